This is an optimization exercise on Yosys and OpenROAD, whose aim is small area, a short achievable clock period and few clock cycles per item, not a production implementation. Function was checked by simulation only, so behaviour that the tests miss may differ from the original. Order is by start time. A run may have started before the one above it ended, and the first run may already hold edits. The series may have gaps, and a smaller design here may also do less where the tests do not look. Power is estimated from default activity; no workload was simulated.

==> design.v <==
package vc_pkg;
   localparam int TAG_W    = 27;
   localparam int LINE_W   = 256;
   localparam int ENTRIES  = 8;
   localparam int VC_IDX_W = 3;
endpackage
import vc_pkg::*;
module vc_tag_match
(
   input  logic [ENTRIES-1:0]            valid_nx,   
   input  logic [ENTRIES-1:0]            wr_en,      
   input  logic [ENTRIES-1:0][TAG_W-1:0] tags,       
   input  logic [TAG_W-1:0]              wr_tag,     
   input  logic [TAG_W-1:0]              req_tag,
   output logic [ENTRIES-1:0]            match       
);
   logic wr_match;
   assign wr_match = (wr_tag == req_tag);
   always_comb begin
      for (int i = 0; i < ENTRIES; i++) begin
         match[i] = valid_nx[i] & (wr_en[i] ? wr_match : (tags[i] == req_tag));
      end
   end
endmodule
import vc_pkg::*;
module vc_ctrl
(
   input  logic                clk,
   input  logic                rst,
   input  logic                req_valid,
   output logic                req_ready,
   input  logic [TAG_W-1:0]    req_tag,
   input  logic                req_has_vic,
   input  logic [TAG_W-1:0]    vic_tag,
   input  logic [LINE_W-1:0]   vic_data,
   input  logic                vic_dirty,
   output logic                rsp_valid,
   input  logic                rsp_ready,
   output logic                rsp_hit,
   output logic [LINE_W-1:0]   rsp_data,
   output logic                rsp_dirty,
   output logic                wb_valid,
   input  logic                wb_ready,
   output logic [TAG_W-1:0]    wb_tag,
   output logic [LINE_W-1:0]   wb_data,
   output logic                acc_en,
   output logic [VC_IDX_W-1:0] acc_idx,
   input  logic [VC_IDX_W-1:0] lru_idx
);
   logic [ENTRIES-1:0]             valid_q, valid_d;
   logic [ENTRIES-1:0]             dirty_q, dirty_d;
   logic [ENTRIES-1:0][TAG_W-1:0]  tag_q;
   logic [ENTRIES-1:0][LINE_W-1:0] data_q;
   logic                           b_valid_q;
   logic                           b_hv_q;
   logic                           b_vdirty_q;
   logic [TAG_W-1:0]               b_vtag_q;
   logic [LINE_W-1:0]              b_vdata_q;
   logic [ENTRIES-1:0]             b_match_q;
   logic                           rsp_valid_q, rsp_hit_q, rsp_dirty_q;
   logic                           wb_valid_q;
   logic [TAG_W-1:0]               wb_tag_q;
   logic [LINE_W-1:0]              out_q;
   logic                           out_free, go;
   logic                           hit, full, use_lru;
   logic [ENTRIES-1:0]             hit_oh, free_oh, lru_oh, idx_oh, sel_oh, we, clr;
   logic [VC_IDX_W-1:0]            idx_enc;
   logic [ENTRIES-1:0]             match_d;
   logic [TAG_W-1:0]               rd_tag;
   logic [LINE_W-1:0]              rd_data;
   logic                           rd_dirty_hit, rd_dirty_lru;
   assign out_free  = (~rsp_valid_q | rsp_ready) & (~wb_valid_q | wb_ready);
   assign go        = b_valid_q & out_free;
   assign req_ready = ~b_valid_q | out_free;
   always_comb begin
      hit_oh  = '0;
      free_oh = '0;
      for (int i = ENTRIES - 1; i >= 0; i--) begin
         hit_oh[i] = b_match_q[i] & ~|(b_match_q & ((ENTRIES'(1) << i) - ENTRIES'(1)));
         free_oh[i] = ~valid_q[i] & &(valid_q | ~((ENTRIES'(1) << i) - ENTRIES'(1)));
      end
      for (int i = 0; i < ENTRIES; i++) begin
         lru_oh[i] = (lru_idx == VC_IDX_W'(i));
      end
   end
   assign hit     = |b_match_q;
   assign full    = &valid_q;
   assign use_lru = b_hv_q & ~hit & full;
   assign idx_oh  = hit ? hit_oh : free_oh;
   assign sel_oh  = use_lru ? lru_oh : idx_oh;
   assign we      = {ENTRIES{go & b_hv_q}} & sel_oh;
   assign clr     = {ENTRIES{go & ~b_hv_q}} & hit_oh;
   always_comb begin
      idx_enc = '0;
      for (int i = 0; i < ENTRIES; i++) begin
         if (idx_oh[i]) idx_enc = idx_enc | VC_IDX_W'(i);
      end
   end
   assign valid_d = (valid_q & ~clr) | we;
   assign dirty_d = (dirty_q & ~clr & ~we) | (we & {ENTRIES{b_vdirty_q}});
   always_comb begin
      rd_tag       = '0;
      rd_data      = '0;
      rd_dirty_hit = 1'b0;
      rd_dirty_lru = 1'b0;
      for (int i = 0; i < ENTRIES; i++) begin
         rd_tag       = rd_tag  | ({TAG_W{sel_oh[i]}} & tag_q[i]);
         rd_data      = rd_data | ({LINE_W{sel_oh[i]}} & data_q[i]);
         rd_dirty_hit = rd_dirty_hit | (hit_oh[i] & dirty_q[i]);
         rd_dirty_lru = rd_dirty_lru | (lru_oh[i] & dirty_q[i]);
      end
   end
   vc_tag_match u_match (
      .valid_nx (valid_d),
      .wr_en    (we),
      .tags     (tag_q),
      .wr_tag   (b_vtag_q),
      .req_tag  (req_tag),
      .match    (match_d)
   );
   always_ff @(posedge clk or negedge rst) begin
      if (!rst) begin
         valid_q     <= '0;
         dirty_q     <= '0;
         b_valid_q   <= 1'b0;
         rsp_valid_q <= 1'b0;
         wb_valid_q  <= 1'b0;
      end else begin
         valid_q     <= valid_d;
         dirty_q     <= dirty_d;
         b_valid_q   <= req_ready ? req_valid : 1'b1;
         rsp_valid_q <= go | (rsp_valid_q & ~rsp_ready);
         wb_valid_q  <= (go & use_lru & rd_dirty_lru) | (wb_valid_q & ~wb_ready);
      end
   end
   always_ff @(posedge clk) begin
      for (int i = 0; i < ENTRIES; i++) begin
         if (we[i]) begin
            tag_q[i]  <= b_vtag_q;
            data_q[i] <= b_vdata_q;
         end
      end
      if (req_ready) begin
         b_hv_q     <= req_has_vic;
         b_vdirty_q <= vic_dirty;
         b_vtag_q   <= vic_tag;
         b_vdata_q  <= vic_data;
         b_match_q  <= match_d;
      end
      if (go) begin
         rsp_hit_q   <= hit;
         rsp_dirty_q <= rd_dirty_hit;
         wb_tag_q    <= rd_tag;
         out_q       <= rd_data;
      end
   end
   assign rsp_valid = rsp_valid_q;
   assign rsp_hit   = rsp_hit_q;
   assign rsp_dirty = rsp_dirty_q;
   assign rsp_data  = out_q;
   assign wb_valid  = wb_valid_q;
   assign wb_tag    = wb_tag_q;
   assign wb_data   = out_q;
   assign acc_en    = go & b_hv_q;
   assign acc_idx   = use_lru ? lru_idx : idx_enc;
endmodule
==> run.sh <==
#!/bin/bash
# synth_recipe.tcl (not shown) runs the flow's synth.tcl, then flattens the netlist and writes it again
# the make line also repeats each setting of config.mk as NAME=value (left out here)
make -C /OpenROAD-flow-scripts/flow DESIGN_CONFIG=/design/flow/config.mk WORK_HOME=/design/flow/orfs CLKGATE_MAP_FILE= SYNTH_SCRIPT=/design/flow/synth_recipe.tcl finish
==> config.mk <==
export PLATFORM = sky130hd
export DESIGN_NAME = vc_ctrl
export DESIGN_NICKNAME = vc_ctrl
export VERILOG_FILES = /design/flow/design.v
export SDC_FILE = /design/flow/constraint.sdc
export NUM_CORES = 4
export LEC_CHECK = 0
export CAP_MARGIN = 20
export CORE_MARGIN = 2
export CORE_UTILIZATION = 40
export SLEW_MARGIN = 20
==> constraint.sdc <==
create_clock -name core_clock -period 6.0 [get_ports {clk}]
set_input_delay 1.2000 -clock core_clock [delete_from_list [all_inputs] [get_ports {clk}]]
set_output_delay 1.2000 -clock core_clock [all_outputs]
set_load 0.01 [all_outputs]
==> results of run 1 <==
==> worst max-delay path by stage <==
stage,to,startpoint,slack (ns)
after floorplan,b_match_q[6]$_DFFE_PN_,wb_ready,-4.39
after global placement,acc_en,wb_ready,1.26
after detailed placement,acc_en,wb_ready,1.27
after CTS,acc_idx[2],b_match_q[0]$_DFFE_PN_,0.62
after global routing,acc_idx[2],b_match_q[0]$_DFFE_PN_,0.49
final,acc_idx[2],b_match_q[0]$_DFFE_PN_,0.58
==> metrics by stage <==
step                      utilization  power, uW  area (sq um)  setup WS, ns
after floorplan                     -      28000        102000         -4.39
after global placement          0.448      31300        114000          1.26
after detailed placement        0.448      31300        114000          1.27
after CTS                       0.485      49000        123000         0.623
after global routing            0.485      50200        123000         0.490
final                           0.485      48700        123000         0.582
==> sequential cells by signal, indices dropped and copies added (netlist names), 27 cells and up <==
register,cells
wb_tag_q,27
data_q,2048
b_vtag_q,27
b_vdata_q,256
out_q,256
tag_q,216
==> where the power goes <==
part / leakage, uW / switching [uW] / internal, uW / total, uW
Sequential: 0.0265 / 1050 / 23700 / 24700
Clock: 0.00452 / 7420 / 10300 / 17800
Combinational: 0.00818 / 3460 / 2690 / 6150
==> layout make-up <==
type,count,area (sq um),share of cell area
antenna,14,35.0,0.000285
clock inverter,143,1150,0.00934
clock buffer,380,8170,0.0664
sequential,2861,85800,0.698
timing repair buffer,1020,10600,0.0862
multi-input combinational,1632,13000,0.106
tap,3366,4210,0.0342
inverter,5,22.5,0.000183
==> tightest hold or removal path: cells and delay by family, from the launching register on <==
kind / cells / cell delay, ns
AOI/OAI and AO/OA: 1 / 0.06
and+or+nand+nor: 1 / 0.07
DFF: 1 / 0.31
==> synthesized netlist by cell type (all sizes together), types with 18 or more instances <==
master and n:
edfxtp 2842, a222oi 559, buf 366, nand3 308, a22oi 285, clkbuf 179
xor2 167, xnor2 76, nor4 50, nand2 33, nand4 29, dfrtp 19
o21ai 18
==> layer usage <==
layer,vias to the layer above,track usage
met5,-,0
met4,30,0.0575
met3,453,0.0378
met1,28000,0.281
li1,22800,-
met2,2887,0.329
==> logic make-up after synthesis <==
kind of cell / share of synthesized area
AO/OA/AOI/OAI: 0.0801
XOR/XNOR: 0.0209
AND/OR/NAND/NOR: 0.0248
flip-flops: 0.843
buffers and inverters: 0.0312
multiplexers: 0.000393
==> impl_metrics.json, run 1 <==
{
  "drt-met1-wl_microns": 109000,
  "met2_wirelength_microns": 132000,
  "grt_pass1_vias": 52400,
  "postSynthAreaPerCell_sq_um": 20.2,
  "worstSetupStartpointType": "register",
  "reg2reg_depth": 8,
  "worst_hold_slack_ns": 0.473,
  "dr_total_vias": 54100,
  "synth-seq-cells": 2861,
  "netlist_top_cells_area": "edfxtp_1 84%, a222oi_1 5.5%, a22oi_1 2.1%, buf_4 1.9%, nand3_1 1.5%",
  "cp.depth": 6,
  "critPathRequiredTime_ns": 4.80,
  "path_buf_inv": 1,
  "synthCells": 5043,
  "hp-class": "register to register",
  "final_cells": 9421,
  "synth-main-ff-cell": "edfxtp_1",
  "layout.nets": 6151,
  "post-route-period-util": 0.903,
  "initial_utilization": 0.401,
  "reg2reg_from": "b_match_q[0]$_DFFE_PN_",
  "hold_path.startpoint": "data_q[483]$_DFFE_PP_",
  "status": "complete, no violations",
  "fin_crit_ns": 5.42,
  "report.final.slew_viol_count": 0,
  "power_leakage_uw": 0.0392,
  "nFillCells": 20600,
  "hpwl_microns": 156000,
  "ys_warn_count": 2,
  "pin_count": 868,
  "finClkSkew_ns": 0.100,
  "maxCapViolations": 0,
  "cts.clk_slew.worst_paths_ns": 0.06,
  "gp_congestion": 0.880,
  "cts-resized-gates": 0,
  "dieArea_sq_um": 259000,
  "dp_cells": 8884,
  "first_pass_iters": 9,
  "critPathSlowestCell": "clkdlybuf4s50_1",
  "cp_cell_sequence": "or4_1 > nor2_1 > o21ai_0 > nand4_1 > o21a_1 > clkdlybuf4s50_1",
  "numCtsBuffers": 311,
  "cts_hold_buf": 0,
  "final_cell_mix": "2842 x edfxtp_1, 867 x clkdlybuf4s50_1, 559 x a222oi_1, 316 x clkbuf_16, 307 x nand3_1",
  "synthToLayoutAreaGrowth_pct": 20.8,
  "fp.dieH_microns": 509,
  "hold_viol_final": 0,
  "powerDensity_nw_per_um2": 396,
  "totalWireLength_microns": 272000,
  "htreeDepth": 5,
  "routedWlPerCell_microns": 28.9,
  "via_per_inst": 5.75,
  "grt_setup_unrepaired": "false",
  "top_layer_used": "met5",
  "drt_iter0_markers": 8210,
  "grt_max_degree": 126,
  "fp.coreArea_sq_um": 254000,
  "endpoint_kind": "output port",
  "grt_pass1_wl_microns": 383000,
  "synth_seq_area_share": 0.843,
  "hold_end": "out_q[227]$_DFFE_PP_",
  "ant_nets": 0,
  "slew_headroom": 0.210,
  "crit_fanout": 11,
  "critPathKind": "register to output port",
  "synth_top_area_frac": 0.838,
  "synth_cell_types": 52,
  "io_buffers": 867,
  "hold_path_depth": 2,
  "rows": 185,
  "max_slew.worst_pin.slew_ns": 1.19,
  "syn_nets": 5363,
  "cts_tree": "built",
  "met3_length_microns": 24200,
  "setup_viol": 0,
  "drive_above_1_share": 0.0947,
  "finalSetupTns_ns": 0,
  "crit_family": "simple AND/OR/NAND/NOR gates",
  "reg2reg_slack_ns": 1.47,
  "root_buffer": "clkbuf_16",
  "mostFrequentLayoutCell": "edfxtp_1",
  "slowest_delay_ns": 0.67,
  "r2r_end": "out_q[205]$_DFFE_PP_",
  "die_x_microns": 509,
  "cts_setup_buffers": 0,
  "critPathArrivalTime_ns": 4.22,
  "globalRouteOverflowTotal": 0,
  "antenna_found_initial": 36,
  "peakVddDrop_uv": 278,
  "cts_sinks": 2861,
  "async_reset_ff_frac": 0.00664,
  "drc_errors": 0,
  "ctsLongestPathBuffers": 4,
  "synth-edff-count": 2842,
  "insertion_delay_ns": 0.95,
  "yosys.area.top_type": "edfxtp_1",
  "synth.cell_area_sq_um": 102000,
  "grt_usage": 0.203,
  "max_freq_mhz": 185
}
Testbench counts, summed over its fixed seeds: cycles 3,216, items 3,200.
==> run 2: changes to the inputs <==
==> design.v (replaced) <==
package vc_pkg;
   localparam int TAG_W    = 27;
   localparam int LINE_W   = 256;
   localparam int ENTRIES  = 8;
   localparam int VC_IDX_W = 3;
endpackage
import vc_pkg::*;
module vc_tag_match
(
   input  logic [ENTRIES-1:0]            valid_nx,   
   input  logic [ENTRIES-1:0]            wr_en,      
   input  logic [ENTRIES-1:0][TAG_W-1:0] tags,       
   input  logic [TAG_W-1:0]              wr_tag,     
   input  logic [TAG_W-1:0]              req_tag,
   output logic [ENTRIES-1:0]            match       
);
   logic wr_match;
   assign wr_match = (wr_tag == req_tag);
   always_comb begin
      for (int i = 0; i < ENTRIES; i++) begin
         match[i] = valid_nx[i] & (wr_en[i] ? wr_match : (tags[i] == req_tag));
      end
   end
endmodule
import vc_pkg::*;
module vc_ctrl
(
   input  logic                clk,
   input  logic                rst,
   input  logic                req_valid,
   output logic                req_ready,
   input  logic [TAG_W-1:0]    req_tag,
   input  logic                req_has_vic,
   input  logic [TAG_W-1:0]    vic_tag,
   input  logic [LINE_W-1:0]   vic_data,
   input  logic                vic_dirty,
   output logic                rsp_valid,
   input  logic                rsp_ready,
   output logic                rsp_hit,
   output logic [LINE_W-1:0]   rsp_data,
   output logic                rsp_dirty,
   output logic                wb_valid,
   input  logic                wb_ready,
   output logic [TAG_W-1:0]    wb_tag,
   output logic [LINE_W-1:0]   wb_data,
   output logic                acc_en,
   output logic [VC_IDX_W-1:0] acc_idx,
   input  logic [VC_IDX_W-1:0] lru_idx
);
   logic [ENTRIES-1:0]             valid_q, valid_d;
   logic [ENTRIES-1:0]             dirty_q, dirty_d;
   logic [ENTRIES-1:0][TAG_W-1:0]  tag_q;
   logic [ENTRIES-1:0][LINE_W-1:0] data_q;
   logic                           b_valid_q;     
   logic                           b_hv_q;        
   logic                           b_hit_q;
   logic                           b_use_lru_q;   
   logic [ENTRIES-1:0]             b_idx_oh_q;    
   logic [VC_IDX_W-1:0]            b_idx_q;
   logic                           b_vdirty_q;
   logic [TAG_W-1:0]               b_vtag_q;
   logic [LINE_W-1:0]              b_vdata_q;
   logic                           rsp_valid_q, rsp_hit_q, rsp_dirty_q;
   logic                           wb_valid_q;
   logic [TAG_W-1:0]               wb_tag_q;
   logic [LINE_W-1:0]              out_q;
   logic                           out_free, go;
   logic [ENTRIES-1:0]             lru_oh, sel_oh, rd_oh, we, clr;
   logic [TAG_W-1:0]               wb_tag_d;
   logic [LINE_W-1:0]              out_d;
   logic                           rsp_dirty_d, lru_dirty;
   logic [ENTRIES-1:0]             match_d, hit_oh_d, free_oh_d, idx_oh_d;
   logic                           hit_d, full_d;
   logic [VC_IDX_W-1:0]            idx_d;
   assign out_free  = (~rsp_valid_q | rsp_ready) & (~wb_valid_q | wb_ready);
   assign go        = b_valid_q & out_free;
   assign req_ready = ~b_valid_q | out_free;
   always_comb begin
      for (int i = 0; i < ENTRIES; i++) begin
         lru_oh[i] = (lru_idx == VC_IDX_W'(i));
      end
   end
   assign sel_oh  = b_use_lru_q ? lru_oh : b_idx_oh_q;
   assign we      = {ENTRIES{go & b_hv_q}} & sel_oh;
   assign clr     = {ENTRIES{go & b_hit_q & ~b_hv_q}} & b_idx_oh_q;
   assign valid_d = (valid_q & ~clr) | we;
   assign dirty_d = (dirty_q & ~clr & ~we) | (we & {ENTRIES{b_vdirty_q}});
   assign rd_oh = {ENTRIES{go}} & sel_oh;
   always_comb begin
      out_d       = {LINE_W{~go}} & out_q;
      wb_tag_d    = {TAG_W{~go}} & wb_tag_q;
      rsp_dirty_d = ~go & rsp_dirty_q;
      lru_dirty   = 1'b0;
      for (int i = 0; i < ENTRIES; i++) begin
         out_d       = out_d    | ({LINE_W{rd_oh[i]}} & data_q[i]);
         wb_tag_d    = wb_tag_d | ({TAG_W{rd_oh[i]}} & tag_q[i]);
         rsp_dirty_d = rsp_dirty_d | (rd_oh[i] & dirty_q[i]);
         lru_dirty   = lru_dirty | (lru_oh[i] & dirty_q[i]);
      end
   end
   vc_tag_match u_match (
      .valid_nx (valid_d),
      .wr_en    (we),
      .tags     (tag_q),
      .wr_tag   (b_vtag_q),
      .req_tag  (req_tag),
      .match    (match_d)
   );
   always_comb begin
      for (int i = 0; i < ENTRIES; i++) begin
         hit_oh_d[i]  = match_d[i] & ~|(match_d & ((ENTRIES'(1) << i) - ENTRIES'(1)));
         free_oh_d[i] = ~valid_d[i] & &(valid_d | ~((ENTRIES'(1) << i) - ENTRIES'(1)));
      end
   end
   assign hit_d    = |match_d;
   assign full_d   = &valid_d;
   assign idx_oh_d = hit_d ? hit_oh_d : free_oh_d;
   always_comb begin
      idx_d = '0;
      for (int i = 0; i < ENTRIES; i++) begin
         if (idx_oh_d[i]) idx_d = idx_d | VC_IDX_W'(i);
      end
   end
   always_ff @(posedge clk or negedge rst) begin
      if (!rst) begin
         valid_q     <= '0;
         dirty_q     <= '0;
         b_valid_q   <= 1'b0;
         b_hv_q      <= 1'b0;
         rsp_valid_q <= 1'b0;
         wb_valid_q  <= 1'b0;
      end else begin
         valid_q     <= valid_d;
         dirty_q     <= dirty_d;
         if (req_ready) begin
            b_valid_q <= req_valid;
            b_hv_q    <= req_valid & req_has_vic;
         end
         rsp_valid_q <= go | (rsp_valid_q & ~rsp_ready);
         wb_valid_q  <= (go & b_use_lru_q & lru_dirty) | (wb_valid_q & ~wb_ready);
      end
   end
   always_ff @(posedge clk) begin
      for (int i = 0; i < ENTRIES; i++) begin
         if (we[i]) begin
            tag_q[i]  <= b_vtag_q;
            data_q[i] <= b_vdata_q;
         end
      end
      if (req_ready) begin
         b_hit_q     <= hit_d;
         b_use_lru_q <= req_has_vic & ~hit_d & full_d;
         b_idx_oh_q  <= idx_oh_d;
         b_idx_q     <= idx_d;
         b_vdirty_q  <= vic_dirty;
         b_vtag_q    <= vic_tag;
         b_vdata_q   <= vic_data;
      end
      if (go) begin
         rsp_hit_q <= b_hit_q;
      end
      rsp_dirty_q <= rsp_dirty_d;
      wb_tag_q    <= wb_tag_d;
      out_q       <= out_d;
   end
   assign rsp_valid = rsp_valid_q;
   assign rsp_hit   = rsp_hit_q;
   assign rsp_dirty = rsp_dirty_q;
   assign rsp_data  = out_q;
   assign wb_valid  = wb_valid_q;
   assign wb_tag    = wb_tag_q;
   assign wb_data   = out_q;
   assign acc_en    = b_hv_q & out_free;
   assign acc_idx   = b_use_lru_q ? lru_idx : b_idx_q;
endmodule
--- a/config.mk
+++ b/config.mk
@@ -9,3 +9,4 @@
 export CORE_MARGIN = 2
 export CORE_UTILIZATION = 40
+export SETUP_SLACK_MARGIN = 3.0
 export SLEW_MARGIN = 20
==> impl_metrics.json, run 2 <==
{
  "postSynthAreaPerCell_sq_um": 18.1,
  "htreeDepth": 5,
  "hpwl_microns": 170000,
  "io_buffers": 867,
  "first_pass_iters": 8,
  "dieArea_sq_um": 262000,
  "final_cell_mix": "2562 x edfxtp_1, 541 x a221oi_1, 541 x dlygate4sd2_1, 323 x clkbuf_16, 292 x o21ai_0",
  "synth_top_area_frac": 0.746,
  "synth-seq-cells": 2866,
  "grt_pass1_vias": 58100,
  "report.final.slew_viol_count": 0,
  "fp.coreArea_sq_um": 257000,
  "multi_input_area_sq_um": 17600,
  "reg2reg_from": "b_use_lru_q$_DFFE_PP_",
  "rows": 186,
  "drt-met1-wl_microns": 131000,
  "cts.clk_slew.worst_paths_ns": 0.06,
  "synth_most_common_cell": "edfxtp_1",
  "globalRouteOverflowTotal": 0,
  "pin_count": 868,
  "numCtsBuffers": 311,
  "grt_max_degree": 126,
  "grt_setup_unrepaired": "true",
  "maxCapViolations": 0,
  "met3_length_microns": 25100,
  "synthTopCellsByCount": "2562 x edfxtp_1, 551 x a221oi_1, 300 x clkbuf_1, 298 x o21ai_0",
  "yosys.area.top_type": "edfxtp_1",
  "fin_crit_ns": 3.20,
  "critPathArrivalTime_ns": 2.00,
  "mostFrequentLayoutCell": "edfxtp_1",
  "reg_top3": "data_q x2048, b_vdata_q x256, out_q x256",
  "setup_viol": 0,
  "antenna_found_initial": 33,
  "powerDensity_nw_per_um2": 400,
  "regMostFlops": "data_q",
  "syn_nets": 6027,
  "largest_reg_flops": 2048,
  "fp.dieH_microns": 512,
  "seqCellArea_sq_um": 83400,
  "met2_wirelength_microns": 147000,
  "totalWireLength_microns": 313000,
  "cts_hold_buf": 0,
  "r2r_end": "b_idx_q[0]$_SDFFCE_PP1P_",
  "ys_warn_count": 2,
  "top_layer_used": "met5",
  "layout.nets": 6885,
  "critPathKind": "register to output port",
  "synthCells": 5707,
  "synth_seq_area_share": 0.806,
  "hold_viol_final": 0,
  "initial_utilization": 0.402,
  "dr_total_vias": 59800,
  "synth_cell_types": 60,
  "reg2reg_slack_ns": 2.93,
  "die_x_microns": 512,
  "drc_errors": 0,
  "cts_sinks": 2866,
  "ctsLongestPathBuffers": 4,
  "ant_nets": 0,
  "worst_hold_slack_ns": 0.276,
  "worstSetupStartpointType": "register",
  "via_per_inst": 5.87,
  "drive_above_1_share": 0.153,
  "power_leakage_uw": 0.0415,
  "peakVddDrop_uv": 295,
  "drt_iter0_markers": 6847,
  "status": "complete, no violations",
  "grt_usage": 0.229,
  "post-route-period-util": 0.533,
  "synthToLayoutAreaGrowth_pct": 22.8,
  "endpoint_kind": "output port",
  "hp-class": "input port to asynchronous set/reset pin",
  "synth-main-ff-cell": "edfxtp_1",
  "gp_congestion": 0.919,
  "critPathRequiredTime_ns": 4.80,
  "netlist_top_cells_area": "edfxtp_1 75%, dfxtp_1 5.5%, a221oi_1 4.7%, a221o_1 2.7%, a22o_1 2.4%",
  "crit_fanout": 4,
  "insertion_delay_ns": 0.96,
  "root_buffer": "clkbuf_16",
  "slew_headroom": 0.188,
  "routedWlPerCell_microns": 30.8,
  "synth.cell_area_sq_um": 103000,
  "max_freq_mhz": 313,
  "cts_tree": "built",
  "grt_pass1_wl_microns": 435000,
  "power_uw": 50700,
  "max_slew.worst_pin.slew_ns": 1.22,
  "nFillCells": 21100,
  "async_reset_ff_frac": 0.00698,
  "reg2reg_depth": 10,
  "finClkSkew_ns": 0.0720,
  "synth-edff-count": 2562
}
[run 2: critical path, stage by stage, from the launching register on]
cell	delay, ns
edfxtp_1	0.48
buf_6	0.17
mux2_4	0.30
buf_6	0.12
[run 2: worst max path at each step]
stage                               start  slack [ns]                  endpoint  depth (start not counted)
global route        b_use_lru_q$_DFFE_PP_        2.75                acc_idx[2]                          3
finish              b_use_lru_q$_DFFE_PP_        2.80                acc_idx[2]                          3
global placement               lru_idx[0]        1.14  b_idx_q[0]$_SDFFCE_PP1P_                         11
CTS                 b_use_lru_q$_DFFE_PP_        2.76                acc_idx[2]                          3
detailed placement             lru_idx[1]        1.12  b_idx_q[0]$_SDFFCE_PP1P_                         10
floorplan                      lru_idx[0]       -6.44  b_idx_q[0]$_SDFFCE_PP1P_                          9
[run 2: layout make-up]
class	count	share of cell area
antenna	10	0.000198
timing repair inverter	5	0.000366
inverter	21	0.00134
clock inverter	123	0.00949
multi-input combinational	2218	0.139
tap	3384	0.0334
sequential	2866	0.659
timing repair buffer	1142	0.0891
clock buffer	423	0.0683
[run 2: cells by family (layout without fill, tap and decap cells)]
family                    Yosys count  after routing  share of synthesized area
AOI/OAI and AO/OA                1483           1483                      0.119
xor gates and xnor gates          243            243                     0.0206
buffers and inverters             623           1714                     0.0324
DFF                              2866           2866                      0.806
muxes                               7              7                   0.000958
other                               0             10                          0
and+or+nand+nor                   485            485                     0.0216
[run 2: routing by layer]
metal	vias to the layer above	global-route usage
met5	-	0
met4	22	0.0788
met3	544	0.0390
met2	3140	0.365
met1	31100	0.320
li1	25000	-
[run 2: repair_timing]
item | 4_1_cts | 5_1_grt
pin swaps | 20 | 24
resized for setup | 977 | 120
gates cloned | 19 | 7
setup buffers | 53 | 47
endpoints found under the setup margin | 3073 | 775
endpoints found under the hold margin | 0 | 0
[run 2: through the flow]
step,utilization,TNS (ns),instance area (sq um),worst slack (ns),std cells
after floorplan,-,-7379.36,103000,-6.44,5707
after global placement,0.447,0,115000,1.14,9510
after global routing,0.493,0,127000,2.75,10200
final,0.493,0,127000,2.80,10200
after CTS,0.490,0,126000,2.76,10100
after detailed placement,0.447,0,115000,1.12,9510
[run 2: power breakdown]
group | leakage [uW] | switching, uW | total, uW | internal, uW
Combinational | 0.0105 | 3900 | 6890 | 3000
Sequential | 0.0261 | 1680 | 25100 | 23500
Clock | 0.00485 | 7530 | 18600 | 11100
Total | 0.0415 | 13100 | 50700 | 37600
Testbench counts for the RTL of run 2, summed over its fixed seeds: cycles 3,216, items 3,200.
==> run 3: changes to the inputs <==
--- a/config.mk
+++ b/config.mk
@@ -9,4 +9,3 @@
 export CORE_MARGIN = 2
 export CORE_UTILIZATION = 40
-export SETUP_SLACK_MARGIN = 3.0
 export SLEW_MARGIN = 20
==> impl_metrics.json, run 3 <==
{
  "status": "complete, no violations",
  "grt_pass1_wl_microns": 420000,
  "critPathRequiredTime_ns": 4.80,
  "hold_viol_final": 0,
  "cts-resized-gates": 0,
  "nFillCells": 21000,
  "antenna_found_initial": 23,
  "hp-class": "input port to asynchronous set/reset pin",
  "syn_nets": 6027,
  "drt_iter0_markers": 5879,
  "final_cell_area_sq_um": 125000,
  "fin_crit_ns": 4.47,
  "max_freq_mhz": 224,
  "final_cell_mix": "2562 x edfxtp_1, 866 x clkdlybuf4s50_1, 551 x a221oi_1, 317 x clkbuf_16, 297 x o21ai_0",
  "synthTopCellsByCount": "2562 x edfxtp_1, 551 x a221oi_1, 300 x clkbuf_1, 298 x o21ai_0",
  "gp_congestion": 0.919,
  "p_int_uw": 38200,
  "synth_top_area_frac": 0.746,
  "ys_warn_count": 2,
  "crit_fanout": 13,
  "seqCellArea_sq_um": 83100,
  "reg2reg_depth": 9,
  "dr_total_vias": 58300,
  "grt_setup_unrepaired": "false",
  "powerDensity_nw_per_um2": 410,
  "ctsLongestPathBuffers": 4,
  "synth_seq_area_share": 0.806,
  "totalWireLength_microns": 296000,
  "top_layer_used": "met5",
  "synth_most_common_cell": "edfxtp_1",
  "cts_tree": "built",
  "slew_headroom": 0.160,
  "reg2reg_slack_ns": 2.14,
  "p_comb_frac": 0.147,
  "fp.dieH_microns": 512,
  "cp_cell_sequence": "clkdlybuf4s50_1 > nor2b_2 > o21ai_4 > clkdlybuf4s50_1",
  "dp_cells": 9510,
  "synth_cell_types": 60,
  "ant_nets": 0,
  "r2r_end": "b_idx_q[0]$_SDFFCE_PP1P_",
  "worstSetupStartpointType": "input port",
  "largest_reg_flops": 2048,
  "numCtsBuffers": 311,
  "endpoint_kind": "output port",
  "synthCells": 5707,
  "crit_start": "wb_ready",
  "cts_sinks": 2866,
  "critPathArrivalTime_ns": 3.27,
  "path_buf_inv": 2,
  "reg2reg_from": "b_use_lru_q$_DFFE_PP_",
  "rows": 186,
  "reg_top3": "data_q x2048, b_vdata_q x256, out_q x256",
  "globalRouteOverflowTotal": 0,
  "synthToLayoutAreaGrowth_pct": 20.9,
  "cts.clk_slew.worst_paths_ns": 0.06,
  "synth.cell_area_sq_um": 103000,
  "first_pass_iters": 6,
  "met2_wirelength_microns": 140000,
  "routedWlPerCell_microns": 29.4,
  "insertion_delay_ns": 0.96,
  "synth-main-ff-cell": "edfxtp_1",
  "critPathKind": "input port to output port",
  "finClkSkew_ns": 0.0711,
  "p_clk_frac": 0.363,
  "setup_slack_ns": 1.53,
  "drt-met1-wl_microns": 124000,
  "maxCapViolations": 0,
  "grt_pass1_vias": 57400,
  "grt_usage": 0.219,
  "seq_power_share": 0.490,
  "synth-seq-cells": 2866,
  "synth-edff-count": 2562,
  "drc_errors": 0,
  "mostFrequentLayoutCell": "edfxtp_1",
  "path_common_cell": "clkdlybuf4s50_1",
  "postSynthAreaPerCell_sq_um": 18.1,
  "fp.coreArea_sq_um": 257000,
  "peakVddDrop_uv": 296,
  "crit_family": "buffers and inverters",
  "layout.nets": 6759,
  "post-route-period-util": 0.745,
  "async_reset_ff_frac": 0.00698,
  "grt_max_degree": 126,
  "hpwl_microns": 170000,
  "power.switching_uw": 13000,
  "sw_frac_of_total": 0.253,
  "pin_count": 868,
  "yosys.area.top_type": "edfxtp_1",
  "io_buffers": 867,
  "power_uw": 51100,
  "critPathSlowestCell": "nor2b_2",
  "final_cells": 10100,
  "htreeDepth": 5,
  "drive_above_1_share": 0.0932,
  "regMostFlops": "data_q",
  "slowest_delay_ns": 0.85,
  "cts_hold_buf": 0,
  "via_per_inst": 5.80,
  "setup_viol": 0,
  "report.final.slew_viol_count": 0,
  "root_buffer": "clkbuf_16",
  "max_slew.worst_pin.slew_ns": 1.26,
  "met3_length_microns": 22500,
  "die_x_microns": 512,
  "preCtsSetupSlack_ns": 1.12,
  "cts_setup_buffers": 0,
  "place_area_sq_um": 115000,
  "power_leakage_uw": 0.0401,
  "finalSetupTns_ns": 0,
  "dieArea_sq_um": 262000,
  "initial_utilization": 0.402,
  "netlist_top_cells_area": "edfxtp_1 75%, dfxtp_1 5.5%, a221oi_1 4.7%, a221o_1 2.7%, a22o_1 2.4%",
  "multi_input_area_sq_um": 16800
}
run 3: cells by family (layout without fill, tap and decap cells):
logic type	after synthesis	after routing	share of synthesized area
flip-flops	2866	2866	0.806
multiplexers	7	7	0.000958
AND/OR/NAND/NOR	485	485	0.0216
AO/OA/AOI/OAI	1483	1483	0.119
XOR/XNOR	243	243	0.0206
other	0	6	0
buffers and inverters	623	1588	0.0324
run 3: stage by stage:
step                hold slack, ns  utilization
floorplan                    0.445            -
global placement             0.449        0.447
detailed placement           0.454        0.447
CTS                          0.423        0.486
global route                 0.259        0.486
finish                       0.263        0.486
run 3: worst max-delay path by stage:
stage / to / slack (ns) / cells after the start
3_3_place_gp: b_idx_q[0]$_SDFFCE_PP1P_ / 1.14 / 11
3_5_place_dp: b_idx_q[0]$_SDFFCE_PP1P_ / 1.12 / 10
5_1_grt: req_ready / 1.45 / 4
2_1_floorplan: b_idx_q[0]$_SDFFCE_PP1P_ / -6.44 / 9
6_report: req_ready / 1.53 / 4
4_1_cts: req_ready / 1.50 / 4
run 3: layout make-up:
| class | instances | area share |
|---|---|---|
| inverters | 21 | 0.000933 |
| clock inverters | 123 | 0.00963 |
| flip-flops and latches | 2866 | 0.667 |
| clock buffers | 423 | 0.0694 |
| diodes | 6 | 0.000120 |
| repair buffers | 1021 | 0.0843 |
| multi-input cells | 2218 | 0.135 |
| well taps | 3384 | 0.0340 |
run 3: metal layers:
metal / track usage / vias up
met3: 0.0379 / 511
met1: 0.303 / 30400
met4: 0.0663 / 18
li1: - / 24700
met2: 0.354 / 2694
met5: 0 / -
run 3: power by group through the flow:
stage	Combinational, uW	Clock (uW)	Sequential, uW
6_report	7500	18600	25100
2_1_floorplan	3700	0	25000
3_5_place_dp	7510	0	25500
3_3_place_gp	7500	0	25400
5_1_grt	7920	19600	25200
4_1_cts	7550	18900	25100
==> run 4: changes to the inputs <==
--- a/design.v
+++ b/design.v
@@ -57,5 +57,5 @@
    logic                           b_use_lru_q;   
    logic [ENTRIES-1:0]             b_idx_oh_q;    
-   logic [VC_IDX_W-1:0]            b_idx_q;
+   logic [VC_IDX_W-1:0]            b_acc_idx_q;   
    logic                           b_vdirty_q;
    logic [TAG_W-1:0]               b_vtag_q;
@@ -71,5 +71,5 @@
    logic                           rsp_dirty_d, lru_dirty;
    logic [ENTRIES-1:0]             match_d, hit_oh_d, free_oh_d, idx_oh_d;
-   logic                           hit_d, full_d;
+   logic                           hit_d, full_d, use_lru_d;
    logic [VC_IDX_W-1:0]            idx_d;
    assign out_free  = (~rsp_valid_q | rsp_ready) & (~wb_valid_q | wb_ready);
@@ -116,4 +116,5 @@
    assign full_d   = &valid_d;
    assign idx_oh_d = hit_d ? hit_oh_d : free_oh_d;
+   assign use_lru_d = req_has_vic & ~hit_d & full_d;
    always_comb begin
       idx_d = '0;
@@ -148,9 +149,9 @@
          end
       end
+      b_use_lru_q <= (req_ready & use_lru_d) | (~req_ready & b_use_lru_q);
+      b_acc_idx_q <= ({VC_IDX_W{req_ready & ~use_lru_d}} & idx_d) | ({VC_IDX_W{~req_ready}} & b_acc_idx_q);
       if (req_ready) begin
          b_hit_q     <= hit_d;
-         b_use_lru_q <= req_has_vic & ~hit_d & full_d;
          b_idx_oh_q  <= idx_oh_d;
-         b_idx_q     <= idx_d;
          b_vdirty_q  <= vic_dirty;
          b_vtag_q    <= vic_tag;
@@ -172,4 +173,4 @@
    assign wb_data   = out_q;
    assign acc_en    = b_hv_q & out_free;
-   assign acc_idx   = b_use_lru_q ? lru_idx : b_idx_q;
+   assign acc_idx   = ({VC_IDX_W{b_use_lru_q}} & lru_idx) | b_acc_idx_q;
 endmodule
==> flow/run.sh (new file) <==
#!/bin/bash
# The standard layout, except that ports are buffered with a plain buf_1
# (the resizer still upsizes it where timing needs) instead of a delay cell.
set -euo pipefail
here="$(cd "$(dirname "${BASH_SOURCE[0]}")/.." && pwd)"
cd "$here"
export BUFFER_PORTS_ARGS="-buffer_cell sky130_fd_sc_hd__buf_1"
bash standard.sh finish > standard_make.log 2>&1
==> standard.sh (new file) <==
#!/bin/bash
# synth_recipe.tcl (not shown) runs the flow's synth.tcl, then flattens the netlist and writes it again
# the make line also repeats each setting of config.mk as NAME=value (left out here)
make -C /OpenROAD-flow-scripts/flow DESIGN_CONFIG=/design/flow/config.mk WORK_HOME=/design/flow/orfs CLKGATE_MAP_FILE= SYNTH_SCRIPT=/design/flow/synth_recipe.tcl "${@:-finish}"
--- a/config.mk
+++ b/config.mk
@@ -9,3 +9,4 @@
 export CORE_MARGIN = 2
 export CORE_UTILIZATION = 40
+export SETUP_SLACK_MARGIN = 3.0
 export SLEW_MARGIN = 20
removed: run.sh
==> impl_metrics.json, run 4 <==
{
  "mostFrequentLayoutCell": "edfxtp_1",
  "post-route-period-util": 0.530,
  "setup_viol": 0,
  "place_area_sq_um": 109000,
  "io_buffers": 867,
  "gp_congestion": 0.892,
  "synthCells": 5719,
  "postSynthAreaPerCell_sq_um": 18.0,
  "synth_most_common_cell": "edfxtp_1",
  "synth.cell_area_sq_um": 103000,
  "synth_cell_types": 65,
  "cts_sinks": 2866,
  "largest_reg_flops": 2048,
  "finClkSkew_ns": 0.0812,
  "finalSetupTns_ns": 0,
  "numCtsBuffers": 314,
  "maxCapViolations": 0,
  "critPathRequiredTime_ns": 4.80,
  "reg2reg_depth": 10,
  "slew_headroom": 0.142,
  "report.final.slew_viol_count": 0,
  "cts.clk_slew.worst_paths_ns": 0.06,
  "pin_count": 868,
  "critPathKind": "input port to output port",
  "synth_top_area_frac": 0.745,
  "drive_above_1_share": 0.113,
  "async_reset_ff_frac": 0.00698,
  "netlist_top_cells_area": "edfxtp_1 74%, dfxtp_1 5.6%, a221oi_1 4.2%, a221o_1 2.8%, xnor2_1 2.0%",
  "synth-main-ff-cell": "edfxtp_1",
  "rows": 186,
  "final_cell_area_sq_um": 121000,
  "insertion_delay_ns": 0.95,
  "powerDensity_nw_per_um2": 420,
  "totalWireLength_microns": 306000,
  "die_x_microns": 512,
  "fp.coreArea_sq_um": 257000,
  "initial_utilization": 0.402,
  "crit_start": "wb_ready",
  "grt_pass1_wl_microns": 424000,
  "dr_total_vias": 59400,
  "dieArea_sq_um": 262000,
  "regMostFlops": "data_q",
  "crit_fanout": 3,
  "reg_top3": "data_q x2048, b_vdata_q x256, out_q x256",
  "worstSetupStartpointType": "input port",
  "grt_pass1_vias": 57400,
  "fp.dieH_microns": 512,
  "drc_errors": 0,
  "antenna_found_initial": 29,
  "ctsLongestPathBuffers": 4,
  "max_slew.worst_pin.slew_ns": 1.29,
  "root_buffer": "clkbuf_16",
  "synthTopCellsByCount": "2559 x edfxtp_1, 490 x a221oi_1, 306 x clkbuf_1, 297 x nor2_1, 296 x o21ai_0",
  "grt_setup_unrepaired": "true",
  "status": "complete, no violations",
  "peakVddDrop_uv": 343,
  "yosys.area.top_type": "edfxtp_1",
  "grt_usage": 0.221,
  "ys_warn_count": 2,
  "ant_nets": 0,
  "globalRouteOverflowTotal": 0,
  "layout.nets": 6845,
  "hp-class": "input port to asynchronous set/reset pin",
  "via_per_inst": 5.84,
  "critPathArrivalTime_ns": 1.98,
  "power_leakage_uw": 0.0385,
  "max_freq_mhz": 314,
  "cts_hold_buf": 0,
  "synth-edff-count": 2559,
  "drt_iter0_markers": 7194,
  "final_cell_mix": "2559 x edfxtp_1, 846 x buf_1, 489 x a221oi_1, 328 x clkbuf_16, 296 x nor2_1",
  "endpoint_kind": "output port",
  "grt_max_degree": 134,
  "syn_nets": 6039,
  "synthToLayoutAreaGrowth_pct": 17.2,
  "cts_tree": "built",
  "fin_crit_ns": 3.18,
  "hpwl_microns": 161000,
  "synth_seq_area_share": 0.805,
  "hold_viol_final": 0,
  "htreeDepth": 5,
  "routedWlPerCell_microns": 30.2,
  "fin_util": 0.471,
  "synth-seq-cells": 2866,
  "first_pass_iters": 7
}
[run 4: kinds of logic after synthesis]
group,share of synthesized area
AND/OR/NAND/NOR,0.0223
AO/OA/AOI/OAI,0.119
multiplexers,0.000533
buffers and inverters,0.0324
XOR/XNOR,0.0206
flip-flops,0.805
[run 4: final timing paths]
check / slack, ns / to
max reg2reg: 2.84 / out_q[132]$_DFF_P_
min reg2reg: 0.43 / out_q[145]$_DFF_P_
min in group core_clock: 0.42 / b_vdata_q[228]$_DFFE_PP_
min: 0.26 / valid_q[4]$_DFF_PN0_
max in group asynchronous: 5.43 / wb_valid_q$_DFF_PN0_
max: 2.82 / req_ready
[run 4: repair_timing]
| action | in CTS | in global routing |
|---|---|---|
| setup endpoints to repair | 2110 | 888 |
| resized for setup | 92 | 63 |
| setup buffers | 50 | 21 |
| cloned | 11 | 14 |
| pin swaps | 13 | 22 |
[run 4: metrics by stage]
step           total power, uW  hold WS (ns)  setup slack [ns]  std cells
2_1_floorplan            29600         0.443             -7.00       5719
3_3_place_gp             32200         0.449              1.23       9496
3_5_place_dp             32300         0.454              1.10       9496
4_1_cts                  50900         0.189              2.83      10100
5_1_grt                  52400         0.240              2.77      10200
6_report                 50800         0.262              2.82      10200
[run 4: report_power, final]
group | internal [uW] | switching [uW]
Clock | 10900 | 7630
Combinational | 2490 | 4590
Sequential | 23400 | 1700
[run 4: critical path, cell delays in order]
cell      delay (ns)
buf_8           0.10
nand2b_4        0.15
a21oi_2         0.15
buf_6           0.17
inv_16          0.05
buf_8           0.13
[run 4: cell type report]
type,instances,area [sq um]
Sequential cell,2866,83100
Timing Repair inverter,2,17.5
Tap cell,3384,4230
Fill cell,21600,136000
Multi-Input combinational cell,2237,17300
Inverter,11,106
Antenna cell,16,40.0
Timing Repair Buffer,1093,6340
Clock inverter,115,1080
Clock buffer,441,8800
[run 4: routing by layer]
layer / track usage / vias to the layer above / routed length, microns
met5: 0 / - / 116
met4: 0.0715 / 18 / 9670
met3: 0.0366 / 521 / 24700
met2: 0.362 / 2952 / 148000
met1: 0.301 / 30900 / 124000
li1: - / 24900 / -
Testbench counts for the RTL of run 4, summed over its fixed seeds: cycles 3,216, items 3,200.
==> run 5: changes to the inputs <==
--- a/config.mk
+++ b/config.mk
@@ -8,5 +8,7 @@
 export CAP_MARGIN = 20
 export CORE_MARGIN = 2
-export CORE_UTILIZATION = 40
+export CORE_UTILIZATION = 55
+export CTS_BUF_LIST = sky130_fd_sc_hd__clkbuf_4 sky130_fd_sc_hd__clkbuf_8
+export CTS_CLUSTER_SIZE = 24
 export SETUP_SLACK_MARGIN = 3.0
 export SLEW_MARGIN = 20
==> impl_metrics.json, run 5 <==
{
  "preCtsSetupSlack_ns": 1.16,
  "critPathSlowestCell": "dfrtp_1",
  "slowest_delay_ns": 0.39,
  "dr_total_vias": 60000,
  "synth-edff-count": 2559,
  "grt_pass1_wl_microns": 415000,
  "setup_viol": 0,
  "met2_wirelength_microns": 143000,
  "io_buffers": 867,
  "routedWlPerCell_microns": 31.5,
  "mostFrequentLayoutCell": "edfxtp_1",
  "synth-seq-cells": 2866,
  "critPathRequiredTime_ns": 4.80,
  "synth_top_area_frac": 0.745,
  "ant_nets": 0,
  "drc_errors": 0,
  "max_slew.worst_pin.slew_ns": 1.02,
  "syn_nets": 6039,
  "cp_cell_sequence": "nand2b_4 > a21oi_4 > buf_6 > inv_16 > buf_6",
  "synth_most_common_cell": "edfxtp_1",
  "critPathArrivalTime_ns": 2.09,
  "grt_setup_unrepaired": "true",
  "reg_top3": "data_q x2048, b_vdata_q x256, out_q x256",
  "hp-class": "input port to asynchronous set/reset pin",
  "layout.nets": 6969,
  "grt_pass1_vias": 57200,
  "worstSetupStartpointType": "register",
  "drt_iter0_markers": 7110,
  "cts_sinks": 2866,
  "via_per_inst": 6.30,
  "async_reset_ff_frac": 0.00698,
  "synth-main-ff-cell": "edfxtp_1",
  "post-route-period-util": 0.548,
  "grt_usage": 0.302,
  "path_buf_inv": 3,
  "postSynthAreaPerCell_sq_um": 18.0,
  "first_pass_iters": 8,
  "critPathKind": "register to output port",
  "cts_hold_buf": 0,
  "fp.dieH_microns": 437,
  "fin_crit_ns": 3.29,
  "maxCapViolations": 0,
  "path_common_cell": "buf_6",
  "crit_family": "flip-flops",
  "numCtsBuffers": 457,
  "slew_headroom": 0.319,
  "cts_tree": "built",
  "root_buffer": "clkbuf_8",
  "synth_cell_types": 65,
  "synthCells": 5719,
  "top_layer_used": "met5",
  "status": "complete, no violations",
  "ys_warn_count": 2,
  "finalSetupTns_ns": 0,
  "final_cell_mix": "2559 x edfxtp_1, 843 x buf_1, 536 x clkbuf_8, 485 x a221oi_1, 296 x nor2_1",
  "initial_utilization": 0.555,
  "peakVddDrop_uv": 256,
  "max_freq_mhz": 304,
  "fp.coreArea_sq_um": 186000,
  "met3_length_microns": 25900,
  "crit_fanout": 5,
  "gp_congestion": 0.897,
  "endpoint_kind": "output port",
  "pin_count": 868,
  "totalWireLength_microns": 301000,
  "rows": 158,
  "globalRouteOverflowTotal": 0,
  "regMostFlops": "data_q",
  "drive_above_1_share": 0.171,
  "insertion_delay_ns": 1.12,
  "htreeDepth": 5,
  "ctsLongestPathBuffers": 4,
  "powerDensity_nw_per_um2": 414,
  "power_leakage_uw": 0.0386,
  "cts.clk_slew.worst_paths_ns": 0.06,
  "report.final.slew_viol_count": 0,
  "largest_reg_flops": 2048,
  "drt-met1-wl_microns": 120000,
  "netlist_top_cells_area": "edfxtp_1 74%, dfxtp_1 5.6%, a221oi_1 4.2%, a221o_1 2.8%, xnor2_1 2.0%",
  "synthTopCellsByCount": "2559 x edfxtp_1, 490 x a221oi_1, 306 x clkbuf_1, 297 x nor2_1, 296 x o21ai_0",
  "setup_slack_ns": 2.71,
  "synthToLayoutAreaGrowth_pct": 15.7,
  "nFillCells": 13200,
  "hold_viol_final": 0,
  "hpwl_microns": 146000,
  "antenna_found_initial": 54,
  "finClkSkew_ns": 0.0714,
  "dieArea_sq_um": 191000,
  "synth.cell_area_sq_um": 103000,
  "yosys.area.top_type": "edfxtp_1",
  "die_x_microns": 437,
  "grt_max_degree": 125,
  "synth_seq_area_share": 0.805
}
run 5: final cells by class:
class                      count  area [sq um]  share of cell area
timing repair inverter         1          8.76           0.0000734
sequential                  2866         83300               0.697
multi-input combinational   2239         17300               0.145
clock inverter               117           796             0.00667
inverter                      11          93.8            0.000786
antenna                       30          75.1            0.000629
clock buffer                 712          8700              0.0729
tap                         2480          3100              0.0260
timing repair buffer        1073          6050              0.0507
run 5: what timing repair did:
item	CTS	global route
endpoints found under the setup margin	2609	556
cloned	17	9
pin swaps	17	28
setup buffers	58	26
gates resized for setup	223	67
run 5: path summary, 6_finish.rpt:
path,from,endpoint,slack (ns),cells after the start
min in group core_clock,vic_data[215],b_vdata_q[215]$_DFFE_PP_,0.25,1
max in group asynchronous,rst,b_hv_q$_DFFE_PN0P_,5.51,2
setup reg to reg,rsp_valid_q$_DFF_PN0_,b_acc_idx_q[2]$_DFF_P_,2.86,13
hold reg to reg,data_q[1997]$_DFFE_PP_,out_q[205]$_DFF_P_,0.42,1
setup / recovery,rsp_valid_q$_DFF_PN0_,req_ready,2.71,5
hold / removal,rst,valid_q[0]$_DFF_PN0_,0.15,2
run 5: kinds of logic (layout without fill, tap and decap cells):
| logic type | Yosys count | count (layout) | synth area share |
|---|---|---|---|
| DFF | 2866 | 2866 | 0.805 |
| buffers and inverters | 620 | 1914 | 0.0324 |
| muxes | 3 | 3 | 0.000533 |
| xor gates and xnor gates | 243 | 243 | 0.0206 |
| and+or+nand+nor | 500 | 505 | 0.0223 |
| AOI/OAI and AO/OA | 1487 | 1488 | 0.119 |
| other | 0 | 30 | 0 |
run 5: metal layers:
layer,vias to the layer above,track usage
li1,25300,-
met1,30900,0.422
met2,3247,0.475
met3,624,0.0559
met4,28,0.118
met5,-,0
run 5: worst register-to-register path: stages, from the launching register on:
cell and delay (ns):
dfrtp_1 0.40, buf_4 0.14, buf_4 0.13, nor2b_1 0.14
buf_6 0.18, nor4_4 0.22, buf_6 0.18, nand2_1 0.15
nand4b_1 0.22, nand2_1 0.11, or4b_4 0.58, or2_4 0.26
a211oi_1 0.20, a221o_1 0.13
run 5: stage by stage:
stage / cell area (sq um) / power, uW / std cells / hold WS (ns) / utilization
floorplan: 103000 / 29600 / 5719 / 0.443 / -
global placement: 108000 / 32000 / 8560 / 0.449 / 0.579
detailed placement: 108000 / 32100 / 8560 / 0.454 / 0.579
CTS: 119000 / 49400 / 9464 / 0.0356 / 0.638
global route: 119000 / 51100 / 9520 / 0.0992 / 0.642
finish: 119000 / 49400 / 9529 / 0.149 / 0.642
run 5: report_power, final:
part	total (uW)	internal, uW	leakage [uW]	switching [uW]
combinational	7150	2530	0.00735	4620
sequential	25200	23500	0.0261	1650
clock	17100	9570	0.00509	7500
==> run 6: changes to the inputs <==
--- a/design.v
+++ b/design.v
@@ -65,5 +65,5 @@
    logic [TAG_W-1:0]               wb_tag_q;
    logic [LINE_W-1:0]              out_q;
-   logic                           out_free, go;
+   logic                           out_free, go, take;
    logic [ENTRIES-1:0]             lru_oh, sel_oh, rd_oh, we, clr;
    logic [TAG_W-1:0]               wb_tag_d;
@@ -76,4 +76,5 @@
    assign go        = b_valid_q & out_free;
    assign req_ready = ~b_valid_q | out_free;
+   assign take      = req_valid & req_ready;
    always_comb begin
       for (int i = 0; i < ENTRIES; i++) begin
@@ -149,7 +150,7 @@
          end
       end
-      b_use_lru_q <= (req_ready & use_lru_d) | (~req_ready & b_use_lru_q);
-      b_acc_idx_q <= ({VC_IDX_W{req_ready & ~use_lru_d}} & idx_d) | ({VC_IDX_W{~req_ready}} & b_acc_idx_q);
-      if (req_ready) begin
+      b_use_lru_q <= (take & use_lru_d) | (~take & b_use_lru_q);
+      b_acc_idx_q <= ({VC_IDX_W{take & ~use_lru_d}} & idx_d) | ({VC_IDX_W{~take}} & b_acc_idx_q);
+      if (take) begin
          b_hit_q     <= hit_d;
          b_idx_oh_q  <= idx_oh_d;
==> config.mk (replaced) <==
export PLATFORM = sky130hd
export DESIGN_NAME = vc_ctrl
export DESIGN_NICKNAME = vc_ctrl
export VERILOG_FILES = /design/flow/design.v
export SDC_FILE = /design/flow/constraint.sdc
export NUM_CORES = 4
export LEC_CHECK = 0
export CAP_MARGIN = 40
export CORE_MARGIN = 2
export CORE_UTILIZATION = 40
export SETUP_SLACK_MARGIN = 3.0
export SLEW_MARGIN = 60
==> impl_metrics.json, run 6 <==
{
  "regMostFlops": "data_q",
  "ant_nets": 0,
  "fin_util": 0.478,
  "drc_errors": 0,
  "critPathRequiredTime_ns": 4.80,
  "synth-edff-count": 2559,
  "syn_nets": 6034,
  "fp.coreArea_sq_um": 257000,
  "path_common_cell": "buf_6",
  "root_buffer": "clkbuf_16",
  "htreeDepth": 5,
  "dr_total_vias": 59700,
  "gp_congestion": 0.927,
  "maxCapViolations": 0,
  "largest_reg_flops": 2048,
  "reg2reg_slack_ns": 2.91,
  "synth_cell_types": 59,
  "worst_hold_slack_ns": 0.367,
  "crit_fanout": 3,
  "setup_viol": 0,
  "hold_viol_final": 0,
  "max_freq_mhz": 317,
  "dp_cells": 9565,
  "async_reset_ff_frac": 0.00698,
  "peakVddDrop_uv": 336,
  "endpoint_kind": "output port",
  "worstSetupStartpointType": "input port",
  "synth_top_area_frac": 0.745,
  "post-route-period-util": 0.526,
  "insertion_delay_ns": 0.87,
  "finClkSkew_ns": 0.0656,
  "power_leakage_uw": 0.0393,
  "cts_hold_buf": 0,
  "postSynthAreaPerCell_sq_um": 18.1,
  "drive_above_1_share": 0.133,
  "max_slew.worst_pin.slew_ns": 0.609,
  "critPathSlowestCell": "nor3_4",
  "pin_count": 868,
  "netlist_top_cells_area": "edfxtp_1 74%, dfxtp_1 5.6%, a221o_1 3.6%, a221oi_1 3.3%, buf_4 1.9%",
  "synthTopCellsByCount": "2559 x edfxtp_1, 389 x a221oi_1, 374 x a221o_1, 303 x clkbuf_1, 298 x o21ai_0",
  "grt_max_degree": 86,
  "critPathArrivalTime_ns": 1.96,
  "nFillCells": 21300,
  "finalSetupTns_ns": 0,
  "synth-main-ff-cell": "edfxtp_1",
  "antenna_found_initial": 32,
  "synth.cell_area_sq_um": 103000,
  "path_buf_inv": 4,
  "cts.clk_slew.worst_paths_ns": 0.06,
  "globalRouteOverflowTotal": 0,
  "slew_headroom": 0.591,
  "critPathKind": "input port to output port",
  "yosys.area.top_type": "edfxtp_1",
  "cts_tree": "built",
  "status": "complete, no violations",
  "rows": 186,
  "io_buffers": 867,
  "initial_utilization": 0.402,
  "synth-seq-cells": 2866,
  "fin_crit_ns": 3.16,
  "slowest_delay_ns": 0.20,
  "cts_sinks": 2866,
  "synth_seq_area_share": 0.805,
  "routedWlPerCell_microns": 30.0,
  "via_per_inst": 5.84,
  "final_cell_mix": "2559 x edfxtp_1, 839 x buf_1, 374 x a221o_1, 368 x a221oi_1, 320 x clkbuf_16",
  "grt_pass1_vias": 57200,
  "grt_pass1_wl_microns": 424000,
  "hp-class": "input port to asynchronous set/reset pin",
  "hpwl_microns": 174000,
  "reg_top3": "data_q x2048, b_vdata_q x256, out_q x256",
  "mostFrequentLayoutCell": "edfxtp_1",
  "grt_usage": 0.221,
  "final_cells": 10200,
  "synthToLayoutAreaGrowth_pct": 18.9,
  "dieArea_sq_um": 262000,
  "synth_most_common_cell": "edfxtp_1",
  "cp_cell_sequence": "buf_2 > nor2b_4 > buf_8 > nor3_4 > buf_6 > buf_6",
  "ctsLongestPathBuffers": 4,
  "grt_setup_unrepaired": "true",
  "fp.dieH_microns": 512,
  "totalWireLength_microns": 307000,
  "report.final.slew_viol_count": 0,
  "powerDensity_nw_per_um2": 388,
  "numCtsBuffers": 302,
  "drt_iter0_markers": 6727,
  "crit_family": "buffers and inverters",
  "ys_warn_count": 2,
  "layout.nets": 6921,
  "die_x_microns": 512,
  "synthCells": 5714,
  "first_pass_iters": 6
}
[run 6: report_power, final]
group | internal, uW | total, uW | switching [uW]
Combinational | 1920 | 5310 | 3390
Sequential | 23000 | 24200 | 1220
Clock | 10500 | 18200 | 7660
[run 6: cell families after synthesis]
kind of cell           after synthesis  synth area share
AND/OR/NAND/NOR                    500            0.0236
multiplexers                         6          0.000849
buffers and inverters              624            0.0325
flip-flops                        2866             0.805
XOR/XNOR                           243            0.0206
AO/OA/AOI/OAI                     1475             0.117
[run 6: routing by layer]
layer  GRT usage  vias up  part of all wire
met1       0.312    31000              0.42
met5           0        -           0.00049
li1            -    25100                 -
met4      0.0638       24             0.029
met3      0.0363      539             0.082
met2       0.352     3096              0.47
[run 6: through the flow]
stage	setup WS (ns)	area [sq um]	total power [uW]
finish	2.84	123000	47700
global route	2.80	123000	49100
CTS	2.82	121000	47800
detailed placement	1.42	111000	29600
global placement	1.32	110000	29400
floorplan	-6.26	103000	27400
[run 6: area by class of cell]
type,count,area [sq um],area share
inverters,14,166,0.00136
repair buffers,1188,8090,0.0659
clock inverters,142,1320,0.0108
well taps,3384,4230,0.0345
flip-flops and latches,2866,83100,0.677
multi-input cells,2225,17500,0.143
diodes,6,15.0,0.000122
repair inverters,4,35.0,0.000285
clock buffers,403,8260,0.0673
[run 6: repair_timing]
| item | CTS | global route |
|---|---|---|
| setup buffers | 38 | 45 |
| endpoints found under the setup margin | 1484 | 552 |
| gates resized for setup | 91 | 96 |
| pin swaps | 13 | 28 |
| cloned | 11 | 18 |
[run 6: worst register-to-register path, cell delays in order (launching register included)]
cell      delay, ns
edfxtp_1       0.43
buf_2          0.23
buf_4          0.14
nand2b_1       0.30
a21o_4         0.26
inv_16         0.09
or4_4          0.60
nor4b_4        0.16
nor2b_4        0.16
a32oi_2        0.21
o211ai_1       0.12
mux2_2         0.27
[run 6: final timing paths]
path                                       startpoint                      to  cells after the start
max in group asynchronous                         rst      b_hv_q$_DFFE_PN0N_                      2
worst min-delay path                              rst    dirty_q[3]$_DFF_PN0_                      2
worst max-delay path                         wb_ready                  acc_en                      6
worst min register to register  data_q[461]$_DFFE_PP_      out_q[205]$_DFF_P_                      1
worst max register to register               register  b_acc_idx_q[2]$_DFF_P_                     11
min in group core_clock         data_q[461]$_DFFE_PP_      out_q[205]$_DFF_P_                      1
Testbench counts for the RTL of run 6, summed over its fixed seeds: cycles 3,216, items 3,200.
==> run 7: changes to the inputs <==
==> flow/run.sh (replaced) <==
#!/bin/bash
# The standard layout, except that ports are buffered with a plain buf_1
# (the resizer still upsizes it where timing needs) instead of a delay cell,
# and the control ports are kept together (flow/io.tcl).
set -euo pipefail
here="$(cd "$(dirname "${BASH_SOURCE[0]}")/.." && pwd)"
cd "$here"
export BUFFER_PORTS_ARGS="-buffer_cell sky130_fd_sc_hd__buf_1"
export IO_CONSTRAINTS="$here/flow/io.tcl"
bash standard.sh finish > standard_make.log 2>&1
==> flow/io.tcl (new file) <==
# Keep the ports of the short input-to-output and register-to-output control
# paths together, in the middle of the bottom edge.
set_io_pin_constraint -region bottom:230-290 -pin_names {
  lru_idx[0] lru_idx[1] lru_idx[2] acc_idx[0] acc_idx[1] acc_idx[2] acc_en
  req_ready req_valid rsp_ready wb_ready rsp_valid wb_valid
}
--- a/config.mk
+++ b/config.mk
@@ -6,7 +6,7 @@
 export NUM_CORES = 4
 export LEC_CHECK = 0
-export CAP_MARGIN = 40
+export CAP_MARGIN = 20
 export CORE_MARGIN = 2
 export CORE_UTILIZATION = 40
 export SETUP_SLACK_MARGIN = 3.0
-export SLEW_MARGIN = 60
+export SLEW_MARGIN = 20
==> impl_metrics.json, run 7 <==
{
  "grt_setup_unrepaired": "true",
  "preCtsSetupSlack_ns": 1.12,
  "via_per_inst": 5.89,
  "hp-class": "input port to asynchronous set/reset pin",
  "synth_cell_types": 59,
  "post-route-period-util": 0.527,
  "synth.cell_area_sq_um": 103000,
  "synth_xor_area_frac": 0.0206,
  "ys_warn_count": 2,
  "netlist_top_cells_area": "edfxtp_1 74%, dfxtp_1 5.6%, a221o_1 3.6%, a221oi_1 3.3%, buf_4 1.9%",
  "initial_utilization": 0.402,
  "root_buffer": "clkbuf_16",
  "cts_hold_buf": 0,
  "pin_count": 868,
  "cts_tree": "built",
  "synth_compound_area_frac": 0.117,
  "crit_fanout": 9,
  "slew_headroom": 0.225,
  "critPathArrivalTime_ns": 3.93,
  "reg2reg_depth": 9,
  "synth-seq-cells": 2866,
  "first_pass_iters": 6,
  "synth_top_area_frac": 0.745,
  "setup_slack_ns": 2.84,
  "cp_cell_sequence": "buf_1 > buf_4 > xor2_1 > nor4_2 > nand4_1 > or4_4 > nor4b_4 > nor2b_2 > a211oi_1 > o21ai_0 > mux2_2",
  "endpoint_kind": "register",
  "die_x_microns": 512,
  "synth_seq_area_share": 0.805,
  "fin_crit_ns": 3.16,
  "gp_congestion": 0.919,
  "reg_top3": "data_q x2048, b_vdata_q x256, out_q x256",
  "setup_viol": 0,
  "synth_most_common_cell": "edfxtp_1",
  "final_cell_mix": "2559 x edfxtp_1, 838 x buf_1, 374 x a221o_1, 351 x a221oi_1, 326 x clkbuf_16",
  "max_slew.worst_pin.slew_ns": 1.16,
  "muxShareOfSynthArea": 0.000849,
  "status": "complete, no violations",
  "hpwl_microns": 167000,
  "drt_iter0_markers": 6796,
  "max_freq_mhz": 316,
  "fp.dieH_microns": 512,
  "ant_nets": 0,
  "rows": 186,
  "grt_pass1_vias": 57700,
  "dieArea_sq_um": 262000,
  "largest_reg_flops": 2048,
  "synthToLayoutAreaGrowth_pct": 17.8,
  "insertion_delay_ns": 0.96,
  "drc_errors": 0,
  "grt_max_degree": 119,
  "antenna_found_initial": 30,
  "synth-edff-count": 2559,
  "postSynthAreaPerCell_sq_um": 18.1,
  "routedWlPerCell_microns": 30.9,
  "dp_cells": 9492,
  "worstSetupStartpointType": "input port",
  "synth-simple-area-share": 0.0236,
  "final_cells": 10200,
  "nFillCells": 21500,
  "htreeDepth": 5,
  "synth_comb_area_leader": "compound AO/OA/AOI/OAI gates",
  "critPathSlowestCell": "or4_4",
  "regMostFlops": "data_q",
  "mostFrequentLayoutCell": "edfxtp_1",
  "grt_pass1_wl_microns": 436000,
  "power_leakage_uw": 0.0387,
  "fp.coreArea_sq_um": 257000,
  "async_reset_ff_frac": 0.00698,
  "report.final.slew_viol_count": 0,
  "synthCells": 5714,
  "maxCapViolations": 0,
  "powerDensity_nw_per_um2": 395,
  "grt_usage": 0.229,
  "r2r_end": "wb_tag_q[26]$_DFF_P_",
  "finClkSkew_ns": 0.0864,
  "numCtsBuffers": 315,
  "peakVddDrop_uv": 311,
  "layout.nets": 6874,
  "synthTopCellsByCount": "2559 x edfxtp_1, 389 x a221oi_1, 374 x a221o_1, 303 x clkbuf_1, 298 x o21ai_0",
  "globalRouteOverflowTotal": 0,
  "cts_sinks": 2866,
  "drive_above_1_share": 0.127,
  "hold_viol_final": 0,
  "reg2reg_slack_ns": 2.93,
  "synth_adder_area_share": 0,
  "io_buffers": 867,
  "dr_total_vias": 60000,
  "cts.clk_slew.worst_paths_ns": 0.06,
  "ctsLongestPathBuffers": 4,
  "critPathRequiredTime_ns": 6.77,
  "slowest_delay_ns": 0.60,
  "syn_nets": 6034,
  "yosys.area.top_type": "edfxtp_1",
  "critPathKind": "input port to register",
  "synth-main-ff-cell": "edfxtp_1",
  "totalWireLength_microns": 315000
}
run 7: metrics by stage:
step / TNS, ns / hold WS, ns / utilization / area, sq um / power (uW)
detailed placement: 0 / 0.455 / 0.425 / 109000 / 29500
global placement: 0 / 0.449 / 0.425 / 109000 / 29400
global route: 0 / 0.262 / 0.473 / 121000 / 49400
finish: 0 / 0.277 / 0.473 / 122000 / 48000
floorplan: -4916.76 / 0.448 / - / 103000 / 27400
CTS: 0 / 0.221 / 0.469 / 120000 / 48100
run 7: worst max-delay path by stage:
stage / from / to / slack [ns] / cells past startpoint
4_1_cts: lru_idx[0] / b_idx_oh_q[6]$_DFFE_PP_ / 2.86 / 9
6_report: req_tag[8] / b_acc_idx_q[1]$_DFF_P_ / 2.84 / 11
5_1_grt: register / b_acc_idx_q[1]$_DFF_P_ / 2.83 / 12
3_3_place_gp: lru_idx[0] / out_q[210]$_DFF_P_ / 1.14 / 8
2_1_floorplan: lru_idx[0] / b_acc_idx_q[2]$_DFF_P_ / -6.26 / 8
3_5_place_dp: lru_idx[0] / out_q[210]$_DFF_P_ / 1.12 / 8
run 7: repair_timing:
action                     in CTS  in global routing
setup buffers                  65                 39
gates cloned                   16                  9
pin swaps                      15                 25
resized for setup             109                126
setup endpoints to repair    2235                230
run 7: kinds of logic after synthesis:
logic type | Yosys count
AOI/OAI and AO/OA | 1475
xor gates and xnor gates | 243
buffers and inverters | 624
DFF | 2866
muxes | 6
and+or+nand+nor | 500
run 7: worst max-delay path: cells and delay by family:
kind,cells,cell delay [ns]
buffers and inverters,2,0.26
multiplexers,1,0.27
XOR/XNOR,1,0.18
AO/OA/AOI/OAI,2,0.33
AND/OR/NAND/NOR,5,1.68
run 7: layout make-up:
cell class,count,area [sq um],area share
Timing Repair Buffer,1122,6490,0.0534
Inverter,14,169,0.00139
Timing Repair inverter,6,52.6,0.000432
Clock buffer,444,8810,0.0725
Sequential cell,2866,83100,0.684
Antenna cell,10,25.0,0.000206
Multi-Input combinational cell,2229,17600,0.145
Clock inverter,116,1020,0.00842
Tap cell,3384,4230,0.0348
run 7: where the power goes:
group / total, uW / internal, uW / switching (uW) / leakage [uW]
Combinational: 5250 / 1820 / 3430 / 0.00794
Sequential: 24200 / 23000 / 1260 / 0.0260
Clock: 18500 / 10900 / 7650 / 0.00479
run 7: metal layers:
layer | wire [microns] | track usage
met5 | 176 | 0
met4 | 11800 | 0.0757
met3 | 27300 | 0.0423
met2 | 148000 | 0.367
met1 | 128000 | 0.316
==> run 8: changes to the inputs <==
--- a/design.v
+++ b/design.v
@@ -66,8 +66,8 @@
    logic [LINE_W-1:0]              out_q;
    logic                           out_free, go, take;
-   logic [ENTRIES-1:0]             lru_oh, sel_oh, rd_oh, we, clr;
-   logic [TAG_W-1:0]               wb_tag_d;
-   logic [LINE_W-1:0]              out_d;
-   logic                           rsp_dirty_d, lru_dirty;
+   logic [ENTRIES-1:0]             lru_oh, sel_oh, we, clr;
+   logic [TAG_W-1:0]               rd_tag;
+   logic [LINE_W-1:0]              rd_data;
+   logic                           rd_dirty, lru_dirty;
    logic [ENTRIES-1:0]             match_d, hit_oh_d, free_oh_d, idx_oh_d;
    logic                           hit_d, full_d, use_lru_d;
@@ -87,15 +87,14 @@
    assign valid_d = (valid_q & ~clr) | we;
    assign dirty_d = (dirty_q & ~clr & ~we) | (we & {ENTRIES{b_vdirty_q}});
-   assign rd_oh = {ENTRIES{go}} & sel_oh;
    always_comb begin
-      out_d       = {LINE_W{~go}} & out_q;
-      wb_tag_d    = {TAG_W{~go}} & wb_tag_q;
-      rsp_dirty_d = ~go & rsp_dirty_q;
-      lru_dirty   = 1'b0;
+      rd_data   = '0;
+      rd_tag    = '0;
+      rd_dirty  = 1'b0;
+      lru_dirty = 1'b0;
       for (int i = 0; i < ENTRIES; i++) begin
-         out_d       = out_d    | ({LINE_W{rd_oh[i]}} & data_q[i]);
-         wb_tag_d    = wb_tag_d | ({TAG_W{rd_oh[i]}} & tag_q[i]);
-         rsp_dirty_d = rsp_dirty_d | (rd_oh[i] & dirty_q[i]);
-         lru_dirty   = lru_dirty | (lru_oh[i] & dirty_q[i]);
+         rd_data   = rd_data | ({LINE_W{sel_oh[i]}} & data_q[i]);
+         rd_tag    = rd_tag  | ({TAG_W{sel_oh[i]}} & tag_q[i]);
+         rd_dirty  = rd_dirty | (sel_oh[i] & dirty_q[i]);
+         lru_dirty = lru_dirty | (lru_oh[i] & dirty_q[i]);
       end
    end
@@ -160,9 +159,9 @@
       end
       if (go) begin
-         rsp_hit_q <= b_hit_q;
+         rsp_hit_q   <= b_hit_q;
+         rsp_dirty_q <= rd_dirty;
+         wb_tag_q    <= rd_tag;
+         out_q       <= rd_data;
       end
-      rsp_dirty_q <= rsp_dirty_d;
-      wb_tag_q    <= wb_tag_d;
-      out_q       <= out_d;
    end
    assign rsp_valid = rsp_valid_q;
==> impl_metrics.json, run 8 <==
{
  "critPathSlowestCell": "nor3_1",
  "max_freq_mhz": 315,
  "totalWireLength_microns": 286000,
  "synth_most_common_cell": "edfxtp_1",
  "critPathArrivalTime_ns": 3.88,
  "synth_comb_area_leader": "compound AO/OA/AOI/OAI gates",
  "dr_total_vias": 55900,
  "final_cell_area_sq_um": 120000,
  "synth_adder_area_share": 0,
  "fp.dieH_microns": 512,
  "netlist_top_cells_area": "edfxtp_1 83%, a22oi_1 8.3%, nand4_1 2.1%, xnor2_1 2.0%, buf_4 1.9%",
  "nFillCells": 21400,
  "cts_sinks": 2866,
  "layout.nets": 6496,
  "synth_xor_area_frac": 0.0206,
  "slew_headroom": 0.301,
  "gp_congestion": 0.977,
  "globalRouteOverflowTotal": 0,
  "synth-simple-area-share": 0.0286,
  "final_cell_mix": "2843 x edfxtp_1, 1139 x a22oi_1, 831 x buf_1, 352 x nand4_1, 311 x clkbuf_16",
  "powerDensity_nw_per_um2": 380,
  "cts_hold_buf": 0,
  "drt_iter0_markers": 6803,
  "synth_compound_area_frac": 0.0875,
  "grt_max_degree": 112,
  "hpwl_microns": 157000,
  "rows": 186,
  "dieArea_sq_um": 262000,
  "numCtsBuffers": 302,
  "ys_warn_count": 2,
  "setup_viol": 0,
  "post-route-period-util": 0.529,
  "hp-class": "input port to asynchronous set/reset pin",
  "synthToLayoutAreaGrowth_pct": 16.3,
  "critPathKind": "input port to register",
  "grt_pass1_vias": 54100,
  "peakVddDrop_uv": 279,
  "synth_top_area_frac": 0.827,
  "regMostFlops": "data_q",
  "reg_top3": "data_q x2048, b_vdata_q x256, out_q x256",
  "htreeDepth": 5,
  "synthTopCellsByCount": "2843 x edfxtp_1, 1139 x a22oi_1, 352 x nand4_1, 258 x buf_4, 241 x clkbuf_1",
  "antenna_found_initial": 33,
  "path_buf_inv": 1,
  "cts.clk_slew.worst_paths_ns": 0.07,
  "crit_fanout": 9,
  "grt_usage": 0.209,
  "io_buffers": 867,
  "ctsLongestPathBuffers": 4,
  "mostFrequentLayoutCell": "edfxtp_1",
  "place_area_sq_um": 109000,
  "slowest_delay_ns": 0.53,
  "fin_crit_ns": 3.18,
  "synth.cell_area_sq_um": 103000,
  "synth_cell_types": 59,
  "maxCapViolations": 0,
  "max_slew.worst_pin.slew_ns": 1.05,
  "cts_tree": "built",
  "syn_nets": 5691,
  "power_leakage_uw": 0.0369,
  "largest_reg_flops": 2048,
  "initial_utilization": 0.402,
  "path_common_cell": "nand4_1",
  "fp.coreArea_sq_um": 257000,
  "synth_seq_area_share": 0.832,
  "insertion_delay_ns": 0.85,
  "worstSetupStartpointType": "input port",
  "status": "complete, no violations",
  "muxShareOfSynthArea": 0.000533,
  "drive_above_1_share": 0.109,
  "grt_pass1_wl_microns": 402000,
  "first_pass_iters": 7,
  "via_per_inst": 5.70,
  "yosys.area.top_type": "edfxtp_1",
  "die_x_microns": 512,
  "hold_viol_final": 0,
  "crit_family": "simple AND/OR/NAND/NOR gates",
  "grt_setup_unrepaired": "true",
  "finalSetupTns_ns": 0,
  "synth-edff-count": 2843,
  "synthCells": 5371,
  "routedWlPerCell_microns": 29.1,
  "fin_util": 0.468,
  "cp_cell_sequence": "clkdlybuf4s15_2 > xnor2_1 > nand4_1 > nor3_1 > nand4_1 > o21ai_2 > nor4_4 > a21oi_1 > nand4b_1 > a22o_1",
  "postSynthAreaPerCell_sq_um": 19.2,
  "report.final.slew_viol_count": 0,
  "ant_nets": 0,
  "critPathRequiredTime_ns": 6.70,
  "synth-main-ff-cell": "edfxtp_1",
  "async_reset_ff_frac": 0.00698,
  "pin_count": 868,
  "root_buffer": "clkbuf_16",
  "finClkSkew_ns": 0.0630,
  "synth-seq-cells": 2866,
  "drc_errors": 0,
  "endpoint_kind": "register"
}
==> run 8: cell types whose count changed after synthesis, sizes merged, moves of 89 or more <==
cell    change
a22oi     +958
a221oi    -389
a221o     -374
nand4     +298
dfxtp     -284
edfxtp    +284
o21ai     -277
nor2      -198
a22o      -194
nand3      -89
==> run 8: logic make-up (layout without fill, tap and decap cells) <==
kind of cell / count (synthesis) / count (layout)
DFF: 2866 / 2866
AOI/OAI and AO/OA: 1208 / 1208
buffers and inverters: 570 / 1608
and+or+nand+nor: 481 / 485
xor gates and xnor gates: 243 / 243
muxes: 3 / 3
other: 0 / 18
==> run 8: worst reg2reg max path: stages, from the launching register on <==
cell and delay (ns):
dfrtp_1 0.39, buf_4 0.13, buf_4 0.13, nand2b_2 0.19, nand3_4 0.19, inv_8 0.11, nand3_1 0.14, o2111ai_4 0.30
nand2_2 0.10, or4_4 0.58, or3_4 0.42, a31oi_1 0.19, a21o_1 0.10
==> run 8: worst paths after layout <==
check                                             from                      to  slack (ns)  depth (start not counted)
worst min register to register  data_q[1655]$_DFFE_PP_    out_q[119]$_DFFE_PN_        0.52                          2
worst min-delay path                               rst    wb_valid_q$_DFF_PN0_        0.33                          2
max in group asynchronous                          rst      b_hv_q$_DFFE_PN0N_        5.36                          2
worst max-delay path                        req_tag[2]  b_acc_idx_q[0]$_DFF_P_        2.82                         10
worst max register to register    wb_valid_q$_DFF_PN0_  b_acc_idx_q[2]$_DFF_P_        2.95                         12
min in group core_clock                      vic_dirty    b_vdirty_q$_DFFE_PP_        0.52                          1
==> run 8: layout make-up <==
class / count / area, sq um / area share
timing repair buffer: 1039 / 5470 / 0.0455
clock inverter: 168 / 1690 / 0.0141
sequential: 2866 / 85900 / 0.716
tap: 3384 / 4230 / 0.0353
clock buffer: 373 / 7990 / 0.0666
antenna: 18 / 45.0 / 0.000375
multi-input combinational: 1939 / 14500 / 0.121
inverter: 24 / 165 / 0.00138
timing repair inverter: 4 / 42.5 / 0.000354
==> run 8: repair_timing <==
item / 4_1_cts / 5_1_grt
resized for setup: 81 / 38
endpoints found under the hold margin: 0 / 0
endpoints found under the setup margin: 2188 / 285
pin swaps: 9 / 16
gates cloned: 8 / 4
setup buffers: 31 / 16
==> run 8: power by group <==
part           internal [uW]  total, uW  switching (uW)
sequential             23200      23900             733
combinational            968       3370            2400
clock                  10700      18300            7600
==> run 8: per-stage QoR <==
| step | worst slack (ns) | total power, uW | hold slack (ns) | cells |
|---|---|---|---|---|
| 2_1_floorplan | -1.25 | 26100 | 0.417 | 5371 |
| 3_3_place_gp | 1.62 | 27500 | 0.526 | 9197 |
| 3_5_place_dp | 1.61 | 27600 | 0.533 | 9197 |
| 4_1_cts | 2.84 | 45900 | 0.244 | 9777 |
| 5_1_grt | 2.80 | 46900 | 0.291 | 9810 |
| 6_report | 2.82 | 45600 | 0.328 | 9815 |
==> run 8: per-layer routing <==
| layer | GRT usage | up-vias | share of wire |
|---|---|---|---|
| met3 | 0.0376 | 504 | 0.083 |
| met1 | 0.289 | 29000 | 0.41 |
| met5 | 0 | - | 0.00039 |
| li1 | - | 23600 | - |
| met2 | 0.336 | 2854 | 0.48 |
| met4 | 0.0689 | 18 | 0.031 |
Testbench counts for the RTL of run 8, summed over its fixed seeds: cycles 3,216, items 3,200.
==> run 9: changes to the inputs <==
--- a/design.v
+++ b/design.v
@@ -150,5 +150,5 @@
       end
       b_use_lru_q <= (take & use_lru_d) | (~take & b_use_lru_q);
-      b_acc_idx_q <= ({VC_IDX_W{take & ~use_lru_d}} & idx_d) | ({VC_IDX_W{~take}} & b_acc_idx_q);
+      b_acc_idx_q <= ({VC_IDX_W{take}} & idx_d) | ({VC_IDX_W{~take}} & b_acc_idx_q);
       if (take) begin
          b_hit_q     <= hit_d;
==> impl_metrics.json, run 9 <==
{
  "netlist_top_cells_area": "edfxtp_1 82%, a22oi_1 4.1%, a222oi_1 2.8%, xnor2_1 2.0%, a21boi_0 1.9%",
  "reg_top3": "data_q x2048, b_vdata_q x256, out_q x256",
  "ant_nets": 0,
  "antenna_found_initial": 34,
  "critPathArrivalTime_ns": 1.87,
  "dr_total_vias": 55200,
  "htreeDepth": 5,
  "dieArea_sq_um": 263000,
  "slew_headroom": 0.161,
  "rows": 186,
  "synth_compound_area_frac": 0.0948,
  "synth_comb_area_leader": "compound AO/OA/AOI/OAI gates",
  "worst_hold_slack_ns": 0.382,
  "routedWlPerCell_microns": 28.5,
  "synth-seq-cells": 2866,
  "final_cell_area_sq_um": 120000,
  "endpoint_kind": "output port",
  "die_x_microns": 513,
  "first_pass_iters": 9,
  "report.final.slew_viol_count": 0,
  "numCtsBuffers": 306,
  "synth-simple-area-share": 0.0245,
  "peakVddDrop_uv": 340,
  "cts_sinks": 2866,
  "postSynthAreaPerCell_sq_um": 19.4,
  "root_buffer": "clkbuf_16",
  "synth_seq_area_share": 0.829,
  "synth.cell_area_sq_um": 104000,
  "grt_setup_unrepaired": "true",
  "post-route-period-util": 0.511,
  "critPathSlowestCell": "nor3_4",
  "pin_count": 868,
  "grt_pass1_wl_microns": 390000,
  "synthTopCellsByCount": "2846 x edfxtp_1, 568 x a22oi_1, 300 x nand3_1, 285 x a222oi_1, 267 x a21boi_0",
  "async_reset_ff_frac": 0.00698,
  "ys_warn_count": 2,
  "syn_nets": 5666,
  "maxCapViolations": 0,
  "io_buffers": 867,
  "critPathKind": "input port to output port",
  "synth_most_common_cell": "edfxtp_1",
  "synth_top_area_frac": 0.824,
  "status": "complete, no violations",
  "grt_max_degree": 119,
  "synthCells": 5346,
  "hold_viol_final": 0,
  "fin_crit_ns": 3.07,
  "fp.coreArea_sq_um": 257000,
  "synth-edff-count": 2846,
  "sw_frac_of_total": 0.239,
  "setup_viol": 0,
  "p_comb_frac": 0.085,
  "yosys.area.top_type": "edfxtp_1",
  "grt_pass1_vias": 53700,
  "muxShareOfSynthArea": 0.000543,
  "p_clk_frac": 0.399,
  "reg2reg_slack_ns": 2.97,
  "seq_power_share": 0.516,
  "power_leakage_uw": 0.0373,
  "mostFrequentLayoutCell": "edfxtp_1",
  "place_area_sq_um": 110000,
  "worstSetupStartpointType": "input port",
  "synthToLayoutAreaGrowth_pct": 15.9,
  "globalRouteOverflowTotal": 0,
  "finClkSkew_ns": 0.0425,
  "totalWireLength_microns": 278000,
  "ctsLongestPathBuffers": 4,
  "cts_tree": "built",
  "cp_cell_sequence": "buf_4 > nor2b_4 > nor3_4 > buf_2",
  "layout.nets": 6444,
  "synth_adder_area_share": 0,
  "gp_congestion": 0.907,
  "regMostFlops": "data_q",
  "initial_utilization": 0.403,
  "slowest_delay_ns": 0.28,
  "powerDensity_nw_per_um2": 385,
  "p_int_uw": 35300,
  "largest_reg_flops": 2048,
  "max_freq_mhz": 326,
  "power.switching_uw": 11000,
  "synth_xor_area_frac": 0.0205,
  "hpwl_microns": 151000,
  "fp.dieH_microns": 513,
  "grt_usage": 0.202,
  "cts.clk_slew.worst_paths_ns": 0.06,
  "synth_cell_types": 71,
  "drive_above_1_share": 0.105,
  "max_slew.worst_pin.slew_ns": 1.26,
  "via_per_inst": 5.66,
  "crit_family": "simple AND/OR/NAND/NOR gates",
  "crit_fanout": 4,
  "drt_iter0_markers": 7249,
  "drc_errors": 0,
  "insertion_delay_ns": 0.83,
  "path_buf_inv": 2,
  "synth-main-ff-cell": "edfxtp_1",
  "final_cell_mix": "2846 x edfxtp_1, 836 x buf_1, 568 x a22oi_1, 315 x clkbuf_16, 300 x nand3_1",
  "hp-class": "input port to asynchronous set/reset pin",
  "critPathRequiredTime_ns": 4.80
}
==> run 9: final timing paths <==
kind                                             to  depth (start not counted)                    from
setup / recovery                             acc_en                          4               rsp_ready
hold reg to reg                out_q[126]$_DFFE_PN_                          2  data_q[1150]$_DFFE_PP_
setup reg to reg             wb_tag_q[23]$_DFFE_PN_                          8                register
max in group asynchronous      wb_valid_q$_DFF_PN0_                          2                     rst
hold / removal                 dirty_q[5]$_DFF_PN0_                          2                     rst
min in group core_clock    b_vdata_q[167]$_DFFE_PP_                          1           vic_data[167]
==> run 9: through the flow <==
step                instances  setup slack (ns)  TNS (ns)  power, uW  utilization
floorplan                5346             -1.00   -371.00      26400            -
global placement         9156              1.64         0      28000        0.426
detailed placement       9156              1.64         0      28100        0.426
CTS                      9722              2.86         0      46600        0.466
global route             9745              2.88         0      47600        0.467
finish                   9751              2.93         0      46300        0.467
==> run 9: per-layer routing <==
| layer | vias to the layer above | part of all wire | global-route usage |
|---|---|---|---|
| met5 | - | 0.00067 | 0 |
| met4 | 28 | 0.028 | 0.0601 |
| met3 | 464 | 0.084 | 0.0388 |
| met2 | 2709 | 0.48 | 0.331 |
| met1 | 28600 | 0.40 | 0.275 |
| li1 | 23500 | - | - |
==> run 9: repair_timing <==
action                                  in CTS  in global routing
cloned                                       5                  4
setup buffers                               25                 10
hold buffers                                 0                  0
hold endpoints to repair                     0                  0
pin swaps                                    7                  6
gates resized for setup                     65                 33
endpoints found under the setup margin    1980                319
==> run 9: kinds of logic (layout without fill, tap and decap cells) <==
logic type	Yosys count	count (layout)
xor+xnor	243	243
other cells	0	15
flops	2866	2866
mux	3	3
buf+inv	566	1567
compound gates	1204	1204
simple gates	464	469
==> run 9: power groups by stage <==
stage / sequential [uW] / clock [uW] / combinational [uW]
floorplan: 24200 / 0 / 2280
detailed placement: 24300 / 0 / 3790
global placement: 24300 / 0 / 3780
global route: 24000 / 19500 / 4180
CTS: 23900 / 18800 / 3920
finish: 23900 / 18500 / 3930
==> run 9: cell type report <==
cell class	count	area (sq um)
fill	21500	137000
sequential	2866	86000
multi-input combinational	1919	14900
clock buffer	368	8060
timing repair buffer	1006	5120
tap	3384	4230
clock inverter	168	1680
inverter	22	161
antenna	15	37.5
timing repair inverter	3	28.8
Testbench counts for the RTL of run 9, summed over its fixed seeds: cycles 3,216, items 3,200.
==> run 10: changes to the inputs <==
--- a/design.v
+++ b/design.v
@@ -115,12 +115,21 @@
    assign hit_d    = |match_d;
    assign full_d   = &valid_d;
-   assign idx_oh_d = hit_d ? hit_oh_d : free_oh_d;
+   assign idx_oh_d = hit_oh_d | ({ENTRIES{~hit_d}} & free_oh_d);
    assign use_lru_d = req_has_vic & ~hit_d & full_d;
+   logic [VC_IDX_W-1:0] free_idx;
+   logic [ENTRIES-1:0]  m;
    always_comb begin
-      idx_d = '0;
+      free_idx = '0;
       for (int i = 0; i < ENTRIES; i++) begin
-         if (idx_oh_d[i]) idx_d = idx_d | VC_IDX_W'(i);
+         if (free_oh_d[i]) free_idx = free_idx | VC_IDX_W'(i);
       end
    end
+   assign m = match_d;
+   assign idx_d[2] = ~(m[0] | m[1] | m[2] | m[3]) & (m[4] | m[5] | m[6] | m[7] | free_idx[2]);
+   assign idx_d[1] = ~(m[0] | m[1]) & ((m[2] | m[3]) | (~(m[4] | m[5]) & (m[6] | m[7] | free_idx[1])));
+   assign idx_d[0] = (~m[0] & m[1])
+                   | (~m[0] & ~m[2] & m[3])
+                   | (~m[0] & ~m[2] & ~m[4] & m[5])
+                   | (~m[0] & ~m[2] & ~m[4] & ~m[6] & (m[7] | free_idx[0]));
    always_ff @(posedge clk or negedge rst) begin
       if (!rst) begin
==> impl_metrics.json, run 10 <==
{
  "async_reset_ff_frac": 0.00698,
  "grt_pass1_wl_microns": 403000,
  "die_x_microns": 513,
  "mostFrequentLayoutCell": "edfxtp_1",
  "final_cell_area_sq_um": 120000,
  "gp_congestion": 1.01,
  "powerDensity_nw_per_um2": 413,
  "hp-class": "input port to asynchronous set/reset pin",
  "final_cell_mix": "2846 x edfxtp_1, 1136 x a22oi_1, 834 x buf_1, 382 x nand4_1, 314 x clkbuf_16",
  "ys_warn_count": 2,
  "totalWireLength_microns": 287000,
  "reg_top3": "data_q x2048, b_vdata_q x256, out_q x256",
  "io_buffers": 867,
  "synthToLayoutAreaGrowth_pct": 16.1,
  "fp.dieH_microns": 513,
  "finClkSkew_ns": 0.0676,
  "postSynthAreaPerCell_sq_um": 19.1,
  "max_freq_mhz": 313,
  "endpoint_kind": "output port",
  "status": "complete, no violations",
  "hpwl_microns": 155000,
  "yosys.area.top_type": "edfxtp_1",
  "insertion_delay_ns": 0.86,
  "layout.nets": 6517,
  "reg2reg_depth": 8,
  "synth_seq_area_share": 0.831,
  "htreeDepth": 5,
  "post-route-period-util": 0.533,
  "final_cells": 9821,
  "first_pass_iters": 7,
  "synthCells": 5419,
  "setup_viol": 0,
  "root_buffer": "clkbuf_16",
  "largest_reg_flops": 2048,
  "synth_most_common_cell": "edfxtp_1",
  "critPathRequiredTime_ns": 4.80,
  "synth-seq-cells": 2866,
  "crit_fanout": 4,
  "synth_cell_types": 54,
  "slew_headroom": 0.122,
  "synth-edff-count": 2846,
  "rows": 186,
  "syn_nets": 5739,
  "fin_util": 0.467,
  "peakVddDrop_uv": 279,
  "numCtsBuffers": 304,
  "ant_nets": 0,
  "synth.cell_area_sq_um": 103000,
  "drive_above_1_share": 0.105,
  "netlist_top_cells_area": "edfxtp_1 83%, a22oi_1 8.2%, nand4_1 2.3%, buf_4 1.9%, xnor2_1 1.9%",
  "synth_top_area_frac": 0.826,
  "routedWlPerCell_microns": 29.2,
  "ctsLongestPathBuffers": 4,
  "drc_errors": 0,
  "via_per_inst": 5.75,
  "critPathKind": "input port to output port",
  "fp.coreArea_sq_um": 257000,
  "cts_tree": "built",
  "antenna_found_initial": 22,
  "grt_usage": 0.209,
  "synthTopCellsByCount": "2846 x edfxtp_1, 1136 x a22oi_1, 382 x nand4_1, 256 x buf_4, 242 x clkbuf_1",
  "fin_crit_ns": 3.20,
  "synth-main-ff-cell": "edfxtp_1",
  "regMostFlops": "data_q",
  "critPathArrivalTime_ns": 2.00,
  "dr_total_vias": 56400,
  "dp_cells": 9221,
  "cts.clk_slew.worst_paths_ns": 0.06,
  "maxCapViolations": 0,
  "cts_sinks": 2866,
  "globalRouteOverflowTotal": 0,
  "worstSetupStartpointType": "input port",
  "grt_max_degree": 130,
  "dieArea_sq_um": 263000,
  "grt_pass1_vias": 54200,
  "max_slew.worst_pin.slew_ns": 1.32,
  "initial_utilization": 0.402,
  "report.final.slew_viol_count": 0,
  "hold_viol_final": 0,
  "pin_count": 868,
  "drt_iter0_markers": 6794,
  "place_area_sq_um": 109000,
  "finalSetupTns_ns": 0,
  "power_leakage_uw": 0.0369,
  "grt_setup_unrepaired": "true"
}
-- run 10: repair_timing --
| action | 4_1_cts | 5_1_grt |
|---|---|---|
| setup buffers | 26 | 12 |
| hold buffers | 0 | 0 |
| endpoints found under the setup margin | 1819 | 493 |
| pin swaps | 9 | 11 |
| resized for setup | 93 | 42 |
| gates cloned | 11 | 5 |
-- run 10: cell type report --
cell class              instances  area (sq um)
fillers                     21400        137000
flip-flops and latches       2866         86000
multi-input cells            1996         14900
clock buffers                 375          8040
repair buffers               1003          5180
well taps                    3384          4230
clock inverters               160          1690
inverters                      24           155
diodes                         11          27.5
repair inverters                2          17.5
-- run 10: routing by layer --
metal	up-vias	global-route usage	wire length (microns)
li1	23800	-	-
met1	29200	0.294	118000
met2	2958	0.335	137000
met3	470	0.0347	24100
met4	24	0.0616	8140
met5	-	0	147
-- run 10: kinds of logic (layout without fill, tap and decap cells) --
family	after synthesis	count (layout)	share of synthesized area
compound gates	1193	1193	0.0859
buf+inv	564	1564	0.0302
simple gates	550	557	0.0322
mux	3	3	0.000532
flops	2866	2866	0.831
xor+xnor	243	243	0.0206
other cells	0	11	0
-- run 10: path summary, 6_finish.rpt --
path                       slack [ns]                  start                       end
max reg2reg                      2.93               register       out_q[49]$_DFFE_PN_
max                              2.80              rsp_ready                    acc_en
max in group asynchronous        5.31                    rst      wb_valid_q$_DFF_PN0_
min reg2reg                      0.52  data_q[933]$_DFFE_PP_      out_q[165]$_DFFE_PN_
min in group core_clock          0.51          vic_data[135]  b_vdata_q[135]$_DFFE_PP_
min                              0.38                    rst        b_hv_q$_DFFE_PN0N_
-- run 10: where the power goes --
group / internal, uW / switching (uW)
Combinational: 1760 / 4470
Sequential: 23900 / 1050
Clock: 10700 / 7650
-- run 10: metrics by stage --
step	power, uW	setup slack (ns)	hold slack, ns
2_1_floorplan	28800	-1.72	0.485
3_3_place_gp	31300	1.46	0.525
3_5_place_dp	31300	1.42	0.529
4_1_cts	49900	2.78	0.286
5_1_grt	51100	2.78	0.324
6_report	49600	2.80	0.377
-- run 10: worst max-delay path: stages --
cell     delay (ns)
buf_6          0.10
and2b_4        0.22
nor3_4         0.28
buf_2          0.19
Testbench counts for the RTL of run 10, summed over its fixed seeds: cycles 3,216, items 3,200.
==> run 11: changes to the inputs <==
--- a/design.v
+++ b/design.v
@@ -115,21 +115,12 @@
    assign hit_d    = |match_d;
    assign full_d   = &valid_d;
-   assign idx_oh_d = hit_oh_d | ({ENTRIES{~hit_d}} & free_oh_d);
+   assign idx_oh_d = hit_d ? hit_oh_d : free_oh_d;
    assign use_lru_d = req_has_vic & ~hit_d & full_d;
-   logic [VC_IDX_W-1:0] free_idx;
-   logic [ENTRIES-1:0]  m;
    always_comb begin
-      free_idx = '0;
+      idx_d = '0;
       for (int i = 0; i < ENTRIES; i++) begin
-         if (free_oh_d[i]) free_idx = free_idx | VC_IDX_W'(i);
+         if (idx_oh_d[i]) idx_d = idx_d | VC_IDX_W'(i);
       end
    end
-   assign m = match_d;
-   assign idx_d[2] = ~(m[0] | m[1] | m[2] | m[3]) & (m[4] | m[5] | m[6] | m[7] | free_idx[2]);
-   assign idx_d[1] = ~(m[0] | m[1]) & ((m[2] | m[3]) | (~(m[4] | m[5]) & (m[6] | m[7] | free_idx[1])));
-   assign idx_d[0] = (~m[0] & m[1])
-                   | (~m[0] & ~m[2] & m[3])
-                   | (~m[0] & ~m[2] & ~m[4] & m[5])
-                   | (~m[0] & ~m[2] & ~m[4] & ~m[6] & (m[7] | free_idx[0]));
    always_ff @(posedge clk or negedge rst) begin
       if (!rst) begin
--- a/config.mk
+++ b/config.mk
@@ -9,4 +9,6 @@
 export CORE_MARGIN = 2
 export CORE_UTILIZATION = 40
+export CTS_CLUSTER_DIAMETER = 100
+export CTS_CLUSTER_SIZE = 24
 export SETUP_SLACK_MARGIN = 3.0
 export SLEW_MARGIN = 20
==> impl_metrics.json, run 11 <==
{
  "power.switching_uw": 9530,
  "fp.coreArea_sq_um": 257000,
  "power_leakage_uw": 0.0345,
  "synth-seq-cells": 2866,
  "postSynthAreaPerCell_sq_um": 19.4,
  "drc_errors": 0,
  "ys_warn_count": 2,
  "numCtsBuffers": 143,
  "mostFrequentLayoutCell": "edfxtp_1",
  "finClkSkew_ns": 0.0315,
  "synth.cell_area_sq_um": 104000,
  "status": "complete, no violations",
  "synth_cell_types": 71,
  "max_freq_mhz": 325,
  "first_pass_iters": 9,
  "p_comb_frac": 0.102,
  "insertion_delay_ns": 0.83,
  "regMostFlops": "data_q",
  "antenna_found_initial": 35,
  "htreeDepth": 4,
  "routedWlPerCell_microns": 29.1,
  "seq_power_share": 0.619,
  "layout.nets": 6284,
  "gp_congestion": 0.907,
  "final_cell_mix": "2846 x edfxtp_1, 839 x buf_1, 568 x a22oi_1, 300 x nand3_1, 285 x a222oi_1",
  "totalWireLength_microns": 273000,
  "slew_headroom": 0.169,
  "via_per_inst": 5.75,
  "grt_pass1_vias": 51600,
  "worstSetupStartpointType": "input port",
  "synth_most_common_cell": "edfxtp_1",
  "maxCapViolations": 0,
  "hpwl_microns": 151000,
  "cts_hold_buf": 0,
  "synthToLayoutAreaGrowth_pct": 10.5,
  "synthCells": 5346,
  "yosys.area.top_type": "edfxtp_1",
  "ant_nets": 0,
  "grt_pass1_wl_microns": 382000,
  "report.final.slew_viol_count": 0,
  "async_reset_ff_frac": 0.00698,
  "largest_reg_flops": 2048,
  "powerDensity_nw_per_um2": 336,
  "power_uw": 38500,
  "globalRouteOverflowTotal": 0,
  "ctsLongestPathBuffers": 3,
  "p_clk_frac": 0.279,
  "synth_seq_area_share": 0.829,
  "initial_utilization": 0.403,
  "dieArea_sq_um": 263000,
  "cts.clk_slew.worst_paths_ns": 0.10,
  "drive_above_1_share": 0.0709,
  "io_buffers": 867,
  "grt_max_degree": 119,
  "cts_tree": "built",
  "syn_nets": 5666,
  "cts_sinks": 2866,
  "final_cell_area_sq_um": 115000,
  "critPathArrivalTime_ns": 1.88,
  "max_slew.worst_pin.slew_ns": 1.25,
  "post-route-period-util": 0.513,
  "fp.dieH_microns": 513,
  "synth-edff-count": 2846,
  "fin_crit_ns": 3.08,
  "critPathKind": "input port to output port",
  "place_area_sq_um": 110000,
  "root_buffer": "clkbuf_16",
  "drt_iter0_markers": 6831,
  "rows": 186,
  "pin_count": 868,
  "grt_setup_unrepaired": "true",
  "synth-main-ff-cell": "edfxtp_1",
  "synth_top_area_frac": 0.824,
  "dr_total_vias": 54100,
  "hp-class": "input port to asynchronous set/reset pin",
  "nFillCells": 22000,
  "sw_frac_of_total": 0.247,
  "hold_viol_final": 0,
  "crit_fanout": 4,
  "final_cells": 9393,
  "peakVddDrop_uv": 304,
  "p_int_uw": 29000,
  "critPathRequiredTime_ns": 4.80,
  "endpoint_kind": "output port",
  "reg_top3": "data_q x2048, b_vdata_q x256, out_q x256",
  "netlist_top_cells_area": "edfxtp_1 82%, a22oi_1 4.1%, a222oi_1 2.8%, xnor2_1 2.0%, a21boi_0 1.9%",
  "setup_viol": 0,
  "grt_usage": 0.198,
  "synthTopCellsByCount": "2846 x edfxtp_1, 568 x a22oi_1, 300 x nand3_1, 285 x a222oi_1, 267 x a21boi_0",
  "die_x_microns": 513,
  "dp_cells": 9156
}
-- run 11: cell count changes in the layout (fill, tap and decap cells not counted), moves of 49 or more --
cell and delta:
a22oi_1 -568, nand4_1 -322, a222oi_1 +285, nand3_1 +277, a21boi_0 +266, clkbuf_16 -162, clkbuf_1 -58, clkinv_2 -49
-- run 11: stage by stage --
step | hold WS (ns) | worst slack [ns] | util | setup TNS (ns)
floorplan | 0.478 | -1.00 | - | -371.00
global placement | 0.512 | 1.64 | 0.426 | 0
detailed placement | 0.518 | 1.64 | 0.426 | 0
CTS | 0.309 | 2.85 | 0.443 | 0
global route | 0.337 | 2.87 | 0.445 | 0
finish | 0.377 | 2.92 | 0.445 | 0
-- run 11: power by group through the flow --
stage / Clock [uW] / Sequential (uW) / Combinational [uW]
after floorplan: 0 / 24200 / 2280
after global placement: 0 / 24300 / 3780
after detailed placement: 0 / 24300 / 3790
after CTS: 11000 / 23800 / 3890
after global routing: 11600 / 23900 / 4180
final: 10800 / 23800 / 3920
-- run 11: worst paths after layout --
check / start / to / slack (ns) / depth (start not counted)
hold / removal: rst / dirty_q[1]$_DFF_PN0_ / 0.38 / 2
setup / recovery: rsp_ready / acc_en / 2.92 / 4
max in group asynchronous: rst / wb_valid_q$_DFF_PN0_ / 5.33 / 2
setup reg to reg: register / out_q[215]$_DFFE_PN_ / 2.92 / 8
min in group core_clock: vic_data[25] / b_vdata_q[25]$_DFFE_PP_ / 0.53 / 1
hold reg to reg: data_q[1187]$_DFFE_PP_ / out_q[163]$_DFFE_PN_ / 0.54 / 2
-- run 11: layer usage --
metal / up-vias / global-route usage / part of all wire
met2: 2497 / 0.327 / 0.49
met5: - / 0 / 0.00064
met1: 28300 / 0.277 / 0.41
met4: 28 / 0.0454 / 0.021
li1: 22900 / - / -
met3: 334 / 0.0319 / 0.075
-- run 11: cells by family after synthesis --
logic type             after synthesis  synth area share
multiplexers                         3          0.000543
flip-flops                        2866             0.829
buffers and inverters              566            0.0304
AO/OA/AOI/OAI                     1204            0.0948
AND/OR/NAND/NOR                    464            0.0245
XOR/XNOR                           243            0.0205
-- run 11: layout make-up --
class                      count  area, sq um  share of cell area
tap                         3384         4230              0.0370
sequential                  2866        86000               0.750
multi-input combinational   1919        14900               0.130
clock inverter                25          359             0.00313
antenna                       11         27.5            0.000240
clock buffer                 154         3750              0.0327
timing repair inverter         3         26.3            0.000229
inverter                      22          158             0.00138
timing repair buffer        1009         5190              0.0453
-- run 11: what timing repair did --
action                                   CTS  global route
endpoints found under the setup margin  2017           537
pin swaps                                  7             6
resized for setup                         63            29
setup buffers                             20            15
cloned                                     6             6
-- run 11: worst max-delay path: stages --
cell and delay, ns:
buf_4 0.13, nor2b_4 0.06, nor3_4 0.29, buf_2 0.20
Testbench counts for the RTL of run 11, summed over its fixed seeds: cycles 3,216, items 3,200.
==> run 12: changes to the inputs <==
--- a/config.mk
+++ b/config.mk
@@ -9,6 +9,6 @@
 export CORE_MARGIN = 2
 export CORE_UTILIZATION = 40
-export CTS_CLUSTER_DIAMETER = 100
-export CTS_CLUSTER_SIZE = 24
+export CTS_CLUSTER_DIAMETER = 150
+export CTS_CLUSTER_SIZE = 20
 export SETUP_SLACK_MARGIN = 3.0
 export SLEW_MARGIN = 20
==> impl_metrics.json, run 12 <==
{
  "synthToLayoutAreaGrowth_pct": 10.7,
  "synth_seq_area_share": 0.829,
  "crit_end": "out_q[215]$_DFFE_PN_",
  "reg2reg_slack_ns": 2.87,
  "maxCapViolations": 0,
  "place_area_sq_um": 110000,
  "synth_cell_types": 71,
  "synth-edff-count": 2846,
  "grt_pass1_wl_microns": 384000,
  "hold_viol_final": 0,
  "dr_total_vias": 54000,
  "fin_util": 0.446,
  "fp.dieH_microns": 513,
  "largest_reg_flops": 2048,
  "grt_pass1_vias": 51900,
  "totalWireLength_microns": 273000,
  "cts_hold_buf": 0,
  "htreeDepth": 4,
  "cts_sinks": 2866,
  "fin_crit_ns": 3.13,
  "max_slew.worst_pin.slew_ns": 1.20,
  "numCtsBuffers": 162,
  "ys_warn_count": 2,
  "peakVddDrop_uv": 292,
  "setup_viol": 0,
  "grt_usage": 0.199,
  "power_leakage_uw": 0.0346,
  "critPathArrivalTime_ns": 3.81,
  "status": "complete, no violations",
  "grt_setup_unrepaired": "true",
  "mostFrequentLayoutCell": "edfxtp_1",
  "root_buffer": "clkbuf_16",
  "report.final.slew_viol_count": 0,
  "initial_utilization": 0.403,
  "finClkSkew_ns": 0.0619,
  "reg2reg_depth": 9,
  "die_x_microns": 513,
  "insertion_delay_ns": 0.86,
  "drive_above_1_share": 0.0715,
  "routedWlPerCell_microns": 29.1,
  "ant_nets": 0,
  "max_freq_mhz": 320,
  "synthTopCellsByCount": "2846 x edfxtp_1, 568 x a22oi_1, 300 x nand3_1, 285 x a222oi_1, 267 x a21boi_0",
  "synth_most_common_cell": "edfxtp_1",
  "layout.nets": 6300,
  "via_per_inst": 5.75,
  "synth.cell_area_sq_um": 104000,
  "syn_nets": 5666,
  "nFillCells": 22000,
  "synthCells": 5346,
  "post-route-period-util": 0.521,
  "yosys.area.top_type": "edfxtp_1",
  "worst_hold_slack_ns": 0.393,
  "multi_input_area_sq_um": 14900,
  "cts_tree": "built",
  "synth_top_area_frac": 0.824,
  "cts.clk_slew.worst_paths_ns": 0.09,
  "postSynthAreaPerCell_sq_um": 19.4,
  "r2r_end": "out_q[215]$_DFFE_PN_",
  "critPathKind": "register to register",
  "drt_iter0_markers": 6928,
  "async_reset_ff_frac": 0.00698,
  "synth-seq-cells": 2866,
  "final_cell_area_sq_um": 115000,
  "antenna_found_initial": 33,
  "critPathRequiredTime_ns": 6.69,
  "powerDensity_nw_per_um2": 339,
  "hpwl_microns": 151000,
  "ctsLongestPathBuffers": 3,
  "reg_top3": "data_q x2048, b_vdata_q x256, out_q x256",
  "globalRouteOverflowTotal": 0,
  "slew_headroom": 0.200,
  "grt_max_degree": 119,
  "drc_errors": 0,
  "io_buffers": 867,
  "first_pass_iters": 9,
  "fp.coreArea_sq_um": 257000,
  "crit_fanout": 109,
  "dieArea_sq_um": 263000,
  "synth-main-ff-cell": "edfxtp_1",
  "endpoint_kind": "register",
  "worstSetupStartpointType": "register",
  "gp_congestion": 0.907,
  "pin_count": 868,
  "netlist_top_cells_area": "edfxtp_1 82%, a22oi_1 4.1%, a222oi_1 2.8%, xnor2_1 2.0%, a21boi_0 1.9%",
  "seqCellArea_sq_um": 86000,
  "rows": 186,
  "regMostFlops": "data_q",
  "hp-class": "input port to asynchronous set/reset pin",
  "final_cell_mix": "2846 x edfxtp_1, 838 x buf_1, 568 x a22oi_1, 300 x nand3_1, 285 x a222oi_1"
}
run 12: cell counts after synthesis:
No cell type changed its count.
run 12: cell type report:
| cell class | count | share of cell area |
|---|---|---|
| Sequential cell | 2866 | 0.749 |
| Clock buffer | 167 | 0.0357 |
| Timing Repair Buffer | 1006 | 0.0446 |
| Clock inverter | 17 | 0.00243 |
| Inverter | 22 | 0.00137 |
| Multi-Input combinational cell | 1919 | 0.130 |
| Tap cell | 3384 | 0.0369 |
| Antenna cell | 12 | 0.000262 |
| Timing Repair inverter | 3 | 0.000229 |
run 12: metrics by stage:
| step | TNS, ns | worst slack, ns | power [uW] | instances |
|---|---|---|---|---|
| floorplan | -371.00 | -1.00 | 26400 | 5346 |
| global placement | 0 | 1.64 | 28000 | 9156 |
| detailed placement | 0 | 1.64 | 28100 | 9156 |
| CTS | 0 | 2.87 | 39100 | 9364 |
| global route | 0 | 2.89 | 40100 | 9391 |
| finish | 0 | 2.87 | 38900 | 9396 |
run 12: routing by layer:
layer | track usage | share of wire | routed length (microns) | vias to the layer above
li1 | - | - | - | 22900
met1 | 0.277 | 0.41 | 113000 | 28200
met2 | 0.328 | 0.49 | 133000 | 2456
met3 | 0.0328 | 0.075 | 20500 | 367
met4 | 0.0486 | 0.023 | 6310 | 26
met5 | 0 | 0.00059 | 162 | -
run 12: cell families (layout without fill, tap and decap cells):
kind of cell | count (synthesis) | in the layout | share of synthesized area
compound gates | 1204 | 1204 | 0.0948
xor+xnor | 243 | 243 | 0.0205
buf+inv | 566 | 1215 | 0.0304
flops | 2866 | 2866 | 0.829
mux | 3 | 3 | 0.000543
other cells | 0 | 12 | 0
simple gates | 464 | 469 | 0.0245
run 12: where the power goes:
part / switching (uW) / total (uW) / internal (uW)
combinational: 2690 / 3920 / 1230
clock: 6200 / 11100 / 4930
sequential: 694 / 23800 / 23100
run 12: how the worst min path moves through the flow:
stage                     depth (start not counted)            startpoint                    to  slack (ns)
after floorplan                                   1  dirty_q[5]$_DFF_PN0_  dirty_q[5]$_DFF_PN0_        0.48
after global placement                            1  dirty_q[3]$_DFF_PN0_  dirty_q[3]$_DFF_PN0_        0.51
after detailed placement                          1  dirty_q[5]$_DFF_PN0_  dirty_q[5]$_DFF_PN0_        0.52
after CTS                                         2                   rst  valid_q[2]$_DFF_PN0_        0.32
after global routing                              2                   rst  dirty_q[6]$_DFF_PN0_        0.35
final                                             2                   rst  valid_q[1]$_DFF_PN0_        0.39
run 12: timing repair:
action | 4_1_cts | 5_1_grt
gates resized for setup | 65 | 30
setup buffers | 18 | 16
pin swaps | 6 | 10
setup endpoints to repair | 1971 | 461
cloned | 6 | 4
run 12: worst max-delay path, cell delays in order (launching register included):
cell,delay (ns)
edfxtp_1,0.34
buf_6,0.14
buf_4,0.15
buf_4,0.15
nand4b_1,0.19
o21ai_4,0.12
buf_8,0.55
buf_16,0.31
a21boi_0,0.28
nand3_1,0.15
==> run 13: changes to the inputs <==
--- a/design.v
+++ b/design.v
@@ -115,12 +115,21 @@
    assign hit_d    = |match_d;
    assign full_d   = &valid_d;
-   assign idx_oh_d = hit_d ? hit_oh_d : free_oh_d;
+   assign idx_oh_d = hit_oh_d | ({ENTRIES{~hit_d}} & free_oh_d);
    assign use_lru_d = req_has_vic & ~hit_d & full_d;
+   logic [VC_IDX_W-1:0] free_idx;
+   logic [ENTRIES-1:0]  m;
    always_comb begin
-      idx_d = '0;
+      free_idx = '0;
       for (int i = 0; i < ENTRIES; i++) begin
-         if (idx_oh_d[i]) idx_d = idx_d | VC_IDX_W'(i);
+         if (free_oh_d[i]) free_idx = free_idx | VC_IDX_W'(i);
       end
    end
+   assign m = match_d;
+   assign idx_d[2] = ~(m[0] | m[1] | m[2] | m[3]) & (m[4] | m[5] | m[6] | m[7] | free_idx[2]);
+   assign idx_d[1] = ~(m[0] | m[1]) & ((m[2] | m[3]) | (~(m[4] | m[5]) & (m[6] | m[7] | free_idx[1])));
+   assign idx_d[0] = (~m[0] & m[1])
+                   | (~m[0] & ~m[2] & m[3])
+                   | (~m[0] & ~m[2] & ~m[4] & m[5])
+                   | (~m[0] & ~m[2] & ~m[4] & ~m[6] & (m[7] | free_idx[0]));
    always_ff @(posedge clk or negedge rst) begin
       if (!rst) begin
--- a/config.mk
+++ b/config.mk
@@ -9,6 +9,6 @@
 export CORE_MARGIN = 2
 export CORE_UTILIZATION = 40
-export CTS_CLUSTER_DIAMETER = 150
-export CTS_CLUSTER_SIZE = 20
+export CTS_CLUSTER_DIAMETER = 100
+export CTS_CLUSTER_SIZE = 24
 export SETUP_SLACK_MARGIN = 3.0
 export SLEW_MARGIN = 20
==> impl_metrics.json, run 13 <==
{
  "endpoint_kind": "output port",
  "totalWireLength_microns": 282000,
  "fin_crit_ns": 3.19,
  "fp.coreArea_sq_um": 257000,
  "grt_usage": 0.206,
  "synth.cell_area_sq_um": 103000,
  "synthCells": 5419,
  "synth_most_common_cell": "edfxtp_1",
  "met2_wirelength_microns": 135000,
  "drt-met1-wl_microns": 118000,
  "top_layer_used": "met5",
  "critPathArrivalTime_ns": 1.99,
  "final_cells": 9458,
  "setup_slack_ns": 2.81,
  "slew_headroom": 0.126,
  "first_pass_iters": 6,
  "htreeDepth": 4,
  "drive_above_1_share": 0.0694,
  "ys_warn_count": 2,
  "insertion_delay_ns": 0.83,
  "layout.nets": 6358,
  "synth-edff-count": 2846,
  "numCtsBuffers": 142,
  "globalRouteOverflowTotal": 0,
  "die_x_microns": 513,
  "netlist_top_cells_area": "edfxtp_1 83%, a22oi_1 8.2%, nand4_1 2.3%, buf_4 1.9%, xnor2_1 1.9%",
  "synthTopCellsByCount": "2846 x edfxtp_1, 1136 x a22oi_1, 382 x nand4_1, 256 x buf_4, 242 x clkbuf_1",
  "fin_util": 0.445,
  "setup_viol": 0,
  "regMostFlops": "data_q",
  "cts_sinks": 2866,
  "met3_length_microns": 21700,
  "pin_count": 868,
  "root_buffer": "clkbuf_16",
  "dieArea_sq_um": 263000,
  "crit_fanout": 3,
  "syn_nets": 5739,
  "dp_cells": 9221,
  "status": "complete, no violations",
  "critPathKind": "input port to output port",
  "synth_cell_types": 54,
  "dr_total_vias": 55100,
  "synth_seq_area_share": 0.831,
  "maxCapViolations": 0,
  "reg_top3": "data_q x2048, b_vdata_q x256, out_q x256",
  "via_per_inst": 5.83,
  "finalSetupTns_ns": 0,
  "routedWlPerCell_microns": 29.8,
  "drt_iter0_markers": 6837,
  "peakVddDrop_uv": 305,
  "synth_top_area_frac": 0.826,
  "ant_nets": 0,
  "largest_reg_flops": 2048,
  "initial_utilization": 0.402,
  "power_leakage_uw": 0.0341,
  "rows": 186,
  "post-route-period-util": 0.532,
  "grt_max_degree": 130,
  "hold_viol_final": 0,
  "cts_tree": "built",
  "worstSetupStartpointType": "input port",
  "drc_errors": 0,
  "grt_pass1_wl_microns": 395000,
  "gp_congestion": 1.01,
  "hpwl_microns": 155000,
  "fp.dieH_microns": 513,
  "mostFrequentLayoutCell": "edfxtp_1",
  "max_slew.worst_pin.slew_ns": 1.31,
  "preCtsSetupSlack_ns": 1.42,
  "async_reset_ff_frac": 0.00698,
  "synth-seq-cells": 2866,
  "postSynthAreaPerCell_sq_um": 19.1,
  "report.final.slew_viol_count": 0,
  "grt_pass1_vias": 52400,
  "grt_setup_unrepaired": "true",
  "hp-class": "input port to asynchronous set/reset pin",
  "synthToLayoutAreaGrowth_pct": 10.5,
  "io_buffers": 867,
  "final_cell_mix": "2846 x edfxtp_1, 1136 x a22oi_1, 835 x buf_1, 382 x nand4_1, 213 x xnor2_1",
  "antenna_found_initial": 23,
  "cts_hold_buf": 0,
  "powerDensity_nw_per_um2": 364,
  "ctsLongestPathBuffers": 3,
  "synth-main-ff-cell": "edfxtp_1",
  "yosys.area.top_type": "edfxtp_1",
  "max_freq_mhz": 313,
  "critPathRequiredTime_ns": 4.80,
  "cts.clk_slew.worst_paths_ns": 0.09,
  "finClkSkew_ns": 0.0521
}
-- run 13: cell count changes in the layout (fill, tap and decap cells not counted), moves of 12 or more --
cell | previous run | this run
xor2_1 | 12 | 24
a22oi_1 | 568 | 1136
buf_12 | 43 | 30
a222oi_1 | 285 | 0
nand3_1 | 300 | 23
xnor2_1 | 227 | 213
a21boi_0 | 266 | 0
nand2_1 | 14 | 29
a21boi_1 | 18 | 1
clkbuf_16 | 165 | 152
nand4_1 | 60 | 382
-- run 13: logic make-up (layout without fill, tap and decap cells) --
kind of cell	after synthesis	in the layout	synth area share
compound gates	1193	1193	0.0859
mux	3	3	0.000532
xor+xnor	243	243	0.0206
buf+inv	564	1205	0.0302
other cells	0	8	0
flops	2866	2866	0.831
simple gates	550	556	0.0322
-- run 13: power by group --
part	switching (uW)	total, uW	internal (uW)
registers	1040	24900	23900
clock network	6070	10600	4530
logic	4450	6200	1740
-- run 13: path summary, 6_finish.rpt --
kind / from / endpoint / slack [ns] / depth (start not counted)
worst max-delay path: rsp_ready / acc_en / 2.81 / 4
worst min register to register: data_q[729]$_DFFE_PP_ / out_q[217]$_DFFE_PN_ / 0.54 / 2
max in group asynchronous: rst / rsp_valid_q$_DFF_PN0_ / 5.27 / 2
worst min-delay path: rst / valid_q[1]$_DFF_PN0_ / 0.37 / 2
min in group core_clock: vic_tag[17] / b_vtag_q[17]$_DFFE_PP_ / 0.53 / 1
worst max register to register: register / out_q[137]$_DFFE_PN_ / 2.99 / 10
-- run 13: repair_timing --
| item | 4_1_cts | 5_1_grt |
|---|---|---|
| setup buffers | 26 | 17 |
| setup endpoints to repair | 1895 | 442 |
| cloned | 10 | 4 |
| gates resized for setup | 95 | 48 |
| pin swaps | 9 | 11 |
-- run 13: cell type report --
| cell class | count | area, sq um |
|---|---|---|
| Clock buffer | 154 | 3750 |
| Multi-Input combinational cell | 1995 | 14900 |
| Timing Repair Buffer | 1007 | 5160 |
| Timing Repair inverter | 2 | 17.5 |
| Clock inverter | 18 | 226 |
| Inverter | 24 | 155 |
| Sequential cell | 2866 | 86000 |
| Tap cell | 3384 | 4230 |
| Antenna cell | 8 | 20.0 |
| Fill cell | 21800 | 143000 |
-- run 13: worst max-delay path: stages --
cell	delay, ns
buf_8	0.09
and2b_4	0.21
nor3_4	0.29
buf_2	0.20
-- run 13: layer usage --
layer	GRT usage	up-vias
met5	0	-
met4	0.0545	30
met3	0.0320	379
met2	0.332	2700
met1	0.292	28800
li1	-	23200
-- run 13: per-stage QoR --
| step | area, sq um | hold WS (ns) | total power, uW |
|---|---|---|---|
| 2_1_floorplan | 104000 | 0.485 | 28800 |
| 3_3_place_gp | 109000 | 0.525 | 31300 |
| 3_5_place_dp | 109000 | 0.529 | 31300 |
| 4_1_cts | 114000 | 0.295 | 41900 |
| 5_1_grt | 114000 | 0.333 | 43000 |
| 6_report | 114000 | 0.372 | 41700 |
Testbench counts for the RTL of run 13, summed over its fixed seeds: cycles 3,216, items 3,200.
==> run 14: changes to the inputs <==
--- a/design.v
+++ b/design.v
@@ -115,21 +115,12 @@
    assign hit_d    = |match_d;
    assign full_d   = &valid_d;
-   assign idx_oh_d = hit_oh_d | ({ENTRIES{~hit_d}} & free_oh_d);
+   assign idx_oh_d = hit_d ? hit_oh_d : free_oh_d;
    assign use_lru_d = req_has_vic & ~hit_d & full_d;
-   logic [VC_IDX_W-1:0] free_idx;
-   logic [ENTRIES-1:0]  m;
    always_comb begin
-      free_idx = '0;
+      idx_d = '0;
       for (int i = 0; i < ENTRIES; i++) begin
-         if (free_oh_d[i]) free_idx = free_idx | VC_IDX_W'(i);
+         if (idx_oh_d[i]) idx_d = idx_d | VC_IDX_W'(i);
       end
    end
-   assign m = match_d;
-   assign idx_d[2] = ~(m[0] | m[1] | m[2] | m[3]) & (m[4] | m[5] | m[6] | m[7] | free_idx[2]);
-   assign idx_d[1] = ~(m[0] | m[1]) & ((m[2] | m[3]) | (~(m[4] | m[5]) & (m[6] | m[7] | free_idx[1])));
-   assign idx_d[0] = (~m[0] & m[1])
-                   | (~m[0] & ~m[2] & m[3])
-                   | (~m[0] & ~m[2] & ~m[4] & m[5])
-                   | (~m[0] & ~m[2] & ~m[4] & ~m[6] & (m[7] | free_idx[0]));
    always_ff @(posedge clk or negedge rst) begin
       if (!rst) begin
--- a/config.mk
+++ b/config.mk
@@ -8,5 +8,5 @@
 export CAP_MARGIN = 20
 export CORE_MARGIN = 2
-export CORE_UTILIZATION = 40
+export CORE_UTILIZATION = 50
 export CTS_CLUSTER_DIAMETER = 100
 export CTS_CLUSTER_SIZE = 24
==> impl_metrics.json, run 14 <==
{
  "synth_seq_area_share": 0.829,
  "syn_nets": 5666,
  "grt_max_degree": 133,
  "grt_setup_unrepaired": "true",
  "synthCells": 5346,
  "synth_most_common_cell": "edfxtp_1",
  "post-route-period-util": 0.515,
  "regMostFlops": "data_q",
  "endpoint_kind": "output port",
  "yosys.area.top_type": "edfxtp_1",
  "via_per_inst": 6.16,
  "postSynthAreaPerCell_sq_um": 19.4,
  "antenna_found_initial": 37,
  "synth.cell_area_sq_um": 104000,
  "globalRouteOverflowTotal": 0,
  "dr_total_vias": 53500,
  "async_reset_ff_frac": 0.00698,
  "fp.dieH_microns": 459,
  "final_cell_mix": "2846 x edfxtp_1, 835 x buf_1, 568 x a22oi_1, 300 x nand3_1, 285 x a222oi_1",
  "status": "complete, no violations",
  "netlist_top_cells_area": "edfxtp_1 82%, a22oi_1 4.1%, a222oi_1 2.8%, xnor2_1 2.0%, a21boi_0 1.9%",
  "worst_hold_slack_ns": 0.372,
  "synth_cell_types": 71,
  "max_slew.worst_pin.slew_ns": 1.22,
  "totalWireLength_microns": 269000,
  "critPathKind": "input port to output port",
  "initial_utilization": 0.502,
  "hold_viol_final": 0,
  "insertion_delay_ns": 0.85,
  "numCtsBuffers": 140,
  "synth-seq-cells": 2866,
  "setup_viol": 0,
  "hpwl_microns": 146000,
  "synth_top_area_frac": 0.824,
  "ctsLongestPathBuffers": 3,
  "powerDensity_nw_per_um2": 337,
  "synth-edff-count": 2846,
  "rows": 167,
  "reg_top3": "data_q x2048, b_vdata_q x256, out_q x256",
  "drive_above_1_share": 0.0648,
  "dieArea_sq_um": 211000,
  "grt_pass1_vias": 50600,
  "gp_congestion": 0.932,
  "fp.coreArea_sq_um": 207000,
  "cts.clk_slew.worst_paths_ns": 0.10,
  "power_leakage_uw": 0.0342,
  "drc_errors": 0,
  "report.final.slew_viol_count": 0,
  "met1_usage": 0.351,
  "ant_nets": 0,
  "largest_reg_flops": 2048,
  "critPathArrivalTime_ns": 1.89,
  "maxCapViolations": 0,
  "crit_start": "wb_ready",
  "synthTopCellsByCount": "2846 x edfxtp_1, 568 x a22oi_1, 300 x nand3_1, 285 x a222oi_1, 267 x a21boi_0",
  "cts_tree": "built",
  "finClkSkew_ns": 0.0348,
  "io_buffers": 867,
  "layout.nets": 6255,
  "met3_usage": 0.0363,
  "die_x_microns": 459,
  "setup_slack_ns": 2.91,
  "root_buffer": "clkbuf_16",
  "pin_count": 868,
  "mostFrequentLayoutCell": "edfxtp_1",
  "first_pass_iters": 9,
  "drt_iter0_markers": 6848,
  "finalSetupTns_ns": 0,
  "crit_fanout": 3,
  "final_cell_area_sq_um": 113000,
  "hp-class": "input port to asynchronous set/reset pin",
  "place_area_sq_um": 109000,
  "grt_usage": 0.246,
  "reg2reg_slack_ns": 2.97,
  "preCtsSetupSlack_ns": 1.66,
  "max_freq_mhz": 324,
  "critPathRequiredTime_ns": 4.80,
  "peakVddDrop_uv": 285,
  "fin_crit_ns": 3.09,
  "gr-usage-met2": 0.396,
  "ys_warn_count": 2,
  "grt_pass1_wl_microns": 375000,
  "cts_sinks": 2866,
  "htreeDepth": 4,
  "slew_headroom": 0.184,
  "synthToLayoutAreaGrowth_pct": 9.25,
  "grt_most_used_layer": "met2",
  "fin_util": 0.548,
  "synth-main-ff-cell": "edfxtp_1",
  "worstSetupStartpointType": "input port",
  "routedWlPerCell_microns": 31.0
}
run 14: routing by layer:
layer  vias up  share of wire
li1      22900              -
met1     27800           0.41
met2      2488           0.48
met3       401          0.077
met4        28          0.031
met5         -        0.00062
run 14: metrics by stage:
step | total power (uW) | cells
finish | 38200 | 8692
global route | 39400 | 8683
CTS | 38400 | 8655
detailed placement | 28100 | 8462
global placement | 28000 | 8462
floorplan | 26400 | 5346
run 14: final timing paths:
kind                                                 end  cells past startpoint
worst max-delay path                              acc_en                      4
worst min-delay path                valid_q[5]$_DFF_PN0_                      2
worst max register to register   b_idx_oh_q[0]$_DFFE_PP_                      8
worst min register to register      out_q[159]$_DFFE_PN_                      2
max in group asynchronous          rsp_valid_q$_DFF_PN0_                      2
min in group core_clock         b_vdata_q[174]$_DFFE_PP_                      1
run 14: report_power, final:
group	switching, uW	total, uW	leakage, uW	internal [uW]
Clock	6070	10500	0.00191	4420
Combinational	2630	3830	0.00621	1200
Sequential	717	23900	0.0261	23100
run 14: timing repair:
item | in CTS | in global routing
hold buffers | 0 | 0
pin swaps | 3 | 5
setup endpoints to repair | 1956 | 475
gates resized for setup | 54 | 40
setup buffers | 17 | 12
gates cloned | 1 | 5
run 14: kinds of logic after synthesis:
group / after synthesis / share of synthesized area
DFF: 2866 / 0.829
AOI/OAI and AO/OA: 1204 / 0.0948
muxes: 3 / 0.000543
and+or+nand+nor: 464 / 0.0245
xor gates and xnor gates: 243 / 0.0205
buffers and inverters: 566 / 0.0304
run 14: worst max-delay path, stage by stage:
cell and delay [ns]:
buf_2 0.15, nor2b_4 0.08, nor3_4 0.27, buf_2 0.18
run 14: cell type report:
cell class | count | area (sq um)
timing repair buffer | 985 | 4890
clock buffer | 154 | 3600
tap | 2704 | 3380
fill | 15800 | 93400
antenna | 20 | 50.0
timing repair inverter | 4 | 36.3
inverter | 22 | 199
sequential | 2866 | 86000
multi-input combinational | 1916 | 14800
clock inverter | 21 | 298
Testbench counts for the RTL of run 14, summed over its fixed seeds: cycles 3,216, items 3,200.
==> run 15: changes to the inputs <==
--- a/design.v
+++ b/design.v
@@ -63,4 +63,5 @@
    logic                           rsp_valid_q, rsp_hit_q, rsp_dirty_q;
    logic                           wb_valid_q;
+   logic                           rsp_free_q, wb_free_q;   
    logic [TAG_W-1:0]               wb_tag_q;
    logic [LINE_W-1:0]              out_q;
@@ -73,5 +74,5 @@
    logic                           hit_d, full_d, use_lru_d;
    logic [VC_IDX_W-1:0]            idx_d;
-   assign out_free  = (~rsp_valid_q | rsp_ready) & (~wb_valid_q | wb_ready);
+   assign out_free  = (rsp_free_q | rsp_ready) & (wb_free_q | wb_ready);
    assign go        = b_valid_q & out_free;
    assign req_ready = ~b_valid_q | out_free;
@@ -115,12 +116,21 @@
    assign hit_d    = |match_d;
    assign full_d   = &valid_d;
-   assign idx_oh_d = hit_d ? hit_oh_d : free_oh_d;
+   assign idx_oh_d = hit_oh_d | ({ENTRIES{~hit_d}} & free_oh_d);
    assign use_lru_d = req_has_vic & ~hit_d & full_d;
+   logic [VC_IDX_W-1:0] free_idx;
+   logic [ENTRIES-1:0]  m;
    always_comb begin
-      idx_d = '0;
+      free_idx = '0;
       for (int i = 0; i < ENTRIES; i++) begin
-         if (idx_oh_d[i]) idx_d = idx_d | VC_IDX_W'(i);
+         if (free_oh_d[i]) free_idx = free_idx | VC_IDX_W'(i);
       end
    end
+   assign m = match_d;
+   assign idx_d[2] = ~(m[0] | m[1] | m[2] | m[3]) & (m[4] | m[5] | m[6] | m[7] | free_idx[2]);
+   assign idx_d[1] = ~(m[0] | m[1]) & ((m[2] | m[3]) | (~(m[4] | m[5]) & (m[6] | m[7] | free_idx[1])));
+   assign idx_d[0] = (~m[0] & m[1])
+                   | (~m[0] & ~m[2] & m[3])
+                   | (~m[0] & ~m[2] & ~m[4] & m[5])
+                   | (~m[0] & ~m[2] & ~m[4] & ~m[6] & (m[7] | free_idx[0]));
    always_ff @(posedge clk or negedge rst) begin
       if (!rst) begin
@@ -131,4 +141,6 @@
          rsp_valid_q <= 1'b0;
          wb_valid_q  <= 1'b0;
+         rsp_free_q  <= 1'b1;
+         wb_free_q   <= 1'b1;
       end else begin
          valid_q     <= valid_d;
@@ -140,4 +152,6 @@
          rsp_valid_q <= go | (rsp_valid_q & ~rsp_ready);
          wb_valid_q  <= (go & b_use_lru_q & lru_dirty) | (wb_valid_q & ~wb_ready);
+         rsp_free_q  <= ~go & (rsp_free_q | rsp_ready);
+         wb_free_q   <= ~(go & b_use_lru_q & lru_dirty) & (wb_free_q | wb_ready);
       end
    end
--- a/config.mk
+++ b/config.mk
@@ -8,5 +8,5 @@
 export CAP_MARGIN = 20
 export CORE_MARGIN = 2
-export CORE_UTILIZATION = 50
+export CORE_UTILIZATION = 40
 export CTS_CLUSTER_DIAMETER = 100
 export CTS_CLUSTER_SIZE = 24
==> impl_metrics.json, run 15 <==
{
  "status": "complete, no violations",
  "dieArea_sq_um": 264000,
  "dr_total_vias": 54600,
  "regMostFlops": "data_q",
  "routedWlPerCell_microns": 28.8,
  "synth_seq_area_share": 0.827,
  "drc_errors": 0,
  "worst_hold_slack_ns": 0.364,
  "hold_viol_final": 0,
  "endpoint_kind": "output port",
  "preCtsSetupSlack_ns": 1.45,
  "met3_usage": 0.0320,
  "r2r_end": "data_q[63]$_DFFE_PP_",
  "grt_max_degree": 131,
  "maxCapViolations": 0,
  "fp.dieH_microns": 514,
  "globalRouteOverflowTotal": 0,
  "mostFrequentLayoutCell": "edfxtp_1",
  "layout.nets": 6396,
  "die_x_microns": 514,
  "ys_warn_count": 2,
  "initial_utilization": 0.402,
  "power_leakage_uw": 0.0348,
  "nFillCells": 22000,
  "largest_reg_flops": 2048,
  "synth-edff-count": 2846,
  "hp-class": "input port to asynchronous set/reset pin",
  "crit_fanout": 4,
  "final_cell_area_sq_um": 115000,
  "setup_slack_ns": 2.95,
  "drive_above_1_share": 0.0722,
  "htreeDepth": 4,
  "totalWireLength_microns": 274000,
  "max_slew.worst_pin.slew_ns": 1.26,
  "finClkSkew_ns": 0.0392,
  "setup_viol": 0,
  "ctsLongestPathBuffers": 3,
  "grt_pass1_vias": 51900,
  "worstSetupStartpointType": "input port",
  "slowest_delay_ns": 0.27,
  "gp_congestion": 0.952,
  "via_per_inst": 5.73,
  "postSynthAreaPerCell_sq_um": 19.2,
  "cts_sinks": 2868,
  "fin_crit_ns": 3.05,
  "grt_usage": 0.199,
  "critPathArrivalTime_ns": 1.85,
  "multi_input_area_sq_um": 15200,
  "drt_iter0_markers": 6258,
  "cts_tree": "built",
  "post-route-period-util": 0.509,
  "report.final.slew_viol_count": 0,
  "synthToLayoutAreaGrowth_pct": 10.9,
  "place_area_sq_um": 110000,
  "synth_most_common_cell": "edfxtp_1",
  "met1_usage": 0.275,
  "seqCellArea_sq_um": 86000,
  "netlist_top_cells_area": "edfxtp_1 82%, a22oi_1 4.1%, a221oi_1 2.4%, a22o_1 2.4%, xnor2_1 2.0%",
  "rows": 187,
  "synth-main-ff-cell": "edfxtp_1",
  "pin_count": 868,
  "grt_most_used_layer": "met2",
  "fin_util": 0.445,
  "grt_setup_unrepaired": "true",
  "grt_pass1_wl_microns": 383000,
  "insertion_delay_ns": 0.84,
  "synth_top_area_frac": 0.822,
  "reg2reg_depth": 6,
  "synthCells": 5429,
  "syn_nets": 5749,
  "synth.cell_area_sq_um": 104000,
  "antenna_found_initial": 29,
  "final_cell_mix": "2846 x edfxtp_1, 845 x buf_1, 568 x a22oi_1, 301 x nand3_1",
  "critPathKind": "input port to output port",
  "cts_hold_buf": 0,
  "slew_headroom": 0.160,
  "powerDensity_nw_per_um2": 331,
  "critPathSlowestCell": "buf_1",
  "numCtsBuffers": 144,
  "synthTopCellsByCount": "2846 x edfxtp_1, 568 x a22oi_1, 302 x nand3_1, 284 x a221oi_1, 284 x a22o_1",
  "gr-usage-met2": 0.329,
  "io_buffers": 867,
  "yosys.area.top_type": "edfxtp_1",
  "reg2reg_from": "wb_free_q$_DFF_PN1_",
  "cts.clk_slew.worst_paths_ns": 0.10,
  "critPathRequiredTime_ns": 4.80,
  "hpwl_microns": 157000,
  "peakVddDrop_uv": 270,
  "synth_cell_types": 58,
  "root_buffer": "clkbuf_16",
  "reg2reg_slack_ns": 3.01,
  "fp.coreArea_sq_um": 259000,
  "max_freq_mhz": 328,
  "ant_nets": 0,
  "reg_top3": "data_q x2048, b_vdata_q x256, out_q x256",
  "async_reset_ff_frac": 0.00767,
  "first_pass_iters": 6,
  "cp_cell_sequence": "buf_1 > o22ai_4 > nor2_1 > buf_2",
  "synth-seq-cells": 2868
}
run 15: changes by cell type after synthesis, moves of 37 or more:
cell,change
a21boi_0,-267
a22o_1,+276
nand4_1,+63
nand2_1,+37
a222oi_1,-285
a221oi_1,+284
run 15: worst max-delay path by stage:
stage,start,cells past startpoint,end
after CTS,rsp_free_q$_DFF_PN1_,3,acc_en
after global routing,register,4,acc_idx[0]
after detailed placement,lru_idx[0],7,data_q[1826]$_DFFE_PP_
after floorplan,wb_ready,10,b_idx_oh_q[4]$_DFFE_PP_
after global placement,lru_idx[0],7,data_q[1862]$_DFFE_PP_
final,wb_ready,4,acc_en
run 15: cell type report:
| type | instances | area share |
|---|---|---|
| clock inverter | 29 | 0.00505 |
| sequential | 2868 | 0.746 |
| timing repair buffer | 1038 | 0.0473 |
| clock buffer | 162 | 0.0318 |
| antenna | 7 | 0.000152 |
| tap | 3402 | 0.0369 |
| timing repair inverter | 3 | 0.000228 |
| inverter | 21 | 0.00164 |
| multi-input combinational | 2000 | 0.131 |
run 15: critical path: cells and delay by family:
kind	cells	cell delay, ns
AND/OR/NAND/NOR	1	0.11
buffers and inverters	2	0.41
AO/OA/AOI/OAI	1	0.13
run 15: logic make-up after synthesis:
kind of cell              count (synthesis)  synth area share
DFF                                    2868             0.827
AOI/OAI and AO/OA                      1200            0.0938
and+or+nand+nor                         550            0.0280
xor gates and xnor gates                243            0.0205
buffers and inverters                   563            0.0301
muxes                                     5          0.000746
run 15: what timing repair did:
action,in CTS,in global routing
setup buffers,19,19
gates cloned,7,4
resized for setup,68,31
setup endpoints to repair,2311,540
pin swaps,7,10
run 15: per-stage QoR:
step                total power, uW  TNS [ns]  cells
floorplan                     26100   -287.43   5429
global route                  39400         0   9525
global placement              27600         0   9282
CTS                           38500         0   9499
detailed placement            27700         0   9282
finish                        38200         0   9530
run 15: metal layers:
metal	wire length [microns]	vias to the layer above	part of all wire
li1	-	23300	-
met3	19700	349	0.072
met4	6420	36	0.023
met1	113000	28500	0.41
met2	135000	2333	0.49
met5	242	-	0.00088
run 15: power breakdown:
part	switching [uW]	total (uW)	internal (uW)	leakage, uW
Clock	6340	10900	4590	0.00205
Sequential	687	23700	23000	0.0262
Combinational	2470	3580	1100	0.00661
Total	9500	38200	28700	0.0348
Testbench counts for the RTL of run 15, summed over its fixed seeds: cycles 3,216, items 3,200.
==> run 16: changes to the inputs <==
--- a/config.mk
+++ b/config.mk
@@ -8,5 +8,5 @@
 export CAP_MARGIN = 20
 export CORE_MARGIN = 2
-export CORE_UTILIZATION = 40
+export CORE_UTILIZATION = 60
 export CTS_CLUSTER_DIAMETER = 100
 export CTS_CLUSTER_SIZE = 24
==> impl_metrics.json, run 16 <==
{
  "async_reset_ff_frac": 0.00767,
  "synth_most_common_cell": "edfxtp_1",
  "p_clk_frac": 0.274,
  "hp-class": "input port to asynchronous set/reset pin",
  "peakVddDrop_uv": 325,
  "power_leakage_uw": 0.0346,
  "root_buffer": "clkbuf_16",
  "crit_family": "buffers and inverters",
  "power.switching_uw": 9110,
  "numCtsBuffers": 137,
  "endpoint_kind": "output port",
  "grt_usage": 0.309,
  "yosys.area.top_type": "edfxtp_1",
  "rows": 152,
  "fp.dieH_microns": 420,
  "finalSetupTns_ns": 0,
  "p_comb_frac": 0.097,
  "post-route-period-util": 0.524,
  "sw_frac_of_total": 0.242,
  "slowest_delay_ns": 0.42,
  "grt_pass1_vias": 51400,
  "netlist_top_cells_area": "edfxtp_1 82%, a22oi_1 4.1%, a221oi_1 2.4%, a22o_1 2.4%, xnor2_1 2.0%",
  "grt_setup_unrepaired": "true",
  "gp_congestion": 0.985,
  "ys_warn_count": 2,
  "die_x_microns": 420,
  "path_common_cell": "buf_6",
  "p_int_uw": 28600,
  "fp.coreArea_sq_um": 172000,
  "regMostFlops": "data_q",
  "totalWireLength_microns": 281000,
  "cts_hold_buf": 0,
  "synth_seq_area_share": 0.827,
  "max_slew.worst_pin.slew_ns": 1.04,
  "worstSetupStartpointType": "register",
  "fin_crit_ns": 3.15,
  "cts_sinks": 2868,
  "final_cell_mix": "2846 x edfxtp_1, 840 x buf_1, 568 x a22oi_1, 301 x nand3_1",
  "ctsLongestPathBuffers": 3,
  "mostFrequentLayoutCell": "edfxtp_1",
  "via_per_inst": 6.56,
  "hpwl_microns": 148000,
  "io_buffers": 867,
  "power_uw": 37700,
  "synth-main-ff-cell": "edfxtp_1",
  "synth-seq-cells": 2868,
  "dieArea_sq_um": 177000,
  "dr_total_vias": 55200,
  "seq_power_share": 0.629,
  "largest_reg_flops": 2048,
  "critPathSlowestCell": "edfxtp_1",
  "initial_utilization": 0.605,
  "synth_top_area_frac": 0.822,
  "maxCapViolations": 0,
  "synthCells": 5429,
  "synth.cell_area_sq_um": 104000,
  "fin_util": 0.660,
  "powerDensity_nw_per_um2": 332,
  "insertion_delay_ns": 0.86,
  "max_freq_mhz": 318,
  "grt_pass1_wl_microns": 385000,
  "critPathRequiredTime_ns": 4.80,
  "layout.nets": 6362,
  "antenna_found_initial": 41,
  "cts_tree": "built",
  "report.final.slew_viol_count": 0,
  "drc_errors": 0,
  "crit_fanout": 2,
  "path_buf_inv": 4,
  "routedWlPerCell_microns": 33.4,
  "synthTopCellsByCount": "2846 x edfxtp_1, 568 x a22oi_1, 302 x nand3_1, 284 x a221oi_1, 284 x a22o_1",
  "drt_iter0_markers": 6555,
  "globalRouteOverflowTotal": 0,
  "dp_cells": 8150,
  "slew_headroom": 0.304,
  "setup_viol": 0,
  "cp_cell_sequence": "buf_6 > buf_6 > buf_6 > a21o_4 > buf_6",
  "first_pass_iters": 5,
  "postSynthAreaPerCell_sq_um": 19.2,
  "final_cells": 8416,
  "ant_nets": 0,
  "synth-edff-count": 2846,
  "syn_nets": 5749,
  "cts.clk_slew.worst_paths_ns": 0.10,
  "htreeDepth": 4,
  "synth_cell_types": 58,
  "status": "complete, no violations",
  "critPathArrivalTime_ns": 1.95,
  "grt_max_degree": 140,
  "finClkSkew_ns": 0.0415,
  "hold_viol_final": 0,
  "reg_top3": "data_q x2048, b_vdata_q x256, out_q x256",
  "synthToLayoutAreaGrowth_pct": 9.13,
  "critPathKind": "register to output port",
  "drive_above_1_share": 0.0660,
  "pin_count": 868
}
run 16: final cells by class:
| type | instances | area [sq um] |
|---|---|---|
| antenna | 19 | 47.5 |
| clock buffer | 176 | 3750 |
| clock inverter | 8 | 87.6 |
| fill | 11600 | 58400 |
| inverter | 21 | 154 |
| multi-input combinational | 2001 | 15200 |
| sequential | 2868 | 86000 |
| tap | 2310 | 2890 |
| timing repair buffer | 1010 | 5340 |
| timing repair inverter | 3 | 22.5 |
run 16: repair_timing:
action / 4_1_cts / 5_1_grt
setup buffers: 27 / 16
gates resized for setup: 62 / 57
endpoints found under the setup margin: 2300 / 372
gates cloned: 11 / 9
pin swaps: 7 / 11
run 16: worst register-to-register path, stage by stage, from the launching register on:
cell       delay [ns]
edfxtp_1         0.42
buf_6            0.14
buf_6            0.11
buf_6            0.11
buf_4            0.13
buf_4            0.15
o22ai_4          0.51
clkbuf_16        0.41
buf_8            0.51
a22o_1           0.22
a221oi_1         0.07
nand3_1          0.13
run 16: power groups by stage:
stage | Combinational (uW) | Clock, uW | Sequential, uW
6_report | 3650 | 10300 | 23700
5_1_grt | 3870 | 11100 | 23800
4_1_cts | 3570 | 10500 | 23700
3_5_place_dp | 3450 | 0 | 24200
3_3_place_gp | 3450 | 0 | 24200
2_1_floorplan | 2110 | 0 | 24000
run 16: stage by stage:
step	hold WS (ns)	worst slack (ns)	instance area (sq um)
6_report	0.370	2.85	114000
5_1_grt	0.365	2.80	114000
3_5_place_dp	0.535	1.54	108000
4_1_cts	0.313	2.79	113000
2_1_floorplan	0.424	-0.763	104000
3_3_place_gp	0.527	1.59	108000
run 16: logic make-up (layout without fill, tap and decap cells):
group | after synthesis | in the layout | share of synthesized area
AO/OA/AOI/OAI | 1200 | 1200 | 0.0938
XOR/XNOR | 243 | 243 | 0.0205
buffers and inverters | 563 | 1218 | 0.0301
flip-flops | 2868 | 2868 | 0.827
multiplexers | 5 | 5 | 0.000746
other | 0 | 19 | 0
AND/OR/NAND/NOR | 550 | 553 | 0.0280
run 16: final timing paths:
path / from / endpoint / slack, ns / cells after the start
max: register / acc_idx[2] / 2.85 / 5
min: rst / dirty_q[1]$_DFF_PN0_ / 0.37 / 2
max reg2reg: register / out_q[49]$_DFFE_PN_ / 2.96 / 11
min reg2reg: data_q[892]$_DFFE_PP_ / out_q[124]$_DFFE_PN_ / 0.54 / 2
max in group asynchronous: rst / rsp_free_q$_DFF_PN1_ / 5.27 / 2
min in group core_clock: vic_data[8] / b_vdata_q[8]$_DFFE_PP_ / 0.52 / 1
run 16: per-layer routing:
layer  global-route usage  share of wire  vias to the layer above
met2                0.499           0.49                     2715
met3               0.0366          0.075                      487
met1                0.432           0.39                    28700
met4                0.130          0.044                       14
li1                     -              -                    23300
met5                    0        0.00035                        -
==> run 17: changes to the inputs <==
--- a/config.mk
+++ b/config.mk
@@ -8,5 +8,5 @@
 export CAP_MARGIN = 20
 export CORE_MARGIN = 2
-export CORE_UTILIZATION = 60
+export CORE_UTILIZATION = 50
 export CTS_CLUSTER_DIAMETER = 100
 export CTS_CLUSTER_SIZE = 24
==> impl_metrics.json, run 17 <==
{
  "largest_reg_flops": 2048,
  "root_buffer": "clkbuf_16",
  "via_per_inst": 6.22,
  "synth-seq-cells": 2868,
  "endpoint_kind": "output port",
  "synthTopCellsByCount": "2846 x edfxtp_1, 568 x a22oi_1, 302 x nand3_1, 284 x a221oi_1, 284 x a22o_1",
  "dr_total_vias": 54600,
  "cts_hold_buf": 0,
  "worst_hold_slack_ns": 0.406,
  "power_uw": 38000,
  "hp-class": "input port to asynchronous set/reset pin",
  "fp.coreArea_sq_um": 207000,
  "worstSetupStartpointType": "input port",
  "dp_cells": 8533,
  "fp.dieH_microns": 460,
  "totalWireLength_microns": 282000,
  "dieArea_sq_um": 212000,
  "mostFrequentLayoutCell": "edfxtp_1",
  "nFillCells": 15900,
  "synth.cell_area_sq_um": 104000,
  "antenna_found_initial": 39,
  "critPathArrivalTime_ns": 1.99,
  "netlist_top_cells_area": "edfxtp_1 82%, a22oi_1 4.1%, a221oi_1 2.4%, a22o_1 2.4%, xnor2_1 2.0%",
  "peakVddDrop_uv": 297,
  "synth-main-ff-cell": "edfxtp_1",
  "die_x_microns": 460,
  "cts.clk_slew.worst_paths_ns": 0.10,
  "drt_iter0_markers": 6204,
  "fin_crit_ns": 3.19,
  "synth_most_common_cell": "edfxtp_1",
  "regMostFlops": "data_q",
  "synth_top_area_frac": 0.822,
  "grt_max_degree": 139,
  "layout.nets": 6354,
  "hpwl_microns": 150000,
  "syn_nets": 5749,
  "pin_count": 868,
  "final_cell_mix": "2846 x edfxtp_1, 834 x buf_1, 568 x a22oi_1, 302 x nand3_1, 284 x a22o_1",
  "htreeDepth": 4,
  "drive_above_1_share": 0.0668,
  "postSynthAreaPerCell_sq_um": 19.2,
  "yosys.area.top_type": "edfxtp_1",
  "critPathRequiredTime_ns": 4.80,
  "setup_viol": 0,
  "cts_sinks": 2868,
  "fin_util": 0.551,
  "post-route-period-util": 0.532,
  "synth_cell_types": 58,
  "first_pass_iters": 5,
  "max_slew.worst_pin.slew_ns": 1.16,
  "insertion_delay_ns": 0.84,
  "io_buffers": 867,
  "max_freq_mhz": 313,
  "critPathKind": "input port to output port",
  "multi_input_area_sq_um": 15200,
  "synthCells": 5429,
  "globalRouteOverflowTotal": 0,
  "reg_top3": "data_q x2048, b_vdata_q x256, out_q x256",
  "drc_errors": 0,
  "grt_pass1_wl_microns": 391000,
  "seqCellArea_sq_um": 86000,
  "initial_utilization": 0.503,
  "numCtsBuffers": 139,
  "grt_setup_unrepaired": "true",
  "synth-edff-count": 2846,
  "ant_nets": 0,
  "routedWlPerCell_microns": 32.1,
  "report.final.slew_viol_count": 0,
  "ctsLongestPathBuffers": 3,
  "status": "complete, no violations",
  "rows": 167,
  "slew_headroom": 0.225,
  "ys_warn_count": 2,
  "crit_fanout": 6,
  "cts_tree": "built",
  "hold_viol_final": 0,
  "grt_usage": 0.259,
  "synth_seq_area_share": 0.827,
  "finClkSkew_ns": 0.0285,
  "async_reset_ff_frac": 0.00767,
  "grt_pass1_vias": 51700,
  "gp_congestion": 0.950,
  "powerDensity_nw_per_um2": 333,
  "maxCapViolations": 0,
  "final_cells": 8782,
  "synthToLayoutAreaGrowth_pct": 9.66,
  "power_leakage_uw": 0.0347
}
## run 17: path summary, 6_finish.rpt
kind | cells after the start | start | slack (ns) | to
max in group asynchronous | 1 | rst | 5.06 | b_hv_q$_DFFE_PN0N_
hold / removal | 1 | rst | 0.41 | dirty_q[5]$_DFF_PN0_
setup reg to reg | 10 | rsp_free_q$_DFF_PN1_ | 2.97 | b_idx_oh_q[4]$_DFFE_PP_
hold reg to reg | 2 | data_q[1410]$_DFFE_PP_ | 0.53 | out_q[130]$_DFFE_PN_
min in group core_clock | 1 | vic_data[245] | 0.53 | b_vdata_q[245]$_DFFE_PP_
setup / recovery | 4 | lru_idx[1] | 2.81 | acc_idx[1]
## run 17: area by class of cell
class	count	area share
clock buffer	158	0.0327
tap	2704	0.0297
clock inverter	12	0.00183
inverter	21	0.00160
multi-input combinational	2000	0.134
timing repair inverter	6	0.000428
sequential	2868	0.754
antenna	15	0.000329
timing repair buffer	998	0.0458
## run 17: through the flow
step           cell area, sq um  worst slack [ns]  TNS [ns]
2_1_floorplan            104000            -0.763   -287.43
3_3_place_gp             109000              1.57         0
3_5_place_dp             109000              1.54         0
4_1_cts                  114000              2.73         0
5_1_grt                  114000              2.79         0
6_report                 114000              2.81         0
## run 17: cells by family after synthesis
| family | count (synthesis) | synth area share |
|---|---|---|
| DFF | 2868 | 0.827 |
| AOI/OAI and AO/OA | 1200 | 0.0938 |
| buffers and inverters | 563 | 0.0301 |
| and+or+nand+nor | 550 | 0.0280 |
| xor gates and xnor gates | 243 | 0.0205 |
| muxes | 5 | 0.000746 |
## run 17: what timing repair did
action,CTS,global route
setup buffers,35,8
resized for setup,83,39
setup endpoints to repair,2343,555
gates cloned,16,4
pin swaps,7,4
## run 17: metal layers
layer | global-route usage | part of all wire
met5 | 0 | 0.00079
met4 | 0.0809 | 0.033
met3 | 0.0392 | 0.072
met2 | 0.415 | 0.48
met1 | 0.370 | 0.41
## run 17: critical path, stage by stage
cell and delay [ns]:
buf_1 0.23, nand2_1 0.22, nand2b_1 0.12, clkbuf_2 0.21
## run 17: power breakdown
part	total, uW	switching, uW	internal [uW]
sequential	23800	710	23000
clock	10600	6000	4590
combinational	3680	2540	1140
total	38000	9250	28800
==> run 18: changes to the inputs <==
--- a/config.mk
+++ b/config.mk
@@ -11,4 +11,4 @@
 export CTS_CLUSTER_DIAMETER = 100
 export CTS_CLUSTER_SIZE = 24
-export SETUP_SLACK_MARGIN = 3.0
+export SETUP_SLACK_MARGIN = 3.2
 export SLEW_MARGIN = 20
==> impl_metrics.json, run 18 <==
{
  "synth.cell_area_sq_um": 104000,
  "p_comb_frac": 0.107,
  "ant_nets": 0,
  "drive_above_1_share": 0.0922,
  "grt_usage": 0.266,
  "gp_congestion": 0.920,
  "drt_iter0_markers": 6846,
  "htreeDepth": 4,
  "sw_frac_of_total": 0.249,
  "worstSetupStartpointType": "register",
  "synth-main-ff-cell": "edfxtp_1",
  "fin_crit_ns": 3.17,
  "via_per_inst": 6.29,
  "preCtsSetupSlack_ns": 1.28,
  "synth-seq-cells": 2868,
  "rows": 167,
  "ctsLongestPathBuffers": 3,
  "grt_max_degree": 141,
  "setup_slack_ns": 2.83,
  "fin_util": 0.562,
  "synthTopCellsByCount": "2846 x edfxtp_1, 568 x a22oi_1, 302 x nand3_1, 284 x a221oi_1, 284 x a22o_1",
  "critPathSlowestCell": "edfxtp_1",
  "slowest_delay_ns": 0.49,
  "netlist_top_cells_area": "edfxtp_1 82%, a22oi_1 4.1%, a221oi_1 2.4%, a22o_1 2.4%, xnor2_1 2.0%",
  "final_cell_area_sq_um": 116000,
  "p_clk_frac": 0.274,
  "post-route-period-util": 0.529,
  "grt_pass1_wl_microns": 399000,
  "cts_hold_buf": 0,
  "cts_tree": "built",
  "synth_most_common_cell": "edfxtp_1",
  "setup_viol": 0,
  "nFillCells": 15600,
  "critPathArrivalTime_ns": 1.97,
  "dieArea_sq_um": 212000,
  "p_int_uw": 28800,
  "layout.nets": 6453,
  "synth_seq_area_share": 0.827,
  "insertion_delay_ns": 0.85,
  "crit_fanout": 3,
  "grt_pass1_vias": 52000,
  "initial_utilization": 0.503,
  "slew_headroom": 0.250,
  "power_uw": 38400,
  "critPathRequiredTime_ns": 4.80,
  "fp.dieH_microns": 460,
  "antenna_found_initial": 24,
  "routedWlPerCell_microns": 33.7,
  "reg2reg_depth": 8,
  "drc_errors": 0,
  "dr_total_vias": 55800,
  "endpoint_kind": "output port",
  "reg2reg_slack_ns": 3.09,
  "root_buffer": "clkbuf_16",
  "powerDensity_nw_per_um2": 330,
  "max_slew.worst_pin.slew_ns": 1.12,
  "largest_reg_flops": 2048,
  "report.final.slew_viol_count": 0,
  "power.switching_uw": 9570,
  "syn_nets": 5749,
  "ys_warn_count": 2,
  "critPathKind": "register to output port",
  "pin_count": 868,
  "numCtsBuffers": 139,
  "synth_top_area_frac": 0.822,
  "yosys.area.top_type": "edfxtp_1",
  "grt_setup_unrepaired": "true",
  "seq_power_share": 0.619,
  "maxCapViolations": 0,
  "fp.coreArea_sq_um": 207000,
  "peakVddDrop_uv": 304,
  "hold_viol_final": 0,
  "synth-edff-count": 2846,
  "mostFrequentLayoutCell": "edfxtp_1",
  "cts.clk_slew.worst_paths_ns": 0.11,
  "reg_top3": "data_q x2048, b_vdata_q x256, out_q x256",
  "cp_cell_sequence": "buf_6 > buf_8 > a21o_1 > buf_2",
  "hp-class": "input port to asynchronous set/reset pin",
  "die_x_microns": 460,
  "power_leakage_uw": 0.0357,
  "hpwl_microns": 154000,
  "cts_sinks": 2868,
  "globalRouteOverflowTotal": 0,
  "final_cell_mix": "2846 x edfxtp_1, 826 x buf_1, 568 x a22oi_1, 296 x nand3_1, 284 x a22o_1",
  "synth_cell_types": 58,
  "async_reset_ff_frac": 0.00767,
  "status": "complete, no violations",
  "io_buffers": 867,
  "first_pass_iters": 5,
  "totalWireLength_microns": 299000,
  "max_freq_mhz": 315,
  "synthCells": 5429,
  "regMostFlops": "data_q",
  "synthToLayoutAreaGrowth_pct": 11.8,
  "place_area_sq_um": 109000,
  "finClkSkew_ns": 0.0433,
  "postSynthAreaPerCell_sq_um": 19.2
}
==> run 18: timing repair <==
item | 4_1_cts | 5_1_grt
setup buffers | 53 | 53
cloned | 23 | 24
hold endpoints to repair | 0 | 0
setup endpoints to repair | 2559 | 962
resized for setup | 156 | 145
pin swaps | 17 | 34
==> run 18: cell families after synthesis <==
| family | count (synthesis) | synth area share |
|---|---|---|
| buffers and inverters | 563 | 0.0301 |
| AOI/OAI and AO/OA | 1200 | 0.0938 |
| muxes | 5 | 0.000746 |
| and+or+nand+nor | 550 | 0.0280 |
| DFF | 2868 | 0.827 |
| xor gates and xnor gates | 243 | 0.0205 |
==> run 18: final cells by class <==
| type | count | area, sq um | share of cell area |
|---|---|---|---|
| clock inverter | 17 | 282 | 0.00242 |
| clock buffer | 153 | 3620 | 0.0311 |
| timing repair buffer | 1096 | 6960 | 0.0599 |
| tap | 2704 | 3380 | 0.0291 |
| inverter | 21 | 211 | 0.00182 |
| multi-input combinational | 1999 | 15700 | 0.135 |
| sequential | 2868 | 86000 | 0.740 |
| antenna | 4 | 10.0 | 0.0000861 |
| timing repair inverter | 8 | 75.1 | 0.000646 |
==> run 18: worst paths after layout <==
check                                startpoint                       end
hold reg to reg            rsp_free_q$_DFF_PN1_      rsp_free_q$_DFF_PN1_
hold / removal                              rst      dirty_q[4]$_DFF_PN0_
setup / recovery                       register                acc_idx[2]
setup reg to reg            wb_free_q$_DFF_PN1_    data_q[1832]$_DFFE_PP_
min in group core_clock           vic_data[114]  b_vdata_q[114]$_DFFE_PP_
max in group asynchronous                   rst        b_hv_q$_DFFE_PN0N_
==> run 18: power by group through the flow <==
stage | sequential (uW) | clock (uW) | combinational, uW
floorplan | 24000 | 0 | 2110
global placement | 24200 | 0 | 3460
detailed placement | 24200 | 0 | 3460
CTS | 23800 | 10700 | 3790
global route | 23800 | 11300 | 4340
finish | 23800 | 10500 | 4120
==> run 18: worst max-delay path, delay by kind of cell, from the launching register on <==
kind / cells / cell delay, ns
AO/OA/AOI/OAI: 1 / 0.20
buffers and inverters: 3 / 0.45
flip-flops: 1 / 0.49
==> run 18: per-layer routing <==
metal / share of wire / up-vias / track usage / wire length, microns
li1: - / 23500 / - / -
met1: 0.40 / 29200 / 0.375 / 120000
met2: 0.49 / 2720 / 0.435 / 147000
met3: 0.074 / 417 / 0.0349 / 22300
met4: 0.033 / 22 / 0.0788 / 9730
met5: 0.00050 / - / 0 / 150
==> run 18: metrics by stage <==
stage | TNS [ns] | hold slack, ns | instances
3_5_place_dp | 0 | 0.523 | 8543
3_3_place_gp | 0 | 0.519 | 8542
5_1_grt | 0 | 0.388 | 8869
2_1_floorplan | -287.44 | 0.424 | 5429
6_report | 0 | 0.386 | 8870
4_1_cts | 0 | 0.357 | 8789
==> run 19: changes to the inputs <==
--- a/design.v
+++ b/design.v
@@ -63,5 +63,4 @@
    logic                           rsp_valid_q, rsp_hit_q, rsp_dirty_q;
    logic                           wb_valid_q;
-   logic                           rsp_free_q, wb_free_q;   
    logic [TAG_W-1:0]               wb_tag_q;
    logic [LINE_W-1:0]              out_q;
@@ -74,5 +73,5 @@
    logic                           hit_d, full_d, use_lru_d;
    logic [VC_IDX_W-1:0]            idx_d;
-   assign out_free  = (rsp_free_q | rsp_ready) & (wb_free_q | wb_ready);
+   assign out_free  = (~rsp_valid_q | rsp_ready) & (~wb_valid_q | wb_ready);
    assign go        = b_valid_q & out_free;
    assign req_ready = ~b_valid_q | out_free;
@@ -116,21 +115,12 @@
    assign hit_d    = |match_d;
    assign full_d   = &valid_d;
-   assign idx_oh_d = hit_oh_d | ({ENTRIES{~hit_d}} & free_oh_d);
+   assign idx_oh_d = hit_d ? hit_oh_d : free_oh_d;
    assign use_lru_d = req_has_vic & ~hit_d & full_d;
-   logic [VC_IDX_W-1:0] free_idx;
-   logic [ENTRIES-1:0]  m;
    always_comb begin
-      free_idx = '0;
+      idx_d = '0;
       for (int i = 0; i < ENTRIES; i++) begin
-         if (free_oh_d[i]) free_idx = free_idx | VC_IDX_W'(i);
+         if (idx_oh_d[i]) idx_d = idx_d | VC_IDX_W'(i);
       end
    end
-   assign m = match_d;
-   assign idx_d[2] = ~(m[0] | m[1] | m[2] | m[3]) & (m[4] | m[5] | m[6] | m[7] | free_idx[2]);
-   assign idx_d[1] = ~(m[0] | m[1]) & ((m[2] | m[3]) | (~(m[4] | m[5]) & (m[6] | m[7] | free_idx[1])));
-   assign idx_d[0] = (~m[0] & m[1])
-                   | (~m[0] & ~m[2] & m[3])
-                   | (~m[0] & ~m[2] & ~m[4] & m[5])
-                   | (~m[0] & ~m[2] & ~m[4] & ~m[6] & (m[7] | free_idx[0]));
    always_ff @(posedge clk or negedge rst) begin
       if (!rst) begin
@@ -141,6 +131,4 @@
          rsp_valid_q <= 1'b0;
          wb_valid_q  <= 1'b0;
-         rsp_free_q  <= 1'b1;
-         wb_free_q   <= 1'b1;
       end else begin
          valid_q     <= valid_d;
@@ -152,6 +140,4 @@
          rsp_valid_q <= go | (rsp_valid_q & ~rsp_ready);
          wb_valid_q  <= (go & b_use_lru_q & lru_dirty) | (wb_valid_q & ~wb_ready);
-         rsp_free_q  <= ~go & (rsp_free_q | rsp_ready);
-         wb_free_q   <= ~(go & b_use_lru_q & lru_dirty) & (wb_free_q | wb_ready);
       end
    end
--- a/config.mk
+++ b/config.mk
@@ -11,4 +11,4 @@
 export CTS_CLUSTER_DIAMETER = 100
 export CTS_CLUSTER_SIZE = 24
-export SETUP_SLACK_MARGIN = 3.2
+export SETUP_SLACK_MARGIN = 2.9
 export SLEW_MARGIN = 20
==> impl_metrics.json, run 19 <==
{
  "status": "complete, no violations",
  "die_x_microns": 459,
  "slew_headroom": 0.183,
  "cts_sinks": 2866,
  "routedWlPerCell_microns": 31.3,
  "cp.depth": 7,
  "seqCellArea_sq_um": 86000,
  "final_cell_area_sq_um": 113000,
  "grt_pass1_vias": 51300,
  "p_clk_frac": 0.274,
  "hpwl_microns": 145000,
  "postSynthAreaPerCell_sq_um": 19.4,
  "synth_most_common_cell": "edfxtp_1",
  "peakVddDrop_uv": 296,
  "largest_reg_flops": 2048,
  "maxCapViolations": 0,
  "gp_congestion": 0.944,
  "worstSetupStartpointType": "register",
  "hp-class": "input port to asynchronous set/reset pin",
  "fin_util": 0.547,
  "endpoint_kind": "register",
  "power.switching_uw": 9410,
  "post-route-period-util": 0.528,
  "pin_count": 868,
  "critPathSlowestCell": "o21ai_4",
  "cp_cell_sequence": "buf_12 > buf_4 > o21ai_4 > nand2_4 > clkinvlp_4 > buf_4 > buf_12",
  "place_area_sq_um": 109000,
  "regMostFlops": "data_q",
  "critPathRequiredTime_ns": 6.45,
  "antenna_found_initial": 38,
  "sw_frac_of_total": 0.247,
  "seq_power_share": 0.626,
  "multi_input_area_sq_um": 14800,
  "slowest_delay_ns": 0.72,
  "drt-met1-wl_microns": 110000,
  "crit_fanout": 82,
  "initial_utilization": 0.502,
  "reg2reg_depth": 7,
  "synth_top_area_frac": 0.824,
  "first_pass_iters": 8,
  "fp.dieH_microns": 459,
  "dr_total_vias": 53900,
  "drt_iter0_markers": 6954,
  "final_cell_mix": "2846 x edfxtp_1, 843 x buf_1, 568 x a22oi_1, 300 x nand3_1, 285 x a222oi_1",
  "rows": 167,
  "cts_tree": "built",
  "p_comb_frac": 0.100,
  "max_freq_mhz": 316,
  "met3_length_microns": 20700,
  "finClkSkew_ns": 0.0313,
  "path_buf_inv": 5,
  "drc_errors": 0,
  "io_buffers": 867,
  "synthTopCellsByCount": "2846 x edfxtp_1, 568 x a22oi_1, 300 x nand3_1, 285 x a222oi_1, 267 x a21boi_0",
  "async_reset_ff_frac": 0.00698,
  "synth-edff-count": 2846,
  "grt_max_degree": 134,
  "ctsLongestPathBuffers": 3,
  "syn_nets": 5666,
  "layout.nets": 6247,
  "synthCells": 5346,
  "synth.cell_area_sq_um": 104000,
  "yosys.area.top_type": "edfxtp_1",
  "met2_wirelength_microns": 131000,
  "fp.coreArea_sq_um": 207000,
  "crit_family": "buffers and inverters",
  "grt_pass1_wl_microns": 379000,
  "insertion_delay_ns": 0.85,
  "synth-seq-cells": 2866,
  "dieArea_sq_um": 211000,
  "mostFrequentLayoutCell": "edfxtp_1",
  "fin_crit_ns": 3.17,
  "drive_above_1_share": 0.0622,
  "critPathArrivalTime_ns": 3.62,
  "p_int_uw": 28700,
  "synthToLayoutAreaGrowth_pct": 9.01,
  "grt_setup_unrepaired": "true",
  "report.final.slew_viol_count": 0,
  "power_leakage_uw": 0.0341,
  "synth_seq_area_share": 0.829,
  "critPathKind": "register to register",
  "nFillCells": 15800,
  "cts.clk_slew.worst_paths_ns": 0.11,
  "netlist_top_cells_area": "edfxtp_1 82%, a22oi_1 4.1%, a222oi_1 2.8%, xnor2_1 2.0%, a21boi_0 1.9%",
  "powerDensity_nw_per_um2": 337,
  "totalWireLength_microns": 272000,
  "reg_top3": "data_q x2048, b_vdata_q x256, out_q x256",
  "hold_viol_final": 0,
  "top_layer_used": "met5",
  "via_per_inst": 6.21,
  "synth-main-ff-cell": "edfxtp_1",
  "max_slew.worst_pin.slew_ns": 1.23,
  "ys_warn_count": 2,
  "grt_usage": 0.249,
  "root_buffer": "clkbuf_16",
  "synth_cell_types": 71,
  "globalRouteOverflowTotal": 0,
  "ant_nets": 0,
  "numCtsBuffers": 139,
  "htreeDepth": 4,
  "setup_viol": 0
}
==> run 19: stage by stage <==
step	cells	hold WS (ns)	TNS (ns)	power, uW	worst slack (ns)
finish	8686	0.350	0	38100	2.83
global route	8680	0.355	0	39300	2.78
CTS	8653	0.289	0	38300	2.79
detailed placement	8456	0.516	0	28100	1.51
global placement	8456	0.521	0	28000	1.56
floorplan	5346	0.478	-371.00	26400	-1.00
==> run 19: cells by family (layout without fill, tap and decap cells) <==
family | after synthesis | count (layout) | synth area share
xor+xnor | 243 | 243 | 0.0205
flops | 2866 | 2866 | 0.829
other cells | 0 | 18 | 0
simple gates | 464 | 468 | 0.0245
compound gates | 1204 | 1205 | 0.0948
buf+inv | 566 | 1179 | 0.0304
mux | 3 | 3 | 0.000543
==> run 19: layer usage <==
layer / up-vias / track usage
met2: 2470 / 0.400
met4: 40 / 0.0831
met3: 413 / 0.0383
met5: - / 0
met1: 28100 / 0.350
li1: 22800 / -
==> run 19: area by class of cell <==
type | instances | area share
flip-flops and latches | 2866 | 0.761
inverters | 22 | 0.00147
clock inverters | 22 | 0.00252
repair buffers | 975 | 0.0417
clock buffers | 156 | 0.0317
well taps | 2704 | 0.0299
repair inverters | 4 | 0.000299
multi-input cells | 1919 | 0.131
diodes | 18 | 0.000399
==> run 19: worst paths after layout <==
check,slack [ns],to,start
max,2.83,data_q[1981]$_DFFE_PP_,register
min,0.35,dirty_q[0]$_DFF_PN0_,rst
max reg2reg,2.83,data_q[1981]$_DFFE_PP_,register
min reg2reg,0.53,out_q[78]$_DFFE_PN_,data_q[1102]$_DFFE_PP_
max in group asynchronous,5.35,wb_valid_q$_DFF_PN0_,rst
min in group core_clock,0.51,b_vdata_q[226]$_DFFE_PP_,vic_data[226]
==> run 19: timing repair <==
item | in CTS | in global routing
setup buffers | 17 | 8
endpoints found under the setup margin | 1967 | 587
hold buffers | 0 | 0
cloned | 2 | 7
resized for setup | 28 | 35
hold endpoints to repair | 0 | 0
pin swaps | 2 | 5
==> run 19: power groups by stage <==
stage | combinational, uW | sequential [uW] | clock, uW
finish | 3820 | 23900 | 10400
global route | 4080 | 23900 | 11300
CTS | 3810 | 23900 | 10600
detailed placement | 3750 | 24300 | 0
global placement | 3750 | 24300 | 0
floorplan | 2280 | 24200 | 0
Testbench counts for the RTL of run 19, summed over its fixed seeds: cycles 3,216, items 3,200.
==> run 20: changes to the inputs <==
--- a/config.mk
+++ b/config.mk
@@ -10,5 +10,5 @@
 export CORE_UTILIZATION = 50
 export CTS_CLUSTER_DIAMETER = 100
-export CTS_CLUSTER_SIZE = 24
-export SETUP_SLACK_MARGIN = 2.9
+export CTS_CLUSTER_SIZE = 28
+export SETUP_SLACK_MARGIN = 3.0
 export SLEW_MARGIN = 20
==> impl_metrics.json, run 20 <==
{
  "status": "complete, no violations",
  "root_buffer": "clkbuf_16",
  "drt_iter0_markers": 7061,
  "max_slew.worst_pin.slew_ns": 1.26,
  "routedWlPerCell_microns": 31.0,
  "synthCells": 5346,
  "grt_pass1_wl_microns": 375000,
  "power_uw": 37500,
  "grt_setup_unrepaired": "true",
  "finClkSkew_ns": 0.0314,
  "worstSetupStartpointType": "input port",
  "postSynthAreaPerCell_sq_um": 19.4,
  "dieArea_sq_um": 211000,
  "grt_pass1_vias": 50300,
  "gp_congestion": 0.932,
  "post-route-period-util": 0.514,
  "dr_total_vias": 53500,
  "cts_tree": "built",
  "globalRouteOverflowTotal": 0,
  "htreeDepth": 3,
  "io_buffers": 867,
  "reg2reg_depth": 10,
  "synth_seq_area_share": 0.829,
  "synth_most_common_cell": "edfxtp_1",
  "syn_nets": 5666,
  "max_freq_mhz": 324,
  "initial_utilization": 0.502,
  "grt_usage": 0.246,
  "async_reset_ff_frac": 0.00698,
  "die_x_microns": 459,
  "powerDensity_nw_per_um2": 332,
  "insertion_delay_ns": 0.83,
  "setup_viol": 0,
  "maxCapViolations": 0,
  "netlist_top_cells_area": "edfxtp_1 82%, a22oi_1 4.1%, a222oi_1 2.8%, xnor2_1 2.0%, a21boi_0 1.9%",
  "grt_max_degree": 133,
  "pin_count": 868,
  "peakVddDrop_uv": 272,
  "synthTopCellsByCount": "2846 x edfxtp_1, 568 x a22oi_1, 300 x nand3_1, 285 x a222oi_1, 267 x a21boi_0",
  "drc_errors": 0,
  "slew_headroom": 0.163,
  "totalWireLength_microns": 269000,
  "drive_above_1_share": 0.0633,
  "hp-class": "input port to asynchronous set/reset pin",
  "synth-seq-cells": 2866,
  "antenna_found_initial": 38,
  "first_pass_iters": 9,
  "critPathKind": "input port to output port",
  "reg_top3": "data_q x2048, b_vdata_q x256, out_q x256",
  "synth_top_area_frac": 0.824,
  "synthToLayoutAreaGrowth_pct": 8.83,
  "hpwl_microns": 146000,
  "critPathRequiredTime_ns": 4.80,
  "synth-main-ff-cell": "edfxtp_1",
  "fin_crit_ns": 3.09,
  "final_cell_mix": "2846 x edfxtp_1, 834 x buf_1, 568 x a22oi_1, 300 x nand3_1, 285 x a222oi_1",
  "layout.nets": 6241,
  "report.final.slew_viol_count": 0,
  "via_per_inst": 6.17,
  "reg2reg_from": "wb_valid_q$_DFF_PN0_",
  "synth_cell_types": 71,
  "crit_fanout": 3,
  "finalSetupTns_ns": 0,
  "fin_util": 0.546,
  "synth-edff-count": 2846,
  "rows": 167,
  "hold_viol_final": 0,
  "mostFrequentLayoutCell": "edfxtp_1",
  "ant_nets": 0,
  "yosys.area.top_type": "edfxtp_1",
  "critPathArrivalTime_ns": 1.89,
  "ctsLongestPathBuffers": 3,
  "largest_reg_flops": 2048,
  "endpoint_kind": "output port",
  "reg2reg_slack_ns": 3.01,
  "synth.cell_area_sq_um": 104000,
  "regMostFlops": "data_q",
  "cts_sinks": 2866,
  "cts.clk_slew.worst_paths_ns": 0.12,
  "ys_warn_count": 2,
  "worst_hold_slack_ns": 0.364,
  "fp.coreArea_sq_um": 207000,
  "fp.dieH_microns": 459,
  "numCtsBuffers": 120,
  "power_leakage_uw": 0.0340
}
## run 20: through the flow
step                      setup WS (ns)  cells  area [sq um]
after global routing               2.86   8667        113000
after detailed placement           1.66   8462        109000
final                              2.91   8674        113000
after CTS                          2.85   8640        112000
after global placement             1.72   8462        109000
after floorplan                   -1.00   5346        104000
## run 20: repair_timing
| item | CTS | global route |
|---|---|---|
| setup buffers | 19 | 14 |
| gates resized for setup | 54 | 37 |
| pin swaps | 4 | 7 |
| gates cloned | 3 | 5 |
| hold buffers | 0 | 0 |
| endpoints found under the setup margin | 1957 | 304 |
## run 20: worst max-delay path by stage
stage / end / cells after the start / slack, ns / start
after CTS: acc_idx[2] / 4 / 2.85 / register
after detailed placement: out_q[131]$_DFFE_PN_ / 7 / 1.66 / lru_idx[1]
after floorplan: register / 10 / -1.00 / rsp_ready
final: acc_en / 4 / 2.91 / wb_ready
after global routing: acc_idx[1] / 4 / 2.86 / register
after global placement: out_q[128]$_DFFE_PN_ / 7 / 1.72 / lru_idx[1]
## run 20: kinds of logic after synthesis
group           after synthesis  synth area share
flops                      2866             0.829
compound gates             1204            0.0948
buf+inv                     566            0.0304
simple gates                464            0.0245
xor+xnor                    243            0.0205
mux                           3          0.000543
## run 20: metal layers
layer	wire length (microns)	track usage
met5	187	0
met4	8210	0.0714
met3	19500	0.0348
met2	130000	0.398
met1	111000	0.352
## run 20: critical path, stage by stage
cell and delay, ns:
buf_2 0.15, nor2b_4 0.08, nor3_4 0.27, buf_2 0.19
## run 20: report_power, final
part | internal [uW] | switching [uW] | total, uW | leakage, uW
combinational | 1190 | 2620 | 3810 | 0.00622
sequential | 23100 | 718 | 23900 | 0.0261
clock | 3810 | 6010 | 9820 | 0.00168
total | 28100 | 9350 | 37500 | 0.0340
## run 20: final cells by class
class / instances / area, sq um
fill: 15900 / 93800
sequential: 2866 / 86000
multi-input combinational: 1916 / 14800
timing repair buffer: 989 / 4890
tap: 2704 / 3380
clock buffer: 130 / 3060
clock inverter: 26 / 413
inverter: 22 / 199
timing repair inverter: 6 / 56.3
antenna: 15 / 37.5

what the ideal ports hide:
The results above use ideal ports. As a check the final layouts listed here were re-extracted and re-timed, cells and wires unchanged.
Step 1 assumes that a clkbuf_16 drives the clock port and a buf_2 every other input.
Step 2 adds t to the input delays and takes it off the output delays; t is the mean of the earliest and latest rising clock arrival at the registers after step 1. Input paths then give back, and output paths get back, about the clock's delay inside the block.
a / b / c = ideal / step 1 / step 2; a / b = the first two.
| run | t, ns | setup WS [ns] | worst setup path after step 2 | clock arrival spread, ns | slew at the worst register clock pin (ns) |
|---|---|---|---|---|---|
| run 1 | 0.993 | 0.582 / 0.491 / 1.247 | input to output | 0.101 / 0.102 | 0.06 / 0.06 |
| run 2 | 1.016 | 2.802 / 2.707 / 1.983 | input to register | 0.078 / 0.077 | 0.07 / 0.07 |
| run 3 | 1.016 | 1.533 / 1.504 / 1.008 | input to register | 0.077 / 0.078 | 0.06 / 0.06 |
| run 4 | 0.996 | 2.817 / 2.779 / 1.855 | input to register | 0.085 / 0.085 | 0.07 / 0.07 |
| run 5 | 1.163 | 2.709 / 2.621 / 1.763 | input to register | 0.085 / 0.085 | 0.07 / 0.07 |
| run 6 | 0.917 | 2.841 / 2.796 / 1.997 | input to register | 0.079 / 0.079 | 0.07 / 0.07 |
| run 7 | 1.011 | 2.837 / 2.810 / 1.840 | input to register | 0.087 / 0.087 | 0.07 / 0.07 |
| run 8 | 0.903 | 2.824 / 2.799 / 1.969 | input to register | 0.066 / 0.066 | 0.07 / 0.07 |
| run 9 | 0.915 | 2.934 / 2.829 / 2.012 | input to register | 0.069 / 0.069 | 0.07 / 0.07 |
| run 10 | 0.909 | 2.800 / 2.748 / 2.039 | input to register | 0.072 / 0.073 | 0.07 / 0.07 |
| run 11 | 0.909 | 2.920 / 2.836 / 2.031 | input to register | 0.036 / 0.036 | 0.11 / 0.11 |
| run 12 | 0.925 | 2.874 / 2.849 / 2.002 | input to register | 0.062 / 0.062 | 0.09 / 0.09 |
| run 13 | 0.888 | 2.810 / 2.761 / 2.049 | input to register | 0.052 / 0.052 | 0.10 / 0.10 |
| run 14 | 0.925 | 2.911 / 2.814 / 2.017 | input to register | 0.041 / 0.042 | 0.11 / 0.11 |
| run 15 | 0.920 | 2.948 / 2.819 / 2.069 | input to register | 0.049 / 0.049 | 0.11 / 0.11 |
| run 16 | 0.926 | 2.854 / 2.760 / 2.044 | input to register | 0.050 / 0.050 | 0.12 / 0.12 |
| run 17 | 0.918 | 2.808 / 2.683 / 2.032 | input to register | 0.030 / 0.030 | 0.10 / 0.10 |
| run 18 | 0.918 | 2.828 / 2.737 / 2.222 | input to register | 0.043 / 0.043 | 0.11 / 0.11 |
| run 19 | 0.926 | 2.832 / 2.745 / 1.907 | input to register | 0.039 / 0.039 | 0.11 / 0.11 |
| run 20 | 0.918 | 2.914 / 2.827 / 2.092 | input to register | 0.040 / 0.040 | 0.12 / 0.12 |
After both steps every run listed still meets setup and hold. The setup slack of run 7, which loses most, moves by -0.027 ns with the drivers and by -0.997 ns with both steps.
